From an optimization exercise on the open Yosys and OpenROAD flow, aimed at small area, a short achievable clock period and few clock cycles per item; shortcuts taken in it are not production practice.
At most, simulation tests tie the RTL to the original design; equivalence was not proved.
Order is by start time. A run may have started before the one above it ended, and the first run may already hold edits.
Not every run is shown, and edits may drop behaviour that the tests do not exercise.
No functional check of the RTL was part of runs 3 and 5.
Power figures rest on the tool's default switching activity, not on a simulated workload.

--- flow/run.sh ---
#!/bin/bash
# synth_recipe.tcl (not shown) runs the flow's synth.tcl, then flattens the netlist and writes it again
# the make line also repeats each setting of config.mk as NAME=value (left out here)
make -C /OpenROAD-flow-scripts/flow DESIGN_CONFIG=/design/flow/config.mk WORK_HOME=/design/flow/orfs CLKGATE_MAP_FILE= SYNTH_SCRIPT=/design/flow/synth_recipe.tcl finish
--- flow/config.mk ---
export PLATFORM = sky130hd
export DESIGN_NAME = door_brightness_state_machine
export DESIGN_NICKNAME = door_brightness_state_machine
export VERILOG_FILES = /design/flow/design.v
export SDC_FILE = /design/flow/constraint.sdc
export NUM_CORES = 4
export LEC_CHECK = 0
export CAP_MARGIN = 20
export CORE_MARGIN = 2
export CORE_UTILIZATION = 40
export SLEW_MARGIN = 20
--- flow/constraint.sdc ---
create_clock -name core_clock -period 8.0 [get_ports {clock}]
set_input_delay 1.6000 -clock core_clock [delete_from_list [all_inputs] [get_ports {clock}]]
set_output_delay 1.6000 -clock core_clock [all_outputs]
set_load 0.01 [all_outputs]
--- flow/design.v ---
package dbsm_pkg;
   localparam int WINDOW_SIZE_DEF   = 8;
   localparam int DROP_RATIO_DEF    = 179;
   localparam int WINDOW_SIZE_MAX   = 32;
   localparam int LUMA_W            = 16;
   localparam int FILL_MAX_W        = $clog2(WINDOW_SIZE_MAX + 1);
   localparam int COUNT_W           = 8;
   localparam int CSR_INDEX_W       = 3;
   localparam logic [1:0] MODE_CLOSED  = 2'd0;
   localparam logic [1:0] MODE_OPENING = 2'd1;
   localparam logic [1:0] MODE_OPEN    = 2'd2;
   localparam logic [1:0] MODE_CLOSING = 2'd3;
   localparam logic [2:0] EV_NONE    = 3'd0;
   localparam logic [2:0] EV_OPENED  = 3'd1;
   localparam logic [2:0] EV_GUARD   = 3'd2;
   localparam logic [2:0] EV_RESUMED = 3'd3;
   localparam logic [2:0] EV_CLOSED  = 3'd4;
   localparam logic [CSR_INDEX_W-1:0] CSR_OPENING_CANDIDATE = 3'd0;
   localparam logic [CSR_INDEX_W-1:0] CSR_OPEN_LIGHT        = 3'd1;
   localparam logic [CSR_INDEX_W-1:0] CSR_OPEN_CONFIRM      = 3'd2;
   localparam logic [CSR_INDEX_W-1:0] CSR_CLOSE_CONFIRM     = 3'd3;
   localparam logic [CSR_INDEX_W-1:0] CSR_CLOSING_GUARD     = 3'd4;
   localparam logic [CSR_INDEX_W-1:0] CSR_CLOSING_DARK      = 3'd5;
   localparam logic [CSR_INDEX_W-1:0] CSR_REFERENCE_LUMA    = 3'd6;
   localparam logic [CSR_INDEX_W-1:0] CSR_REFERENCE_DARK    = 3'd7;
   typedef struct packed {
      logic                  push;
      logic                  restart;
      logic                  sort_en;
      logic                  sort_odd;
      logic                  capture;
      logic [LUMA_W-1:0]     value;
      logic [FILL_MAX_W-1:0] fill;
   } win_cmd_type;
   function automatic logic [COUNT_W-1:0] sat_inc8(input logic [COUNT_W-1:0] v);
      sat_inc8 = (v == {COUNT_W{1'b1}}) ? v : v + 1'b1;
   endfunction
endpackage
import dbsm_pkg::*;
module dbsm_cell
#(
   parameter int INDEX = 0,
   parameter int WIN   = WINDOW_SIZE_DEF,
   parameter int AGE_W = 3
) (
   input  logic              clock,
   input  dbsm_pkg::win_cmd_type       cmd,
   input  logic [LUMA_W-1:0] left_value,
   input  logic [AGE_W-1:0]  left_age,
   input  logic [LUMA_W-1:0] right_value,
   input  logic [AGE_W-1:0]  right_age,
   output logic [LUMA_W-1:0] value,
   output logic [AGE_W-1:0]  age
);
   localparam logic [FILL_MAX_W-1:0] POS    = FILL_MAX_W'(INDEX);
   localparam logic [FILL_MAX_W-1:0] NEXT   = FILL_MAX_W'(INDEX + 1);
   localparam logic [FILL_MAX_W-1:0] FULL   = FILL_MAX_W'(WIN);
   localparam logic [AGE_W-1:0]      OLDEST = AGE_W'(WIN - 1);
   localparam logic                  PAR    = 1'(INDEX % 2);
   localparam logic                  LPAR   = 1'((INDEX + 1) % 2);
   localparam logic                  HAS_L  = (INDEX > 0);
   logic [LUMA_W-1:0] value_ff, value_in;
   logic [AGE_W-1:0]  age_ff, age_in;
   logic              pair_r, pair_l, full;
   assign full   = (cmd.fill == FULL);
   assign pair_r = cmd.sort_en && (PAR == cmd.sort_odd) && (NEXT < cmd.fill);
   assign pair_l = cmd.sort_en && (LPAR == cmd.sort_odd) && HAS_L && (POS < cmd.fill);
   always_comb begin
      value_in = value_ff;
      age_in   = age_ff;
      priority if (cmd.restart) begin
         if (POS == '0) begin
            value_in = cmd.value;
            age_in   = '0;
         end
      end else if (cmd.push) begin
         if (full) begin
            if (age_ff == OLDEST) begin
               value_in = cmd.value;
               age_in   = '0;
            end else begin
               age_in = age_ff + 1'b1;
            end
         end else if (POS == cmd.fill) begin
            value_in = cmd.value;
            age_in   = '0;
         end else if (POS < cmd.fill) begin
            age_in = age_ff + 1'b1;
         end
      end else if (pair_r && (value_ff > right_value)) begin
         value_in = right_value;
         age_in   = right_age;
      end else if (pair_l && (left_value > value_ff)) begin
         value_in = left_value;
         age_in   = left_age;
      end else begin
      end
   end
   always_ff @(posedge clock) begin
      value_ff <= value_in;
      age_ff   <= age_in;
   end
   assign value = value_ff;
   assign age   = age_ff;
endmodule
import dbsm_pkg::*;
module dbsm_window
#(
   parameter int WIN = WINDOW_SIZE_DEF
) (
   input  logic              clock,
   input  dbsm_pkg::win_cmd_type       cmd,
   output logic [LUMA_W-1:0] median
);
   localparam int AGE_W = (WIN > 1) ? $clog2(WIN) : 1;
   logic [LUMA_W-1:0] vals [WIN];
   logic [AGE_W-1:0]  ages [WIN];
   logic [LUMA_W-1:0] lo_ff, hi_ff, lo_pick, hi_pick;
   logic [FILL_MAX_W-1:0] hi_idx, lo_idx;
   logic [LUMA_W:0]   med_sum;
   for (genvar i = 0; i < WIN; i++) begin : g_cell
      logic [LUMA_W-1:0] lv, rv;
      logic [AGE_W-1:0]  la, ra;
      if (i == 0) begin : g_first
         assign lv = vals[i];
         assign la = ages[i];
      end else begin : g_mid_l
         assign lv = vals[i-1];
         assign la = ages[i-1];
      end
      if (i == WIN - 1) begin : g_last
         assign rv = vals[i];
         assign ra = ages[i];
      end else begin : g_mid_r
         assign rv = vals[i+1];
         assign ra = ages[i+1];
      end
      dbsm_cell #(
         .INDEX (i),
         .WIN   (WIN),
         .AGE_W (AGE_W)
      ) u_cell (
         .clock       (clock),
         .cmd         (cmd),
         .left_value  (lv),
         .left_age    (la),
         .right_value (rv),
         .right_age   (ra),
         .value       (vals[i]),
         .age         (ages[i])
      );
   end
   assign hi_idx = cmd.fill >> 1;
   assign lo_idx = cmd.fill[0] ? hi_idx : hi_idx - 1'b1;
   always_comb begin
      lo_pick = '0;
      hi_pick = '0;
      for (int i = 0; i < WIN; i++) begin
         if (FILL_MAX_W'(i) == hi_idx) hi_pick = hi_pick | vals[i];
         if (FILL_MAX_W'(i) == lo_idx) lo_pick = lo_pick | vals[i];
      end
   end
   always_ff @(posedge clock) begin
      if (cmd.capture) begin
         lo_ff <= lo_pick;
         hi_ff <= hi_pick;
      end
   end
   assign med_sum = {1'b0, lo_ff} + {1'b0, hi_ff};
   assign median  = med_sum[LUMA_W:1];
endmodule
import dbsm_pkg::*;
module door_brightness_state_machine
#(
   parameter int WINDOW_SIZE   = WINDOW_SIZE_DEF,
   parameter int DROP_RATIO_Q8 = DROP_RATIO_DEF
) (
   input  logic                   clock,
   input  logic                   reset,
   input  logic                   req_tvalid,
   output logic                   req_tready,
   input  logic [31:0]            req_tdata,   
   output logic                   rsp_tvalid,
   input  logic                   rsp_tready,
   output logic [23:0]            rsp_tdata,   
   input  logic                   csr_valid,
   output logic                   csr_ready,
   input  logic [CSR_INDEX_W-1:0] csr_index,
   input  logic [15:0]            csr_data
);
   localparam int FILL_W  = $clog2(WINDOW_SIZE + 1);
   localparam int ROUND_W = (WINDOW_SIZE > 1) ? $clog2(WINDOW_SIZE) : 1;
   localparam logic [FILL_W-1:0]  FILL_FULL  = FILL_W'(WINDOW_SIZE);
   localparam logic [ROUND_W-1:0] ROUND_LAST = ROUND_W'(WINDOW_SIZE - 1);
   localparam logic [8:0]         DROP       = 9'(DROP_RATIO_Q8);
   localparam int PROD_W = LUMA_W + 9;
   localparam logic [2:0] P_IDLE = 3'd0;
   localparam logic [2:0] P_SORT = 3'd1;
   localparam logic [2:0] P_MED  = 3'd2;
   localparam logic [2:0] P_REF  = 3'd3;
   localparam logic [2:0] P_DONE = 3'd4;
   logic [LUMA_W-1:0]  ocl_ff, oll_ff, cgl_ff, cdf_ff, rul_ff, rdl_ff;
   logic [COUNT_W-1:0] ocf_ff, ccf_ff;
   logic [1:0]         mode_ff, mode_in;
   logic [COUNT_W-1:0] ocnt_ff, ocnt_in, ccnt_ff, ccnt_in, inc_open, inc_close;
   logic [FILL_W-1:0]  fill_ff;
   logic [LUMA_W-1:0]  ref_ff;
   logic [2:0]         phase_ff;
   logic [ROUND_W-1:0] round_ff;
   logic [1:0]         pend_state_ff;
   logic               pend_run_ff;
   logic [2:0]         pend_event_ff;
   logic               rsp_valid_ff;
   logic [23:0]        rsp_data_ff;
   logic [LUMA_W-1:0]  luma, dark, median;
   logic               accept, closing, run_d, push_d, restart_d, load_rsp;
   logic [2:0]         event_d;
   logic [PROD_W-1:0]  drop_prod, luma_scaled;
   dbsm_pkg::win_cmd_type cmd;
   assign luma       = req_tdata[15:0];
   assign dark       = req_tdata[31:16];
   assign req_tready = (phase_ff == P_IDLE);
   assign accept     = req_tvalid && req_tready;
   assign csr_ready  = 1'b1;
   assign load_rsp   = (phase_ff == P_DONE) && (!rsp_valid_ff || rsp_tready);
   assign drop_prod   = {9'd0, ref_ff} * {16'd0, DROP};
   assign luma_scaled = {1'b0, luma, 8'd0};
   assign closing     = (ref_ff != '0) && (luma <= cgl_ff) &&
                        (luma_scaled <= drop_prod) && (dark >= cdf_ff);
   assign inc_open    = (ocnt_ff == 8'hFF) ? ocnt_ff : ocnt_ff + 8'd1;
   assign inc_close   = (ccnt_ff == 8'hFF) ? ccnt_ff : ccnt_ff + 8'd1;
   always_comb begin
      mode_in   = mode_ff;
      ocnt_in   = ocnt_ff;
      ccnt_in   = ccnt_ff;
      run_d     = 1'b0;
      event_d   = EV_NONE;
      push_d    = 1'b0;
      restart_d = 1'b0;
      unique case (mode_ff)
         MODE_CLOSED: begin
            if (luma >= ocl_ff) begin
               mode_in = MODE_OPENING;
               ocnt_in = 8'd1;
            end
         end
         MODE_OPENING: begin
            if (luma >= oll_ff) begin
               ocnt_in = inc_open;
               if (inc_open >= ocf_ff) begin
                  mode_in   = MODE_OPEN;
                  restart_d = 1'b1;
                  event_d   = EV_OPENED;
               end
            end else begin
               mode_in = MODE_CLOSED;
               ocnt_in = '0;
            end
         end
         MODE_CLOSING: begin
            if (closing) begin
               ccnt_in = inc_close;
               if (inc_close >= ccf_ff) begin
                  mode_in = MODE_CLOSED;
                  ccnt_in = '0;
                  event_d = EV_CLOSED;
               end
            end else begin
               mode_in = MODE_OPEN;
               ccnt_in = '0;
               event_d = EV_RESUMED;
            end
         end
         MODE_OPEN: begin
            if (closing) begin
               mode_in = MODE_CLOSING;
               ccnt_in = 8'd1;
               event_d = EV_GUARD;
            end else begin
               push_d = (luma >= rul_ff) && (dark <= rdl_ff);
               run_d  = 1'b1;
            end
         end
         default: begin
         end
      endcase
   end
   assign cmd.push     = accept && push_d;
   assign cmd.restart  = accept && restart_d;
   assign cmd.sort_en  = (phase_ff == P_SORT);
   assign cmd.sort_odd = round_ff[0];
   assign cmd.capture  = (phase_ff == P_MED);
   assign cmd.value    = luma;
   assign cmd.fill     = FILL_MAX_W'(fill_ff);
   dbsm_window #(
      .WIN (WINDOW_SIZE)
   ) u_window (
      .clock  (clock),
      .cmd    (cmd),
      .median (median)
   );
   always_ff @(posedge clock) begin
      if (reset) begin
         ocl_ff <= 16'd10240;
         oll_ff <= 16'd15360;
         ocf_ff <= 8'd3;
         ccf_ff <= 8'd3;
         cgl_ff <= 16'd7680;
         cdf_ff <= 16'd45875;
         rul_ff <= 16'd15360;
         rdl_ff <= 16'd19661;
      end else if (csr_valid && csr_ready) begin
         unique case (csr_index)
            CSR_OPENING_CANDIDATE: ocl_ff <= csr_data;
            CSR_OPEN_LIGHT:        oll_ff <= csr_data;
            CSR_OPEN_CONFIRM:      ocf_ff <= csr_data[7:0];
            CSR_CLOSE_CONFIRM:     ccf_ff <= csr_data[7:0];
            CSR_CLOSING_GUARD:     cgl_ff <= csr_data;
            CSR_CLOSING_DARK:      cdf_ff <= csr_data;
            CSR_REFERENCE_LUMA:    rul_ff <= csr_data;
            CSR_REFERENCE_DARK:    rdl_ff <= csr_data;
            default: begin
            end
         endcase
      end
   end
   always_ff @(posedge clock) begin
      if (reset) begin
         mode_ff      <= MODE_CLOSED;
         ocnt_ff      <= '0;
         ccnt_ff      <= '0;
         fill_ff      <= '0;
         ref_ff       <= '0;
         phase_ff     <= P_IDLE;
         round_ff     <= '0;
         rsp_valid_ff <= 1'b0;
      end else begin
         if (load_rsp) begin
            rsp_valid_ff <= 1'b1;
         end else if (rsp_tready) begin
            rsp_valid_ff <= 1'b0;
         end
         unique case (phase_ff)
            P_IDLE: begin
               if (accept) begin
                  mode_ff <= mode_in;
                  ocnt_ff <= ocnt_in;
                  ccnt_ff <= ccnt_in;
                  if (restart_d) begin
                     fill_ff <= FILL_W'(1);
                     ref_ff  <= luma;
                  end else if (push_d && (fill_ff != FILL_FULL)) begin
                     fill_ff <= fill_ff + 1'b1;
                  end
                  phase_ff <= push_d ? P_SORT : P_DONE;
                  round_ff <= '0;
               end
            end
            P_SORT: begin
               if (round_ff == ROUND_LAST) begin
                  phase_ff <= P_MED;
                  round_ff <= '0;
               end else begin
                  round_ff <= round_ff + 1'b1;
               end
            end
            P_MED: phase_ff <= P_REF;
            P_REF: begin
               ref_ff   <= median;
               phase_ff <= P_DONE;
            end
            P_DONE: begin
               if (load_rsp) begin
                  phase_ff <= P_IDLE;
               end
            end
            default: phase_ff <= P_IDLE;
         endcase
      end
   end
   always_ff @(posedge clock) begin
      if (accept) begin
         pend_state_ff <= mode_in;
         pend_run_ff   <= run_d;
         pend_event_ff <= event_d;
      end
      if (load_rsp) begin
         rsp_data_ff <= {2'b00, ref_ff, pend_event_ff, pend_run_ff, pend_state_ff};
      end
   end
   assign rsp_tvalid = rsp_valid_ff;
   assign rsp_tdata  = rsp_data_ff;
endmodule
==> flow_summary.toml, run 1 <==
[logic_synthesis]
synthesis.area_mm2 = 0.0267
synth_warnings = 12
synth_cells = 2896
synth_flop_cell = "edfxtp_1"
yosysTopAreaCellShare_pct = 23.5
syn_area_per_cell_um2 = 9.22
yosysSeqAreaShare_pct = 35.5
async_flop_share_pct = 0
synth-edff-count = 209
yosys-top-cells-area = "edfxtp_1 24%, ha_1 17%, dfxtp_1 12%"
yosysTopAreaCell = "edfxtp_1"
synth.distinct_cells = 79
ys_ff_latch = 369

[critical_path]
critPathKind = "reg2reg"
path_max_fanout = 103
cp-start-kind = "flip-flop"
worstPathRequired_ns = 8.27
end_kind = "flip-flop"
critPathArrivalTime_ns = 7.79

[cells_and_area]
nets = 3392
layout-drive-gt1-share_pct = 5.25
fillers = 6279
area_growth_pct = 11.8
final_common_cell = "ha_1"
utilization_pct = 45.3
final_cell_mix = "356 x ha_1, 321 x inv_1, 305 x nand2_1, 286 x a21oi_1, 209 x edfxtp_1"
final_area_mm2 = 0.0299

[timing]
slew-limit-headroom_pct = 28.1
setup_viol_count_final = 0
worst_pin_slew_ns = 1.07
maxSlewViolCount = 0
fmax_ghz = 0.133
whs_ns = 0.422
timing.setup.tns_ns = 0
finalCritPeriodShare_pct = 93.9
final.min_clock_period_ns = 7.51
hold_violations = 0
grt_setup_unrepaired = "false"
finalClockSkew_ns = 0.0366

[clock_tree]
hold_buffers = 0
cts_buffer_depth = 3
clock_latency_ns = 0.59
root_buffer = "clkbuf_16"
clock_sinks = 369
cts_buffers = 44
cts_max_level = 2
post_cts_resized = 0
clk_pin_slew_ns = 0.06
post-cts-setup-buffers = 0
cts_tree = "built"

[drt]
route.detailed.drc = 0
via_per_inst = 5.88
drt_iter0_drc = 2104
vias = 22600
final_antenna_net_count = 0
first_pass_iters = 6
drt-wirelength-per-cell_um = 21.6
wl_um = 83000

[grt]
grt_max_degree = 104
grt_usage_pct = 23.7
grt_pass1_wl_um = 129000
first_global_vias = 22300
grt-ovfl-total = 0
antenna_found_initial = 0

[power_and_ir_drop]
finalPower_mw = 4.28
p_leak_nw = 12.5
worst_ir_drop_vdd_uv = 147
power_density_mw_per_mm2 = 143

[floorplanning]
pin_count = 83
start_util_pct = 40.5
coreArea_mm2 = 0.0660
die_h_um = 262
fp.dieW_um = 262
dieArea_mm2 = 0.0688
rows = 94

[placed_design]
postPlaceCellArea_mm2 = 0.0285
port-buffer-count = 79
dpl.hpwl_um = 60800
gp_congestion = 0.867

[min_path]
hp-class = "reg2reg"

[run]
drv_cap = 0

[run_status]
status = "finished clean"
[report_power, final]
part	switching (mW)	internal, mW	total [mW]	leakage [nW]
clock network	0.834	1.08	1.92	0.662
registers	0.0179	2.02	2.03	3.19
logic	0.202	0.122	0.324	8.69
[critical path: stages (launching register included)]
cell and delay (ns):
dfxtp_1 0.48, ha_1 0.31, fa_1 0.51, inv_1 0.06, fa_1 0.53, inv_1 0.06, fa_1 0.47, ha_1 0.34
or3_1 0.35, o211ai_1 0.18, a211oi_1 0.15, or4_1 0.53, a31o_2 0.25, a21oi_1 0.18, xor2_1 0.10, ha_1 0.30
nand4_1 0.10, nor4_1 0.36, nand2_1 0.09, o31a_1 0.35, or4_4 0.64, nand2_4 0.27, buf_12 0.38, a21oi_1 0.13
[flip-flops by register name (all words and copies together) (netlist names), 4 cells and up]
register	count
ocl_ff	16
oll_ff	16
ocf_ff	8
ocnt_ff	8
rul_ff	16
cdf_ff	16
u_window.lo_ff	16
rdl_ff	16
u_window.g_cell.u_cell.value_ff	128
u_window.hi_ff	16
fill_ff	4
cgl_ff	16
ccf_ff	8
ccnt_ff	8
rsp_data_ff	22
u_window.g_cell.u_cell.age_ff	24
ref_ff	16
[cell families after synthesis]
family | count (synthesis) | share of synthesized area [%]
DFF | 369 | 35.5
AOI/OAI and AO/OA | 786 | 18.8
xor gates and xnor gates | 35 | 1.15
adders and majority gates | 397 | 19.7
other | 2 | 0.0281
buffers and inverters | 453 | 6.62
muxes | 161 | 6.06
and+or+nand+nor | 693 | 12.2
[routing by layer]
layer	wire, um	vias up	global-route usage, %	share of wire, %
met5	0	-	0	0
met4	3530	0	9.80	4.3
met2	38600	904	39.3	47
met3	5200	205	3.04	6.3
li1	-	10600	-	-
met1	35600	10900	31.1	43
[through the flow]
step / setup WS, ns / instances
4_1_cts: 0.507 / 3837
3_5_place_dp: 0.522 / 3757
6_report: 0.489 / 3838
2_1_floorplan: 0.545 / 2897
5_1_grt: 0.0967 / 3837
3_3_place_gp: 0.577 / 3757
[Yosys cell counts (22+ instances only)]
library cell and instances:
nand2_1 306, clkbuf_1 90, a22o_1 22, and3_1 24, nor2_1 94, buf_2 23
a21o_1 54, inv_1 321, dfxtp_1 160, fa_1 38, a22oi_1 94, a21oi_1 290
nor2b_1 27, a221oi_1 26, o21ai_0 108, o21a_1 22, nand3_1 77, edfxtp_1 209
nand2b_1 24, nand4_1 45, nor3_1 47, o211ai_1 49, ha_1 359, mux2i_1 155
[path summary, 6_finish.rpt]
kind                         start                                      to  slack (ns)  depth (start not counted)
setup / recovery         ref_ff[4]  u_window.g_cell[2].u_cell.value_ff[11]        0.49                         23
hold / removal    pend_state_ff[0]                          rsp_data_ff[0]        0.42                          0
setup reg to reg         ref_ff[4]  u_window.g_cell[2].u_cell.value_ff[11]        0.49                         23
hold reg to reg   pend_state_ff[0]                          rsp_data_ff[0]        0.42                          0
[layout make-up]
cell class                      instances  area, um^2  share of cell area (%)
Sequential cell                       369        9480                    31.7
Multi-Input combinational cell       2075       15600                    52.2
Timing Repair Buffer                  126        1150                    3.86
Clock inverter                         20         138                   0.461
Antenna cell                            1        2.50                 0.00838
Clock buffer                           60        1200                    4.02
Inverter                              323        1210                    4.06
Tap cell                              864        1080                    3.62
Testbench counts, summed over its fixed seeds: cycles 40,166, items 4,800.
==> inputs of run 2 (changes only) <==
==> flow/design.v (replaced) <==
package dbsm_pkg;
   localparam int WINDOW_SIZE_DEF   = 8;
   localparam int DROP_RATIO_DEF    = 179;
   localparam int WINDOW_SIZE_MAX   = 32;
   localparam int LUMA_W            = 16;
   localparam int FILL_MAX_W        = $clog2(WINDOW_SIZE_MAX + 1);
   localparam int COUNT_W           = 8;
   localparam int CSR_INDEX_W       = 3;
   localparam logic [1:0] MODE_CLOSED  = 2'd0;
   localparam logic [1:0] MODE_OPENING = 2'd1;
   localparam logic [1:0] MODE_OPEN    = 2'd2;
   localparam logic [1:0] MODE_CLOSING = 2'd3;
   localparam logic [2:0] EV_NONE    = 3'd0;
   localparam logic [2:0] EV_OPENED  = 3'd1;
   localparam logic [2:0] EV_GUARD   = 3'd2;
   localparam logic [2:0] EV_RESUMED = 3'd3;
   localparam logic [2:0] EV_CLOSED  = 3'd4;
   localparam logic [CSR_INDEX_W-1:0] CSR_OPENING_CANDIDATE = 3'd0;
   localparam logic [CSR_INDEX_W-1:0] CSR_OPEN_LIGHT        = 3'd1;
   localparam logic [CSR_INDEX_W-1:0] CSR_OPEN_CONFIRM      = 3'd2;
   localparam logic [CSR_INDEX_W-1:0] CSR_CLOSE_CONFIRM     = 3'd3;
   localparam logic [CSR_INDEX_W-1:0] CSR_CLOSING_GUARD     = 3'd4;
   localparam logic [CSR_INDEX_W-1:0] CSR_CLOSING_DARK      = 3'd5;
   localparam logic [CSR_INDEX_W-1:0] CSR_REFERENCE_LUMA    = 3'd6;
   localparam logic [CSR_INDEX_W-1:0] CSR_REFERENCE_DARK    = 3'd7;
   typedef struct packed {
      logic                  push;
      logic                  restart;
      logic                  sort_en;
      logic                  sort_odd;
      logic                  capture;
      logic [LUMA_W-1:0]     value;
      logic [FILL_MAX_W-1:0] fill;
   } win_cmd_type;
   function automatic logic [COUNT_W-1:0] sat_inc8(input logic [COUNT_W-1:0] v);
      sat_inc8 = (v == {COUNT_W{1'b1}}) ? v : v + 1'b1;
   endfunction
endpackage
import dbsm_pkg::*;
module door_brightness_state_machine
(
   input  logic                   clock,
   input  logic                   reset,
   input  logic                   req_tvalid,
   output logic                   req_tready,
   input  logic [31:0]            req_tdata,   
   output logic                   rsp_tvalid,
   input  logic                   rsp_tready,
   output logic [23:0]            rsp_tdata,   
   input  logic                   csr_valid,
   output logic                   csr_ready,
   input  logic [CSR_INDEX_W-1:0] csr_index,
   input  logic [15:0]            csr_data
);
   localparam int W = 8;
   logic [15:0] ocl_ff, oll_ff, cgl_ff, cdf_ff, rul_ff, rdl_ff;
   logic [7:0]  ocf_ff, ccf_ff;
   logic        v1_ff;
   logic [15:0] l1_ff;
   logic        f_ocl_ff, f_oll_ff, f_cg_ff, f_pu_ff;
   logic [1:0]  mode_ff;
   logic [7:0]  cnt_ff;
   logic [15:0] ref_ff;
   logic [2:0]  wptr_ff;
   logic        full_ff;
   logic [15:0] s_ff [W];
   logic [2:0]  t_ff [W];
   logic        rsp_valid_ff;
   logic        run_ff;
   logic [2:0]  ev_ff;
   logic [15:0] luma, dark;
   logic        accept, proceed, step;
   assign luma       = req_tdata[15:0];
   assign dark       = req_tdata[31:16];
   assign csr_ready  = 1'b1;
   assign proceed    = !rsp_valid_ff || rsp_tready;
   assign req_tready = !v1_ff || proceed;
   assign accept     = req_tvalid && req_tready;
   assign step       = v1_ff && proceed;
   always_ff @(posedge clock) begin
      if (reset) begin
         ocl_ff <= 16'd10240;
         oll_ff <= 16'd15360;
         ocf_ff <= 8'd3;
         ccf_ff <= 8'd3;
         cgl_ff <= 16'd7680;
         cdf_ff <= 16'd45875;
         rul_ff <= 16'd15360;
         rdl_ff <= 16'd19661;
      end else if (csr_valid) begin
         case (csr_index)
            3'd0: ocl_ff <= csr_data;
            3'd1: oll_ff <= csr_data;
            3'd2: ocf_ff <= csr_data[7:0];
            3'd3: ccf_ff <= csr_data[7:0];
            3'd4: cgl_ff <= csr_data;
            3'd5: cdf_ff <= csr_data;
            3'd6: rul_ff <= csr_data;
            default: rdl_ff <= csr_data;
         endcase
      end
   end
   always_ff @(posedge clock) begin
      if (reset) begin
         v1_ff <= 1'b0;
      end else if (req_tready) begin
         v1_ff <= req_tvalid;
      end
   end
   always_ff @(posedge clock) begin
      if (req_tready) begin
         l1_ff    <= luma;
         f_ocl_ff <= (luma >= ocl_ff);
         f_oll_ff <= (luma >= oll_ff);
         f_cg_ff  <= (luma <= cgl_ff) && (dark >= cdf_ff);
         f_pu_ff  <= (luma >= rul_ff) && (dark <= rdl_ff);
      end
   end
   logic [23:0] prod;
   logic        closing, ref_nz;
   logic [7:0]  inc, cnt_lim;
   logic        cnt_hit;
   logic [1:0]  mode_d;
   logic        run_d, push_d, restart_d;
   logic [2:0]  ev_d;
   assign prod    = {8'd0, ref_ff} * 24'd179;
   assign ref_nz  = |ref_ff;
   assign closing = ref_nz && f_cg_ff && ({l1_ff, 8'd0} <= prod);
   assign inc     = (cnt_ff == 8'hFF) ? cnt_ff : cnt_ff + 8'd1;
   assign cnt_lim = mode_ff[1] ? ccf_ff : ocf_ff;
   assign cnt_hit = (inc >= cnt_lim);
   always_comb begin
      mode_d    = mode_ff;
      run_d     = 1'b0;
      push_d    = 1'b0;
      restart_d = 1'b0;
      ev_d      = 3'd0;
      case (mode_ff)
         2'd0: begin
            if (f_ocl_ff) mode_d = 2'd1;
         end
         2'd1: begin
            if (f_oll_ff) begin
               if (cnt_hit) begin
                  mode_d    = 2'd2;
                  restart_d = 1'b1;
                  ev_d      = 3'd1;
               end
            end else begin
               mode_d = 2'd0;
            end
         end
         2'd2: begin
            if (closing) begin
               mode_d = 2'd3;
               ev_d   = 3'd2;
            end else begin
               run_d  = 1'b1;
               push_d = f_pu_ff;
            end
         end
         default: begin
            if (closing) begin
               if (cnt_hit) begin
                  mode_d = 2'd0;
                  ev_d   = 3'd4;
               end
            end else begin
               mode_d = 2'd2;
               ev_d   = 3'd3;
            end
         end
      endcase
   end
   logic [W-1:0]   hit, m, lt, blt;
   logic [15:0]    b [W];
   logic [2:0]     bt [W];
   logic [15:0]    s_new [W];
   logic [2:0]     t_new [W];
   always_comb begin
      for (int j = 0; j < W; j++) begin
         hit[j] = (t_ff[j] == wptr_ff);
         lt[j]  = (s_ff[j] < l1_ff);
      end
      m[0] = hit[0];
      for (int j = 1; j < W; j++) m[j] = m[j-1] | hit[j];
      for (int j = 0; j < W; j++) begin
         if (j < W - 1) begin
            b[j]   = m[j] ? s_ff[j+1] : s_ff[j];
            bt[j]  = m[j] ? t_ff[j+1] : t_ff[j];
            blt[j] = m[j] ? lt[j+1]   : lt[j];
         end else begin
            b[j]   = s_ff[j];
            bt[j]  = t_ff[j];
            blt[j] = 1'b0;
         end
      end
      for (int j = 0; j < W; j++) begin
         if (blt[j]) begin
            s_new[j] = b[j];
            t_new[j] = bt[j];
         end else if (j == 0 || blt[(j == 0) ? 0 : j - 1]) begin
            s_new[j] = l1_ff;
            t_new[j] = wptr_ff;
         end else begin
            s_new[j] = b[(j == 0) ? 0 : j - 1];
            t_new[j] = bt[(j == 0) ? 0 : j - 1];
         end
      end
   end
   logic [15:0] med_lo, med_hi, ref_push;
   logic [16:0] med_sum;
   always_comb begin
      med_lo = s_new[3];
      med_hi = s_new[4];
      if (!full_ff) begin
         case (wptr_ff)
            3'd0: begin med_lo = s_new[0]; med_hi = s_new[0]; end  
            3'd1: begin med_lo = s_new[0]; med_hi = s_new[1]; end  
            3'd2: begin med_lo = s_new[1]; med_hi = s_new[1]; end  
            3'd3: begin med_lo = s_new[1]; med_hi = s_new[2]; end  
            3'd4: begin med_lo = s_new[2]; med_hi = s_new[2]; end  
            3'd5: begin med_lo = s_new[2]; med_hi = s_new[3]; end  
            3'd6: begin med_lo = s_new[3]; med_hi = s_new[3]; end  
            default: begin med_lo = s_new[3]; med_hi = s_new[4]; end  
         endcase
      end
   end
   assign med_sum  = {1'b0, med_lo} + {1'b0, med_hi};
   assign ref_push = med_sum[16:1];
   always_ff @(posedge clock) begin
      if (reset) begin
         mode_ff      <= 2'd0;
         ref_ff       <= '0;
         rsp_valid_ff <= 1'b0;
      end else begin
         if (step) begin
            rsp_valid_ff <= 1'b1;
         end else if (rsp_tready) begin
            rsp_valid_ff <= 1'b0;
         end
         if (step) begin
            mode_ff <= mode_d;
            if (restart_d) begin
               ref_ff <= l1_ff;
            end else if (push_d) begin
               ref_ff <= ref_push;
            end
         end
      end
   end
   always_ff @(posedge clock) begin
      if (step) begin
         cnt_ff <= mode_ff[0] ? inc : 8'd1;
         run_ff <= run_d;
         ev_ff  <= ev_d;
         if (restart_d) begin
            wptr_ff <= 3'd1;
            full_ff <= 1'b0;
            for (int j = 0; j < W; j++) begin
               s_ff[j] <= (j == 0) ? l1_ff : 16'hFFFF;
               t_ff[j] <= 3'(j);
            end
         end else if (push_d) begin
            wptr_ff <= wptr_ff + 3'd1;
            if (wptr_ff == 3'd7) full_ff <= 1'b1;
            for (int j = 0; j < W; j++) begin
               s_ff[j] <= s_new[j];
               t_ff[j] <= t_new[j];
            end
         end
      end
   end
   assign rsp_tvalid = rsp_valid_ff;
   assign rsp_tdata  = {2'b00, ref_ff, ev_ff, run_ff, mode_ff};
endmodule
==> flow_summary.toml, run 2 <==
[placed_design]
gp_congestion = 0.890
port-buffer-count = 79
place_inst = 3844
dp_slack_ns = 0.615
dpl.hpwl_um = 56100

[logic_synthesis]
synth.distinct_cells = 80
yosys-top-cells-area = "edfxtp_1 22%, ha_1 17%, dfxtp_1 10%"
synth_warnings = 7
yosys-mux-area-fraction_pct = 6.64
synthAdderAreaFrac_pct = 19.5
synth_flop_cell = "edfxtp_1"
synth_xor_area_share_pct = 1.56
synthSimpleGateAreaFrac_pct = 15.4
yosysTopAreaCell = "edfxtp_1"
yosysSeqAreaShare_pct = 32.0
syn_area_per_cell_um2 = 8.57
synth_most_common_cell = "nand2_1"
synthesis.area_mm2 = 0.0259
synth-edff-count = 188
async_flop_share_pct = 0
ys_ff_latch = 320
synth_comb_area_leader = "adder cells"
synth_cells = 3017
synth_common_cells = "462 x nand2_1, 342 x ha_1, 256 x a21oi_1"
synth-compound-area-share_pct = 19.1
yosysTopAreaCellShare_pct = 21.8

[drt]
wl_um = 76800
via_per_inst = 5.64
drt-wirelength-per-cell_um = 19.6
drt_iter0_drc = 1871
route.detailed.drc = 0
first_pass_iters = 6
final_antenna_net_count = 0
vias = 22100

[power_and_ir_drop]
p_leak_nw = 12.6
power_density_mw_per_mm2 = 157
worst_ir_drop_vdd_uv = 162

[critical_path]
cp_slowest_cell = "fa_1"
cpMostUsedCell = "a21o_1"
worstPathRequired_ns = 8.22
cp-start-kind = "flip-flop"
slowest_delay_ns = 0.53
end_kind = "flip-flop"
path_buf_inv = 3
path_delay_family = "compound AO/OA/AOI/OAI gates"
path_max_fanout = 92
critPathKind = "reg2reg"
critPathArrivalTime_ns = 7.73

[timing]
fmax_ghz = 0.133
finalClockSkew_ns = 0.0299
slew-limit-headroom_pct = 40.6
timing.setup.tns_ns = 0
fin_ws_ns = 0.493
maxSlewViolCount = 0
grt_setup_unrepaired = "false"
worst_pin_slew_ns = 0.891
finalCritPeriodShare_pct = 93.8
final.min_clock_period_ns = 7.51
hold_violations = 0
setup_viol_count_final = 0
whs_ns = 0.454

[floorplanning]
fp.dieW_um = 258
start_util_pct = 40.3
pin_count = 83
die_h_um = 258
coreArea_mm2 = 0.0642
dieArea_mm2 = 0.0667
rows = 93

[clock_tree]
hold_buffers = 0
cts_max_level = 2
cts_tree = "built"
cts_buffers = 40
post_cts_resized = 0
post-cts-setup-buffers = 0
clk_pin_slew_ns = 0.06
cts_buffer_depth = 3
root_buffer = "clkbuf_16"
clock_sinks = 320
clock_latency_ns = 0.59

[cells_and_area]
final_cell_mix = "462 x nand2_1, 342 x ha_1, 256 x a21oi_1, 250 x nor2_1, 207 x inv_1"
top_register = "s_ff"
multiInputGateArea_mm2 = 0.0162
reg_top3 = "s_ff (128), t_ff (24)"
fillers = 6259
antenna_cells = 0
utilization_pct = 45.1
fin_cells = 3918
final_common_cell = "nand2_1"
nets = 3467
layout-drive-gt1-share_pct = 6.69
area_growth_pct = 11.9
regArea_mm2 = 0.00829
largest_register_ffs = 128

[run_status]
status = "finished clean"

[grt]
grt_max_degree = 93
antenna_found_initial = 1
first_global_vias = 21800
grt_pass1_wl_um = 122000
grt_usage_pct = 22.8
grt-ovfl-total = 0

[run]
drv_cap = 0

[min_path]
hp-class = "reg2reg"
run 2: changes by cell type in the layout (fill, tap and decap cells not counted), moves of 30 or more:
cell / before / now
a21oi_1: 286 / 256
nor2_1: 92 / 250
o21ai_0: 108 / 166
nand2_1: 305 / 462
a21o_1: 54 / 93
nand3_1: 77 / 33
a22oi_1: 94 / 2
inv_1: 321 / 207
run 2: final cells by class:
class | instances | area share [%]
Multi-Input combinational cell | 2317 | 56.0
Sequential cell | 320 | 28.6
Timing Repair Buffer | 142 | 4.40
Tap cell | 855 | 3.70
Clock buffer | 48 | 3.60
Inverter | 210 | 2.73
Clock inverter | 26 | 0.929
run 2: cells by family (layout without fill, tap and decap cells):
kind of cell,after synthesis,in the layout
AO/OA/AOI/OAI,787,787
XOR/XNOR,46,46
adder cells (fa/ha/maj),380,380
buffers and inverters,381,426
flip-flops,320,320
multiplexers,167,167
other,2,3
AND/OR/NAND/NOR,934,934
run 2: metal layers:
layer  up-vias  global-route usage [%]  share of wire, %
li1      10700                       -                 -
met4         0                    7.37               3.2
met1     10500                    31.0                45
met3       156                    3.33               6.3
met5         -                       0                 0
met2       760                    37.4                45
run 2: report_power, final:
part | switching, mW | internal [mW] | total (mW)
clock | 0.807 | 1.04 | 1.85
sequential | 0.0280 | 1.79 | 1.82
combinational | 0.542 | 0.335 | 0.877
total | 1.38 | 3.17 | 4.55
run 2: path summary, 6_finish.rpt:
check / start / cells past startpoint / slack (ns) / endpoint
worst max-delay path: ref_ff[3] / 26 / 0.49 / s_ff[2][10]
worst min register to register: cgl_ff[3] / 2 / 0.45 / cgl_ff[3]
worst max register to register: ref_ff[3] / 26 / 0.49 / s_ff[2][10]
worst min-delay path: cgl_ff[3] / 2 / 0.45 / cgl_ff[3]
run 2: stage by stage:
stage	area, um^2	total power [mW]
after floorplan	25900	2.45
after global placement	27600	2.69
after detailed placement	27600	2.72
after CTS	28900	4.58
after global routing	28900	4.75
final	28900	4.55
run 2: worst min-delay path, stage by stage (launching register included):
cell and delay (ns):
dfxtp_1 0.31, nand2_1 0.05, a21oi_1 0.05
Testbench counts for the RTL of run 2, summed over its fixed seeds: cycles 4,824, items 4,800.
==> inputs of run 3 (changes only) <==
--- a/flow/design.v
+++ b/flow/design.v
@@ -61,6 +61,8 @@
    logic [1:0]  mode_ff;
    logic [7:0]  cnt_ff;
    logic [15:0] ref_ff;
+   logic [15:0] q_ff;
+   logic        qnz_ff, qstale_ff;
    logic [2:0]  wptr_ff;
    logic        full_ff;
    logic [15:0] s_ff [W];
@@ -69,14 +71,14 @@
    logic        run_ff;
    logic [2:0]  ev_ff;
    logic [15:0] luma, dark;
-   logic        accept, proceed, step;
+   logic        accept, proceed, step, stall;
    assign luma       = req_tdata[15:0];
    assign dark       = req_tdata[31:16];
    assign csr_ready  = 1'b1;
    assign proceed    = !rsp_valid_ff || rsp_tready;
-   assign req_tready = !v1_ff || proceed;
+   assign req_tready = !v1_ff || (proceed && !stall);
    assign accept     = req_tvalid && req_tready;
-   assign step       = v1_ff && proceed;
+   assign step       = v1_ff && proceed && !stall;
    always_ff @(posedge clock) begin
       if (reset) begin
          ocl_ff <= 16'd10240;
@@ -117,15 +119,19 @@
       end
    end
    logic [23:0] prod;
-   logic        closing, ref_nz;
+   logic        closing;
    logic [7:0]  inc, cnt_lim;
    logic        cnt_hit;
    logic [1:0]  mode_d;
    logic        run_d, push_d, restart_d;
    logic [2:0]  ev_d;
    assign prod    = {8'd0, ref_ff} * 24'd179;
-   assign ref_nz  = |ref_ff;
-   assign closing = ref_nz && f_cg_ff && ({l1_ff, 8'd0} <= prod);
+   assign stall   = qstale_ff && f_cg_ff && mode_ff[1];
+   assign closing = qnz_ff && f_cg_ff && (l1_ff <= q_ff);
+   always_ff @(posedge clock) begin
+      q_ff   <= prod[23:8];
+      qnz_ff <= |ref_ff;
+   end
    assign inc     = (cnt_ff == 8'hFF) ? cnt_ff : cnt_ff + 8'd1;
    assign cnt_lim = mode_ff[1] ? ccf_ff : ocf_ff;
    assign cnt_hit = (inc >= cnt_lim);
@@ -233,12 +239,14 @@
          mode_ff      <= 2'd0;
          ref_ff       <= '0;
          rsp_valid_ff <= 1'b0;
+         qstale_ff    <= 1'b0;
       end else begin
          if (step) begin
             rsp_valid_ff <= 1'b1;
          end else if (rsp_tready) begin
             rsp_valid_ff <= 1'b0;
          end
+         qstale_ff <= step && (restart_d || push_d);
          if (step) begin
             mode_ff <= mode_d;
             if (restart_d) begin
--- a/flow/config.mk
+++ b/flow/config.mk
@@ -8,4 +8,5 @@
 export CAP_MARGIN = 20
 export CORE_MARGIN = 2
 export CORE_UTILIZATION = 40
+export SETUP_SLACK_MARGIN = 4.5
 export SLEW_MARGIN = 20
==> flow_summary.toml, run 3 <==
[timing]
worst_pin_slew_ns = 1.08
timing.setup.tns_ns = 0
grt_setup_unrepaired = "true"
setup_viol_count_final = 0
slew-limit-headroom_pct = 28.0
finalClockSkew_ns = 0.0295
finalCritPeriodShare_pct = 69.4
hold_violations = 0
fmax_ghz = 0.180
final.min_clock_period_ns = 5.55
maxSlewViolCount = 0

[critical_path]
cp_slowest_cell = "a221o_1"
cp-start-kind = "flip-flop"
path_delay_family = "compound AO/OA/AOI/OAI gates"
worstPathRequired_ns = 8.45
end_kind = "flip-flop"
cpMostUsedCell = "a21o_1"
path_max_fanout = 9
path_buf_inv = 6
critPathKind = "reg2reg"
slowest_delay_ns = 0.41
critPathArrivalTime_ns = 6.00

[grt]
grt_pass1_wl_um = 138000
grt_usage_pct = 26.2
antenna_found_initial = 0
grt_max_degree = 97
first_global_vias = 23200
grt-ovfl-total = 0

[placed_design]
gp_congestion = 0.913
port-buffer-count = 79
dpl.hpwl_um = 59100
place_inst = 3825

[clock_tree]
clock_latency_ns = 0.59
clock_sinks = 338
cts_max_level = 2
cts_tree = "built"
root_buffer = "clkbuf_16"
cts_buffers = 44
hold_buffers = 0
clk_pin_slew_ns = 0.06
cts_buffer_depth = 3

[logic_synthesis]
synth-edff-count = 188
yosysTopAreaCell = "edfxtp_1"
synthesis.area_mm2 = 0.0262
yosysSeqAreaShare_pct = 33.0
syn_area_per_cell_um2 = 8.66
synth_warnings = 7
async_flop_share_pct = 0
synth_most_common_cell = "nand2_1"
yosysTopAreaCellShare_pct = 21.6
synth_cells = 3023
synth.distinct_cells = 79
ys_ff_latch = 338
synth_common_cells = "443 x nand2_1, 339 x ha_1, 251 x a21oi_1"
yosys-top-cells-area = "edfxtp_1 22%, ha_1 16%, dfxtp_1 11%"
synth_flop_cell = "edfxtp_1"

[floorplanning]
start_util_pct = 40.6
dieArea_mm2 = 0.0675
pin_count = 83
die_h_um = 260
coreArea_mm2 = 0.0646
rows = 93
fp.dieW_um = 260

[drt]
final_antenna_net_count = 0
first_pass_iters = 6
via_per_inst = 5.84
drt_iter0_drc = 2484
route.detailed.drc = 0
vias = 24400
wl_um = 92900
drt-wirelength-per-cell_um = 22.2

[power_and_ir_drop]
p_leak_nw = 14.7
power_density_mw_per_mm2 = 149
worst_ir_drop_vdd_uv = 185

[cells_and_area]
final_common_cell = "nand2_1"
fillers = 5696
largest_register_ffs = 128
layout-drive-gt1-share_pct = 21.3
fin_cells = 4179
top_register = "s_ff"
reg_top3 = "s_ff (128), t_ff (24)"
antenna_cells = 0
utilization_pct = 53.4
area_growth_pct = 31.7
nets = 3723
final_cell_mix = "419 x nand2_1, 322 x ha_1, 218 x inv_1, 211 x a21oi_1, 197 x nor2_1"

[min_path]
hp-class = "reg2reg"

[run_status]
status = "finished clean"

[run]
drv_cap = 0
-- run 3: cell types whose count changed in the layout (fill, tap and decap cells not counted), moves of 26 or more --
cell / previous run / this run
buf_16: 0 / 28
nor2_1: 250 / 197
buf_6: 0 / 50
a21oi_2: 0 / 34
o21ai_0: 166 / 101
nor3_1: 50 / 24
o21ai_1: 11 / 39
nand2_1: 462 / 419
buf_4: 63 / 178
a21oi_1: 256 / 211
buf_12: 1 / 35
-- run 3: final timing paths --
check,from,endpoint,slack [ns],cells after the start
hold reg to reg,cgl_ff[14],cgl_ff[14],0.45,2
setup / recovery,l1_ff[12],ref_ff[14],2.45,32
hold / removal,cgl_ff[14],cgl_ff[14],0.45,2
setup reg to reg,l1_ff[12],ref_ff[14],2.45,32
-- run 3: final cells by class --
type | count | area (um^2) | share of cell area (%)
clock buffers | 60 | 1240 | 3.60
clock inverters | 19 | 149 | 0.432
inverters | 242 | 1020 | 2.97
multi-input cells | 2268 | 17600 | 50.9
flip-flops and latches | 338 | 8670 | 25.2
well taps | 855 | 1070 | 3.10
repair buffers | 386 | 4570 | 13.3
repair inverters | 11 | 186 | 0.541
-- run 3: metal layers --
| layer | share of wire [%] | GRT usage (%) | vias to the layer above |
|---|---|---|---|
| li1 | - | - | 11300 |
| met1 | 43 | 36.2 | 11800 |
| met2 | 44 | 41.0 | 1115 |
| met3 | 8.7 | 4.43 | 228 |
| met5 | 0 | 0 | - |
| met4 | 4.2 | 9.51 | 0 |
-- run 3: cell families after synthesis --
| group | count (synthesis) | share of synthesized area, % |
|---|---|---|
| compound gates | 789 | 19.2 |
| xor+xnor | 39 | 1.43 |
| fa+ha+maj | 376 | 19.0 |
| buf+inv | 426 | 6.33 |
| flops | 338 | 33.0 |
| mux | 153 | 5.90 |
| other cells | 2 | 0.0287 |
| simple gates | 900 | 15.1 |
-- run 3: what timing repair did --
| action | 4_1_cts | 5_1_grt |
|---|---|---|
| cloned | 45 | 13 |
| pin swaps | 89 | 99 |
| setup buffers | 137 | 80 |
| setup endpoints to repair | 351 | 351 |
| gates resized for setup | 341 | 186 |
-- run 3: worst min-delay path, stage by stage (launching register included) --
cell     delay [ns]
dfxtp_1        0.31
nand2_1        0.05
a21oi_1        0.05
-- run 3: report_power, final --
| part | internal [mW] | total, mW | switching, mW |
|---|---|---|---|
| clock | 1.12 | 1.96 | 0.833 |
| combinational | 0.547 | 1.25 | 0.706 |
| sequential | 1.89 | 1.92 | 0.0316 |
-- run 3: metrics by stage --
stage	worst slack (ns)	hold WS [ns]	area [um^2]	power (mW)
6_report	2.45	0.454	34500	5.13
5_1_grt	2.18	0.474	34500	5.32
4_1_cts	2.58	0.455	32900	4.99
3_5_place_dp	1.42	0.447	28200	2.86
3_3_place_gp	1.58	0.441	28200	2.83
2_1_floorplan	2.28	0.436	26800	2.59
==> inputs of run 4 (changes only) <==
==> flow/design.v (replaced) <==
package dbsm_pkg;
   localparam int WINDOW_SIZE_DEF   = 8;
   localparam int DROP_RATIO_DEF    = 179;
   localparam int WINDOW_SIZE_MAX   = 32;
   localparam int LUMA_W            = 16;
   localparam int FILL_MAX_W        = $clog2(WINDOW_SIZE_MAX + 1);
   localparam int COUNT_W           = 8;
   localparam int CSR_INDEX_W       = 3;
   localparam logic [1:0] MODE_CLOSED  = 2'd0;
   localparam logic [1:0] MODE_OPENING = 2'd1;
   localparam logic [1:0] MODE_OPEN    = 2'd2;
   localparam logic [1:0] MODE_CLOSING = 2'd3;
   localparam logic [2:0] EV_NONE    = 3'd0;
   localparam logic [2:0] EV_OPENED  = 3'd1;
   localparam logic [2:0] EV_GUARD   = 3'd2;
   localparam logic [2:0] EV_RESUMED = 3'd3;
   localparam logic [2:0] EV_CLOSED  = 3'd4;
   localparam logic [CSR_INDEX_W-1:0] CSR_OPENING_CANDIDATE = 3'd0;
   localparam logic [CSR_INDEX_W-1:0] CSR_OPEN_LIGHT        = 3'd1;
   localparam logic [CSR_INDEX_W-1:0] CSR_OPEN_CONFIRM      = 3'd2;
   localparam logic [CSR_INDEX_W-1:0] CSR_CLOSE_CONFIRM     = 3'd3;
   localparam logic [CSR_INDEX_W-1:0] CSR_CLOSING_GUARD     = 3'd4;
   localparam logic [CSR_INDEX_W-1:0] CSR_CLOSING_DARK      = 3'd5;
   localparam logic [CSR_INDEX_W-1:0] CSR_REFERENCE_LUMA    = 3'd6;
   localparam logic [CSR_INDEX_W-1:0] CSR_REFERENCE_DARK    = 3'd7;
   typedef struct packed {
      logic                  push;
      logic                  restart;
      logic                  sort_en;
      logic                  sort_odd;
      logic                  capture;
      logic [LUMA_W-1:0]     value;
      logic [FILL_MAX_W-1:0] fill;
   } win_cmd_type;
   function automatic logic [COUNT_W-1:0] sat_inc8(input logic [COUNT_W-1:0] v);
      sat_inc8 = (v == {COUNT_W{1'b1}}) ? v : v + 1'b1;
   endfunction
endpackage
import dbsm_pkg::*;
module door_brightness_state_machine
(
   input  logic                   clock,
   input  logic                   reset,
   input  logic                   req_tvalid,
   output logic                   req_tready,
   input  logic [31:0]            req_tdata,   
   output logic                   rsp_tvalid,
   input  logic                   rsp_tready,
   output logic [23:0]            rsp_tdata,   
   input  logic                   csr_valid,
   output logic                   csr_ready,
   input  logic [CSR_INDEX_W-1:0] csr_index,
   input  logic [15:0]            csr_data
);
   localparam int W = 8;
   logic [15:0] ocl_ff, oll_ff, cgl_ff, cdf_ff, rul_ff, rdl_ff;
   logic [7:0]  ocf_ff, ccf_ff;
   logic        v1_ff;
   logic [15:0] l1_ff;
   logic        f_cdf_ff, f_rdl_ff;
   logic [1:0]  mode_ff;
   logic [7:0]  cnt_ff;
   logic [2:0]  wptr_ff;
   logic        full_ff;
   logic [15:0] v_ff [W];
   logic [2:0]  rk_ff [W];
   logic        v2_ff, wchg2_ff;
   logic        run2_ff;
   logic [2:0]  ev2_ff;
   logic        rsp_valid_ff;
   logic        run_ff;
   logic [2:0]  ev_ff;
   logic [1:0]  mode3_ff;
   logic [15:0] ref_ff;
   logic [15:0] q_ff;
   logic        qnz_ff, qchg_ff;
   logic [15:0] luma, dark;
   logic        accept, adv3, adv2, step, stall;
   assign luma       = req_tdata[15:0];
   assign dark       = req_tdata[31:16];
   assign csr_ready  = 1'b1;
   assign adv3       = !rsp_valid_ff || rsp_tready;
   assign adv2       = !v2_ff || adv3;
   assign req_tready = !v1_ff || (adv2 && !stall);
   assign accept     = req_tvalid && req_tready;
   assign step       = v1_ff && adv2 && !stall;
   always_ff @(posedge clock) begin
      if (reset) begin
         ocl_ff <= 16'd10240;
         oll_ff <= 16'd15360;
         ocf_ff <= 8'd3;
         ccf_ff <= 8'd3;
         cgl_ff <= 16'd7680;
         cdf_ff <= 16'd45875;
         rul_ff <= 16'd15360;
         rdl_ff <= 16'd19661;
      end else if (csr_valid) begin
         case (csr_index)
            3'd0: ocl_ff <= csr_data;
            3'd1: oll_ff <= csr_data;
            3'd2: ocf_ff <= csr_data[7:0];
            3'd3: ccf_ff <= csr_data[7:0];
            3'd4: cgl_ff <= csr_data;
            3'd5: cdf_ff <= csr_data;
            3'd6: rul_ff <= csr_data;
            default: rdl_ff <= csr_data;
         endcase
      end
   end
   always_ff @(posedge clock) begin
      if (reset) begin
         v1_ff <= 1'b0;
      end else if (req_tready) begin
         v1_ff <= req_tvalid;
      end
   end
   always_ff @(posedge clock) begin
      if (req_tready) begin
         l1_ff    <= luma;
         f_cdf_ff <= (dark >= cdf_ff);
         f_rdl_ff <= (dark <= rdl_ff);
      end
   end
   logic [15:0] thr;
   logic        f_ge, f_cgl, closing;
   logic [7:0]  inc, cnt_lim;
   logic        cnt_hit;
   logic [1:0]  mode_d;
   logic        run_d, push_d, restart_d;
   logic [2:0]  ev_d;
   always_comb begin
      case (mode_ff)
         2'd0:    thr = ocl_ff;
         2'd1:    thr = oll_ff;
         default: thr = rul_ff;
      endcase
   end
   assign f_ge    = (l1_ff >= thr);
   assign f_cgl   = (l1_ff <= cgl_ff);
   assign stall   = f_cdf_ff && mode_ff[1] && ((v2_ff && wchg2_ff) || qchg_ff);
   assign closing = qnz_ff && f_cgl && f_cdf_ff && (l1_ff <= q_ff);
   assign inc     = (cnt_ff == 8'hFF) ? cnt_ff : cnt_ff + 8'd1;
   assign cnt_lim = mode_ff[1] ? ccf_ff : ocf_ff;
   assign cnt_hit = (inc >= cnt_lim);
   always_comb begin
      mode_d    = mode_ff;
      run_d     = 1'b0;
      push_d    = 1'b0;
      restart_d = 1'b0;
      ev_d      = 3'd0;
      case (mode_ff)
         2'd0: begin
            if (f_ge) mode_d = 2'd1;
         end
         2'd1: begin
            if (f_ge) begin
               if (cnt_hit) begin
                  mode_d    = 2'd2;
                  restart_d = 1'b1;
                  ev_d      = 3'd1;
               end
            end else begin
               mode_d = 2'd0;
            end
         end
         2'd2: begin
            if (closing) begin
               mode_d = 2'd3;
               ev_d   = 3'd2;
            end else begin
               run_d  = 1'b1;
               push_d = f_ge && f_rdl_ff;
            end
         end
         default: begin
            if (closing) begin
               if (cnt_hit) begin
                  mode_d = 2'd0;
                  ev_d   = 3'd4;
               end
            end else begin
               mode_d = 2'd2;
               ev_d   = 3'd3;
            end
         end
      endcase
   end
   logic [W-1:0] kk, valid, gt, dn;
   logic [2:0]   rk_k, rk_l;
   logic [2:0]   rk_new [W];
   always_comb begin
      rk_k = rk_ff[wptr_ff];
      rk_l = '0;
      for (int i = 0; i < W; i++) begin
         kk[i]    = (wptr_ff == 3'(i));
         valid[i] = full_ff || (3'(i) < wptr_ff);
         gt[i]    = !valid[i] || (v_ff[i] > l1_ff);
         dn[i]    = (rk_ff[i] > rk_k);
         rk_l     = rk_l + {2'b00, !kk[i] && !gt[i]};
      end
      for (int i = 0; i < W; i++) begin
         if (kk[i])              rk_new[i] = rk_l;
         else if (gt[i] && !dn[i]) rk_new[i] = rk_ff[i] + 3'd1;
         else if (dn[i] && !gt[i]) rk_new[i] = rk_ff[i] - 3'd1;
         else                      rk_new[i] = rk_ff[i];
      end
   end
   always_ff @(posedge clock) begin
      if (reset) begin
         mode_ff <= 2'd0;
         wptr_ff <= 3'd0;
         full_ff <= 1'b0;
      end else if (step) begin
         mode_ff <= mode_d;
         if (restart_d) begin
            wptr_ff <= 3'd1;
            full_ff <= 1'b0;
         end else if (push_d) begin
            wptr_ff <= wptr_ff + 3'd1;
            if (wptr_ff == 3'd7) full_ff <= 1'b1;
         end
      end
   end
   always_ff @(posedge clock) begin
      if (step) begin
         cnt_ff <= mode_ff[0] ? inc : 8'd1;
         if (restart_d) begin
            v_ff[0] <= l1_ff;
            for (int i = 0; i < W; i++) rk_ff[i] <= 3'(i);
         end else if (push_d) begin
            for (int i = 0; i < W; i++) begin
               if (kk[i]) v_ff[i] <= l1_ff;
               rk_ff[i] <= rk_new[i];
            end
         end
      end
   end
   logic [2:0]   lo, hi;
   logic         empty;
   logic [15:0]  med_lo, med_hi, med;
   logic [16:0]  med_sum;
   always_comb begin
      empty = !full_ff && (wptr_ff == 3'd0);
      if (full_ff) begin
         lo = 3'd3;
         hi = 3'd4;
      end else begin
         lo = (wptr_ff - 3'd1) >> 1;
         hi = wptr_ff >> 1;
      end
      med_lo = '0;
      med_hi = '0;
      for (int i = 0; i < W; i++) begin
         if (rk_ff[i] == lo) med_lo = med_lo | v_ff[i];
         if (rk_ff[i] == hi) med_hi = med_hi | v_ff[i];
      end
   end
   assign med_sum = {1'b0, med_lo} + {1'b0, med_hi};
   assign med     = empty ? 16'd0 : med_sum[16:1];
   always_ff @(posedge clock) begin
      if (reset) begin
         v2_ff        <= 1'b0;
         rsp_valid_ff <= 1'b0;
         qchg_ff      <= 1'b0;
      end else begin
         if (adv2) v2_ff <= step;
         if (adv3) rsp_valid_ff <= v2_ff;
         qchg_ff <= adv3 && v2_ff && wchg2_ff;
      end
   end
   always_ff @(posedge clock) begin
      if (adv2) begin
         wchg2_ff <= restart_d || push_d;
         run2_ff  <= run_d;
         ev2_ff   <= ev_d;
      end
      if (adv3 && v2_ff) begin
         ref_ff   <= med;
         mode3_ff <= mode_ff;
         run_ff   <= run2_ff;
         ev_ff    <= ev2_ff;
      end
   end
   logic [17:0] ref3;
   logic [24:0] prod;
   assign ref3 = {1'b0, ref_ff, 1'b0} + {2'b00, ref_ff};
   assign prod = {2'b00, ref_ff, 7'd0} + {3'b000, ref3, 4'd0} + {7'd0, ref3};
   always_ff @(posedge clock) begin
      q_ff   <= prod[23:8];
      qnz_ff <= |ref_ff;
   end
   assign rsp_tvalid = rsp_valid_ff;
   assign rsp_tdata  = {2'b00, ref_ff, ev_ff, run_ff, mode3_ff};
endmodule
--- a/flow/config.mk
+++ b/flow/config.mk
@@ -8,5 +8,5 @@
 export CAP_MARGIN = 20
 export CORE_MARGIN = 2
 export CORE_UTILIZATION = 40
-export SETUP_SLACK_MARGIN = 4.5
+export SETUP_SLACK_MARGIN = 4
 export SLEW_MARGIN = 20
==> flow_summary.toml, run 4 <==
[power_and_ir_drop]
worst_ir_drop_vdd_uv = 139
p_leak_nw = 11.7
power_density_mw_per_mm2 = 159

[drt]
route.detailed.drc = 0
drt-wirelength-per-cell_um = 23.5
first_pass_iters = 10
wl_um = 81000
via_per_inst = 5.96
final_antenna_net_count = 0
vias = 20500
drt_iter0_drc = 2221

[logic_synthesis]
ys_ff_latch = 344
yosysSeqAreaShare_pct = 38.0
synth_warnings = 4
synth_flop_cell = "edfxtp_1"
yosysTopAreaCellShare_pct = 26.2
synthesis.area_mm2 = 0.0235
synth.distinct_cells = 88
synth_cells = 2447
yosys-top-cells-area = "edfxtp_1 26%, ha_1 17%, dfxtp_1 12%"
syn_area_per_cell_um2 = 9.60
synth_common_cells = "323 x ha_1, 294 x nand2_1, 205 x edfxtp_1"
yosysTopAreaCell = "edfxtp_1"
synth_most_common_cell = "ha_1"
async_flop_share_pct = 0
synth-edff-count = 205

[clock_tree]
cts_buffers = 38
cts_max_level = 2
clock_latency_ns = 0.55
clk_pin_slew_ns = 0.06
root_buffer = "clkbuf_16"
clock_sinks = 344
cts_buffer_depth = 3
cts_tree = "built"

[critical_path]
worstPathRequired_ns = 8.29
path_max_fanout = 8
critPathKind = "reg2reg"
reg2reg_depth = 22
end_kind = "flip-flop"
cp-start-kind = "flip-flop"
cp-startpoint = "v_ff[3][1]"
critPathArrivalTime_ns = 5.63
rr_startpoint = "v_ff[3][1]"

[floorplanning]
rows = 88
die_h_um = 246
start_util_pct = 40.6
coreArea_mm2 = 0.0579
dieArea_mm2 = 0.0607
pin_count = 83
fp.dieW_um = 246

[timing]
fmax_ghz = 0.187
final.min_clock_period_ns = 5.34
hold_violations = 0
finalCritPeriodShare_pct = 66.7
finalClockSkew_ns = 0.0270
slew-limit-headroom_pct = 38.3
setup_viol_count_final = 0
maxSlewViolCount = 0
fin_ws_ns = 2.66
timing.setup.tns_ns = 0
grt_setup_unrepaired = "true"
worst_pin_slew_ns = 0.926

[cells_and_area]
fillers = 5288
nets = 3054
layout-drive-gt1-share_pct = 17.2
antenna_cells = 0
reg_top3 = "v_ff (128), rk_ff (24)"
top_register = "v_ff"
area_growth_pct = 23.8
final_cell_mix = "300 x ha_1, 288 x nand2_1, 205 x edfxtp_1, 156 x a21oi_1, 151 x buf_4"
final_common_cell = "ha_1"
largest_register_ffs = 128

[min_path]
hp-class = "reg2reg"
holdPathStages = 0
hold_path_startpoint = "ev2_ff[1]"

[run]
drv_cap = 0

[grt]
grt_max_degree = 91
grt_pass1_wl_um = 120000
grt-ovfl-total = 0
grt_usage_pct = 26.0
antenna_found_initial = 1
first_global_vias = 20000

[placed_design]
gp_congestion = 0.914
dpl.hpwl_um = 55700
dp_slack_ns = 1.82
port-buffer-count = 79

[run_status]
status = "finished clean"
==> run 4: cell count changes in the layout (fill, tap and decap cells not counted), moves of 48 or more <==
cell | before | now
a222oi_1 | 0 | 58
nor2_1 | 197 | 97
mux2i_1 | 144 | 11
o21ai_0 | 101 | 35
o21a_1 | 21 | 69
nand3_1 | 17 | 74
inv_1 | 218 | 150
a21oi_1 | 211 | 156
nand2_1 | 419 | 288
==> run 4: kinds of logic (layout without fill, tap and decap cells) <==
family / Yosys count / after routing / synth area share, %
and+or+nand+nor: 775 / 776 / 16.1
AOI/OAI and AO/OA: 614 / 614 / 18.3
adders and majority gates: 348 / 348 / 19.3
DFF: 344 / 344 / 38.0
buffers and inverters: 274 / 503 / 4.67
xor gates and xnor gates: 77 / 78 / 2.95
muxes: 13 / 13 / 0.565
other: 2 / 3 / 0.0320
==> run 4: final cells by class <==
| type | count | area [um^2] | share of cell area, % |
|---|---|---|---|
| clock buffers | 56 | 1110 | 3.82 |
| well taps | 765 | 957 | 3.29 |
| repair buffers | 271 | 2550 | 8.75 |
| inverters | 163 | 651 | 2.24 |
| clock inverters | 13 | 188 | 0.645 |
| multi-input cells | 1832 | 14700 | 50.5 |
| flip-flops and latches | 344 | 8950 | 30.8 |
==> run 4: timing repair <==
item	4_1_cts	5_1_grt
gates cloned	5	1
hold buffers	0	0
setup endpoints to repair	215	193
setup buffers	98	55
pin swaps	81	48
gates resized for setup	152	91
==> run 4: critical path, stage by stage, from the launching register on <==
cell	delay [ns]
edfxtp_1	0.54
ha_4	0.30
nor2b_4	0.12
o21a_1	0.16
o21a_1	0.17
o21a_1	0.17
o21a_1	0.17
o21a_1	0.16
o21a_1	0.16
o21a_1	0.19
o2111ai_4	0.23
and3_4	0.23
fa_1	0.18
inv_2	0.05
fa_1	0.53
inv_1	0.06
fa_1	0.54
ha_4	0.14
inv_2	0.03
fa_2	0.67
nor2_1	0.09
a21oi_1	0.14
nor2_1	0.06
==> run 4: metal layers <==
metal | global-route usage, % | share of wire [%]
met5 | 0 | 0.016
met4 | 8.06 | 3.1
met3 | 5.05 | 8.8
met2 | 42.8 | 46
met1 | 34.4 | 42
==> run 4: worst paths after layout <==
check                      to  slack (ns)
setup / recovery  rk_ff[5][1]        2.66
hold / removal       ev_ff[1]        0.43
setup reg to reg  rk_ff[5][1]        2.66
hold reg to reg      ev_ff[1]        0.43
==> run 4: stage by stage <==
| step | total power, mW | hold WS, ns | cell area (um^2) | cells | util [%] |
|---|---|---|---|---|---|
| floorplan | 2.48 | 0.400 | 23800 | 2448 | - |
| global placement | 2.67 | 0.405 | 25300 | 3214 | 43.7 |
| detailed placement | 2.69 | 0.412 | 25400 | 3216 | 43.8 |
| CTS | 4.58 | 0.430 | 28200 | 3388 | 48.7 |
| global route | 4.81 | 0.441 | 29100 | 3444 | 50.2 |
| finish | 4.64 | 0.427 | 29100 | 3444 | 50.2 |
==> run 4: power breakdown <==
group | switching, mW | internal [mW]
Combinational | 0.448 | 0.384
Sequential | 0.0347 | 1.94
Clock | 0.739 | 1.09
Total | 1.22 | 3.42
Testbench counts for the RTL of run 4, summed over its fixed seeds: cycles 4,978, items 4,800.
==> inputs of run 5 (changes only) <==
--- a/flow/design.v
+++ b/flow/design.v
@@ -55,15 +55,15 @@
    localparam int W = 8;
    logic [15:0] ocl_ff, oll_ff, cgl_ff, cdf_ff, rul_ff, rdl_ff;
    logic [7:0]  ocf_ff, ccf_ff;
-   logic        v1_ff;
-   logic [15:0] l1_ff;
-   logic        f_cdf_ff, f_rdl_ff;
+   logic        va_ff, vb_ff;
+   logic [15:0] la_ff, lb_ff;
+   logic        cdfa_ff, rdla_ff, cdfb_ff, rdlb_ff;
    logic [1:0]  mode_ff;
    logic [7:0]  cnt_ff;
    logic [2:0]  wptr_ff;
    logic        full_ff;
-   logic [15:0] v_ff [W];
-   logic [2:0]  rk_ff [W];
+   logic [15:0] s_ff [W];
+   logic [2:0]  t_ff [W];
    logic        v2_ff, wchg2_ff;
    logic        run2_ff;
    logic [2:0]  ev2_ff;
@@ -75,15 +75,16 @@
    logic [15:0] q_ff;
    logic        qnz_ff, qchg_ff;
    logic [15:0] luma, dark;
+   logic        in_cdf, in_rdl;
    logic        accept, adv3, adv2, step, stall;
    assign luma       = req_tdata[15:0];
    assign dark       = req_tdata[31:16];
    assign csr_ready  = 1'b1;
+   assign req_tready = !vb_ff;
+   assign accept     = req_tvalid && !vb_ff;
    assign adv3       = !rsp_valid_ff || rsp_tready;
    assign adv2       = !v2_ff || adv3;
-   assign req_tready = !v1_ff || (adv2 && !stall);
-   assign accept     = req_tvalid && req_tready;
-   assign step       = v1_ff && adv2 && !stall;
+   assign step       = va_ff && adv2 && !stall;
    always_ff @(posedge clock) begin
       if (reset) begin
          ocl_ff <= 16'd10240;
@@ -107,18 +108,38 @@
          endcase
       end
    end
+   assign in_cdf = (dark >= cdf_ff);
+   assign in_rdl = (dark <= rdl_ff);
    always_ff @(posedge clock) begin
       if (reset) begin
-         v1_ff <= 1'b0;
-      end else if (req_tready) begin
-         v1_ff <= req_tvalid;
+         va_ff <= 1'b0;
+         vb_ff <= 1'b0;
+      end else begin
+         if (step) begin
+            va_ff <= vb_ff || accept;
+            vb_ff <= 1'b0;
+         end else if (accept) begin
+            va_ff <= 1'b1;
+            vb_ff <= va_ff;
+         end
       end
    end
    always_ff @(posedge clock) begin
-      if (req_tready) begin
-         l1_ff    <= luma;
-         f_cdf_ff <= (dark >= cdf_ff);
-         f_rdl_ff <= (dark <= rdl_ff);
+      if (step || !va_ff) begin
+         if (vb_ff) begin
+            la_ff   <= lb_ff;
+            cdfa_ff <= cdfb_ff;
+            rdla_ff <= rdlb_ff;
+         end else begin
+            la_ff   <= luma;
+            cdfa_ff <= in_cdf;
+            rdla_ff <= in_rdl;
+         end
+      end
+      if (!vb_ff) begin
+         lb_ff   <= luma;
+         cdfb_ff <= in_cdf;
+         rdlb_ff <= in_rdl;
       end
    end
    logic [15:0] thr;
@@ -135,10 +156,10 @@
          default: thr = rul_ff;
       endcase
    end
-   assign f_ge    = (l1_ff >= thr);
-   assign f_cgl   = (l1_ff <= cgl_ff);
-   assign stall   = f_cdf_ff && mode_ff[1] && ((v2_ff && wchg2_ff) || qchg_ff);
-   assign closing = qnz_ff && f_cgl && f_cdf_ff && (l1_ff <= q_ff);
+   assign f_ge    = (la_ff >= thr);
+   assign f_cgl   = (la_ff <= cgl_ff);
+   assign stall   = cdfa_ff && mode_ff[1] && ((v2_ff && wchg2_ff) || qchg_ff);
+   assign closing = qnz_ff && f_cgl && cdfa_ff && (la_ff <= q_ff);
    assign inc     = (cnt_ff == 8'hFF) ? cnt_ff : cnt_ff + 8'd1;
    assign cnt_lim = mode_ff[1] ? ccf_ff : ocf_ff;
    assign cnt_hit = (inc >= cnt_lim);
@@ -169,7 +190,7 @@
                ev_d   = 3'd2;
             end else begin
                run_d  = 1'b1;
-               push_d = f_ge && f_rdl_ff;
+               push_d = f_ge && rdla_ff;
             end
          end
          default: begin
@@ -185,24 +206,33 @@
          end
       endcase
    end
-   logic [W-1:0] kk, valid, gt, dn;
-   logic [2:0]   rk_k, rk_l;
-   logic [2:0]   rk_new [W];
+   logic [W-1:0] valid, hit, m, lt, blt;
+   logic [W-1:0] sp, ss, sn, sl;
+   function automatic logic lt16(input logic [15:0] a, input logic [15:0] b);
+      logic [1:0] n [31];
+      for (int i = 0; i < 16; i++) n[i] = {a[i] & ~b[i], ~a[i] & b[i]};
+      for (int i = 0; i < 15; i++) begin
+         n[16+i] = {n[2*i+1][1] | (~n[2*i+1][0] & n[2*i][1]),
+                    n[2*i+1][0] | (~n[2*i+1][1] & n[2*i][0])};
+      end
+      lt16 = n[30][0];
+   endfunction
    always_comb begin
-      rk_k = rk_ff[wptr_ff];
-      rk_l = '0;
-      for (int i = 0; i < W; i++) begin
-         kk[i]    = (wptr_ff == 3'(i));
-         valid[i] = full_ff || (3'(i) < wptr_ff);
-         gt[i]    = !valid[i] || (v_ff[i] > l1_ff);
-         dn[i]    = (rk_ff[i] > rk_k);
-         rk_l     = rk_l + {2'b00, !kk[i] && !gt[i]};
-      end
-      for (int i = 0; i < W; i++) begin
-         if (kk[i])              rk_new[i] = rk_l;
-         else if (gt[i] && !dn[i]) rk_new[i] = rk_ff[i] + 3'd1;
-         else if (dn[i] && !gt[i]) rk_new[i] = rk_ff[i] - 3'd1;
-         else                      rk_new[i] = rk_ff[i];
+      for (int j = 0; j < W; j++) begin
+         valid[j] = full_ff || (3'(j) < wptr_ff);
+         hit[j]   = full_ff ? (t_ff[j] == wptr_ff) : (3'(j) == wptr_ff);
+         lt[j]    = valid[j] && lt16(s_ff[j], la_ff);
+      end
+      m[0] = hit[0];
+      for (int j = 1; j < W; j++) m[j] = m[j-1] | hit[j];
+      for (int j = 0; j < W; j++) blt[j] = (j < W - 1) ? (m[j] ? lt[j+1] : lt[j]) : 1'b0;
+      for (int j = 0; j < W; j++) begin
+         logic below;
+         below = (j == 0) || blt[(j == 0) ? 0 : j - 1];
+         sl[j] = step && (restart_d ? (j == 0) : (push_d && !blt[j] && below));
+         sn[j] = step && !restart_d && push_d && blt[j] && m[j];
+         sp[j] = step && !restart_d && push_d && !blt[j] && !below && !m[(j == 0) ? 0 : j - 1];
+         ss[j] = !sl[j] && !sn[j] && !sp[j];
       end
    end
    always_ff @(posedge clock) begin
@@ -224,39 +254,42 @@
    always_ff @(posedge clock) begin
       if (step) begin
          cnt_ff <= mode_ff[0] ? inc : 8'd1;
-         if (restart_d) begin
-            v_ff[0] <= l1_ff;
-            for (int i = 0; i < W; i++) rk_ff[i] <= 3'(i);
-         end else if (push_d) begin
-            for (int i = 0; i < W; i++) begin
-               if (kk[i]) v_ff[i] <= l1_ff;
-               rk_ff[i] <= rk_new[i];
-            end
+      end
+   end
+   always_ff @(posedge clock) begin
+      begin
+         for (int j = 0; j < W; j++) begin
+            s_ff[j] <= ({16{sl[j]}} & la_ff) | ({16{ss[j]}} & s_ff[j]) |
+                       ({16{sn[j]}} & s_ff[(j == W - 1) ? j : j + 1]) |
+                       ({16{sp[j]}} & s_ff[(j == 0) ? 0 : j - 1]);
+            t_ff[j] <= ({3{sl[j]}} & (restart_d ? 3'd0 : wptr_ff)) | ({3{ss[j]}} & t_ff[j]) |
+                       ({3{sn[j]}} & t_ff[(j == W - 1) ? j : j + 1]) |
+                       ({3{sp[j]}} & t_ff[(j == 0) ? 0 : j - 1]);
          end
       end
    end
-   logic [2:0]   lo, hi;
-   logic         empty;
-   logic [15:0]  med_lo, med_hi, med;
-   logic [16:0]  med_sum;
+   logic [15:0] med_lo, med_hi, med;
+   logic [16:0] med_sum;
+   logic        empty;
    always_comb begin
-      empty = !full_ff && (wptr_ff == 3'd0);
-      if (full_ff) begin
-         lo = 3'd3;
-         hi = 3'd4;
-      end else begin
-         lo = (wptr_ff - 3'd1) >> 1;
-         hi = wptr_ff >> 1;
-      end
-      med_lo = '0;
-      med_hi = '0;
-      for (int i = 0; i < W; i++) begin
-         if (rk_ff[i] == lo) med_lo = med_lo | v_ff[i];
-         if (rk_ff[i] == hi) med_hi = med_hi | v_ff[i];
+      empty  = !full_ff && (wptr_ff == 3'd0);
+      med_lo = s_ff[3];
+      med_hi = s_ff[4];
+      if (!full_ff) begin
+         case (wptr_ff)
+            3'd1:    begin med_lo = s_ff[0]; med_hi = s_ff[0]; end
+            3'd2:    begin med_lo = s_ff[0]; med_hi = s_ff[1]; end
+            3'd3:    begin med_lo = s_ff[1]; med_hi = s_ff[1]; end
+            3'd4:    begin med_lo = s_ff[1]; med_hi = s_ff[2]; end
+            3'd5:    begin med_lo = s_ff[2]; med_hi = s_ff[2]; end
+            3'd6:    begin med_lo = s_ff[2]; med_hi = s_ff[3]; end
+            3'd7:    begin med_lo = s_ff[3]; med_hi = s_ff[3]; end
+            default: begin med_lo = 16'd0;   med_hi = 16'd0;   end
+         endcase
       end
    end
    assign med_sum = {1'b0, med_lo} + {1'b0, med_hi};
-   assign med     = empty ? 16'd0 : med_sum[16:1];
+   assign med     = med_sum[16:1];
    always_ff @(posedge clock) begin
       if (reset) begin
          v2_ff        <= 1'b0;
--- a/flow/config.mk
+++ b/flow/config.mk
@@ -8,5 +8,5 @@
 export CAP_MARGIN = 20
 export CORE_MARGIN = 2
 export CORE_UTILIZATION = 40
-export SETUP_SLACK_MARGIN = 4
+export SETUP_SLACK_MARGIN = 3
 export SLEW_MARGIN = 20
==> flow_summary.toml, run 5 <==
[run_status]
status = "finished clean"

[timing]
worst_pin_slew_ns = 1.17
hold_violations = 0
fmax_ghz = 0.208
grt_setup_unrepaired = "false"
setup_viol_count_final = 0
finalCritPeriodShare_pct = 60.1
timing.setup.tns_ns = 0
maxSlewViolCount = 0
slew-limit-headroom_pct = 21.8
final.min_clock_period_ns = 4.81
finalClockSkew_ns = 0.0115

[cells_and_area]
final_cell_mix = "465 x nand2_1, 305 x dfxtp_1, 216 x a21oi_1, 168 x inv_1, 151 x ha_1"
largest_register_ffs = 128
reg_top3 = "s_ff (128), t_ff (24)"
final_area_mm2 = 0.0258
fin_cells = 3472
nets = 2919
antenna_cells = 0
top_register = "s_ff"
final_common_cell = "nand2_1"
area_growth_pct = 15.3
layout-drive-gt1-share_pct = 9.18
utilization_pct = 46.7
fillers = 5301

[placed_design]
dpl.hpwl_um = 49900
postPlaceCellArea_mm2 = 0.0237
gp_congestion = 0.942
place_inst = 3366
port-buffer-count = 79

[logic_synthesis]
syn_area_per_cell_um2 = 8.40
synth_most_common_cell = "nand2_1"
synth_warnings = 11
synth_flop_cell = "dfxtp_1"
synthesis.area_mm2 = 0.0223
ys_ff_latch = 363
yosysTopAreaCell = "dfxtp_1"
synth_common_cells = "465 x nand2_1, 310 x dfxtp_1, 227 x a21oi_1"
yosysSeqAreaShare_pct = 34.9
yosysTopAreaCellShare_pct = 27.8
async_flop_share_pct = 0
yosys-top-cells-area = "dfxtp_1 28%, ha_1 8.9%, nand2_1 7.8%"
synth.distinct_cells = 90
synth-edff-count = 53
synth_cells = 2659

[critical_path]
critPathArrivalTime_ns = 5.25
reg2reg_depth = 21
end_kind = "flip-flop"
path_buf_inv = 2
path_delay_family = "compound AO/OA/AOI/OAI gates"
cp.depth = 21
cp_slowest_cell = "fa_1"
worstPathRequired_ns = 8.44
path_cells = "buf_4 > ha_1 > a21o_1 > a21oi_2 > o21bai_1 > a21oi_2 > o21bai_1 > a21oi_2 > o21ai_2 > o41ai_2 > buf_4 > xnor2_1 > fa_1 > ha_1 > nand3_2 > nor3_4 > nor2_4 > a2111oi_4 > a211o_1 > o41ai_4 > xor2_1"
cp-start-kind = "flip-flop"
path_max_fanout = 3
slowest_delay_ns = 0.51
critPathKind = "reg2reg"
cpMostUsedCell = "a21oi_2"

[floorplanning]
start_util_pct = 40.5
coreArea_mm2 = 0.0552
fp.dieW_um = 240
rows = 86
dieArea_mm2 = 0.0577
pin_count = 83
die_h_um = 240

[clock_tree]
clock_sinks = 363
cts_tree = "built"
cts_buffer_depth = 3
hold_buffers = 0
clock_latency_ns = 0.58
cts_buffers = 42
clk_pin_slew_ns = 0.06
cts_max_level = 2
root_buffer = "clkbuf_16"

[power_and_ir_drop]
switching_share_pct = 30.2
p_sw_mw = 1.53
worst_ir_drop_vdd_uv = 150
p_leak_nw = 10.3
combPwrFrac_pct = 20.2
clockPowerShare_pct = 38.2
p_seq_share_pct = 41.6
power_density_mw_per_mm2 = 197
intPower_mw = 3.54

[run]
drv_cap = 0

[min_path]
hp-class = "reg2reg"
holdPathStages = 0

[grt]
first_global_vias = 20000
antenna_found_initial = 0
grt-ovfl-total = 0
grt_max_degree = 96
grt_usage_pct = 24.3
grt_pass1_wl_um = 111000

[drt]
route.detailed.drc = 0
drt_iter0_drc = 2107
drt-wirelength-per-cell_um = 20.4
vias = 20500
final_antenna_net_count = 0
via_per_inst = 5.91
wl_um = 70900
first_pass_iters = 9
==> run 5: area by class of cell <==
cell class	instances	area (um^2)	area share (%)
clock inverters	25	241	0.937
repair buffers	148	1390	5.41
inverters	172	646	2.51
well taps	748	936	3.63
clock buffers	52	1130	4.38
flip-flops and latches	363	7800	30.3
multi-input cells	1964	13600	52.8
==> run 5: stage by stage <==
| stage | hold slack, ns | power (mW) | worst slack, ns |
|---|---|---|---|
| finish | 0.437 | 5.07 | 3.19 |
| CTS | 0.429 | 5.04 | 2.95 |
| global route | 0.438 | 5.31 | 2.92 |
| global placement | 0.411 | 3.03 | 1.96 |
| floorplan | 0.400 | 2.76 | 3.01 |
| detailed placement | 0.415 | 3.06 | 1.61 |
==> run 5: worst paths after layout <==
check | slack [ns] | startpoint | endpoint
max reg2reg | 3.19 | ref_ff[1] | q_ff[14]
min | 0.44 | run2_ff | run_ff
min reg2reg | 0.44 | run2_ff | run_ff
max | 3.19 | ref_ff[1] | q_ff[14]
==> run 5: logic make-up (layout without fill, tap and decap cells) <==
kind of cell | Yosys count | after routing | share of synthesized area, %
adders and majority gates | 219 | 219 | 12.2
buffers and inverters | 333 | 397 | 5.94
xor gates and xnor gates | 59 | 59 | 2.31
AOI/OAI and AO/OA | 799 | 799 | 25.3
and+or+nand+nor | 835 | 835 | 17.0
other | 2 | 3 | 0.0336
muxes | 49 | 49 | 2.30
DFF | 363 | 363 | 34.9
==> run 5: worst register-to-register path: cells and delay by family (launching register included) <==
kind / cells / cell delay (ns)
AO/OA/AOI/OAI: 11 / 1.87
buffers and inverters: 2 / 0.36
XOR/XNOR: 2 / 0.41
adder cells (fa/ha/maj): 3 / 1.17
AND/OR/NAND/NOR: 3 / 0.43
flip-flops: 1 / 0.44
==> run 5: timing repair <==
item	4_1_cts	5_1_grt
setup buffers	16	13
endpoints found under the setup margin	165	161
pin swaps	13	26
gates resized for setup	40	43
==> run 5: per-layer routing <==
layer  share of wire (%)  global-route usage (%)
met1                  41                    29.8
met2                  49                    42.0
met3                 6.3                    3.79
met4                 4.0                    10.3
met5                   0                       0
==> run 5: power groups by stage <==
stage | combinational [mW] | sequential, mW | clock [mW]
after CTS | 0.952 | 2.11 | 1.98
after floorplan | 0.648 | 2.11 | 0
after detailed placement | 0.913 | 2.14 | 0
after global placement | 0.885 | 2.14 | 0
final | 1.02 | 2.11 | 1.94
after global routing | 1.14 | 2.12 | 2.05
==> inputs of run 6 (changes only) <==
--- a/flow/design.v
+++ b/flow/design.v
@@ -55,11 +55,17 @@
    localparam int W = 8;
    logic [15:0] ocl_ff, oll_ff, cgl_ff, cdf_ff, rul_ff, rdl_ff;
    logic [7:0]  ocf_ff, ccf_ff;
+   typedef struct packed {
+      logic [15:0] l;
+      logic        ocl;    
+      logic        oll;    
+      logic        cg;     
+      logic        pu;     
+   } req_type;
    logic        va_ff, vb_ff;
-   logic [15:0] la_ff, lb_ff;
-   logic        cdfa_ff, rdla_ff, cdfb_ff, rdlb_ff;
+   req_type     a_ff, b_ff, in_req;
    logic [1:0]  mode_ff;
-   logic [7:0]  cnt_ff;
+   logic [7:0]  c1_ff;     
    logic [2:0]  wptr_ff;
    logic        full_ff;
    logic [15:0] s_ff [W];
@@ -75,7 +81,6 @@
    logic [15:0] q_ff;
    logic        qnz_ff, qchg_ff;
    logic [15:0] luma, dark;
-   logic        in_cdf, in_rdl;
    logic        accept, adv3, adv2, step, stall;
    assign luma       = req_tdata[15:0];
    assign dark       = req_tdata[31:16];
@@ -108,8 +113,11 @@
          endcase
       end
    end
-   assign in_cdf = (dark >= cdf_ff);
-   assign in_rdl = (dark <= rdl_ff);
+   assign in_req.l   = luma;
+   assign in_req.ocl = (luma >= ocl_ff);
+   assign in_req.oll = (luma >= oll_ff);
+   assign in_req.cg  = (luma <= cgl_ff) && (dark >= cdf_ff);
+   assign in_req.pu  = (luma >= rul_ff) && (dark <= rdl_ff);
    always_ff @(posedge clock) begin
       if (reset) begin
          va_ff <= 1'b0;
@@ -125,44 +133,19 @@
       end
    end
    always_ff @(posedge clock) begin
-      if (step || !va_ff) begin
-         if (vb_ff) begin
-            la_ff   <= lb_ff;
-            cdfa_ff <= cdfb_ff;
-            rdla_ff <= rdlb_ff;
-         end else begin
-            la_ff   <= luma;
-            cdfa_ff <= in_cdf;
-            rdla_ff <= in_rdl;
-         end
-      end
-      if (!vb_ff) begin
-         lb_ff   <= luma;
-         cdfb_ff <= in_cdf;
-         rdlb_ff <= in_rdl;
-      end
-   end
-   logic [15:0] thr;
-   logic        f_ge, f_cgl, closing;
-   logic [7:0]  inc, cnt_lim;
+      if (step || !va_ff) a_ff <= vb_ff ? b_ff : in_req;
+      if (!vb_ff)         b_ff <= in_req;
+   end
+   logic        closing;
+   logic [7:0]  cnt_lim;
    logic        cnt_hit;
    logic [1:0]  mode_d;
    logic        run_d, push_d, restart_d;
    logic [2:0]  ev_d;
-   always_comb begin
-      case (mode_ff)
-         2'd0:    thr = ocl_ff;
-         2'd1:    thr = oll_ff;
-         default: thr = rul_ff;
-      endcase
-   end
-   assign f_ge    = (la_ff >= thr);
-   assign f_cgl   = (la_ff <= cgl_ff);
-   assign stall   = cdfa_ff && mode_ff[1] && ((v2_ff && wchg2_ff) || qchg_ff);
-   assign closing = qnz_ff && f_cgl && cdfa_ff && (la_ff <= q_ff);
-   assign inc     = (cnt_ff == 8'hFF) ? cnt_ff : cnt_ff + 8'd1;
+   assign stall   = a_ff.cg && mode_ff[1] && ((v2_ff && wchg2_ff) || qchg_ff);
+   assign closing = qnz_ff && a_ff.cg && (a_ff.l <= q_ff);
    assign cnt_lim = mode_ff[1] ? ccf_ff : ocf_ff;
-   assign cnt_hit = (inc >= cnt_lim);
+   assign cnt_hit = (c1_ff >= cnt_lim);
    always_comb begin
       mode_d    = mode_ff;
       run_d     = 1'b0;
@@ -171,10 +154,10 @@
       ev_d      = 3'd0;
       case (mode_ff)
          2'd0: begin
-            if (f_ge) mode_d = 2'd1;
+            if (a_ff.ocl) mode_d = 2'd1;
          end
          2'd1: begin
-            if (f_ge) begin
+            if (a_ff.oll) begin
                if (cnt_hit) begin
                   mode_d    = 2'd2;
                   restart_d = 1'b1;
@@ -190,7 +173,7 @@
                ev_d   = 3'd2;
             end else begin
                run_d  = 1'b1;
-               push_d = f_ge && rdla_ff;
+               push_d = a_ff.pu;
             end
          end
          default: begin
@@ -221,7 +204,7 @@
       for (int j = 0; j < W; j++) begin
          valid[j] = full_ff || (3'(j) < wptr_ff);
          hit[j]   = full_ff ? (t_ff[j] == wptr_ff) : (3'(j) == wptr_ff);
-         lt[j]    = valid[j] && lt16(s_ff[j], la_ff);
+         lt[j]    = valid[j] && lt16(s_ff[j], a_ff.l);
       end
       m[0] = hit[0];
       for (int j = 1; j < W; j++) m[j] = m[j-1] | hit[j];
@@ -253,13 +236,13 @@
    end
    always_ff @(posedge clock) begin
       if (step) begin
-         cnt_ff <= mode_ff[0] ? inc : 8'd1;
+         c1_ff <= !mode_ff[0] ? 8'd2 : (c1_ff == 8'hFF) ? c1_ff : c1_ff + 8'd1;
       end
    end
    always_ff @(posedge clock) begin
       begin
          for (int j = 0; j < W; j++) begin
-            s_ff[j] <= ({16{sl[j]}} & la_ff) | ({16{ss[j]}} & s_ff[j]) |
+            s_ff[j] <= ({16{sl[j]}} & a_ff.l) | ({16{ss[j]}} & s_ff[j]) |
                        ({16{sn[j]}} & s_ff[(j == W - 1) ? j : j + 1]) |
                        ({16{sp[j]}} & s_ff[(j == 0) ? 0 : j - 1]);
             t_ff[j] <= ({3{sl[j]}} & (restart_d ? 3'd0 : wptr_ff)) | ({3{ss[j]}} & t_ff[j]) |
--- a/flow/config.mk
+++ b/flow/config.mk
@@ -8,5 +8,5 @@
 export CAP_MARGIN = 20
 export CORE_MARGIN = 2
 export CORE_UTILIZATION = 40
-export SETUP_SLACK_MARGIN = 3
+export SETUP_SLACK_MARGIN = 4
 export SLEW_MARGIN = 20
==> flow_summary.toml, run 6 <==
[timing]
grt_setup_unrepaired = "true"
hold_violations = 0
fin_ws_ns = 2.91
slew-limit-headroom_pct = 32.0
setup_viol_count_final = 0
final.min_clock_period_ns = 5.09
fmax_ghz = 0.197
whs_ns = 0.453
worst_pin_slew_ns = 1.02
timing.setup.tns_ns = 0
finalClockSkew_ns = 0.0290
maxSlewViolCount = 0
finalCritPeriodShare_pct = 63.6

[floorplanning]
dieArea_mm2 = 0.0600
die_h_um = 245
coreArea_mm2 = 0.0576
start_util_pct = 40.3
rows = 88
pin_count = 83
fp.dieW_um = 245

[critical_path]
regToRegSetupSlack_ns = 2.91
critPathKind = "reg2reg"
slowest_delay_ns = 0.46
endpoint = "q_ff[14]"
path_delay_family = "compound AO/OA/AOI/OAI gates"
cp-start-kind = "flip-flop"
rr_startpoint = "ref_ff[1]"
worstPathRequired_ns = 8.51
reg2reg_depth = 23
path_max_fanout = 4
cp.depth = 23
path_buf_inv = 2
critPathArrivalTime_ns = 5.59
end_kind = "flip-flop"
path_cells = "buf_4 > ha_1 > a21o_1 > a21oi_2 > nor2b_1 > o21a_1 > nor3_2 > o31ai_1 > o41ai_2 > buf_4 > o21bai_1 > a21oi_1 > xnor2_2 > fa_1 > ha_1 > o21ai_2 > nand2b_1 > a21oi_2 > o21a_1 > o21ai_2 > or4_4 > a31oi_4 > xnor2_1"
cp_slowest_cell = "fa_1"
cp-startpoint = "ref_ff[1]"
reg2reg_to = "q_ff[14]"

[clock_tree]
root_buffer = "clkbuf_16"
hold_buffers = 0
clock_latency_ns = 0.60
clk_pin_slew_ns = 0.06
cts_tree = "built"
cts_max_level = 2
cts_buffers = 42
clock_sinks = 367
cts_buffer_depth = 3

[placed_design]
dp_slack_ns = 2.64
dpl.hpwl_um = 52100
port-buffer-count = 79
gp_congestion = 0.927

[drt]
routed.top_layer = "met4"
first_pass_iters = 11
via_per_inst = 5.98
wl_met2_um = 35400
route.detailed.drc = 0
drt-wirelength-per-cell_um = 21.0
final_antenna_net_count = 0
met1Wirelength_um = 31800
drt_iter0_drc = 2271
wl_met3_um = 4820
vias = 21300
wl_um = 75100

[logic_synthesis]
synthesis.area_mm2 = 0.0232
async_flop_share_pct = 0
yosysTopAreaCellShare_pct = 26.9
synth_most_common_cell = "nand2_1"
yosysTopAreaCell = "dfxtp_1"
yosys-top-cells-area = "dfxtp_1 27%, ha_1 10%, edfxtp_1 7.1%"
syn_area_per_cell_um2 = 8.72
synth_flop_cell = "dfxtp_1"
synth_warnings = 11
synth.distinct_cells = 97
synth-edff-count = 55
ys_ff_latch = 367
synth_common_cells = "322 x nand2_1, 312 x dfxtp_1, 202 x inv_1"
yosysSeqAreaShare_pct = 34.0
synth_cells = 2665

[cells_and_area]
fillers = 5476
reg_top3 = "s_ff (128), t_ff (24)"
final_common_cell = "nand2_1"
antenna_cells = 0
nets = 3029
largest_register_ffs = 128
layout-drive-gt1-share_pct = 13.2
area_growth_pct = 19.0
final_cell_mix = "315 x nand2_1, 308 x dfxtp_1, 198 x inv_1, 184 x ha_1, 166 x a21oi_1"
top_register = "s_ff"

[grt]
antenna_found_initial = 0
grt_max_degree = 78
grt_pass1_wl_um = 116000
grt_usage_pct = 24.2
grt-ovfl-total = 0
first_global_vias = 20900

[min_path]
hp-class = "reg2reg"

[power_and_ir_drop]
p_leak_nw = 11.3
worst_ir_drop_vdd_uv = 150
finalPower_mw = 5.16
power_density_mw_per_mm2 = 187

[run_status]
status = "finished clean"

[run]
drv_cap = 0
## run 6: cell types whose count changed after synthesis, sizes merged, moves of 19 or more
cell,delta
a22o,+66
a22oi,-26
a21oi,-43
clkbuf,-29
a21o,+37
buf,+24
ha,+32
nand2,-143
a31oi,+20
a222oi,-19
nor2b,+24
a211o,+22
o21ai,-20
inv,+34
## run 6: cell type report
class	instances	area, um^2	share of cell area, %
repair buffers	213	2090	7.57
flip-flops and latches	367	7910	28.6
well taps	765	957	3.46
inverters	208	796	2.88
clock inverters	18	199	0.720
multi-input cells	1937	14500	52.6
clock buffers	60	1140	4.12
## run 6: tightest hold or removal path: cells and delay by family (launching register included)
family | cells | cell delay [ns]
flops | 1 | 0.31
simple gates | 1 | 0.05
compound gates | 1 | 0.05
## run 6: kinds of logic after synthesis
logic type	count (synthesis)	share of synthesized area, %
compound gates	853	27.1
simple gates	727	14.8
flops	367	34.0
buf+inv	364	6.45
fa+ha+maj	244	13.2
xor+xnor	62	2.34
mux	46	2.07
other cells	2	0.0323
## run 6: stage by stage
| stage | util, % | area (um^2) | instances |
|---|---|---|---|
| after floorplan | - | 23300 | 2666 |
| after global placement | 42.8 | 24700 | 3391 |
| after detailed placement | 42.9 | 24700 | 3392 |
| after CTS | 46.8 | 27000 | 3532 |
| after global routing | 48.0 | 27600 | 3568 |
| final | 48.0 | 27600 | 3568 |
## run 6: what timing repair did
action | in CTS | in global routing
pin swaps | 37 | 26
setup endpoints to repair | 175 | 171
cloned | 4 | 2
gates resized for setup | 84 | 64
setup buffers | 58 | 34
## run 6: report_power, final
group / internal (mW) / total (mW) / leakage [nW] / switching, mW
combinational: 0.509 / 1.13 / 7.52 / 0.623
sequential: 2.01 / 2.13 / 3.09 / 0.118
clock: 1.07 / 1.90 / 0.635 / 0.833
total: 3.59 / 5.16 / 11.3 / 1.57
## run 6: how the worst min path moves through the flow
| stage | slack [ns] | from | cells past startpoint | endpoint |
|---|---|---|---|---|
| finish | 0.45 | ocl_ff[5] | 2 | ocl_ff[5] |
| detailed placement | 0.44 | t_ff[7][2] | 1 | t_ff[7][2] |
| floorplan | 0.40 | ev2_ff[0] | 0 | ev_ff[0] |
| global placement | 0.43 | ev2_ff[1] | 0 | ev_ff[1] |
| global route | 0.47 | rul_ff[6] | 2 | rul_ff[6] |
| CTS | 0.45 | rul_ff[6] | 2 | rul_ff[6] |
## run 6: layer usage
layer / track usage [%] / up-vias
li1: - / 9979
met2: 41.0 / 841
met1: 31.1 / 10300
met4: 9.67 / 0
met5: 0 / -
met3: 3.35 / 204
Testbench counts for the RTL of run 6, summed over its fixed seeds: cycles 4,961, items 4,800.
==> inputs of run 7 (changes only) <==
--- a/flow/design.v
+++ b/flow/design.v
@@ -36,6 +36,21 @@
       sat_inc8 = (v == {COUNT_W{1'b1}}) ? v : v + 1'b1;
    endfunction
 endpackage
+module dbsm_lt16 (
+   input  logic [15:0] a,
+   input  logic [15:0] b,
+   output logic        lt
+);
+   logic [1:0] n [31];
+   always_comb begin
+      for (int i = 0; i < 16; i++) n[i] = {a[i] & ~b[i], ~a[i] & b[i]};
+      for (int i = 0; i < 15; i++) begin
+         n[16+i] = {n[2*i+1][1] | (~n[2*i+1][0] & n[2*i][1]),
+                    n[2*i+1][0] | (~n[2*i+1][1] & n[2*i][0])};
+      end
+   end
+   assign lt = n[30][0];
+endmodule
 import dbsm_pkg::*;
 module door_brightness_state_machine
 (
@@ -78,8 +93,9 @@
    logic [2:0]  ev_ff;
    logic [1:0]  mode3_ff;
    logic [15:0] ref_ff;
+   logic [17:0] r3_ff;
    logic [15:0] q_ff;
-   logic        qnz_ff, qchg_ff;
+   logic        qnz_ff, qchg_ff, qchg2_ff;
    logic [15:0] luma, dark;
    logic        accept, adv3, adv2, step, stall;
    assign luma       = req_tdata[15:0];
@@ -113,11 +129,18 @@
          endcase
       end
    end
+   logic lt_ocl, lt_oll, gt_cgl, lt_cdf, lt_rul, gt_rdl;
+   dbsm_lt16 u_ocl (.a(luma),   .b(ocl_ff), .lt(lt_ocl));
+   dbsm_lt16 u_oll (.a(luma),   .b(oll_ff), .lt(lt_oll));
+   dbsm_lt16 u_cgl (.a(cgl_ff), .b(luma),   .lt(gt_cgl));
+   dbsm_lt16 u_cdf (.a(dark),   .b(cdf_ff), .lt(lt_cdf));
+   dbsm_lt16 u_rul (.a(luma),   .b(rul_ff), .lt(lt_rul));
+   dbsm_lt16 u_rdl (.a(rdl_ff), .b(dark),   .lt(gt_rdl));
    assign in_req.l   = luma;
-   assign in_req.ocl = (luma >= ocl_ff);
-   assign in_req.oll = (luma >= oll_ff);
-   assign in_req.cg  = (luma <= cgl_ff) && (dark >= cdf_ff);
-   assign in_req.pu  = (luma >= rul_ff) && (dark <= rdl_ff);
+   assign in_req.ocl = !lt_ocl;
+   assign in_req.oll = !lt_oll;
+   assign in_req.cg  = !gt_cgl && !lt_cdf;
+   assign in_req.pu  = !lt_rul && !gt_rdl;
    always_ff @(posedge clock) begin
       if (reset) begin
          va_ff <= 1'b0;
@@ -142,8 +165,10 @@
    logic [1:0]  mode_d;
    logic        run_d, push_d, restart_d;
    logic [2:0]  ev_d;
-   assign stall   = a_ff.cg && mode_ff[1] && ((v2_ff && wchg2_ff) || qchg_ff);
-   assign closing = qnz_ff && a_ff.cg && (a_ff.l <= q_ff);
+   assign stall   = a_ff.cg && mode_ff[1] && ((v2_ff && wchg2_ff) || qchg_ff || qchg2_ff);
+   logic q_lt_l;
+   dbsm_lt16 u_q (.a(q_ff), .b(a_ff.l), .lt(q_lt_l));
+   assign closing = qnz_ff && a_ff.cg && !q_lt_l;
    assign cnt_lim = mode_ff[1] ? ccf_ff : ocf_ff;
    assign cnt_hit = (c1_ff >= cnt_lim);
    always_comb begin
@@ -191,20 +216,15 @@
    end
    logic [W-1:0] valid, hit, m, lt, blt;
    logic [W-1:0] sp, ss, sn, sl;
-   function automatic logic lt16(input logic [15:0] a, input logic [15:0] b);
-      logic [1:0] n [31];
-      for (int i = 0; i < 16; i++) n[i] = {a[i] & ~b[i], ~a[i] & b[i]};
-      for (int i = 0; i < 15; i++) begin
-         n[16+i] = {n[2*i+1][1] | (~n[2*i+1][0] & n[2*i][1]),
-                    n[2*i+1][0] | (~n[2*i+1][1] & n[2*i][0])};
-      end
-      lt16 = n[30][0];
-   endfunction
+   logic [W-1:0] lt_raw;
+   for (genvar j = 0; j < W; j++) begin : g_lt
+      dbsm_lt16 u_lt (.a(s_ff[j]), .b(a_ff.l), .lt(lt_raw[j]));
+   end
    always_comb begin
       for (int j = 0; j < W; j++) begin
          valid[j] = full_ff || (3'(j) < wptr_ff);
          hit[j]   = full_ff ? (t_ff[j] == wptr_ff) : (3'(j) == wptr_ff);
-         lt[j]    = valid[j] && lt16(s_ff[j], a_ff.l);
+         lt[j]    = valid[j] && lt_raw[j];
       end
       m[0] = hit[0];
       for (int j = 1; j < W; j++) m[j] = m[j-1] | hit[j];
@@ -278,10 +298,12 @@
          v2_ff        <= 1'b0;
          rsp_valid_ff <= 1'b0;
          qchg_ff      <= 1'b0;
+         qchg2_ff     <= 1'b0;
       end else begin
          if (adv2) v2_ff <= step;
          if (adv3) rsp_valid_ff <= v2_ff;
-         qchg_ff <= adv3 && v2_ff && wchg2_ff;
+         qchg_ff  <= adv3 && v2_ff && wchg2_ff;
+         qchg2_ff <= qchg_ff;
       end
    end
    always_ff @(posedge clock) begin
@@ -297,11 +319,10 @@
          ev_ff    <= ev2_ff;
       end
    end
-   logic [17:0] ref3;
    logic [24:0] prod;
-   assign ref3 = {1'b0, ref_ff, 1'b0} + {2'b00, ref_ff};
-   assign prod = {2'b00, ref_ff, 7'd0} + {3'b000, ref3, 4'd0} + {7'd0, ref3};
+   assign prod = {2'b00, ref_ff, 7'd0} + {3'b000, r3_ff, 4'd0} + {7'd0, r3_ff};
    always_ff @(posedge clock) begin
+      r3_ff  <= {1'b0, ref_ff, 1'b0} + {2'b00, ref_ff};
       q_ff   <= prod[23:8];
       qnz_ff <= |ref_ff;
    end
--- a/flow/config.mk
+++ b/flow/config.mk
@@ -10,3 +10,5 @@
 export CORE_UTILIZATION = 40
 export SETUP_SLACK_MARGIN = 4
 export SLEW_MARGIN = 20
+export SYNTH_HIERARCHICAL = 1
+export TNS_END_PERCENT = 0
==> flow_summary.toml, run 7 <==
[logic_synthesis]
ys_ff_latch = 386
synth_cells = 2686
synth-edff-count = 55
yosysTopAreaCellShare_pct = 27.8
synth_flop_cell = "dfxtp_1"
synth_most_common_cell = "nand2_1"
yosysTopAreaCell = "dfxtp_1"
synth_common_cells = "360 x nand2_1, 331 x dfxtp_1, 195 x inv_1"
synth-compound-area-share_pct = 22.7
synthesis.area_mm2 = 0.0238
synthSimpleGateAreaFrac_pct = 18.0
synth.distinct_cells = 93
synth_xor_area_share_pct = 2.06
yosysSeqAreaShare_pct = 34.8
yosys-top-cells-area = "dfxtp_1 28%, edfxtp_1 6.9%, maj3_1 5.7%"
yosys-mux-area-fraction_pct = 3.16
async_flop_share_pct = 0
synthAdderAreaFrac_pct = 13.1
synth_comb_area_leader = "compound AO/OA/AOI/OAI gates"
syn_area_per_cell_um2 = 8.86
synth_warnings = 13

[placed_design]
gp_congestion = 0.888
dpl.hpwl_um = 52100
port-buffer-count = 79
postPlaceCellArea_mm2 = 0.0252

[power_and_ir_drop]
p_sw_mw = 1.57
intPower_mw = 3.85
worst_ir_drop_vdd_uv = 145
combPwrFrac_pct = 18.3
p_leak_nw = 10.6
power_density_mw_per_mm2 = 196
clockPowerShare_pct = 39.9
p_seq_share_pct = 41.9
switching_share_pct = 29.0

[clock_tree]
cts_max_level = 2
hold_buffers = 0
clock_latency_ns = 0.60
cts_tree = "built"
clk_pin_slew_ns = 0.06
clock_sinks = 386
cts_buffer_depth = 3
root_buffer = "clkbuf_16"
cts_buffers = 45

[timing]
worst_pin_slew_ns = 0.955
setup_viol_count_final = 0
grt_setup_unrepaired = "true"
finalCritPeriodShare_pct = 49.6
timing.setup.tns_ns = 0
final.min_clock_period_ns = 3.97
fmax_ghz = 0.252
hold_violations = 0
finalClockSkew_ns = 0.0256
maxSlewViolCount = 0
slew-limit-headroom_pct = 35.9

[cells_and_area]
final_cell_mix = "357 x nand2_1, 328 x dfxtp_1, 195 x inv_1, 143 x a21oi_1, 135 x maj3_1"
area_growth_pct = 16.3
regArea_mm2 = 0.00829
reg_top3 = "s_ff (128), t_ff (24)"
multiInputGateArea_mm2 = 0.0145
nets = 2918
fillers = 5617
layout-drive-gt1-share_pct = 11.5
final_area_mm2 = 0.0277
top_register = "s_ff"
final_common_cell = "nand2_1"
largest_register_ffs = 128

[critical_path]
cp-startpoint = "a_ff[9]"
path_max_fanout = 20
slowest_delay_ns = 0.48
critPathArrivalTime_ns = 4.44
cp-start-kind = "flip-flop"
worstPathRequired_ns = 8.46
cp_slowest_cell = "edfxtp_1"
rr_startpoint = "a_ff[9]"
critPathKind = "reg2reg"
path_cells = "buf_4 > inv_2 > maj3_2 > maj3_2 > maj3_2 > a31oi_1 > nand2_1 > or3_1 > a211oi_2 > buf_4 > nor3_4 > buf_12 > a221o_1"
end_kind = "flip-flop"
cpMostUsedCell = "maj3_2"

[floorplanning]
coreArea_mm2 = 0.0589
pin_count = 83
fp.dieW_um = 248
dieArea_mm2 = 0.0615
die_h_um = 248
rows = 89
start_util_pct = 40.4

[grt]
grt_max_degree = 77
antenna_found_initial = 3
first_global_vias = 20800
grt_pass1_wl_um = 116000
grt-ovfl-total = 0
grt_usage_pct = 23.8

[drt]
route.detailed.drc = 0
vias = 21300
final_antenna_net_count = 0
drt-wirelength-per-cell_um = 21.0
first_pass_iters = 7
wl_um = 75000
via_per_inst = 5.94
drt_iter0_drc = 1983

[min_path]
hold_path_startpoint = "ev2_ff[1]"
hp-class = "reg2reg"

[run]
drv_cap = 0

[run_status]
status = "finished clean"
## run 7: cell types whose count changed after synthesis, moves of 24 or more
cell / delta
a221oi_1: +24
nor2b_1: +62
o21ai_0: -76
ha_1: -111
maj3_2: +39
a21oi_1: -35
a32o_1: +34
nand3_1: +41
a21o_1: -31
nand2_1: +38
nand2b_1: +35
nor2_1: -36
maj3_1: +101
clkbuf_1: -24
## run 7: path summary, 6_finish.rpt
| path | end | depth (start not counted) | slack, ns |
|---|---|---|---|
| max | s_ff[2][8] | 13 | 4.03 |
| min | ev_ff[1] | 0 | 0.43 |
| max reg2reg | s_ff[2][8] | 13 | 4.03 |
| min reg2reg | ev_ff[1] | 0 | 0.43 |
## run 7: area by class of cell
cell class	instances	area share, %
Timing Repair Buffer	164	5.86
Multi-Input combinational cell	1959	52.2
Inverter	213	2.91
Sequential cell	386	29.9
Clock buffer	56	4.44
Tap cell	773	3.49
Clock inverter	26	1.12
Antenna cell	1	0.00904
## run 7: cell families after synthesis
kind of cell	after synthesis
AO/OA/AOI/OAI	688
XOR/XNOR	56
adder cells (fa/ha/maj)	273
buffers and inverters	347
flip-flops	386
multiplexers	70
other	2
AND/OR/NAND/NOR	864
## run 7: Yosys stat by module, one instance, submodules excluded
module,copies in the design,area (um^2)
dbsm_lt16,15,313
door_brightness_state_machine,1,19100
## run 7: critical path: cells and delay by family, from the launching register on
family | cells | cell delay, ns
compound gates | 3 | 0.94
fa+ha+maj | 3 | 0.93
buf+inv | 4 | 0.75
simple gates | 3 | 0.72
flops | 1 | 0.48
## run 7: timing repair
item | in CTS | in global routing
gates cloned | 4 | 3
pin swaps | 11 | 8
resized for setup | 37 | 40
setup endpoints to repair | 167 | 152
setup buffers | 32 | 18
## run 7: through the flow
step / worst slack (ns) / hold WS (ns) / utilization, % / total power [mW] / instances
3_5_place_dp: 1.95 / 0.408 / 42.8 / 3.24 / 3437
5_1_grt: 3.89 / 0.445 / 47.0 / 5.65 / 3578
3_3_place_gp: 2.13 / 0.403 / 42.8 / 3.21 / 3436
6_report: 4.03 / 0.428 / 47.0 / 5.42 / 3578
2_1_floorplan: 4.03 / 0.400 / - / 2.94 / 2687
4_1_cts: 3.83 / 0.429 / 46.3 / 5.43 / 3555
## run 7: power by group through the flow
stage / logic (mW) / clock network, mW / registers [mW]
3_5_place_dp: 0.922 / 0 / 2.32
5_1_grt: 1.10 / 2.27 / 2.28
3_3_place_gp: 0.891 / 0 / 2.32
4_1_cts: 0.971 / 2.20 / 2.27
6_report: 0.991 / 2.16 / 2.27
2_1_floorplan: 0.662 / 0 / 2.28
## run 7: metal layers
metal	vias to the layer above	GRT usage (%)	share of wire [%]
li1	9967	-	-
met1	10300	30.6	43
met2	840	40.2	47
met3	187	2.88	6.0
met4	2	10.0	4.0
met5	-	0	0.024
Testbench counts for the RTL of run 7, summed over its fixed seeds: cycles 5,052, items 4,800.
==> inputs of run 8 (changes only) <==
--- a/flow/design.v
+++ b/flow/design.v
@@ -51,6 +51,13 @@
    end
    assign lt = n[30][0];
 endmodule
+module dbsm_add16 (
+   input  logic [15:0] a,
+   input  logic [15:0] b,
+   output logic [16:0] s
+);
+   assign s = {1'b0, a} + {1'b0, b};
+endmodule
 import dbsm_pkg::*;
 module door_brightness_state_machine
 (
@@ -77,11 +84,13 @@
       logic        cg;     
       logic        pu;     
    } req_type;
-   logic        va_ff, vb_ff;
-   req_type     a_ff, b_ff, in_req;
+   logic        va_ff;
+   req_type     a_ff, in_req;
+   logic [7:0]  lta_ff;    
    logic [1:0]  mode_ff;
    logic [7:0]  c1_ff;     
    logic [2:0]  wptr_ff;
+   logic [8:1]  n_ff;      
    logic        full_ff;
    logic [15:0] s_ff [W];
    logic [2:0]  t_ff [W];
@@ -101,8 +110,8 @@
    assign luma       = req_tdata[15:0];
    assign dark       = req_tdata[31:16];
    assign csr_ready  = 1'b1;
-   assign req_tready = !vb_ff;
-   assign accept     = req_tvalid && !vb_ff;
+   assign req_tready = !va_ff || step;
+   assign accept     = req_tvalid && req_tready;
    assign adv3       = !rsp_valid_ff || rsp_tready;
    assign adv2       = !v2_ff || adv3;
    assign step       = va_ff && adv2 && !stall;
@@ -144,20 +153,15 @@
    always_ff @(posedge clock) begin
       if (reset) begin
          va_ff <= 1'b0;
-         vb_ff <= 1'b0;
-      end else begin
-         if (step) begin
-            va_ff <= vb_ff || accept;
-            vb_ff <= 1'b0;
-         end else if (accept) begin
-            va_ff <= 1'b1;
-            vb_ff <= va_ff;
-         end
+      end else if (req_tready) begin
+         va_ff <= req_tvalid;
       end
    end
    always_ff @(posedge clock) begin
-      if (step || !va_ff) a_ff <= vb_ff ? b_ff : in_req;
-      if (!vb_ff)         b_ff <= in_req;
+      if (req_tready) begin
+         a_ff   <= in_req;
+         lta_ff <= lt_next;
+      end
    end
    logic        closing;
    logic [7:0]  cnt_lim;
@@ -216,15 +220,24 @@
    end
    logic [W-1:0] valid, hit, m, lt, blt;
    logic [W-1:0] sp, ss, sn, sl;
-   logic [W-1:0] lt_raw;
+   logic [W-1:0] lt_in, lt_next;
+   logic         lt_in_a;
    for (genvar j = 0; j < W; j++) begin : g_lt
-      dbsm_lt16 u_lt (.a(s_ff[j]), .b(a_ff.l), .lt(lt_raw[j]));
+      dbsm_lt16 u_lt (.a(s_ff[j]), .b(luma), .lt(lt_in[j]));
+   end
+   dbsm_lt16 u_lta (.a(a_ff.l), .b(luma), .lt(lt_in_a));
+   always_comb begin
+      for (int j = 0; j < W; j++) begin
+         lt_next[j] = (sl[j] && lt_in_a) || (ss[j] && lt_in[j]) ||
+                      (sn[j] && lt_in[(j == W - 1) ? j : j + 1]) ||
+                      (sp[j] && lt_in[(j == 0) ? 0 : j - 1]);
+      end
    end
    always_comb begin
       for (int j = 0; j < W; j++) begin
          valid[j] = full_ff || (3'(j) < wptr_ff);
          hit[j]   = full_ff ? (t_ff[j] == wptr_ff) : (3'(j) == wptr_ff);
-         lt[j]    = valid[j] && lt_raw[j];
+         lt[j]    = valid[j] && lta_ff[j];
       end
       m[0] = hit[0];
       for (int j = 1; j < W; j++) m[j] = m[j-1] | hit[j];
@@ -238,19 +251,20 @@
          ss[j] = !sl[j] && !sn[j] && !sp[j];
       end
    end
+   assign full_ff = n_ff[8];
    always_ff @(posedge clock) begin
       if (reset) begin
          mode_ff <= 2'd0;
          wptr_ff <= 3'd0;
-         full_ff <= 1'b0;
+         n_ff    <= '0;
       end else if (step) begin
          mode_ff <= mode_d;
          if (restart_d) begin
             wptr_ff <= 3'd1;
-            full_ff <= 1'b0;
+            n_ff    <= 8'd1;
          end else if (push_d) begin
             wptr_ff <= wptr_ff + 3'd1;
-            if (wptr_ff == 3'd7) full_ff <= 1'b1;
+            n_ff    <= {n_ff[8] | n_ff[7], n_ff[6:1], 1'b0};
          end
       end
    end
@@ -273,26 +287,13 @@
    end
    logic [15:0] med_lo, med_hi, med;
    logic [16:0] med_sum;
-   logic        empty;
-   always_comb begin
-      empty  = !full_ff && (wptr_ff == 3'd0);
-      med_lo = s_ff[3];
-      med_hi = s_ff[4];
-      if (!full_ff) begin
-         case (wptr_ff)
-            3'd1:    begin med_lo = s_ff[0]; med_hi = s_ff[0]; end
-            3'd2:    begin med_lo = s_ff[0]; med_hi = s_ff[1]; end
-            3'd3:    begin med_lo = s_ff[1]; med_hi = s_ff[1]; end
-            3'd4:    begin med_lo = s_ff[1]; med_hi = s_ff[2]; end
-            3'd5:    begin med_lo = s_ff[2]; med_hi = s_ff[2]; end
-            3'd6:    begin med_lo = s_ff[2]; med_hi = s_ff[3]; end
-            3'd7:    begin med_lo = s_ff[3]; med_hi = s_ff[3]; end
-            default: begin med_lo = 16'd0;   med_hi = 16'd0;   end
-         endcase
-      end
-   end
-   assign med_sum = {1'b0, med_lo} + {1'b0, med_hi};
-   assign med     = med_sum[16:1];
+   assign med_lo = ({16{n_ff[1] | n_ff[2]}} & s_ff[0]) | ({16{n_ff[3] | n_ff[4]}} & s_ff[1]) |
+                   ({16{n_ff[5] | n_ff[6]}} & s_ff[2]) | ({16{n_ff[7] | n_ff[8]}} & s_ff[3]);
+   assign med_hi = ({16{n_ff[1]}} & s_ff[0]) | ({16{n_ff[2] | n_ff[3]}} & s_ff[1]) |
+                   ({16{n_ff[4] | n_ff[5]}} & s_ff[2]) | ({16{n_ff[6] | n_ff[7]}} & s_ff[3]) |
+                   ({16{n_ff[8]}} & s_ff[4]);
+   dbsm_add16 u_med (.a(med_lo), .b(med_hi), .s(med_sum));
+   assign med = med_sum[16:1];
    always_ff @(posedge clock) begin
       if (reset) begin
          v2_ff        <= 1'b0;
==> flow_summary.toml, run 8 <==
[run_status]
status = "finished clean"

[logic_synthesis]
synth_common_cells = "347 x nand2_1, 317 x dfxtp_1, 213 x inv_1"
synthesis.area_mm2 = 0.0238
ys_ff_latch = 380
async_flop_share_pct = 0
syn_area_per_cell_um2 = 8.79
synth_cells = 2706
yosysTopAreaCell = "dfxtp_1"
yosysTopAreaCellShare_pct = 26.7
yosysSeqAreaShare_pct = 34.6
synth_most_common_cell = "nand2_1"
synth_warnings = 13
synth-edff-count = 63
synth.distinct_cells = 87
yosys-top-cells-area = "dfxtp_1 27%, edfxtp_1 8.0%, maj3_1 6.1%"
synth_flop_cell = "dfxtp_1"

[clock_tree]
root_buffer = "clkbuf_16"
clock_sinks = 380
clk_pin_slew_ns = 0.06
cts_buffers = 43
clock_latency_ns = 0.60
cts_max_level = 2
cts_buffer_depth = 3
cts_tree = "built"
hold_buffers = 0

[grt]
grt-ovfl-total = 0
grt_max_degree = 81
first_global_vias = 20700
antenna_found_initial = 0
grt_pass1_wl_um = 123000
grt_usage_pct = 25.8

[placed_design]
gp_congestion = 0.933
port-buffer-count = 79
postPlaceCellArea_mm2 = 0.0253
dpl.hpwl_um = 55700

[cells_and_area]
area_growth_pct = 13.9
final_area_mm2 = 0.0271
layout-drive-gt1-share_pct = 9.96
top_register = "s_ff"
reg_top3 = "s_ff (128), t_ff (24), a_ff (20)"
nets = 2895
largest_register_ffs = 128
final_common_cell = "nand2_1"
final_cell_mix = "345 x nand2_1, 315 x dfxtp_1, 213 x inv_1, 161 x a21oi_1, 144 x maj3_1"

[power_and_ir_drop]
finalPower_mw = 5.15
p_leak_nw = 10.2
power_density_mw_per_mm2 = 190
worst_ir_drop_vdd_uv = 148

[drt]
via_per_inst = 6.09
drt-wirelength-per-cell_um = 22.6
vias = 21600
wl_um = 80500
drt_iter0_drc = 2198
final_antenna_net_count = 0
first_pass_iters = 7
route.detailed.drc = 0

[timing]
setup_viol_count_final = 0
maxSlewViolCount = 0
timing.setup.tns_ns = 0
hold_violations = 0
slew-limit-headroom_pct = 29.2
fmax_ghz = 0.250
final.min_clock_period_ns = 4.00
worst_pin_slew_ns = 1.06
grt_setup_unrepaired = "true"
finalClockSkew_ns = 0.0258
finalCritPeriodShare_pct = 49.9

[floorplanning]
fp.dieW_um = 248
coreArea_mm2 = 0.0589
start_util_pct = 40.4
dieArea_mm2 = 0.0614
die_h_um = 248
pin_count = 83
rows = 89

[critical_path]
path_max_fanout = 27
critPathKind = "in2reg"
end_kind = "flip-flop"
critPathArrivalTime_ns = 4.43
worstPathRequired_ns = 8.43
cp-start-kind = "input pin"

[run]
drv_cap = 0

[min_path]
hp-class = "reg2reg"
## run 8: changes by cell type in the layout (fill, tap and decap cells not counted), moves of 23 or more
cell	delta
a211o_1	-28
mux2i_1	-34
a22o_1	-23
a221o_1	+77
a22oi_1	+58
nand3_1	-46
## run 8: cell families after synthesis
| kind of cell | after synthesis | synth area share (%) |
|---|---|---|
| buffers and inverters | 380 | 6.47 |
| other | 2 | 0.0316 |
| AND/OR/NAND/NOR | 823 | 17.3 |
| flip-flops | 380 | 34.6 |
| AO/OA/AOI/OAI | 764 | 25.2 |
| adder cells (fa/ha/maj) | 285 | 13.6 |
| multiplexers | 16 | 0.689 |
| XOR/XNOR | 56 | 2.06 |
## run 8: metrics by stage
step                cells  setup slack [ns]  utilization (%)  hold slack (ns)
floorplan            2707              4.04                -            0.400
global placement     3454              2.65             43.0            0.409
detailed placement   3455              2.58             43.0            0.410
CTS                  3548              3.89             45.8            0.424
global route         3554              3.93             46.0            0.425
finish               3555              4.00             46.0            0.420
## run 8: final timing paths
kind | startpoint | to | slack (ns) | depth (start not counted)
max | req_tdata[6] | lta_ff[1] | 4.00 | 9
min reg2reg | ev2_ff[0] | ev_ff[0] | 0.42 | 0
max reg2reg | n_ff[8] | lta_ff[0] | 4.08 | 9
min | ev2_ff[0] | ev_ff[0] | 0.42 | 0
## run 8: layer usage
layer  global-route usage, %  wire length (um)
met1                    34.6             35000
met2                    41.0             36200
met3                    3.70              5820
met4                    11.4              3370
met5                       0                 0
## run 8: per-module statistics from Yosys, one instance, submodules excluded
module,cells,copies in the design,flops+latches
door_brightness_state_machine,1876,1,380
dbsm_add16,110,1,0
dbsm_lt16,45,16,0
## run 8: layout make-up
class,count,area [um^2]
fillers,5651,31800
multi-input cells,1950,14300
flip-flops and latches,380,8240
repair buffers,141,1280
clock buffers,61,1210
well taps,773,967
inverters,230,863
clock inverters,19,269
diodes,1,2.50
## run 8: power by group
| group | internal [mW] | switching (mW) | total (mW) |
|---|---|---|---|
| Clock | 1.23 | 0.858 | 2.09 |
| Combinational | 0.377 | 0.458 | 0.835 |
| Sequential | 2.08 | 0.145 | 2.22 |
| Total | 3.69 | 1.46 | 5.15 |
## run 8: timing repair
item                                   in CTS  in global routing
resized for setup                          28                 16
endpoints found under the hold margin       0                  0
gates cloned                                2                  1
pin swaps                                   3                  1
setup endpoints to repair                 164                136
setup buffers                              11                  5
## run 8: critical path: stages
cell,delay (ns)
clkdlybuf4s50_1,0.45
buf_4,0.33
nor2b_1,0.11
maj3_1,0.39
a211oi_1,0.57
a221oi_1,0.24
a31oi_1,0.47
a222oi_1,0.12
o21ai_0,0.11
Testbench counts for the RTL of run 8, summed over its fixed seeds: cycles 5,052, items 4,800.
==> inputs of run 9 (changes only) <==
--- a/flow/design.v
+++ b/flow/design.v
@@ -58,6 +58,14 @@
 );
    assign s = {1'b0, a} + {1'b0, b};
 endmodule
+module dbsm_ao21 (
+   input  logic a,
+   input  logic b,
+   input  logic c,
+   output logic y
+);
+   assign y = a | (b & c);
+endmodule
 import dbsm_pkg::*;
 module door_brightness_state_machine
 (
@@ -110,11 +118,13 @@
    assign luma       = req_tdata[15:0];
    assign dark       = req_tdata[31:16];
    assign csr_ready  = 1'b1;
-   assign req_tready = !va_ff || step;
    assign accept     = req_tvalid && req_tready;
    assign adv3       = !rsp_valid_ff || rsp_tready;
    assign adv2       = !v2_ff || adv3;
-   assign step       = va_ff && adv2 && !stall;
+   logic room;
+   assign room = !v2_ff || !rsp_valid_ff;
+   dbsm_ao21 u_ready (.a(!va_ff || (!stall && room)), .b(!stall), .c(rsp_tready), .y(req_tready));
+   dbsm_ao21 u_step  (.a(va_ff && !stall && room), .b(va_ff && !stall), .c(rsp_tready), .y(step));
    always_ff @(posedge clock) begin
       if (reset) begin
          ocl_ff <= 16'd10240;
--- a/flow/config.mk
+++ b/flow/config.mk
@@ -8,7 +8,8 @@
 export CAP_MARGIN = 20
 export CORE_MARGIN = 2
 export CORE_UTILIZATION = 40
-export SETUP_SLACK_MARGIN = 4
+export CTS_BUF_LIST = sky130_fd_sc_hd__clkbuf_4
+export SETUP_SLACK_MARGIN = 4.5
 export SLEW_MARGIN = 20
 export SYNTH_HIERARCHICAL = 1
 export TNS_END_PERCENT = 0
==> flow_summary.toml, run 9 <==
[placed_design]
dpl.hpwl_um = 54100
port-buffer-count = 79
gp_congestion = 0.946

[critical_path]
slowest_delay_ns = 0.44
endpoint = "lta_ff[2]"
cp.depth = 15
critPathKind = "reg2reg"
end_kind = "flip-flop"
path_max_fanout = 6
regToRegSetupSlack_ns = 4.24
cp_slowest_cell = "edfxtp_1"
rr_startpoint = "a_ff[9]"
cp-startpoint = "a_ff[9]"
reg2reg_depth = 15
critPathArrivalTime_ns = 4.36
worstPathRequired_ns = 8.59
path_cells = "inv_2 > maj3_2 > maj3_2 > maj3_2 > a31oi_4 > nand3b_1 > and2_4 > nand3_4 > a21o_4 > buf_12 > buf_16 > a31oi_4 > o21ai_4 > buf_6 > a221o_1"
cpMostUsedCell = "maj3_2"
cp-start-kind = "flip-flop"
reg2reg_to = "lta_ff[2]"
path_buf_inv = 4
path_delay_family = "compound AO/OA/AOI/OAI gates"

[timing]
finalClockSkew_ns = 0.116
hold_violations = 0
timing.setup.tns_ns = 0
worst_pin_slew_ns = 1.19
slew-limit-headroom_pct = 20.4
fmax_ghz = 0.266
final.min_clock_period_ns = 3.76
maxSlewViolCount = 0
finalCritPeriodShare_pct = 47.0
setup_viol_count_final = 0
grt_setup_unrepaired = "true"

[drt]
vias = 22300
via_per_inst = 5.97
final_antenna_net_count = 0
drt_iter0_drc = 2083
route.detailed.drc = 0
drt-wirelength-per-cell_um = 21.4
first_pass_iters = 8
wl_um = 79900

[cells_and_area]
utilization_pct = 46.5
layout-drive-gt1-share_pct = 13.7
nets = 3014
area_growth_pct = 15.0
final_cell_mix = "333 x nand2_1, 313 x dfxtp_1, 238 x inv_1, 163 x clkbuf_4, 143 x maj3_1"
reg_top3 = "s_ff (128), t_ff (24), a_ff (20)"
top_register = "s_ff"
fillers = 5671
final_common_cell = "nand2_1"
largest_register_ffs = 128

[logic_synthesis]
yosysTopAreaCellShare_pct = 26.6
yosysTopAreaCell = "dfxtp_1"
synthAdderAreaFrac_pct = 13.6
synth_xor_area_share_pct = 1.98
synth_common_cells = "337 x nand2_1, 317 x dfxtp_1, 238 x inv_1"
yosys-top-cells-area = "dfxtp_1 27%, edfxtp_1 7.9%, maj3_1 6.0%"
synthesis.area_mm2 = 0.0239
synth-compound-area-share_pct = 25.2
synth_flop_cell = "dfxtp_1"
ys_ff_latch = 380
synth.distinct_cells = 88
yosys-mux-area-fraction_pct = 0.634
yosysSeqAreaShare_pct = 34.5
async_flop_share_pct = 0
synth_most_common_cell = "nand2_1"
synthSimpleGateAreaFrac_pct = 17.1
synth_comb_area_leader = "compound AO/OA/AOI/OAI gates"
synth-edff-count = 63
synth_cells = 2742
synth_warnings = 13
syn_area_per_cell_um2 = 8.71

[power_and_ir_drop]
p_leak_nw = 10.7
power_density_mw_per_mm2 = 182
worst_ir_drop_vdd_uv = 98.2

[run]
drv_cap = 0

[floorplanning]
rows = 89
coreArea_mm2 = 0.0590
start_util_pct = 40.4
pin_count = 83
fp.dieW_um = 248
die_h_um = 248
dieArea_mm2 = 0.0616

[clock_tree]
clk_pin_slew_ns = 0.07
clock_sinks = 380
cts_max_level = 3
root_buffer = "clkbuf_4"
clock_latency_ns = 0.95
cts_buffer_depth = 3
cts_buffers = 107
cts_tree = "built"

[grt]
grt-ovfl-total = 0
first_global_vias = 21800
antenna_found_initial = 1
grt_usage_pct = 25.7
grt_max_degree = 95
grt_pass1_wl_um = 124000

[min_path]
holdPathStages = 0
hp-class = "reg2reg"

[run_status]
status = "finished clean"
==> run 9: changes by cell type after synthesis, sizes merged, moves of 13 or more <==
| cell | previous run | this run |
|---|---|---|
| o221ai | 18 | 38 |
| a32o | 19 | 1 |
| o211ai | 6 | 27 |
| nor4 | 20 | 6 |
| a221o | 141 | 82 |
| o21ai | 57 | 70 |
| inv | 229 | 254 |
| nor2 | 96 | 74 |
| and2 | 12 | 44 |
| a21oi | 164 | 141 |
| o31ai | 4 | 19 |
| a22oi | 62 | 115 |
==> run 9: repair_timing <==
action / in CTS / in global routing
gates cloned: 7 / 0
pin swaps: 10 / 0
hold buffers: 0 / 0
endpoints found under the setup margin: 199 / 191
setup buffers: 32 / 2
resized for setup: 72 / 3
==> run 9: per-stage QoR <==
| step | hold WS (ns) | setup slack, ns | instances | area (um^2) | power [mW] |
|---|---|---|---|---|---|
| 6_report | 0.434 | 4.24 | 3727 | 27500 | 4.99 |
| 5_1_grt | 0.443 | 4.11 | 3727 | 27500 | 5.26 |
| 4_1_cts | 0.436 | 4.30 | 3724 | 27400 | 5.03 |
| 3_5_place_dp | 0.408 | 3.07 | 3488 | 25400 | 3.12 |
| 3_3_place_gp | 0.419 | 3.07 | 3488 | 25400 | 3.11 |
| 2_1_floorplan | 0.400 | 4.36 | 2743 | 23900 | 2.84 |
==> run 9: kinds of logic (layout without fill, tap and decap cells) <==
logic type	Yosys count	in the layout
compound gates	793	795
xor+xnor	54	54
fa+ha+maj	285	285
buf+inv	405	612
flops	380	380
mux	15	15
other cells	2	4
simple gates	808	809
==> run 9: worst register-to-register path, delay by kind of cell (launching register included) <==
family	cells	cell delay, ns
buffers and inverters	4	0.51
AND/OR/NAND/NOR	3	0.50
flip-flops	1	0.44
adder cells (fa/ha/maj)	3	0.94
AO/OA/AOI/OAI	5	1.06
==> run 9: how the worst min path moves through the flow <==
stage | slack, ns | from | end
floorplan | 0.40 | ev2_ff[0] | ev_ff[0]
global placement | 0.42 | ev2_ff[2] | ev_ff[2]
detailed placement | 0.41 | ev2_ff[0] | ev_ff[0]
CTS | 0.44 | ev2_ff[0] | ev_ff[0]
global route | 0.44 | ev2_ff[2] | ev_ff[2]
finish | 0.43 | ev2_ff[0] | ev_ff[0]
==> run 9: layout make-up <==
| class | count | area (um^2) | area share [%] |
|---|---|---|---|
| Antenna cell | 1 | 2.50 | 0.00911 |
| Clock buffer | 162 | 1220 | 4.43 |
| Clock inverter | 35 | 186 | 0.679 |
| Inverter | 255 | 957 | 3.49 |
| Multi-Input combinational cell | 1961 | 14300 | 52.1 |
| Sequential cell | 380 | 8250 | 30.0 |
| Tap cell | 773 | 967 | 3.52 |
| Timing Repair Buffer | 160 | 1580 | 5.76 |
==> run 9: report_power, final <==
part / internal, mW / switching (mW)
registers: 2.09 / 0.142
logic: 0.410 / 0.486
clock network: 0.960 / 0.908
==> run 9: per-layer routing <==
layer | global-route usage [%] | vias up | wire length (um)
met3 | 3.48 | 196 | 5300
met4 | 14.7 | 0 | 4040
met2 | 43.4 | 907 | 38400
li1 | - | 10400 | -
met1 | 31.5 | 10800 | 32200
met5 | 0 | - | 0
==> run 9: Yosys stat by module, one instance, submodules excluded <==
module	cells inside	copies in the design	area [um^2]
dbsm_ao21	1	2	7.51
dbsm_lt16	45	16	313
door_brightness_state_machine	1910	1	18000
dbsm_add16	110	1	856
Testbench counts for the RTL of run 9, summed over its fixed seeds: cycles 5,052, items 4,800.
==> inputs of run 10 (changes only) <==
--- a/flow/design.v
+++ b/flow/design.v
@@ -179,10 +179,13 @@
    logic [1:0]  mode_d;
    logic        run_d, push_d, restart_d;
    logic [2:0]  ev_d;
-   assign stall   = a_ff.cg && mode_ff[1] && ((v2_ff && wchg2_ff) || qchg_ff || qchg2_ff);
-   logic q_lt_l;
-   dbsm_lt16 u_q (.a(q_ff), .b(a_ff.l), .lt(q_lt_l));
-   assign closing = qnz_ff && a_ff.cg && !q_lt_l;
+   logic q_lt_l, lb_lt_l, qstale, fast_close;
+   dbsm_lt16 u_q  (.a(q_ff), .b(a_ff.l), .lt(q_lt_l));
+   dbsm_lt16 u_lb (.a({1'b0, s_ff[3][15:1]}), .b(a_ff.l), .lt(lb_lt_l));
+   assign qstale     = (v2_ff && wchg2_ff) || qchg_ff || qchg2_ff;
+   assign fast_close = full_ff && !lb_lt_l && (s_ff[3][15:1] != 15'd0);
+   assign stall      = a_ff.cg && mode_ff[1] && qstale && !fast_close;
+   assign closing    = a_ff.cg && (qstale ? fast_close : (qnz_ff && !q_lt_l));
    assign cnt_lim = mode_ff[1] ? ccf_ff : ocf_ff;
    assign cnt_hit = (c1_ff >= cnt_lim);
    always_comb begin
==> flow_summary.toml, run 10 <==
[logic_synthesis]
synth_common_cells = "491 x nand2_1, 317 x dfxtp_1, 213 x inv_1"
synth_cells = 2786
synth_flop_cell = "dfxtp_1"
synth_most_common_cell = "nand2_1"
yosysSeqAreaShare_pct = 34.5
yosys-top-cells-area = "dfxtp_1 27%, edfxtp_1 7.9%, nand2_1 7.7%"
synth-edff-count = 63
ys_ff_latch = 380
yosysTopAreaCell = "dfxtp_1"
synthesis.area_mm2 = 0.0238
async_flop_share_pct = 0
yosysTopAreaCellShare_pct = 26.6
synth.distinct_cells = 89
syn_area_per_cell_um2 = 8.56
synth_warnings = 13

[floorplanning]
start_util_pct = 40.4
coreArea_mm2 = 0.0590
dieArea_mm2 = 0.0616
rows = 89
fp.dieW_um = 248
pin_count = 83
die_h_um = 248

[min_path]
hp-class = "reg2reg"

[critical_path]
path_delay_family = "adder cells"
end_kind = "output pin"
slowest_delay_ns = 0.48
critPathKind = "reg2out"
cp-start-kind = "flip-flop"
critPathArrivalTime_ns = 3.60
worstPathRequired_ns = 6.40
cpMostUsedCell = "maj3_2"
path_cells = "nand2b_4 > maj3_2 > maj3_2 > maj3_2 > a31oi_2 > nand2b_4 > a41oi_4 > or3_4 > buf_6 > a21o_4 > buf_6"
path_max_fanout = 3
cp_slowest_cell = "edfxtp_1"
path_buf_inv = 2

[timing]
setup_viol_count_final = 0
slew-limit-headroom_pct = 22.1
grt_setup_unrepaired = "true"
final.min_clock_period_ns = 5.20
fin_ws_ns = 2.80
worst_pin_slew_ns = 1.17
finalCritPeriodShare_pct = 65.0
fmax_ghz = 0.192
maxSlewViolCount = 0
timing.setup.tns_ns = 0
finalClockSkew_ns = 0.102
hold_violations = 0

[clock_tree]
hold_buffers = 0
clk_pin_slew_ns = 0.06
root_buffer = "clkbuf_4"
cts_buffer_depth = 3
cts_tree = "built"
clock_latency_ns = 0.93
cts_max_level = 3
cts_buffers = 109
clock_sinks = 380

[cells_and_area]
final_common_cell = "nand2_1"
layout-drive-gt1-share_pct = 13.1
largest_register_ffs = 128
utilization_pct = 46.0
reg_top3 = "s_ff (128), t_ff (24), a_ff (20)"
top_register = "s_ff"
area_growth_pct = 13.8
nets = 3048
final_cell_mix = "489 x nand2_1, 312 x dfxtp_1, 213 x inv_1, 160 x clkbuf_4, 150 x maj3_1"

[placed_design]
dpl.hpwl_um = 54800
dp_slack_ns = 2.56
port-buffer-count = 79
gp_congestion = 0.927

[drt]
first_pass_iters = 11
wl_um = 79100
drt_iter0_drc = 2140
final_antenna_net_count = 0
vias = 22300
drt-wirelength-per-cell_um = 21.0
route.detailed.drc = 0
via_per_inst = 5.94

[power_and_ir_drop]
worst_ir_drop_vdd_uv = 111
p_leak_nw = 11.0
finalPower_mw = 4.96
power_density_mw_per_mm2 = 183

[grt]
grt_usage_pct = 25.6
grt_pass1_wl_um = 123000
grt_max_degree = 88
antenna_found_initial = 2
first_global_vias = 22000
grt-ovfl-total = 0

[run_status]
status = "finished clean"

[run]
drv_cap = 0
==> run 10: cell count changes after synthesis, sizes merged, moves of 37 or more <==
cell	change
and2	-38
a21o	+37
nand2	+155
a222oi	+59
a221o	-59
o21ai	-45
==> run 10: cell type report <==
cell class | count | area, um^2
fillers | 5724 | 31900
diodes | 4 | 10.0
flip-flops and latches | 380 | 8250
multi-input cells | 2024 | 14300
clock inverters | 32 | 199
inverters | 231 | 867
well taps | 773 | 967
clock buffers | 160 | 1200
repair buffers | 153 | 1350
==> run 10: worst min-delay path, cell delays in order, from the launching register on <==
cell     delay, ns
dfxtp_1       0.33
nand2_1       0.06
nand2_1       0.05
==> run 10: kinds of logic after synthesis <==
group	after synthesis	synth area share [%]
muxes	15	0.666
adders and majority gates	297	14.1
AOI/OAI and AO/OA	727	23.6
buffers and inverters	386	6.42
other	2	0.0315
xor gates and xnor gates	59	2.17
and+or+nand+nor	920	18.5
DFF	380	34.5
==> run 10: timing repair <==
item | in CTS | in global routing
setup buffers | 18 | 7
resized for setup | 14 | 7
setup endpoints to repair | 227 | 220
cloned | 1 | 0
pin swaps | 5 | 5
==> run 10: report_power, final <==
part / internal, mW / total, mW / switching [mW]
sequential: 2.08 / 2.22 / 0.147
clock: 0.978 / 1.88 / 0.902
combinational: 0.393 / 0.860 / 0.467
total: 3.45 / 4.96 / 1.52
==> run 10: modules after synthesis (local to each module, per instance) <==
| module | times used | area [um^2] |
|---|---|---|
| door_brightness_state_machine | 1 | 17700 |
| dbsm_ao21 | 2 | 7.51 |
| dbsm_add16 | 1 | 856 |
| dbsm_lt16 | 17 | 313 |
==> run 10: stage by stage <==
step                      cell area, um^2  hold WS, ns  cells
final                               27100        0.399   3757
after CTS                           27000        0.405   3746
after floorplan                     23900        0.400   2789
after global placement              25500        0.410   3535
after global routing                27100        0.444   3757
after detailed placement            25500        0.418   3535
==> run 10: worst paths after layout <==
kind,from,endpoint,slack [ns],cells after the start
hold / removal,t_ff[0][1],t_ff[1][1],0.40,2
setup / recovery,a_ff[8],req_tready,2.80,11
setup reg to reg,a_ff[12],s_ff[1][6],2.99,20
hold reg to reg,t_ff[0][1],t_ff[1][1],0.40,2
==> run 10: metal layers <==
metal	GRT usage, %	part of all wire [%]	vias to the layer above
li1	-	-	10400
met1	33.5	43	10700
met2	41.2	46	1027
met3	4.97	8.0	172
met4	10.6	3.1	0
met5	0	0	-
Testbench counts for the RTL of run 10, summed over its fixed seeds: cycles 4,832, items 4,800.
==> inputs of run 11 (changes only) <==
--- a/flow/config.mk
+++ b/flow/config.mk
@@ -6,10 +6,11 @@
 export NUM_CORES = 4
 export LEC_CHECK = 0
 export CAP_MARGIN = 20
+export CELL_PAD_IN_SITES_DETAIL_PLACEMENT = 1
 export CORE_MARGIN = 2
 export CORE_UTILIZATION = 40
 export CTS_BUF_LIST = sky130_fd_sc_hd__clkbuf_4
-export SETUP_SLACK_MARGIN = 4.5
+export SETUP_SLACK_MARGIN = 5
 export SLEW_MARGIN = 20
 export SYNTH_HIERARCHICAL = 1
 export TNS_END_PERCENT = 0
==> flow_summary.toml, run 11 <==
[run_status]
status = "finished clean"

[timing]
whs_ns = 0.443
final.min_clock_period_ns = 5.25
finalClockSkew_ns = 0.114
worst_pin_slew_ns = 1.10
hold_violations = 0
finalCritPeriodShare_pct = 65.6
timing.setup.tns_ns = 0
fmax_ghz = 0.191
slew-limit-headroom_pct = 26.4
setup_viol_count_final = 0
maxSlewViolCount = 0
fin_ws_ns = 2.75
grt_setup_unrepaired = "true"

[grt]
antenna_found_initial = 2
grt_max_degree = 88
first_global_vias = 23900
grt-ovfl-total = 0
grt_pass1_wl_um = 134000
grt_usage_pct = 27.7

[logic_synthesis]
synthesis.area_mm2 = 0.0238
yosysTopAreaCellShare_pct = 26.6
synth_cells = 2786
yosysTopAreaCell = "dfxtp_1"
yosysSeqAreaShare_pct = 34.5
async_flop_share_pct = 0
syn_area_per_cell_um2 = 8.56
synth_warnings = 13
synth_common_cells = "491 x nand2_1, 317 x dfxtp_1, 213 x inv_1"
synth_most_common_cell = "nand2_1"
synth_flop_cell = "dfxtp_1"
ys_ff_latch = 380
synth-edff-count = 63
synth.distinct_cells = 89
yosys-top-cells-area = "dfxtp_1 27%, edfxtp_1 7.9%, nand2_1 7.7%"

[min_path]
hp-class = "reg2reg"
worstHoldEndpoint = "s_ff[1][4]"
holdPathStages = 2
hold_path_startpoint = "s_ff[0][4]"

[drt]
met1Wirelength_um = 36000
wl_met2_um = 40800
via_per_inst = 6.07
first_pass_iters = 10
final_antenna_net_count = 0
routed.top_layer = "met4"
wl_met3_um = 6110
vias = 22800
wl_um = 86300
drt_iter0_drc = 1970
drt-wirelength-per-cell_um = 22.9
route.detailed.drc = 0

[floorplanning]
fp.dieW_um = 248
dieArea_mm2 = 0.0616
start_util_pct = 40.4
die_h_um = 248
coreArea_mm2 = 0.0590
rows = 89
pin_count = 83

[cells_and_area]
area_growth_pct = 13.7
layout-drive-gt1-share_pct = 13.2
final_common_cell = "nand2_1"
final_cell_mix = "489 x nand2_1, 311 x dfxtp_1, 213 x inv_1, 167 x clkbuf_4, 150 x maj3_1"
largest_register_ffs = 128
fin_cells = 3762
top_register = "s_ff"
utilization_pct = 45.9
nets = 3042
final_area_mm2 = 0.0271
fillers = 6983
reg_top3 = "s_ff (128), t_ff (24), a_ff (20)"

[critical_path]
slowest_delay_ns = 0.43
path_cells = "nand2b_4 > maj3_2 > maj3_2 > maj3_2 > a31oi_1 > nand2b_4 > a41oi_4 > or3_4 > nand2_4 > nand2_2 > a21o_4 > buf_6"
cpMostUsedCell = "maj3_2"
reg2reg_to = "t_ff[1][0]"
rr_startpoint = "a_ff[13]"
critPathKind = "reg2out"
path_max_fanout = 2
end_kind = "output pin"
worstPathRequired_ns = 6.40
cp-start-kind = "flip-flop"
cp_slowest_cell = "or3_4"
reg2reg_depth = 18
critPathArrivalTime_ns = 3.65
regToRegSetupSlack_ns = 2.84

[run]
drv_cap = 0

[placed_design]
dp_slack_ns = 2.52
dpl.hpwl_um = 60700
postPlaceCellArea_mm2 = 0.0255
port-buffer-count = 79
place_inst = 3535
gp_congestion = 0.927

[clock_tree]
root_buffer = "clkbuf_4"
clock_latency_ns = 0.95
clock_sinks = 380
hold_buffers = 0
cts_max_level = 3
cts_buffers = 108
cts_buffer_depth = 3
clk_pin_slew_ns = 0.07
cts_tree = "built"

[power_and_ir_drop]
p_leak_nw = 11.0
power_density_mw_per_mm2 = 184
finalPower_mw = 4.99
worst_ir_drop_vdd_uv = 99.1
## run 11: cell counts after synthesis
Identical to the previous run, type by type.
## run 11: kinds of logic after synthesis
family	Yosys count	share of synthesized area [%]
multiplexers	15	0.666
flip-flops	380	34.5
other	2	0.0315
XOR/XNOR	59	2.17
adder cells (fa/ha/maj)	297	14.1
AO/OA/AOI/OAI	727	23.6
buffers and inverters	386	6.42
AND/OR/NAND/NOR	920	18.5
## run 11: power breakdown
part | switching (mW) | total (mW) | leakage (nW) | internal, mW
Combinational | 0.488 | 0.881 | 6.91 | 0.393
Sequential | 0.151 | 2.23 | 3.21 | 2.08
Clock | 0.926 | 1.88 | 0.849 | 0.954
## run 11: worst max-delay path, delay by kind of cell, from the launching register on
kind	cells	cell delay, ns
AOI/OAI and AO/OA	3	0.46
adders and majority gates	3	0.89
buffers and inverters	1	0.14
DFF	1	0.35
and+or+nand+nor	5	0.88
## run 11: modules after synthesis (local to each module, per instance)
module	flops+latches	times used	area, um^2
door_brightness_state_machine	380	1	17700
dbsm_add16	0	1	856
dbsm_lt16	0	17	313
dbsm_ao21	0	2	7.51
## run 11: per-layer routing
metal	track usage [%]	up-vias
met2	46.5	917
met1	34.6	11300
met3	4.90	231
met5	0	-
met4	12.3	0
li1	-	10400
## run 11: area by class of cell
| cell class | count | area [um^2] | area share, % |
|---|---|---|---|
| diodes | 4 | 10.0 | 0.0369 |
| clock buffers | 167 | 1250 | 4.62 |
| clock inverters | 35 | 158 | 0.582 |
| inverters | 231 | 867 | 3.20 |
| multi-input cells | 2024 | 14300 | 52.7 |
| flip-flops and latches | 380 | 8250 | 30.4 |
| well taps | 773 | 967 | 3.57 |
| repair buffers | 148 | 1310 | 4.84 |
## run 11: timing repair
action | CTS | global route
gates resized for setup | 17 | 7
setup buffers | 16 | 3
pin swaps | 4 | 4
cloned | 1 | 0
endpoints found under the setup margin | 263 | 269
## run 11: worst max path at each step
stage                           from         end  slack, ns  cells past startpoint
after floorplan              a_ff[8]  req_tready       4.02                     11
after global placement      a_ff[16]  req_tready       2.57                     12
after detailed placement    a_ff[16]  req_tready       2.52                     12
after CTS                 s_ff[3][5]  req_tready       2.64                     11
after global routing      s_ff[3][5]  req_tready       2.64                     12
final                     s_ff[3][5]  req_tready       2.75                     12
==> inputs of run 12 (changes only) <==
--- a/flow/design.v
+++ b/flow/design.v
@@ -121,9 +121,9 @@
    assign accept     = req_tvalid && req_tready;
    assign adv3       = !rsp_valid_ff || rsp_tready;
    assign adv2       = !v2_ff || adv3;
-   logic room;
+   logic room, stall_reg;
    assign room = !v2_ff || !rsp_valid_ff;
-   dbsm_ao21 u_ready (.a(!va_ff || (!stall && room)), .b(!stall), .c(rsp_tready), .y(req_tready));
+   dbsm_ao21 u_ready (.a(!va_ff || (!stall_reg && room)), .b(!stall_reg), .c(rsp_tready), .y(req_tready));
    dbsm_ao21 u_step  (.a(va_ff && !stall && room), .b(va_ff && !stall), .c(rsp_tready), .y(step));
    always_ff @(posedge clock) begin
       if (reset) begin
@@ -165,6 +165,8 @@
          va_ff <= 1'b0;
       end else if (req_tready) begin
          va_ff <= req_tvalid;
+      end else if (step) begin
+         va_ff <= 1'b0;
       end
    end
    always_ff @(posedge clock) begin
@@ -184,7 +186,8 @@
    dbsm_lt16 u_lb (.a({1'b0, s_ff[3][15:1]}), .b(a_ff.l), .lt(lb_lt_l));
    assign qstale     = (v2_ff && wchg2_ff) || qchg_ff || qchg2_ff;
    assign fast_close = full_ff && !lb_lt_l && (s_ff[3][15:1] != 15'd0);
-   assign stall      = a_ff.cg && mode_ff[1] && qstale && !fast_close;
+   assign stall_reg  = a_ff.cg && mode_ff[1] && qstale;
+   assign stall      = stall_reg && !fast_close;
    assign closing    = a_ff.cg && (qstale ? fast_close : (qnz_ff && !q_lt_l));
    assign cnt_lim = mode_ff[1] ? ccf_ff : ocf_ff;
    assign cnt_hit = (c1_ff >= cnt_lim);
--- a/flow/config.mk
+++ b/flow/config.mk
@@ -6,11 +6,10 @@
 export NUM_CORES = 4
 export LEC_CHECK = 0
 export CAP_MARGIN = 20
-export CELL_PAD_IN_SITES_DETAIL_PLACEMENT = 1
 export CORE_MARGIN = 2
 export CORE_UTILIZATION = 40
 export CTS_BUF_LIST = sky130_fd_sc_hd__clkbuf_4
-export SETUP_SLACK_MARGIN = 5
+export SETUP_SLACK_MARGIN = 4.5
 export SLEW_MARGIN = 20
 export SYNTH_HIERARCHICAL = 1
 export TNS_END_PERCENT = 0
==> flow_summary.toml, run 12 <==
[timing]
finalClockSkew_ns = 0.105
worst_pin_slew_ns = 1.24
fmax_ghz = 0.234
hold_violations = 0
finalCritPeriodShare_pct = 53.3
final.min_clock_period_ns = 4.26
timing.setup.tns_ns = 0
grt_setup_unrepaired = "true"
setup_viol_count_final = 0
fin_ws_ns = 3.74
slew-limit-headroom_pct = 16.9
maxSlewViolCount = 0

[logic_synthesis]
synth_cells = 2680
yosysTopAreaCell = "dfxtp_1"
yosysTopAreaCellShare_pct = 26.5
async_flop_share_pct = 0
synth_common_cells = "317 x dfxtp_1, 310 x nand2_1, 209 x inv_1"
synth.distinct_cells = 88
synth-edff-count = 63
ys_ff_latch = 380
synthesis.area_mm2 = 0.0239
synth_warnings = 13
synth_flop_cell = "dfxtp_1"
synth_most_common_cell = "dfxtp_1"
syn_area_per_cell_um2 = 8.93
yosysSeqAreaShare_pct = 34.4
yosys-top-cells-area = "dfxtp_1 27%, edfxtp_1 7.9%, a22o_1 6.4%"

[cells_and_area]
final_common_cell = "dfxtp_1"
top_register = "s_ff"
nets = 2971
multiInputGateArea_mm2 = 0.0146
final_cell_mix = "312 x dfxtp_1, 310 x nand2_1, 209 x inv_1, 175 x a22o_1, 150 x clkbuf_4"
largest_register_ffs = 128
fillers = 5665
layout-drive-gt1-share_pct = 14.6
regArea_mm2 = 0.00824
fin_cells = 3681
area_growth_pct = 15.4
reg_top3 = "s_ff (128), t_ff (24), a_ff (20)"

[floorplanning]
die_h_um = 249
dieArea_mm2 = 0.0618
start_util_pct = 40.5
pin_count = 83
rows = 89
coreArea_mm2 = 0.0591
fp.dieW_um = 249

[power_and_ir_drop]
worst_ir_drop_vdd_uv = 124
p_leak_nw = 10.9
finalPower_mw = 4.91
power_density_mw_per_mm2 = 178

[critical_path]
cp-start-kind = "flip-flop"
path_max_fanout = 20
worstPathRequired_ns = 8.77
critPathArrivalTime_ns = 5.03
end_kind = "flip-flop"
critPathKind = "reg2reg"

[drt]
wl_um = 81800
drt_iter0_drc = 2011
vias = 22100
final_antenna_net_count = 0
first_pass_iters = 21
route.detailed.drc = 0
via_per_inst = 6.01
drt-wirelength-per-cell_um = 22.2

[grt]
grt_max_degree = 87
antenna_found_initial = 2
grt-ovfl-total = 0
grt_pass1_wl_um = 127000
grt_usage_pct = 25.9
first_global_vias = 21700

[run_status]
status = "finished clean"

[clock_tree]
cts_buffers = 105
cts_buffer_depth = 3
hold_buffers = 0
cts_max_level = 3
cts_tree = "built"
clock_sinks = 380
clock_latency_ns = 0.96
root_buffer = "clkbuf_4"
clk_pin_slew_ns = 0.06

[placed_design]
place_inst = 3425
dpl.hpwl_um = 54400
gp_congestion = 0.932
port-buffer-count = 79
dp_slack_ns = 2.40

[run]
drv_cap = 0

[min_path]
hp-class = "reg2reg"
run 12: cell types whose count changed after synthesis, sizes merged, moves of 5 or more:
cell    before  now
a222oi      95   19
nand2      492  312
buf         41   63
clkbuf     114   95
a22o        77  175
o21ai       25   20
nor2        65   74
a22oi       95   56
a21oi      143  138
a221o       23  117
run 12: logic make-up after synthesis:
logic type / share of synthesized area [%]
AO/OA/AOI/OAI: 26.2
XOR/XNOR: 2.16
adder cells (fa/ha/maj): 14.1
buffers and inverters: 6.57
flip-flops: 34.4
multiplexers: 0.554
other: 0.0314
AND/OR/NAND/NOR: 15.9
run 12: worst paths after layout:
| path | to | slack [ns] | start | cells after the start |
|---|---|---|---|---|
| max | lta_ff[1] | 3.74 | a_ff[16] | 17 |
| min | run_ff | 0.42 | run2_ff | 0 |
| max reg2reg | lta_ff[1] | 3.74 | a_ff[16] | 17 |
| min reg2reg | run_ff | 0.42 | run2_ff | 0 |
run 12: metal layers:
layer,wire length (um),GRT usage [%],vias up
li1,-,-,10200
met1,33900,32.2,10700
met2,38000,42.3,933
met3,5500,4.89,219
met4,4380,14.8,0
met5,0,0,-
run 12: final cells by class:
type                            instances  area share (%)
Antenna cell                            6          0.0544
Clock buffer                          149            4.05
Clock inverter                         38           0.702
Inverter                              227            3.09
Multi-Input combinational cell       1930            52.8
Sequential cell                       380            29.9
Tap cell                              773            3.50
Timing Repair Buffer                  178            5.90
run 12: worst max-delay path, cell delays in order, from the launching register on:
cell	delay, ns
edfxtp_1	0.46
nor2b_4	0.16
maj3_2	0.32
maj3_2	0.32
a221oi_2	0.25
a31oi_1	0.08
nand2b_4	0.16
a41oi_4	0.27
o21a_1	0.19
and2_4	0.15
a21o_1	0.09
and3_4	0.22
nand2_8	0.07
nor2_4	0.18
buf_12	0.15
nand3_1	0.12
nor2_4	0.62
a221o_1	0.26
run 12: Yosys stat by module, one instance, submodules excluded:
module	cells inside	flops+latches	copies in the design	cell area, um^2
dbsm_add16	110	0	1	856
dbsm_lt16	45	0	17	313
dbsm_ao21	1	0	2	7.51
door_brightness_state_machine	1803	380	1	17700
run 12: timing repair:
item                       in CTS  in global routing
pin swaps                      17                 13
resized for setup              59                 11
cloned                         15                  3
setup buffers                  43                  2
setup endpoints to repair     203                209
run 12: through the flow:
| step | instance area, um^2 | hold slack (ns) | utilization [%] |
|---|---|---|---|
| floorplan | 24000 | 0.400 | - |
| global placement | 25400 | 0.409 | 43.0 |
| detailed placement | 25400 | 0.405 | 43.0 |
| CTS | 27500 | 0.423 | 46.5 |
| global route | 27600 | 0.431 | 46.7 |
| finish | 27600 | 0.423 | 46.7 |
run 12: report_power, final:
| part | internal, mW | switching (mW) |
|---|---|---|
| combinational | 0.400 | 0.485 |
| clock | 0.890 | 0.901 |
| sequential | 2.08 | 0.151 |
Testbench counts for the RTL of run 12, summed over its fixed seeds: cycles 4,959, items 4,800.
==> inputs of run 13 (changes only) <==
--- a/flow/config.mk
+++ b/flow/config.mk
@@ -6,10 +6,11 @@
 export NUM_CORES = 4
 export LEC_CHECK = 0
 export CAP_MARGIN = 20
+export CELL_PAD_IN_SITES_DETAIL_PLACEMENT = 1
 export CORE_MARGIN = 2
 export CORE_UTILIZATION = 40
 export CTS_BUF_LIST = sky130_fd_sc_hd__clkbuf_4
-export SETUP_SLACK_MARGIN = 4.5
+export SETUP_SLACK_MARGIN = 5
 export SLEW_MARGIN = 20
 export SYNTH_HIERARCHICAL = 1
 export TNS_END_PERCENT = 0
==> flow_summary.toml, run 13 <==
[run_status]
status = "finished clean"

[min_path]
hold_path_startpoint = "run2_ff"
hp-class = "reg2reg"
worstHoldEndpoint = "run_ff"
holdPathStages = 0

[floorplanning]
dieArea_mm2 = 0.0618
rows = 89
start_util_pct = 40.5
die_h_um = 249
fp.dieW_um = 249
coreArea_mm2 = 0.0591
pin_count = 83

[power_and_ir_drop]
combPwrFrac_pct = 18.3
p_seq_share_pct = 45.1
p_sw_mw = 1.59
switching_share_pct = 32.0
p_leak_nw = 10.9
worst_ir_drop_vdd_uv = 125
power_density_mw_per_mm2 = 180
finalPower_mw = 4.96
intPower_mw = 3.37
clockPowerShare_pct = 36.5

[critical_path]
path_max_fanout = 6
worstPathRequired_ns = 8.68
cp_slowest_cell = "edfxtp_1"
critPathKind = "reg2reg"
reg2reg_to = "lta_ff[5]"
reg2reg_depth = 17
path_delay_family = "simple AND/OR/NAND/NOR gates"
path_cells = "nor2b_4 > maj3_2 > maj3_2 > a221oi_2 > a31oi_1 > nand2b_4 > a41oi_4 > o21a_1 > and2_4 > a21o_4 > and3_4 > nand2_8 > or2_4 > nor4b_4 > buf_6 > nor3_4 > a221o_1"
critPathArrivalTime_ns = 4.98
rr_startpoint = "a_ff[16]"
end_kind = "flip-flop"
cp-start-kind = "flip-flop"
regToRegSetupSlack_ns = 3.70
slowest_delay_ns = 0.49
cpMostUsedCell = "maj3_2"
path_buf_inv = 1

[logic_synthesis]
yosys-mux-area-fraction_pct = 0.554
synth-edff-count = 63
yosysTopAreaCellShare_pct = 26.5
yosysTopAreaCell = "dfxtp_1"
synth-compound-area-share_pct = 26.2
synthAdderAreaFrac_pct = 14.1
yosysSeqAreaShare_pct = 34.4
yosys-top-cells-area = "dfxtp_1 27%, edfxtp_1 7.9%, a22o_1 6.4%"
synth.distinct_cells = 88
async_flop_share_pct = 0
synth_common_cells = "317 x dfxtp_1, 310 x nand2_1, 209 x inv_1"
synth_cells = 2680
synthesis.area_mm2 = 0.0239
synthSimpleGateAreaFrac_pct = 15.9
ys_ff_latch = 380
syn_area_per_cell_um2 = 8.93
synth_warnings = 13
synth_flop_cell = "dfxtp_1"
synth_xor_area_share_pct = 2.16
synth_most_common_cell = "dfxtp_1"
synth_comb_area_leader = "compound AO/OA/AOI/OAI gates"

[cells_and_area]
fillers = 6882
final_common_cell = "dfxtp_1"
largest_register_ffs = 128
nets = 2971
regArea_mm2 = 0.00824
multiInputGateArea_mm2 = 0.0145
reg_top3 = "s_ff (128), t_ff (24), a_ff (20)"
fin_cells = 3682
top_register = "s_ff"
layout-drive-gt1-share_pct = 14.4
area_growth_pct = 15.3
final_cell_mix = "312 x dfxtp_1, 310 x nand2_1, 209 x inv_1, 175 x a22o_1, 149 x maj3_1"

[timing]
timing.setup.tns_ns = 0
grt_setup_unrepaired = "true"
hold_violations = 0
finalClockSkew_ns = 0.108
worst_pin_slew_ns = 1.25
slew-limit-headroom_pct = 16.3
finalCritPeriodShare_pct = 53.8
fmax_ghz = 0.232
maxSlewViolCount = 0
final.min_clock_period_ns = 4.30
setup_viol_count_final = 0

[drt]
route.detailed.drc = 0
drt-wirelength-per-cell_um = 23.8
wl_um = 87700
final_antenna_net_count = 0
vias = 22700
first_pass_iters = 25
via_per_inst = 6.16
drt_iter0_drc = 1711

[placed_design]
place_inst = 3425
port-buffer-count = 79
gp_congestion = 0.932
dpl.hpwl_um = 59700

[run]
drv_cap = 0

[grt]
first_global_vias = 23700
antenna_found_initial = 1
grt_usage_pct = 27.4
grt_max_degree = 87
grt-ovfl-total = 0
grt_pass1_wl_um = 135000

[clock_tree]
hold_buffers = 0
clock_latency_ns = 0.94
root_buffer = "clkbuf_4"
clk_pin_slew_ns = 0.07
cts_tree = "built"
clock_sinks = 380
cts_buffers = 104
cts_max_level = 3
cts_buffer_depth = 3
==> run 13: cell count changes in the layout (fill, tap and decap cells not counted), sizes merged, moves of 2 or more <==
cell,delta
clkinv,+7
buf,+3
clkbuf,-2
diode,-5
==> run 13: Yosys stat by module (local to each module, per instance) <==
module | cells | copies in the design
dbsm_add16 | 110 | 1
dbsm_ao21 | 1 | 2
dbsm_lt16 | 45 | 17
door_brightness_state_machine | 1803 | 1
==> run 13: cell families after synthesis <==
kind of cell,Yosys count
fa+ha+maj,297
buf+inv,385
xor+xnor,59
other cells,2
mux,13
compound gates,790
simple gates,754
flops,380
==> run 13: final cells by class <==
class                   instances  area share, %
multi-input cells            1928           52.7
flip-flops and latches        380           29.9
repair buffers                181           6.03
clock buffers                 147           4.00
well taps                     773           3.51
inverters                     227           3.09
clock inverters                45          0.830
diodes                          1        0.00907
==> run 13: per-stage QoR <==
stage,instance area [um^2],utilization [%],hold WS [ns],setup slack [ns]
after floorplan,24000,-,0.400,4.06
after global placement,25400,43.0,0.409,2.48
after detailed placement,25400,43.0,0.413,2.38
after CTS,27300,46.2,0.408,3.79
after global routing,27600,46.7,0.417,3.60
final,27600,46.7,0.416,3.70
==> run 13: routing by layer <==
metal	share of wire, %	global-route usage (%)	vias up
met3	6.2	4.28	249
met1	41	33.4	11300
met5	0	0	-
met2	48	46.8	874
li1	-	-	10200
met4	4.7	14.3	0
==> run 13: worst register-to-register path: cells and delay by family (launching register included) <==
| kind | cells | cell delay (ns) |
|---|---|---|
| compound gates | 6 | 1.23 |
| fa+ha+maj | 2 | 0.64 |
| buf+inv | 1 | 0.20 |
| flops | 1 | 0.49 |
| simple gates | 8 | 1.54 |
==> run 13: how the worst max path moves through the flow <==
stage,from,to,depth (start not counted)
floorplan,a_ff[16],lta_ff[5],18
global placement,a_ff[8],lta_ff[2],17
detailed placement,a_ff[8],lta_ff[5],16
CTS,a_ff[16],lta_ff[5],17
global route,a_ff[16],lta_ff[5],17
finish,a_ff[16],lta_ff[5],17
==> run 13: power by group through the flow <==
stage / Combinational, mW / Clock, mW / Sequential, mW
after floorplan: 0.600 / 0 / 2.21
after global placement: 0.828 / 0 / 2.27
after detailed placement: 0.868 / 0 / 2.28
after CTS: 0.896 / 1.85 / 2.23
after global routing: 0.999 / 1.94 / 2.25
final: 0.910 / 1.81 / 2.24
==> run 13: what timing repair did <==
item	4_1_cts	5_1_grt
resized for setup	47	17
gates cloned	11	5
pin swaps	15	11
setup endpoints to repair	233	241
setup buffers	28	18
==> inputs of run 14 (changes only) <==
--- a/flow/design.v
+++ b/flow/design.v
@@ -123,7 +123,7 @@
    assign adv2       = !v2_ff || adv3;
    logic room, stall_reg;
    assign room = !v2_ff || !rsp_valid_ff;
-   dbsm_ao21 u_ready (.a(!va_ff || (!stall_reg && room)), .b(!stall_reg), .c(rsp_tready), .y(req_tready));
+   dbsm_ao21 u_ready (.a(!va_ff || (!stall && room)), .b(!stall), .c(rsp_tready), .y(req_tready));
    dbsm_ao21 u_step  (.a(va_ff && !stall && room), .b(va_ff && !stall), .c(rsp_tready), .y(step));
    always_ff @(posedge clock) begin
       if (reset) begin
@@ -185,7 +185,11 @@
    dbsm_lt16 u_q  (.a(q_ff), .b(a_ff.l), .lt(q_lt_l));
    dbsm_lt16 u_lb (.a({1'b0, s_ff[3][15:1]}), .b(a_ff.l), .lt(lb_lt_l));
    assign qstale     = (v2_ff && wchg2_ff) || qchg_ff || qchg2_ff;
-   assign fast_close = full_ff && !lb_lt_l && (s_ff[3][15:1] != 15'd0);
+   logic lb_ok_ff;
+   always_ff @(posedge clock) begin
+      lb_ok_ff <= va_ff && !step && full_ff && !lb_lt_l && (s_ff[3][15:1] != 15'd0);
+   end
+   assign fast_close = lb_ok_ff;
    assign stall_reg  = a_ff.cg && mode_ff[1] && qstale;
    assign stall      = stall_reg && !fast_close;
    assign closing    = a_ff.cg && (qstale ? fast_close : (qnz_ff && !q_lt_l));
--- a/flow/config.mk
+++ b/flow/config.mk
@@ -6,11 +6,10 @@
 export NUM_CORES = 4
 export LEC_CHECK = 0
 export CAP_MARGIN = 20
-export CELL_PAD_IN_SITES_DETAIL_PLACEMENT = 1
 export CORE_MARGIN = 2
 export CORE_UTILIZATION = 40
 export CTS_BUF_LIST = sky130_fd_sc_hd__clkbuf_4
-export SETUP_SLACK_MARGIN = 5
+export SETUP_SLACK_MARGIN = 4.5
 export SLEW_MARGIN = 20
 export SYNTH_HIERARCHICAL = 1
 export TNS_END_PERCENT = 0
==> flow_summary.toml, run 14 <==
[cells_and_area]
multiInputGateArea_mm2 = 0.0145
fillers = 5715
largest_register_ffs = 128
final_cell_mix = "432 x nand2_1, 317 x dfxtp_1, 216 x inv_1, 152 x clkbuf_4, 150 x maj3_1"
reg_top3 = "s_ff (128), t_ff (24), a_ff (20)"
top_register = "s_ff"
final_common_cell = "nand2_1"
area_growth_pct = 15.1
regArea_mm2 = 0.00826
nets = 3047
layout-drive-gt1-share_pct = 13.4

[timing]
slew-limit-headroom_pct = 30.1
hold_violations = 0
fmax_ghz = 0.260
grt_setup_unrepaired = "true"
setup_viol_count_final = 0
timing.setup.tns_ns = 0
finalClockSkew_ns = 0.0976
maxSlewViolCount = 0
final.min_clock_period_ns = 3.85
finalCritPeriodShare_pct = 48.1
worst_pin_slew_ns = 1.04

[placed_design]
gp_congestion = 0.916
port-buffer-count = 79
dpl.hpwl_um = 55600

[drt]
via_per_inst = 6.09
wl_um = 84500
route.detailed.drc = 0
vias = 22900
first_pass_iters = 10
drt-wirelength-per-cell_um = 22.5
final_antenna_net_count = 0
drt_iter0_drc = 2487

[clock_tree]
clk_pin_slew_ns = 0.07
cts_buffer_depth = 3
clock_latency_ns = 0.91
clock_sinks = 381
cts_tree = "built"
root_buffer = "clkbuf_4"
cts_buffers = 106
cts_max_level = 3

[grt]
antenna_found_initial = 2
grt-ovfl-total = 0
first_global_vias = 22400
grt_max_degree = 94
grt_usage_pct = 27.0
grt_pass1_wl_um = 129000

[floorplanning]
start_util_pct = 40.5
fp.dieW_um = 248
coreArea_mm2 = 0.0590
dieArea_mm2 = 0.0617
rows = 89
die_h_um = 248
pin_count = 83

[logic_synthesis]
syn_area_per_cell_um2 = 8.63
synth-edff-count = 63
synth.distinct_cells = 88
synthAdderAreaFrac_pct = 14.1
async_flop_share_pct = 0
synth_common_cells = "433 x nand2_1, 318 x dfxtp_1, 216 x inv_1"
yosysSeqAreaShare_pct = 34.6
synthesis.area_mm2 = 0.0239
synth_most_common_cell = "nand2_1"
yosys-mux-area-fraction_pct = 0.540
synth_flop_cell = "dfxtp_1"
synth_comb_area_leader = "compound AO/OA/AOI/OAI gates"
synthSimpleGateAreaFrac_pct = 17.9
synth_cells = 2766
yosys-top-cells-area = "dfxtp_1 27%, edfxtp_1 7.9%, nand2_1 6.8%"
yosysTopAreaCellShare_pct = 26.7
yosysTopAreaCell = "dfxtp_1"
synth-compound-area-share_pct = 24.3
synth_warnings = 13
ys_ff_latch = 381
synth_xor_area_share_pct = 2.05

[min_path]
hp-class = "reg2reg"

[critical_path]
path_max_fanout = 21
critPathArrivalTime_ns = 4.60
critPathKind = "reg2reg"
worstPathRequired_ns = 8.75
end_kind = "flip-flop"
cp-start-kind = "flip-flop"

[power_and_ir_drop]
p_leak_nw = 10.4
worst_ir_drop_vdd_uv = 92.6
power_density_mw_per_mm2 = 180
finalPower_mw = 4.93

[run_status]
status = "finished clean"

[run]
drv_cap = 0
[run 14: changes by cell type in the layout (fill, tap and decap cells not counted), moves of 16 or more]
| cell | change |
|---|---|
| a22oi_1 | +59 |
| a22o_1 | -141 |
| o21ai_0 | +51 |
| a221o_1 | -55 |
| a222oi_1 | +34 |
| a21o_1 | -38 |
| buf_4 | -20 |
| nand2_1 | +122 |
| o211ai_1 | +16 |
| a32o_1 | +43 |
[run 14: path summary, 6_finish.rpt]
path,startpoint,endpoint,slack [ns],cells past startpoint
setup reg to reg,a_ff[16],lta_ff[0],4.15,14
hold / removal,ev2_ff[1],ev_ff[1],0.43,0
setup / recovery,a_ff[16],lta_ff[0],4.15,14
hold reg to reg,ev2_ff[1],ev_ff[1],0.43,0
[run 14: timing repair]
item / in CTS / in global routing
pin swaps: 19 / 2
setup buffers: 34 / 0
hold buffers: 0 / 0
setup endpoints to repair: 195 / 196
hold endpoints to repair: 0 / 0
cloned: 14 / 0
resized for setup: 60 / 5
[run 14: layer usage]
layer	global-route usage (%)	wire [um]
met5	0	0
met1	34.7	34600
met3	5.12	7680
met2	43.2	37800
met4	13.9	4320
[run 14: through the flow]
stage               worst slack (ns)  cell area (um^2)  utilization [%]  hold WS, ns  std cells
floorplan                       4.35             23900                -        0.400       2769
global placement                2.95             25400             43.1        0.409       3513
detailed placement              2.84             25400             43.1        0.408       3514
CTS                             4.22             27400             46.5        0.423       3757
global route                    4.07             27500             46.6        0.437       3760
finish                          4.15             27500             46.6        0.429       3760
[run 14: cells by family (layout without fill, tap and decap cells)]
group,count (synthesis),in the layout
simple gates,875,881
compound gates,762,763
flops,381,381
buf+inv,381,590
fa+ha+maj,297,297
xor+xnor,56,56
mux,12,12
other cells,2,7
[run 14: area by class of cell]
cell class | instances | area share (%)
flip-flops and latches | 381 | 30.1
multi-input cells | 2014 | 52.7
diodes | 2 | 0.0182
well taps | 773 | 3.52
clock buffers | 152 | 4.15
repair buffers | 161 | 5.56
clock inverters | 43 | 0.770
inverters | 234 | 3.20
[run 14: where the power goes]
group,internal [mW],switching (mW)
Clock,0.911,0.895
Combinational,0.384,0.501
Sequential,2.08,0.158
Total,3.38,1.55
[run 14: worst max-delay path: stages, from the launching register on]
cell      delay [ns]
edfxtp_1        0.53
nor2b_1         0.20
maj3_2          0.30
maj3_2          0.35
a221oi_4        0.31
a31oi_4         0.07
nand3b_1        0.18
mux2_4          0.27
and2_4          0.18
nand2_1         0.13
a211oi_2        0.08
buf_4           0.27
nor2_4          0.60
nand2_1         0.12
nand2_1         0.10
[run 14: modules after synthesis (local to each module, per instance)]
module                         area (um^2)  copies in the design
door_brightness_state_machine        17700                     1
dbsm_add16                             856                     1
dbsm_lt16                              313                    17
dbsm_ao21                             7.51                     2
Testbench counts for the RTL of run 14, summed over its fixed seeds: cycles 4,959, items 4,800.
==> inputs of run 15 (changes only) <==
--- a/flow/config.mk
+++ b/flow/config.mk
@@ -6,10 +6,11 @@
 export NUM_CORES = 4
 export LEC_CHECK = 0
 export CAP_MARGIN = 20
+export CELL_PAD_IN_SITES_DETAIL_PLACEMENT = 1
 export CORE_MARGIN = 2
 export CORE_UTILIZATION = 40
 export CTS_BUF_LIST = sky130_fd_sc_hd__clkbuf_4
-export SETUP_SLACK_MARGIN = 4.5
+export SETUP_SLACK_MARGIN = 4.75
 export SLEW_MARGIN = 20
 export SYNTH_HIERARCHICAL = 1
 export TNS_END_PERCENT = 0
==> flow_summary.toml, run 15 <==
[run_status]
status = "finished clean"

[drt]
first_pass_iters = 8
vias = 23800
route.detailed.drc = 0
via_per_inst = 6.30
wl_um = 92900
drt_iter0_drc = 2282
final_antenna_net_count = 0
drt-wirelength-per-cell_um = 24.6

[clock_tree]
clock_sinks = 381
cts_max_level = 3
root_buffer = "clkbuf_4"
clk_pin_slew_ns = 0.08
clock_latency_ns = 0.92
cts_tree = "built"
cts_buffer_depth = 3
cts_buffers = 110
hold_buffers = 0

[timing]
fmax_ghz = 0.255
grt_setup_unrepaired = "true"
finalCritPeriodShare_pct = 49.1
maxSlewViolCount = 0
timing.setup.tns_ns = 0
worst_pin_slew_ns = 1.07
finalClockSkew_ns = 0.0839
hold_violations = 0
final.min_clock_period_ns = 3.93
slew-limit-headroom_pct = 27.8
fin_ws_ns = 4.07
setup_viol_count_final = 0

[critical_path]
worstPathRequired_ns = 8.66
critPathArrivalTime_ns = 4.59
end_kind = "flip-flop"
path_max_fanout = 6
critPathKind = "reg2reg"
cp-start-kind = "flip-flop"

[logic_synthesis]
yosysTopAreaCell = "dfxtp_1"
yosysTopAreaCellShare_pct = 26.7
synth_common_cells = "433 x nand2_1, 318 x dfxtp_1, 216 x inv_1"
synth_warnings = 13
syn_area_per_cell_um2 = 8.63
synth_cells = 2766
ys_ff_latch = 381
async_flop_share_pct = 0
synth_most_common_cell = "nand2_1"
synthesis.area_mm2 = 0.0239
yosysSeqAreaShare_pct = 34.6
synth.distinct_cells = 88
yosys-top-cells-area = "dfxtp_1 27%, edfxtp_1 7.9%, nand2_1 6.8%"
synth-edff-count = 63
synth_flop_cell = "dfxtp_1"

[floorplanning]
fp.dieW_um = 248
pin_count = 83
rows = 89
dieArea_mm2 = 0.0617
die_h_um = 248
start_util_pct = 40.5
coreArea_mm2 = 0.0590

[grt]
grt-ovfl-total = 0
grt_usage_pct = 29.7
antenna_found_initial = 2
first_global_vias = 25000
grt_pass1_wl_um = 143000
grt_max_degree = 103

[cells_and_area]
top_register = "s_ff"
reg_top3 = "s_ff (128), t_ff (24), a_ff (20)"
area_growth_pct = 15.6
largest_register_ffs = 128
fillers = 6963
layout-drive-gt1-share_pct = 14.4
final_area_mm2 = 0.0276
multiInputGateArea_mm2 = 0.0145
nets = 3061
regArea_mm2 = 0.00826
final_common_cell = "nand2_1"
final_cell_mix = "432 x nand2_1, 317 x dfxtp_1, 215 x inv_1, 161 x clkbuf_4, 145 x maj3_1"
utilization_pct = 46.8

[power_and_ir_drop]
clockPowerShare_pct = 37.6
combPwrFrac_pct = 17.9
p_seq_share_pct = 44.4
intPower_mw = 3.43
worst_ir_drop_vdd_uv = 158
p_sw_mw = 1.62
switching_share_pct = 32.0
p_leak_nw = 10.5
power_density_mw_per_mm2 = 183

[run]
drv_cap = 0

[placed_design]
dpl.hpwl_um = 61300
postPlaceCellArea_mm2 = 0.0255
dp_slack_ns = 2.99
port-buffer-count = 79
gp_congestion = 0.930

[min_path]
hp-class = "reg2reg"
==> run 15: cell counts after synthesis <==
Identical to the previous run, type by type.
==> run 15: cells by family after synthesis <==
family,synth area share (%)
and+or+nand+nor,17.9
muxes,0.540
DFF,34.6
other,0.0315
buffers and inverters,6.47
adders and majority gates,14.1
xor gates and xnor gates,2.05
AOI/OAI and AO/OA,24.3
==> run 15: modules after synthesis (local to each module, per instance) <==
module	cells	copies in the design	cell area [um^2]	flip-flops and latches
dbsm_lt16	45	17	313	0
dbsm_add16	110	1	856	0
door_brightness_state_machine	1889	1	17700	381
dbsm_ao21	1	2	7.51	0
==> run 15: cell type report <==
cell class	instances	area share (%)
diodes	1	0.00906
clock buffers	161	4.38
clock inverters	42	0.793
inverters	234	3.18
multi-input cells	2015	52.7
flip-flops and latches	381	29.9
well taps	773	3.50
repair buffers	170	5.56
==> run 15: power groups by stage <==
stage | clock (mW) | sequential (mW) | combinational (mW)
final | 1.90 | 2.24 | 0.905
after global placement | 0 | 2.28 | 0.802
after detailed placement | 0 | 2.29 | 0.849
after floorplan | 0 | 2.22 | 0.591
after global routing | 2.04 | 2.25 | 0.997
after CTS | 1.94 | 2.24 | 0.896
==> run 15: routing by layer <==
layer  global-route usage, %  vias to the layer above  part of all wire (%)
met5                       0                        -                 0.012
met3                    6.29                      327                   8.8
met4                    16.2                        2                   5.6
li1                        -                    10500                     -
met1                    35.9                    11800                    39
met2                    49.2                     1179                    47
==> run 15: metrics by stage <==
step | instances | power, mW | hold slack [ns]
floorplan | 2769 | 2.81 | 0.400
global placement | 3517 | 3.08 | 0.407
finish | 3777 | 5.05 | 0.447
global route | 3777 | 5.30 | 0.458
detailed placement | 3517 | 3.13 | 0.409
CTS | 3773 | 5.07 | 0.448
==> run 15: worst paths after layout <==
path                                 from        end  slack, ns  depth (start not counted)
worst min-delay path            ev2_ff[1]   ev_ff[1]       0.45                          0
worst min register to register  ev2_ff[1]   ev_ff[1]       0.45                          0
worst max register to register    a_ff[8]  lta_ff[2]       4.07                         15
worst max-delay path              a_ff[8]  lta_ff[2]       4.07                         15
==> run 15: worst max-delay path, cell delays in order (launching register included) <==
cell and delay [ns]:
edfxtp_1 0.46, nand2b_1 0.09, maj3_2 0.31, maj3_2 0.31, maj3_2 0.34, a31oi_4 0.18, nand3b_1 0.16, mux2_4 0.17
and2_4 0.17, and3_4 0.30, nand2_8 0.12, nor3_4 0.35, buf_8 0.21, nor3_4 0.05, buf_4 0.18, a221o_1 0.29
==> run 15: what timing repair did <==
item | in CTS | in global routing
setup endpoints to repair | 214 | 216
gates cloned | 13 | 2
setup buffers | 40 | 1
pin swaps | 21 | 8
resized for setup | 60 | 14

-- afterwards: timing with drivers on the ports --
No port has a modelled driver above. Below, the same layouts with a new extraction and two added sets of constraints. Step 1 (the two cells are an assumption about what drives the block):
set clk [get_ports {clock}]
set_driving_cell -lib_cell sky130_fd_sc_hd__clkbuf_16 $clk
set_driving_cell -lib_cell sky130_fd_sc_hd__buf_2 [delete_from_list [all_inputs] $clk]
Step 2, shift: input delay + t, output delay - t, t = (earliest + latest rising clock arrival at the registers) / 2. This alone moves slack from input paths to output paths. Slacks: ideal ports / drivers / drivers and shift; pairs: ideal ports / drivers.
| run | t, ns | setup WS [ns] | clock arrival spread, ns | worst data-port slew with drivers (ns) |
|---|---|---|---|---|
| run 1 | 0.628 | 0.489 / 0.489 / 0.489 | 0.037 / 0.036 | 0.04 |
| run 2 | 0.634 | 0.493 / 0.493 / 0.493 | 0.030 / 0.030 | 0.07 |
| run 3 | 0.643 | 2.449 / 2.449 / 2.449 | 0.031 / 0.032 | 0.06 |
| run 4 | 0.601 | 2.664 / 2.664 / 2.664 | 0.027 / 0.027 | 0.10 |
| run 5 | 0.631 | 3.192 / 3.192 / 2.878 | 0.011 / 0.011 | 0.08 |
| run 6 | 0.644 | 2.915 / 2.915 / 2.915 | 0.030 / 0.030 | 0.07 |
| run 7 | 0.643 | 4.028 / 4.028 / 3.527 | 0.025 / 0.025 | 0.10 |
| run 8 | 0.643 | 4.005 / 4.017 / 3.397 | 0.027 / 0.027 | 0.07 |
| run 9 | 0.946 | 4.236 / 4.236 / 3.368 | 0.116 / 0.116 | 0.06 |
| run 10 | 0.930 | 2.801 / 2.747 / 2.937 | 0.104 / 0.104 | 0.05 |
| run 11 | 0.950 | 2.755 / 2.702 / 2.840 | 0.114 / 0.114 | 0.05 |
| run 12 | 0.959 | 3.736 / 3.736 / 3.035 | 0.112 / 0.112 | 0.04 |
| run 13 | 0.946 | 3.697 / 3.697 / 2.913 | 0.119 / 0.119 | 0.04 |
| run 14 | 0.916 | 4.152 / 4.152 / 3.332 | 0.097 / 0.098 | 0.08 |
| run 15 | 0.930 | 4.073 / 4.073 / 3.289 | 0.084 / 0.084 | 0.08 |
After both steps every run listed still meets setup and hold. For run 9, which loses most, drivers alone change the setup slack by 0.000 ns; drivers and shift together by -0.868 ns.
